Background: an optimization exercise with open tools, aiming at small area, a short achievable clock period and few clock cycles per item. Do not read the settings as production practice.
The RTL was checked by simulation tests, not by an equivalence proof against the original design.
The runs stand in the order in which they began. Some may have run side by side, so a run need not build on the results above it, and the first need not be the original design.
Not every run is shown, and edits may drop behaviour that the tests do not exercise.
Power figures rest on the tool's default switching activity, not on a simulated workload.

==> design/flow/constraint.sdc <==
create_clock -name core_clock -period 6.0 [get_ports {i_clk}]
set_input_delay 1.2000 -clock core_clock [delete_from_list [all_inputs] [get_ports {i_clk}]]
set_output_delay 1.2000 -clock core_clock [all_outputs]
set_load 0.01 [all_outputs]
==> design/flow/design.v <==
package tksl_pkg;
    localparam logic [1:0] CMD_OFFER = 2'd0;
    localparam logic [1:0] CMD_READ  = 2'd1;
    localparam logic [1:0] CMD_CLEAR = 2'd2;
    localparam logic       REG_CAPACITY = 1'b0;
    localparam logic [4:0] CAP_RESET    = 5'd16;
endpackage
module tksl_cell (
    input  logic        i_clk,
    input  logic        i_we,
    input  logic [15:0] i_wid,
    input  logic [31:0] i_wscore,
    input  logic [31:0] i_cscore,
    output logic [15:0] o_id,
    output logic [31:0] o_score,
    output logic        o_ge
);
    logic [15:0] r_id;
    logic [31:0] r_score;
    assign o_ge    = !($signed(r_score) < $signed(i_cscore));
    assign o_id    = r_id;
    assign o_score = r_score;
    always_ff @(posedge i_clk) begin
        if (i_we) begin
            r_id    <= i_wid;
            r_score <= i_wscore;
        end
    end
endmodule
module top_k_score_list #(
    parameter int LIST_DEPTH = 16
) (
    input  logic        i_clk,
    input  logic        i_rst_n,
    input  logic        i_req_valid,
    output logic        i_req_ready,
    input  logic [1:0]  i_req_cmd,
    input  logic [15:0] i_req_hit_id,
    input  logic [31:0] i_req_hit_score,
    input  logic [3:0]  i_req_read_pos,
    output logic        o_rsp_valid,
    input  logic        o_rsp_ready,
    output logic        o_rsp_placed,
    output logic [3:0]  o_rsp_place_pos,
    output logic        o_rsp_dropped_valid,
    output logic [15:0] o_rsp_dropped_id,
    output logic [31:0] o_rsp_dropped_score,
    output logic        o_rsp_read_valid,
    output logic [15:0] o_rsp_read_id,
    output logic [31:0] o_rsp_read_score,
    output logic [4:0]  o_rsp_fill_count,
    input  logic        psel,
    input  logic        penable,
    input  logic        pwrite,
    input  logic [2:0]  paddr,
    input  logic [31:0] pwdata,
    output logic [31:0] prdata,
    output logic        pready
);
    localparam int D  = 16;
    localparam int RW = 60;    
    function automatic logic [4:0] f_eff_cap(input logic [4:0] cap);
        logic [4:0] res;
        if (cap == 5'd0) begin
            res = 5'd1;
        end else if (cap > 5'd16) begin
            res = 5'd16;
        end else begin
            res = cap;
        end
        f_eff_cap = res;
    endfunction
    logic [4:0] r_capacity;
    logic [4:0] r_eff_cap;
    logic       r_pready;
    logic [4:0] r_prdata;
    logic       w_cfg_wr;
    logic [4:0] w_new_cap;
    assign pready    = r_pready;
    assign prdata    = {27'd0, r_prdata};
    assign w_cfg_wr  = psel && penable && r_pready && pwrite && (paddr[2] == tksl_pkg::REG_CAPACITY);
    assign w_new_cap = f_eff_cap(pwdata[4:0]);
    always_ff @(posedge i_clk) begin
        if (!i_rst_n) begin
            r_pready <= 1'b0;
        end else begin
            r_pready <= psel && penable && !r_pready;
        end
        r_prdata <= (paddr[2] == tksl_pkg::REG_CAPACITY) ? r_capacity : 5'd0;
    end
    logic        r_skid_v;
    logic        w_adv;
    logic        w_acc;
    logic        r0_v;
    logic [1:0]  r0_cmd;
    logic [15:0] r0_id;
    logic [31:0] r0_score;
    logic [3:0]  r0_pos;
    logic        r1_v;
    logic [1:0]  r1_cmd;
    logic [15:0] r1_id;
    logic [31:0] r1_score;
    logic [3:0]  r1_pos;
    logic [D-1:0] r1_ge;       
    logic        r1_ge_p1;     
    logic        r1_ge_p2;     
    logic        r2_v;
    logic [15:0] r2_id;
    logic [31:0] r2_score;
    logic [D-1:0] r2_wsel;     
    logic [D-1:0] r2_rsel;     
    logic        r2_placed;
    logic [3:0]  r2_pos;
    logic        r2_dropped;
    logic        r2_read;
    logic [4:0]  r2_fill;
    logic [D-1:0] r3_wsel;     
    logic [D-1:0]     r_valid;
    logic [4*D-1:0]   r_rank;
    logic [4:0]       r_count;
    logic [D-1:0]     w_slot_we;
    logic [16*D-1:0]  w_slot_id;
    logic [32*D-1:0]  w_slot_score;
    logic [D-1:0]     w_slot_ge;
    assign w_adv       = !r_skid_v;
    assign i_req_ready = w_adv;
    assign w_acc       = i_req_valid && w_adv && i_rst_n;
    for (genvar g = 0; g < D; g++) begin : g_slot
        assign w_slot_we[g] = w_adv && r2_wsel[g];
        tksl_cell u_cell (
            .i_clk    (i_clk),
            .i_we     (w_slot_we[g]),
            .i_wid    (r2_id),
            .i_wscore (r2_score),
            .i_cscore (r0_score),
            .o_id     (w_slot_id[g*16 +: 16]),
            .o_score  (w_slot_score[g*32 +: 32]),
            .o_ge     (w_slot_ge[g])
        );
    end
    logic w_ge_p1;
    logic w_ge_p2;
    assign w_ge_p1 = !($signed(r1_score) < $signed(r0_score));
    assign w_ge_p2 = !($signed(r2_score) < $signed(r0_score));
    logic [D-1:0] w_ge_eff;
    logic [D-1:0] w_ge;
    logic [D-1:0] w_lt;
    logic [D-1:0] w_last;
    logic [D-1:0] w_free;
    logic [D-1:0] w_rsel;
    logic [D-1:0] w_wsel;
    logic [D-1:0] w_rdsel;
    logic         w_any_lt;
    logic         w_full;
    logic         w_offer;
    logic         w_read;
    logic         w_clear;
    logic         w_placed;
    logic         w_dropped;
    logic         w_rd_valid;
    logic [4:0]   w_ppos;
    logic [3:0]   w_last_rank;
    logic [4:0]   w_count_n;
    logic [4*D-1:0] w_rank_n;
    logic [D-1:0] w_valid_n;
    assign w_offer = r1_v && (r1_cmd == tksl_pkg::CMD_OFFER);
    assign w_read  = r1_v && (r1_cmd == tksl_pkg::CMD_READ);
    assign w_clear = r1_v && (r1_cmd == tksl_pkg::CMD_CLEAR);
    assign w_full      = r_count >= r_eff_cap;
    assign w_last_rank = r_count[3:0] - 4'd1;
    always_comb begin
        w_ppos = 5'd0;
        for (int i = 0; i < D; i++) begin
            w_ge_eff[i] = r2_wsel[i] ? r1_ge_p1 : (r3_wsel[i] ? r1_ge_p2 : r1_ge[i]);
            w_ge[i]     = r_valid[i] && w_ge_eff[i];
            w_lt[i]     = r_valid[i] && !w_ge_eff[i];
            w_last[i]   = r_valid[i] && (r_rank[4*i +: 4] == w_last_rank);
            w_rsel[i]   = r_valid[i] && (r_rank[4*i +: 4] == r1_pos);
            w_ppos      = w_ppos + 5'(w_ge[i]);
        end
        w_free = ~r_valid & (r_valid + 16'd1);    
    end
    assign w_any_lt   = |w_lt;
    assign w_placed   = w_offer && (!w_full || w_any_lt);
    assign w_dropped  = w_offer && w_full && w_any_lt;
    assign w_rd_valid = w_read && ({1'b0, r1_pos} < r_count);
    assign w_wsel     = !w_placed ? '0 : (w_full ? w_last : w_free);
    assign w_rdsel    = w_read ? w_rsel : (w_dropped ? w_last : '0);
    always_comb begin
        w_count_n = r_count;
        if (w_clear) begin
            w_count_n = 5'd0;
        end else if (w_offer && !w_full) begin
            w_count_n = r_count + 5'd1;
        end
        w_valid_n = w_clear ? '0 : (r_valid | w_wsel);
        for (int i = 0; i < D; i++) begin
            if (w_wsel[i]) begin
                w_rank_n[4*i +: 4] = w_ppos[3:0];
            end else if (w_placed && w_lt[i]) begin
                w_rank_n[4*i +: 4] = r_rank[4*i +: 4] + 4'd1;
            end else begin
                w_rank_n[4*i +: 4] = r_rank[4*i +: 4];
            end
        end
    end
    logic [47:0]   w_rd_ent;
    logic [RW-1:0] w_res;
    always_comb begin
        w_rd_ent = '0;
        for (int i = 0; i < D; i++) begin
            w_rd_ent = w_rd_ent | ({48{r2_rsel[i]}} & {w_slot_id[i*16 +: 16], w_slot_score[i*32 +: 32]});
        end
    end
    assign w_res = {r2_placed, r2_pos, r2_dropped, r2_read, r2_fill, w_rd_ent};
    logic          r_out_v;
    logic [RW-1:0] r_out;
    logic [RW-1:0] r_skid;
    logic          w_take;
    logic          w_new;
    assign w_take = r_out_v && o_rsp_ready;
    assign w_new  = w_adv && r2_v;
    always_ff @(posedge i_clk) begin
        if (!i_rst_n) begin
            r_out_v  <= 1'b0;
            r_skid_v <= 1'b0;
        end else if (r_skid_v) begin
            if (w_take) begin
                r_skid_v <= 1'b0;
            end
        end else if (w_new) begin
            if (r_out_v && !o_rsp_ready) begin
                r_skid_v <= 1'b1;
            end else begin
                r_out_v <= 1'b1;
            end
        end else if (w_take) begin
            r_out_v <= 1'b0;
        end
    end
    always_ff @(posedge i_clk) begin
        if (r_skid_v) begin
            if (o_rsp_ready) begin
                r_out <= r_skid;
            end
        end else if (!r_out_v || o_rsp_ready) begin
            r_out <= w_res;
        end
        if (!r_skid_v) begin
            r_skid <= w_res;
        end
    end
    assign o_rsp_valid         = r_out_v;
    assign o_rsp_placed        = r_out[59];
    assign o_rsp_place_pos     = r_out[58:55];
    assign o_rsp_dropped_valid = r_out[54];
    assign o_rsp_read_valid    = r_out[53];
    assign o_rsp_fill_count    = r_out[52:48];
    assign o_rsp_dropped_id    = r_out[54] ? r_out[47:32] : 16'd0;
    assign o_rsp_dropped_score = r_out[54] ? r_out[31:0]  : 32'd0;
    assign o_rsp_read_id       = r_out[53] ? r_out[47:32] : 16'd0;
    assign o_rsp_read_score    = r_out[53] ? r_out[31:0]  : 32'd0;
    always_ff @(posedge i_clk) begin
        if (!i_rst_n) begin
            r0_v <= 1'b0;
            r1_v <= 1'b0;
            r2_v <= 1'b0;
        end else if (w_adv) begin
            r0_v <= w_acc;
            r1_v <= r0_v;
            r2_v <= r1_v;
        end
    end
    always_ff @(posedge i_clk) begin
        if (w_adv) begin
            r0_cmd   <= i_req_cmd;
            r0_id    <= i_req_hit_id;
            r0_score <= i_req_hit_score;
            r0_pos   <= i_req_read_pos;
            r1_cmd   <= r0_cmd;
            r1_id    <= r0_id;
            r1_score <= r0_score;
            r1_pos   <= r0_pos;
            r1_ge    <= w_slot_ge;
            r1_ge_p1 <= w_ge_p1;
            r1_ge_p2 <= w_ge_p2;
            r2_id      <= r1_id;
            r2_score   <= r1_score;
            r2_wsel    <= w_wsel;
            r2_rsel    <= w_rdsel;
            r2_placed  <= w_placed;
            r2_pos     <= w_placed ? w_ppos[3:0] : 4'd0;
            r2_dropped <= w_dropped;
            r2_read    <= w_rd_valid;
            r2_fill    <= w_count_n;
            r3_wsel    <= r2_wsel;
            r_rank     <= w_rank_n;
        end
    end
    always_ff @(posedge i_clk) begin
        if (!i_rst_n) begin
            r_capacity <= tksl_pkg::CAP_RESET;
            r_eff_cap  <= 5'd16;
            r_count    <= 5'd0;
            r_valid    <= '0;
        end else if (w_cfg_wr) begin
            r_capacity <= pwdata[4:0];
            r_eff_cap  <= w_new_cap;
            if (r_count > w_new_cap) begin
                r_count <= w_new_cap;
            end
            for (int i = 0; i < D; i++) begin
                if ({1'b0, r_rank[4*i +: 4]} >= w_new_cap) begin
                    r_valid[i] <= 1'b0;
                end
            end
        end else if (w_adv) begin
            r_count <= w_count_n;
            r_valid <= w_valid_n;
        end
    end
endmodule
==> design/flow/run.sh <==
#!/bin/bash
# synth_recipe.tcl (not shown) runs the flow's synth.tcl, then flattens the netlist and writes it again
# the make line also repeats each setting of config.mk as NAME=value (left out here)
make -C /OpenROAD-flow-scripts/flow DESIGN_CONFIG=/design/flow/config.mk WORK_HOME=/design/flow/orfs CLKGATE_MAP_FILE= SYNTH_SCRIPT=/design/flow/synth_recipe.tcl finish
==> design/flow/config.mk <==
export PLATFORM = sky130hd
export DESIGN_NAME = top_k_score_list
export DESIGN_NICKNAME = top_k_score_list
export VERILOG_FILES = /design/flow/design.v
export SDC_FILE = /design/flow/constraint.sdc
export NUM_CORES = 4
export LEC_CHECK = 0
export CAP_MARGIN = 20
export CORE_MARGIN = 2
export CORE_UTILIZATION = 40
export PLACE_DENSITY = 0.6
export SLEW_MARGIN = 20
==> results of run 1 <==
-- power groups by stage --
stage	clock (µW)	combinational [µW]	sequential (µW)
after global routing	8580	1100	9670
after floorplan	0	615	9770
after global placement	0	958	9830
final	8140	997	9660
after detailed placement	0	983	9840
after CTS	8250	989	9660
-- registers in the layout, summed over array words and instances (netlist names), 32 cells and up --
| signal | count |
|---|---|
| g_slot.u_cell.r_score | 512 |
| g_slot.u_cell.r_id | 256 |
| r_out | 60 |
| r0_score | 32 |
| r2_score | 32 |
| r_skid | 60 |
| r1_score | 32 |
| r_rank | 64 |
-- cells by family (layout without fill, tap and decap cells) --
family	Yosys count	in the layout	share of synthesized area [%]
fa+ha+maj	668	668	13.7
buf+inv	313	645	2.22
xor+xnor	166	166	2.38
simple gates	716	716	6.50
other cells	1	29	0.00609
compound gates	1182	1182	13.7
mux	132	132	2.28
flops	1228	1228	59.2
-- worst register-to-register path, delay by kind of cell, from the launching register on --
kind / cells / cell delay, ps
buf+inv: 5 / 450
xor+xnor: 1 / 300
compound gates: 2 / 610
mux: 1 / 230
flops: 1 / 770
simple gates: 2 / 220
fa+ha+maj: 6 / 2620
-- synthesized netlist by cell type (all sizes together), types with 10 or more instances --
cell type,instances
o21ai,193
nand3,74
a21o,154
nor3,35
nor4,25
dfxtp,42
a211oi,29
a221oi,196
nor2,57
or3,14
inv,117
mux2i,65
a32o,12
ha,658
o21a,25
clkbuf,113
a211o,21
a31oi,12
mux2,67
nor2b,53
a21oi,232
xor2,126
o211ai,42
a2111oi,11
and2,110
nand2,126
xnor2,40
edfxtp,1186
buf,82
nand4,151
fa,10
a22o,198
nand2b,34
-- final cells by class --
cell class | count | area [µm²]
tap | 2030 | 2540
clock inverter | 66 | 673
inverter | 118 | 450
timing repair buffer | 292 | 2710
multi-input combinational | 2891 | 24000
antenna | 2 | 5.00
sequential | 1228 | 36500
clock buffer | 169 | 3590
fill | 13400 | 81900
-- metal layers --
layer	vias up	share of wire, %	global-route usage (%)
li1	18100	-	-
met3	331	8.9	5.02
met4	0	2.9	7.65
met2	1962	46	38.2
met1	20500	42	33.0
met5	-	0	0
-- worst min-delay path by stage --
stage	end	start	cells past startpoint
6_report	r1_pos[3]	r0_pos[3]	0
5_1_grt	r1_pos[3]	r0_pos[3]	0
4_1_cts	r2_id[3]	r1_id[3]	0
3_5_place_dp	r1_pos[1]	r0_pos[1]	0
3_3_place_gp	r2_id[5]	r1_id[5]	0
2_1_floorplan	r1_cmd[0]	r0_cmd[0]	0
-- stage by stage --
step                area (µm²)  total power (µW)  worst slack [ps]  utilization, %
finish                   70400             18800               558            46.2
global route             70400             19400               266            46.2
CTS                      70400             18900               533            46.2
detailed placement       66100             10800               581            43.4
global placement         66000             10800               714            43.4
floorplan                61600             10400               316               -
==> flow_metrics.env, run 1 <==
export IMPL_p_leak_uw=0.0262
export IMPL_antenna_found_initial=5
export IMPL_rsz0062_at_grt="false"
export IMPL_synth_seq_cells=1228
export IMPL_seqPwrFrac_pct=51.4
export IMPL_dp_hpwl_um=124000
export IMPL_drt_first_iter_violations=4371
export IMPL_area_growth_pct=14.4
export IMPL_track_usage_pct=24.1
export IMPL_num_nets_final=5431
export IMPL_grt_pass1_wl_um=277000
export IMPL_cp_depth=17
export IMPL_drive_gt1_share_pct=8.33
export IMPL_place_gp_congestion=0.919
export IMPL_cp_start_kind="flip-flop"
export IMPL_grt_max_degree=86
export IMPL_power_switching_uw=4370
export IMPL_clockBufferDepth=3
export IMPL_portBuffers=182
export IMPL_grt_overflow=0
export IMPL_fin_cells=6796
export IMPL_p_clk_share_pct=43.3
export IMPL_drc=0
export IMPL_ys_flop_type="edfxtp_1"
export IMPL_seq_area_frac_synth_pct=59.2
export IMPL_critical_path_slowest_cell="edfxtp_1"
export IMPL_layout_common_cells="edfxtp_1 (1186), ha_1 (658), a21oi_1 (232), a22o_1 (198), a221oi_1 (196)"
export IMPL_initial_utilization_pct=40.4
export IMPL_drv_cap=0
export IMPL_finClkSkew_ps=28.4
export IMPL_final_common_cell="edfxtp_1"
export IMPL_fp_row_count=143
export IMPL_cts_tree="done"
export IMPL_rr_endpoint="r_rank[54]"
export IMPL_cp_num_buf_inv=5
export IMPL_first_global_vias=40700
export IMPL_ff2ff_path_depth=17
export IMPL_synth_async_reset_ratio_pct=0
export IMPL_synth_warnings=2
export IMPL_syn_instance_count=4406
export IMPL_synth_edff_count=1186
export IMPL_synth_largest_area_cell="edfxtp_1"
export IMPL_critPathLaunch="r1_ge_p2"
export IMPL_internal_power_uw=14400
export IMPL_ir_drop_uv=253
export IMPL_fin_tns_setup_ps=0
export IMPL_switching_share_pct=23.3
export IMPL_path_clk_slew_ps=60
export IMPL_vias=41000
export IMPL_end_kind="flip-flop"
export IMPL_p_per_area_nw_per_um2=267
export IMPL_ctsHtreeMaxLevel=4
export IMPL_min_period_over_period_pct=90.7
export IMPL_slew_viol_final=0
export IMPL_cts_buffers=136
export IMPL_period_minus_slack_ps=5440
export IMPL_cts_root_buf="clkbuf_16"
export IMPL_hold_viol_final=0
export IMPL_setup_viol_count_final=0
export IMPL_avgSynthCellArea_um2=14.0
export IMPL_crit_type="flip-flop to flip-flop"
export IMPL_crit_top_cell="fa_1"
export IMPL_cp_slowest_stage_delay_ps=770
export IMPL_ys_types=72
export IMPL_viasPerCell=6.03
export IMPL_worstPathArrival_ps=5970
export IMPL_path_delay_family="adder cells"
export IMPL_fmax_mhz=184
export IMPL_io_pins=239
export IMPL_cp_required_ps=6530
export IMPL_crit_path_end="r_rank[54]"
export IMPL_cts_setup_buffers=0
export IMPL_die_area_um2=157000
export IMPL_syn_cell_area_um2=61500
export IMPL_path_cells="mux2i_1 > o21ai_0 > nand2_1 > fa_1 > inv_1 > fa_1 > inv_1 > fa_1 > inv_1 > fa_1 > ha_1 > inv_1 > fa_1 > xor2_1 > nand2_1 > buf_4 > o32a_1"
export IMPL_dieWidth_um=396
export IMPL_clkSinkCount=1228
export IMPL_yosys_area_top_type_share_pct=57.9
export IMPL_routedWlPerCell_um=28.2
export IMPL_ant_nets=0
export IMPL_first_pass_iters=5
export IMPL_cts_resized=0
export IMPL_die_h_um=396
export IMPL_insertion_delay_ps=800
export IMPL_worst_slew_pin_slew_ps=1190
export IMPL_holdBufCountCts=0
export IMPL_status="no timing/DRC/antenna violations"
export IMPL_relSlewSlack_pct=20.1
export IMPL_p_comb_share_pct=5.3
export IMPL_core_area_um2=152000
export IMPL_worst_r2r_startpoint="r1_ge_p2"
export IMPL_critPathMaxFanout=16
export IMPL_dpl_cell_count=6558
export IMPL_hold_ws_ps=417
export IMPL_hp_class="flip-flop to flip-flop"
export IMPL_synth_area_leaders="edfxtp_1 (58%), ha_1 (13%), a22o_1 (2.8%), a221oi_1 (2.8%), a21oi_1 (1.9%)"
export IMPL_reg2reg_slack_ps=560
export IMPL_wirelength_um=192000
Testbench counts, summed over its fixed seeds: cycles 24,032, items 24,000.
==> run 2, diff against run 1 <==
--- a/design/flow/design.v
+++ b/design/flow/design.v
@@ -5,4 +5,35 @@
     localparam logic       REG_CAPACITY = 1'b0;
     localparam logic [4:0] CAP_RESET    = 5'd16;
+    function automatic logic f_ge(input logic [31:0] a, input logic [31:0] b);
+        logic [31:0] g0, p0;
+        logic [15:0] g1, p1;
+        logic [7:0]  g2, p2;
+        logic [3:0]  g3, p3;
+        logic [1:0]  g4, p4;
+        logic [31:0] x, y;
+        x = {~a[31], a[30:0]};
+        y = {~b[31], b[30:0]};
+        for (int i = 0; i < 32; i++) begin
+            g0[i] = x[i] & ~y[i];
+            p0[i] = x[i] | ~y[i];
+        end
+        for (int i = 0; i < 16; i++) begin
+            g1[i] = g0[2*i+1] | (p0[2*i+1] & g0[2*i]);
+            p1[i] = p0[2*i+1] & p0[2*i];
+        end
+        for (int i = 0; i < 8; i++) begin
+            g2[i] = g1[2*i+1] | (p1[2*i+1] & g1[2*i]);
+            p2[i] = p1[2*i+1] & p1[2*i];
+        end
+        for (int i = 0; i < 4; i++) begin
+            g3[i] = g2[2*i+1] | (p2[2*i+1] & g2[2*i]);
+            p3[i] = p2[2*i+1] & p2[2*i];
+        end
+        for (int i = 0; i < 2; i++) begin
+            g4[i] = g3[2*i+1] | (p3[2*i+1] & g3[2*i]);
+            p4[i] = p3[2*i+1] & p3[2*i];
+        end
+        f_ge = g4[1] | (p4[1] & (g4[0] | p4[0]));
+    endfunction
 endpackage
 module tksl_cell (
@@ -18,5 +49,5 @@
     logic [15:0] r_id;
     logic [31:0] r_score;
-    assign o_ge    = !($signed(r_score) < $signed(i_cscore));
+    assign o_ge    = tksl_pkg::f_ge(r_score, i_cscore);
     assign o_id    = r_id;
     assign o_score = r_score;
@@ -60,4 +91,5 @@
     localparam int D  = 16;
     localparam int RW = 60;    
+    localparam int OW = 108;   
     function automatic logic [4:0] f_eff_cap(input logic [4:0] cap);
         logic [4:0] res;
@@ -92,9 +124,4 @@
     logic        w_adv;
     logic        w_acc;
-    logic        r0_v;
-    logic [1:0]  r0_cmd;
-    logic [15:0] r0_id;
-    logic [31:0] r0_score;
-    logic [3:0]  r0_pos;
     logic        r1_v;
     logic [1:0]  r1_cmd;
@@ -116,7 +143,9 @@
     logic [4:0]  r2_fill;
     logic [D-1:0] r3_wsel;     
-    logic [D-1:0]     r_valid;
-    logic [4*D-1:0]   r_rank;
+    logic [4*D-1:0]   r_ptr;     
     logic [4:0]       r_count;
+    logic             r_full;    
+    logic [3:0]       r_end;     
+    logic [3:0]       r_x;       
     logic [D-1:0]     w_slot_we;
     logic [16*D-1:0]  w_slot_id;
@@ -133,5 +162,5 @@
             .i_wid    (r2_id),
             .i_wscore (r2_score),
-            .i_cscore (r0_score),
+            .i_cscore (i_req_hit_score),
             .o_id     (w_slot_id[g*16 +: 16]),
             .o_score  (w_slot_score[g*32 +: 32]),
@@ -141,66 +170,116 @@
     logic w_ge_p1;
     logic w_ge_p2;
-    assign w_ge_p1 = !($signed(r1_score) < $signed(r0_score));
-    assign w_ge_p2 = !($signed(r2_score) < $signed(r0_score));
-    logic [D-1:0] w_ge_eff;
-    logic [D-1:0] w_ge;
-    logic [D-1:0] w_lt;
-    logic [D-1:0] w_last;
-    logic [D-1:0] w_free;
-    logic [D-1:0] w_rsel;
+    assign w_ge_p1 = tksl_pkg::f_ge(r1_score, i_req_hit_score);
+    assign w_ge_p2 = tksl_pkg::f_ge(r2_score, i_req_hit_score);
+    logic [D-1:0] w_ge_eff;    
+    logic [D-1:0] w_gep;       
+    logic [D-1:0] w_front;     
+    logic [D-1:0] w_inrange;   
     logic [D-1:0] w_wsel;
     logic [D-1:0] w_rdsel;
-    logic         w_any_lt;
-    logic         w_full;
+    logic [D-1:0] w_x_dec;
+    logic [D-1:0] w_rd_dec;
     logic         w_offer;
     logic         w_read;
     logic         w_clear;
+    logic         w_any_lt;
     logic         w_placed;
     logic         w_dropped;
     logic         w_rd_valid;
-    logic [4:0]   w_ppos;
-    logic [3:0]   w_last_rank;
-    logic [4:0]   w_count_n;
-    logic [4*D-1:0] w_rank_n;
-    logic [D-1:0] w_valid_n;
+    logic         w_at_end;    
+    logic [3:0]   w_ppos;
+    logic [3:0]   w_rd_slot;
+    logic [4*D-1:0] w_ptr_n;
     assign w_offer = r1_v && (r1_cmd == tksl_pkg::CMD_OFFER);
     assign w_read  = r1_v && (r1_cmd == tksl_pkg::CMD_READ);
     assign w_clear = r1_v && (r1_cmd == tksl_pkg::CMD_CLEAR);
-    assign w_full      = r_count >= r_eff_cap;
-    assign w_last_rank = r_count[3:0] - 4'd1;
+    assign w_rd_slot = r_ptr[4*r1_pos +: 4];
     always_comb begin
-        w_ppos = 5'd0;
         for (int i = 0; i < D; i++) begin
             w_ge_eff[i] = r2_wsel[i] ? r1_ge_p1 : (r3_wsel[i] ? r1_ge_p2 : r1_ge[i]);
-            w_ge[i]     = r_valid[i] && w_ge_eff[i];
-            w_lt[i]     = r_valid[i] && !w_ge_eff[i];
-            w_last[i]   = r_valid[i] && (r_rank[4*i +: 4] == w_last_rank);
-            w_rsel[i]   = r_valid[i] && (r_rank[4*i +: 4] == r1_pos);
-            w_ppos      = w_ppos + 5'(w_ge[i]);
-        end
-        w_free = ~r_valid & (r_valid + 16'd1);    
-    end
-    assign w_any_lt   = |w_lt;
-    assign w_placed   = w_offer && (!w_full || w_any_lt);
-    assign w_dropped  = w_offer && w_full && w_any_lt;
+            w_x_dec[i]  = r_x == 4'(i);
+            w_rd_dec[i] = w_rd_slot == 4'(i);
+        end
+        for (int k = 0; k < D; k++) begin
+            w_gep[k]     = (5'(k) < r_count) && w_ge_eff[r_ptr[4*k +: 4]];
+            w_inrange[k] = 4'(k) <= r_end;
+        end
+        w_front[0] = !w_gep[0];
+        for (int k = 1; k < D; k++) begin
+            w_front[k] = w_gep[k-1] && !w_gep[k];
+        end
+        w_ppos = 4'd0;
+        for (int k = 0; k < D; k++) begin
+            w_ppos = w_ppos | (w_front[k] ? 4'(k) : 4'd0);
+        end
+    end
+    assign w_any_lt   = |(w_x_dec & ~w_ge_eff);
+    assign w_placed   = w_offer && (!r_full || w_any_lt);
+    assign w_dropped  = w_offer && r_full && w_any_lt;
     assign w_rd_valid = w_read && ({1'b0, r1_pos} < r_count);
-    assign w_wsel     = !w_placed ? '0 : (w_full ? w_last : w_free);
-    assign w_rdsel    = w_read ? w_rsel : (w_dropped ? w_last : '0);
+    assign w_wsel     = w_placed ? w_x_dec : '0;
+    assign w_rdsel    = w_rd_valid ? w_rd_dec : (w_dropped ? w_x_dec : '0);
+    assign w_at_end   = |(w_front & ~(w_inrange >> 1));
+    always_comb begin
+        w_ptr_n[3:0] = (w_offer && w_front[0]) ? r_x : r_ptr[3:0];
+        for (int k = 1; k < D; k++) begin
+            if (w_offer && w_inrange[k] && !w_gep[k-1]) begin
+                w_ptr_n[4*k +: 4] = r_ptr[4*(k-1) +: 4];
+            end else if (w_offer && w_inrange[k] && w_front[k]) begin
+                w_ptr_n[4*k +: 4] = r_x;
+            end else begin
+                w_ptr_n[4*k +: 4] = r_ptr[4*k +: 4];
+            end
+        end
+    end
+    logic [4:0] w_count_n;
+    logic       w_full_n;
+    logic [3:0] w_end_n;
+    logic [3:0] w_x_n;
+    logic       w_grow;        
+    logic       w_inc_full;    
+    logic [4:0] w_apb_count;
+    logic       w_apb_full;
+    logic [3:0] w_apb_end;
+    logic [3:0] w_esel;        
+    logic [3:0] w_x_pick;
+    assign w_grow      = w_offer && !r_full;
+    assign w_inc_full  = (r_count + 5'd1) >= r_eff_cap;
+    assign w_apb_count = (r_count > w_new_cap) ? w_new_cap : r_count;
+    assign w_apb_full  = w_apb_count >= w_new_cap;
+    assign w_apb_end   = w_apb_full ? (w_apb_count[3:0] - 4'd1) : w_apb_count[3:0];
+    always_comb begin
+        if (w_cfg_wr) begin
+            w_esel = w_apb_end;
+        end else if (w_clear) begin
+            w_esel = 4'd0;
+        end else if (w_grow && !w_inc_full) begin
+            w_esel = r_end + 4'd1;
+        end else begin
+            w_esel = r_end - 4'd1;
+        end
+    end
+    assign w_x_pick = r_ptr[4*w_esel +: 4];
     always_comb begin
         w_count_n = r_count;
+        w_full_n  = r_full;
+        w_end_n   = r_end;
+        w_x_n     = r_x;
         if (w_clear) begin
             w_count_n = 5'd0;
-        end else if (w_offer && !w_full) begin
+            w_full_n  = 1'b0;
+            w_end_n   = 4'd0;
+            w_x_n     = w_x_pick;
+        end else if (w_grow) begin
             w_count_n = r_count + 5'd1;
-        end
-        w_valid_n = w_clear ? '0 : (r_valid | w_wsel);
-        for (int i = 0; i < D; i++) begin
-            if (w_wsel[i]) begin
-                w_rank_n[4*i +: 4] = w_ppos[3:0];
-            end else if (w_placed && w_lt[i]) begin
-                w_rank_n[4*i +: 4] = r_rank[4*i +: 4] + 4'd1;
-            end else begin
-                w_rank_n[4*i +: 4] = r_rank[4*i +: 4];
+            w_full_n  = w_inc_full;
+            if (!w_inc_full) begin
+                w_end_n = r_end + 4'd1;
+                w_x_n   = w_x_pick;
+            end else if (!w_at_end) begin
+                w_x_n   = w_x_pick;
             end
+        end else if (w_placed && !w_at_end) begin
+            w_x_n     = w_x_pick;
         end
     end
@@ -215,6 +294,8 @@
     assign w_res = {r2_placed, r2_pos, r2_dropped, r2_read, r2_fill, w_rd_ent};
     logic          r_out_v;
-    logic [RW-1:0] r_out;
+    logic [OW-1:0] r_out;
     logic [RW-1:0] r_skid;
+    logic [RW-1:0] w_res_o;
+    logic [OW-1:0] w_out_n;
     logic          w_take;
     logic          w_new;
@@ -239,11 +320,11 @@
         end
     end
+    assign w_res_o = r_skid_v ? r_skid : w_res;
+    assign w_out_n = {w_res_o[59:48],
+                      w_res_o[54] ? w_res_o[47:0] : 48'd0,
+                      w_res_o[53] ? w_res_o[47:0] : 48'd0};
     always_ff @(posedge i_clk) begin
-        if (r_skid_v) begin
-            if (o_rsp_ready) begin
-                r_out <= r_skid;
-            end
-        end else if (!r_out_v || o_rsp_ready) begin
-            r_out <= w_res;
+        if (r_skid_v ? o_rsp_ready : (!r_out_v || o_rsp_ready)) begin
+            r_out <= w_out_n;
         end
         if (!r_skid_v) begin
@@ -252,21 +333,19 @@
     end
     assign o_rsp_valid         = r_out_v;
-    assign o_rsp_placed        = r_out[59];
-    assign o_rsp_place_pos     = r_out[58:55];
-    assign o_rsp_dropped_valid = r_out[54];
-    assign o_rsp_read_valid    = r_out[53];
-    assign o_rsp_fill_count    = r_out[52:48];
-    assign o_rsp_dropped_id    = r_out[54] ? r_out[47:32] : 16'd0;
-    assign o_rsp_dropped_score = r_out[54] ? r_out[31:0]  : 32'd0;
-    assign o_rsp_read_id       = r_out[53] ? r_out[47:32] : 16'd0;
-    assign o_rsp_read_score    = r_out[53] ? r_out[31:0]  : 32'd0;
+    assign o_rsp_placed        = r_out[107];
+    assign o_rsp_place_pos     = r_out[106:103];
+    assign o_rsp_dropped_valid = r_out[102];
+    assign o_rsp_read_valid    = r_out[101];
+    assign o_rsp_fill_count    = r_out[100:96];
+    assign o_rsp_dropped_id    = r_out[95:80];
+    assign o_rsp_dropped_score = r_out[79:48];
+    assign o_rsp_read_id       = r_out[47:32];
+    assign o_rsp_read_score    = r_out[31:0];
     always_ff @(posedge i_clk) begin
         if (!i_rst_n) begin
-            r0_v <= 1'b0;
             r1_v <= 1'b0;
             r2_v <= 1'b0;
         end else if (w_adv) begin
-            r0_v <= w_acc;
-            r1_v <= r0_v;
+            r1_v <= w_acc;
             r2_v <= r1_v;
         end
@@ -274,12 +353,8 @@
     always_ff @(posedge i_clk) begin
         if (w_adv) begin
-            r0_cmd   <= i_req_cmd;
-            r0_id    <= i_req_hit_id;
-            r0_score <= i_req_hit_score;
-            r0_pos   <= i_req_read_pos;
-            r1_cmd   <= r0_cmd;
-            r1_id    <= r0_id;
-            r1_score <= r0_score;
-            r1_pos   <= r0_pos;
+            r1_cmd   <= i_req_cmd;
+            r1_id    <= i_req_hit_id;
+            r1_score <= i_req_hit_score;
+            r1_pos   <= i_req_read_pos;
             r1_ge    <= w_slot_ge;
             r1_ge_p1 <= w_ge_p1;
@@ -290,10 +365,9 @@
             r2_rsel    <= w_rdsel;
             r2_placed  <= w_placed;
-            r2_pos     <= w_placed ? w_ppos[3:0] : 4'd0;
+            r2_pos     <= w_placed ? w_ppos : 4'd0;
             r2_dropped <= w_dropped;
             r2_read    <= w_rd_valid;
             r2_fill    <= w_count_n;
             r3_wsel    <= r2_wsel;
-            r_rank     <= w_rank_n;
         end
     end
@@ -303,19 +377,23 @@
             r_eff_cap  <= 5'd16;
             r_count    <= 5'd0;
-            r_valid    <= '0;
+            r_full     <= 1'b0;
+            r_end      <= 4'd0;
+            r_x        <= 4'd0;
+            for (int k = 0; k < D; k++) begin
+                r_ptr[4*k +: 4] <= 4'(k);
+            end
         end else if (w_cfg_wr) begin
             r_capacity <= pwdata[4:0];
             r_eff_cap  <= w_new_cap;
-            if (r_count > w_new_cap) begin
-                r_count <= w_new_cap;
-            end
-            for (int i = 0; i < D; i++) begin
-                if ({1'b0, r_rank[4*i +: 4]} >= w_new_cap) begin
-                    r_valid[i] <= 1'b0;
-                end
-            end
+            r_count    <= w_apb_count;
+            r_full     <= w_apb_full;
+            r_end      <= w_apb_end;
+            r_x        <= w_x_pick;
         end else if (w_adv) begin
             r_count <= w_count_n;
-            r_valid <= w_valid_n;
+            r_full  <= w_full_n;
+            r_end   <= w_end_n;
+            r_x     <= w_x_n;
+            r_ptr   <= w_ptr_n;
         end
     end
--- a/design/flow/config.mk
+++ b/design/flow/config.mk
@@ -10,3 +10,4 @@
 export CORE_UTILIZATION = 40
 export PLACE_DENSITY = 0.6
+export SETUP_SLACK_MARGIN = 3.5
 export SLEW_MARGIN = 20
==> flow_metrics.env, run 2 <==
export IMPL_status="no timing/DRC/antenna violations"
export IMPL_clockBufferDepth=3
export IMPL_die_area_um2=147000
export IMPL_grt_max_degree=97
export IMPL_synth_async_reset_ratio_pct=0
export IMPL_track_usage_pct=29.2
export IMPL_dieWidth_um=383
export IMPL_dpl_cell_area_um2=62100
export IMPL_fp_row_count=139
export IMPL_final_common_cell="edfxtp_1"
export IMPL_ys_types=93
export IMPL_cp_start_kind="input pin"
export IMPL_drv_cap=0
export IMPL_yosys_area_top_type_share_pct=55.2
export IMPL_place_gp_congestion=0.979
export IMPL_routedWlPerCell_um=30.6
export IMPL_p_per_area_nw_per_um2=275
export IMPL_path_delay_family="simple AND/OR/NAND/NOR gates"
export IMPL_largest_register="g_slot.u_cell.r_score"
export IMPL_core_area_um2=143000
export IMPL_cts_buffers=134
export IMPL_dp_hpwl_um=134000
export IMPL_fill_cells=12200
export IMPL_holdBufCountCts=0
export IMPL_rsz0062_at_grt="true"
export IMPL_synth_seq_cells=1214
export IMPL_crit_type="input pin to flip-flop"
export IMPL_syn_cell_area_um2=57500
export IMPL_insertion_delay_ps=800
export IMPL_ctsHtreeMaxLevel=4
export IMPL_path_cells="buf_6 > nor3_2 > nor2_1 > nor2_2 > ha_4 > nand2b_4 > a21oi_4 > o31ai_4 > buf_6 > mux2i_2 > ha_1 > nand2b_4 > a21o_1 > a21oi_2 > o21ai_4 > or3_4 > and2_4 > buf_12 > o21ai_0 > mux2i_1 > a211oi_2 > o41ai_2"
export IMPL_finalPower_uw=20100
export IMPL_viasPerCell=6.46
export IMPL_setup_viol_count_final=0
export IMPL_worst_slew_pin_slew_ps=1140
export IMPL_synth_edff_count=1056
export IMPL_cp_slowest_stage_delay_ps=460
export IMPL_clkSinkCount=1214
export IMPL_critPathMaxFanout=6
export IMPL_vias=46800
export IMPL_avgSynthCellArea_um2=12.2
export IMPL_first_global_vias=44500
export IMPL_grt_pass1_wl_um=314000
export IMPL_design_area_um2=73000
export IMPL_portBuffers=182
export IMPL_num_nets_final=5353
export IMPL_synthTopCellsByCount="edfxtp_1 (1056), nor2_1 (299), inv_1 (283), clkbuf_1 (274), a22oi_1 (269)"
export IMPL_end_kind="flip-flop"
export IMPL_cts_tree="done"
export IMPL_antenna_found_initial=6
export IMPL_drt_first_iter_violations=6703
export IMPL_synth_warnings=2
export IMPL_first_pass_iters=10
export IMPL_ir_drop_uv=222
export IMPL_slew_viol_final=0
export IMPL_period_minus_slack_ps=4220
export IMPL_yosysMostFrequentCell="edfxtp_1"
export IMPL_hold_viol_final=0
export IMPL_cp_required_ps=6650
export IMPL_relSlewSlack_pct=23.5
export IMPL_cts_root_buf="clkbuf_16"
export IMPL_p_leak_uw=0.0260
export IMPL_fmax_mhz=237
export IMPL_synth_area_leaders="edfxtp_1 (55%), dfxtp_1 (5.5%), a22oi_1 (3.5%), mux4_2 (2.7%), maj3_1 (2.3%)"
export IMPL_synth_largest_area_cell="edfxtp_1"
export IMPL_initial_utilization_pct=40.2
export IMPL_grt_overflow=0
export IMPL_wirelength_um=222000
export IMPL_drc=0
export IMPL_io_pins=239
export IMPL_largest_reg_flops=512
export IMPL_path_clk_slew_ps=50
export IMPL_layout_common_cells="edfxtp_1 (1056), buf_4 (355), nor2_1 (266), a22oi_1 (258), inv_1 (254)"
export IMPL_seq_area_frac_synth_pct=60.7
export IMPL_die_h_um=383
export IMPL_ant_nets=0
export IMPL_finClkSkew_ps=56.7
export IMPL_drive_gt1_share_pct=29.1
export IMPL_worstPathArrival_ps=4870
export IMPL_critical_path_slowest_cell="or3_4"
export IMPL_largestRegisters="g_slot.u_cell.r_score x512, g_slot.u_cell.r_id x256, r_out x108"
export IMPL_fin_tns_setup_ps=0
export IMPL_hp_class="flip-flop to flip-flop"
export IMPL_ys_flop_type="edfxtp_1"
export IMPL_syn_instance_count=4712
export IMPL_min_period_over_period_pct=70.3
export IMPL_area_growth_pct=27.0
export IMPL_cp_num_buf_inv=3
## run 2: logic make-up (layout without fill, tap and decap cells)
kind of cell,Yosys count,count (layout),synth area share [%]
adder cells (fa/ha/maj),154,154,2.79
AO/OA/AOI/OAI,1496,1499,18.7
other,1,31,0.00653
buffers and inverters,650,1245,4.49
AND/OR/NAND/NOR,1014,1019,8.65
multiplexers,170,170,4.53
XOR/XNOR,13,13,0.198
flip-flops,1214,1214,60.7
## run 2: final timing paths
kind                   start       end  slack, ps  depth (start not counted)
hold reg to reg     r_pready  r_pready        410                          1
setup reg to reg  r_count[0]    r_x[3]       1890                         19
hold / removal      r_pready  r_pready        410                          1
setup / recovery   pwdata[3]    r_x[3]       1780                         22
## run 2: power by group
| part | internal (µW) | switching [µW] |
|---|---|---|
| clock network | 4750 | 3620 |
| logic | 894 | 1250 |
| registers | 9370 | 206 |
## run 2: layer usage
layer	up-vias	share of wire [%]	GRT usage [%]	routed length, µm
met2	3165	45	45.1	99900
met1	23300	37	38.0	83000
met4	10	6.8	16.7	15100
li1	19600	-	-	-
met3	733	11	6.63	23800
met5	-	0.050	0	112
## run 2: worst register-to-register path: stages, from the launching register on
cell and delay, ps:
dfxtp_2 560, inv_1 220, ha_4 210, nand2b_4 140, a21oi_4 160, o31ai_4 70
buf_6 150, mux2i_2 150, ha_1 300, nand2b_4 140, a21o_1 160, a21oi_2 160
o21ai_4 100, or3_4 460, and2_4 230, buf_12 140, o21ai_0 140, mux2i_1 170
a211oi_2 250, o41ai_2 80
## run 2: per-stage QoR
step                      worst slack (ps)  util [%]  std cells  hold slack, ps
after floorplan                       1120         -       4738             400
after global placement                 215      43.4       6623             404
after detailed placement               182      43.4       6623             405
after CTS                             1830      49.8       7174             418
after global routing                  1650      51.0       7246             425
final                                 1780      51.0       7248             414
## run 2: repair_timing
item	4_1_cts	5_1_grt
gates cloned	18	1
setup buffers	289	69
pin swaps	275	179
endpoints found under the setup margin	379	645
resized for setup	1288	252
## run 2: cell type report
type                    count  area, µm²  area share [%]
repair inverters            5       37.5          0.0514
multi-input cells        2882      23600            32.4
inverters                 293       1260            1.73
clock inverters            82        933            1.28
well taps                1903       2380            3.26
diodes                      4       10.0          0.0137
repair buffers            703       6310            8.65
clock buffers             162       3500            4.80
flip-flops and latches   1214      34900            47.8
Testbench counts for the RTL of run 2, summed over its fixed seeds: cycles 24,024, items 24,000.
==> run 3, diff against run 2 <==
--- a/design/flow/design.v
+++ b/design/flow/design.v
@@ -90,5 +90,5 @@
 );
     localparam int D  = 16;
-    localparam int RW = 60;    
+    localparam int RW = 56;    
     localparam int OW = 108;   
     function automatic logic [4:0] f_eff_cap(input logic [4:0] cap);
@@ -108,9 +108,7 @@
     logic [4:0] r_prdata;
     logic       w_cfg_wr;
-    logic [4:0] w_new_cap;
     assign pready    = r_pready;
     assign prdata    = {27'd0, r_prdata};
     assign w_cfg_wr  = psel && penable && r_pready && pwrite && (paddr[2] == tksl_pkg::REG_CAPACITY);
-    assign w_new_cap = f_eff_cap(pwdata[4:0]);
     always_ff @(posedge i_clk) begin
         if (!i_rst_n) begin
@@ -122,4 +120,6 @@
     end
     logic        r_skid_v;
+    logic        r_ready;
+    logic        r_fix;        
     logic        w_adv;
     logic        w_acc;
@@ -138,14 +138,16 @@
     logic [D-1:0] r2_rsel;     
     logic        r2_placed;
-    logic [3:0]  r2_pos;
     logic        r2_dropped;
     logic        r2_read;
     logic [4:0]  r2_fill;
-    logic [D-1:0] r3_wsel;     
-    logic [4*D-1:0]   r_ptr;     
-    logic [4:0]       r_count;
-    logic             r_full;    
-    logic [3:0]       r_end;     
-    logic [3:0]       r_x;       
+    logic [4*D-1:0] r_ptr;     
+    logic [D-1:0]   r_sh;      
+    logic [D-1:0]   r_in;      
+    logic [3:0]     r_rx;      
+    logic [D-1:0]   r_in2;     
+    logic [4:0]     r_count;
+    logic           r_full;    
+    logic           r_incf;    
+    logic [D-1:0]   r_inr;     
     logic [D-1:0]     w_slot_we;
     logic [16*D-1:0]  w_slot_id;
@@ -153,6 +155,6 @@
     logic [D-1:0]     w_slot_ge;
     assign w_adv       = !r_skid_v;
-    assign i_req_ready = w_adv;
-    assign w_acc       = i_req_valid && w_adv && i_rst_n;
+    assign i_req_ready = r_ready;
+    assign w_acc       = i_req_valid && r_ready && i_rst_n;
     for (genvar g = 0; g < D; g++) begin : g_slot
         assign w_slot_we[g] = w_adv && r2_wsel[g];
@@ -172,117 +174,104 @@
     assign w_ge_p1 = tksl_pkg::f_ge(r1_score, i_req_hit_score);
     assign w_ge_p2 = tksl_pkg::f_ge(r2_score, i_req_hit_score);
-    logic [D-1:0] w_ge_eff;    
+    logic [4*D-1:0] w_ptr;     
+    logic [D-1:0] w_in2;       
+    logic [D-1:0] w_end;       
+    logic [D-1:0] w_geold;     
     logic [D-1:0] w_gep;       
     logic [D-1:0] w_front;     
-    logic [D-1:0] w_inrange;   
-    logic [D-1:0] w_wsel;
-    logic [D-1:0] w_rdsel;
+    logic [D-1:0] w_sh_n;
+    logic [D-1:0] w_in_n;
     logic [D-1:0] w_x_dec;
     logic [D-1:0] w_rd_dec;
+    logic [D-1:0] w_wsel;
+    logic [D-1:0] w_rdsel;
+    logic [3:0]   w_x;         
+    logic [3:0]   w_rd_slot;
     logic         w_offer;
     logic         w_read;
     logic         w_clear;
-    logic         w_any_lt;
+    logic         w_x_p1;      
+    logic         w_x_p2;      
+    logic         w_last_ge;   
     logic         w_placed;
     logic         w_dropped;
     logic         w_rd_valid;
-    logic         w_at_end;    
-    logic [3:0]   w_ppos;
-    logic [3:0]   w_rd_slot;
-    logic [4*D-1:0] w_ptr_n;
     assign w_offer = r1_v && (r1_cmd == tksl_pkg::CMD_OFFER);
     assign w_read  = r1_v && (r1_cmd == tksl_pkg::CMD_READ);
     assign w_clear = r1_v && (r1_cmd == tksl_pkg::CMD_CLEAR);
-    assign w_rd_slot = r_ptr[4*r1_pos +: 4];
     always_comb begin
+        for (int k = 0; k < D; k++) begin
+            if (k > 0 && r_sh[k]) begin
+                w_ptr[4*k +: 4] = r_ptr[4*(k-1) +: 4];
+                w_in2[k]        = r_in2[k-1];
+            end else if (r_in[k]) begin
+                w_ptr[4*k +: 4] = r_rx;
+                w_in2[k]        = 1'b0;
+            end else begin
+                w_ptr[4*k +: 4] = r_ptr[4*k +: 4];
+                w_in2[k]        = r_in2[k];
+            end
+            w_end[k] = r_inr[k] && (k == D-1 || !r_inr[(k+1) % D]);
+        end
+        w_x = 4'd0;
+        for (int k = 0; k < D; k++) begin
+            w_x = w_x | (w_end[k] ? w_ptr[4*k +: 4] : 4'd0);
+        end
+        w_rd_slot = w_ptr[4*r1_pos +: 4];
         for (int i = 0; i < D; i++) begin
-            w_ge_eff[i] = r2_wsel[i] ? r1_ge_p1 : (r3_wsel[i] ? r1_ge_p2 : r1_ge[i]);
-            w_x_dec[i]  = r_x == 4'(i);
+            w_x_dec[i]  = w_x == 4'(i);
             w_rd_dec[i] = w_rd_slot == 4'(i);
         end
         for (int k = 0; k < D; k++) begin
-            w_gep[k]     = (5'(k) < r_count) && w_ge_eff[r_ptr[4*k +: 4]];
-            w_inrange[k] = 4'(k) <= r_end;
+            w_geold[k] = r_in2[k] ? r1_ge_p2 : r1_ge[r_ptr[4*k +: 4]];
+        end
+        for (int k = 0; k < D; k++) begin
+            if (k > 0 && r_sh[k]) begin
+                w_gep[k] = (5'(k) < r_count) && w_geold[(k+D-1) % D];
+            end else if (r_in[k]) begin
+                w_gep[k] = (5'(k) < r_count) && r1_ge_p1;
+            end else begin
+                w_gep[k] = (5'(k) < r_count) && w_geold[k];
+            end
         end
         w_front[0] = !w_gep[0];
+        w_sh_n[0]  = 1'b0;
         for (int k = 1; k < D; k++) begin
             w_front[k] = w_gep[k-1] && !w_gep[k];
+            w_sh_n[k]  = w_offer && r_inr[k] && !w_gep[k-1];
         end
-        w_ppos = 4'd0;
-        for (int k = 0; k < D; k++) begin
-            w_ppos = w_ppos | (w_front[k] ? 4'(k) : 4'd0);
-        end
+        w_in_n = (w_offer ? r_inr : '0) & w_front;
     end
-    assign w_any_lt   = |(w_x_dec & ~w_ge_eff);
-    assign w_placed   = w_offer && (!r_full || w_any_lt);
-    assign w_dropped  = w_offer && r_full && w_any_lt;
+    assign w_x_p1     = |(r_in & w_end);
+    assign w_x_p2     = |(w_in2 & w_end);
+    assign w_last_ge  = w_x_p1 ? r1_ge_p1 : (w_x_p2 ? r1_ge_p2 : r1_ge[w_x]);
+    assign w_placed   = w_offer && (!r_full || !w_last_ge);
+    assign w_dropped  = w_offer && r_full && !w_last_ge;
     assign w_rd_valid = w_read && ({1'b0, r1_pos} < r_count);
     assign w_wsel     = w_placed ? w_x_dec : '0;
     assign w_rdsel    = w_rd_valid ? w_rd_dec : (w_dropped ? w_x_dec : '0);
-    assign w_at_end   = |(w_front & ~(w_inrange >> 1));
-    always_comb begin
-        w_ptr_n[3:0] = (w_offer && w_front[0]) ? r_x : r_ptr[3:0];
-        for (int k = 1; k < D; k++) begin
-            if (w_offer && w_inrange[k] && !w_gep[k-1]) begin
-                w_ptr_n[4*k +: 4] = r_ptr[4*(k-1) +: 4];
-            end else if (w_offer && w_inrange[k] && w_front[k]) begin
-                w_ptr_n[4*k +: 4] = r_x;
-            end else begin
-                w_ptr_n[4*k +: 4] = r_ptr[4*k +: 4];
-            end
-        end
-    end
-    logic [4:0] w_count_n;
-    logic       w_full_n;
-    logic [3:0] w_end_n;
-    logic [3:0] w_x_n;
-    logic       w_grow;        
-    logic       w_inc_full;    
-    logic [4:0] w_apb_count;
-    logic       w_apb_full;
-    logic [3:0] w_apb_end;
-    logic [3:0] w_esel;        
-    logic [3:0] w_x_pick;
-    assign w_grow      = w_offer && !r_full;
-    assign w_inc_full  = (r_count + 5'd1) >= r_eff_cap;
-    assign w_apb_count = (r_count > w_new_cap) ? w_new_cap : r_count;
-    assign w_apb_full  = w_apb_count >= w_new_cap;
-    assign w_apb_end   = w_apb_full ? (w_apb_count[3:0] - 4'd1) : w_apb_count[3:0];
-    always_comb begin
-        if (w_cfg_wr) begin
-            w_esel = w_apb_end;
-        end else if (w_clear) begin
-            w_esel = 4'd0;
-        end else if (w_grow && !w_inc_full) begin
-            w_esel = r_end + 4'd1;
-        end else begin
-            w_esel = r_end - 4'd1;
-        end
-    end
-    assign w_x_pick = r_ptr[4*w_esel +: 4];
+    logic [4:0]   w_count_n;
+    logic         w_full_n;
+    logic         w_incf_n;
+    logic [D-1:0] w_inr_n;
     always_comb begin
         w_count_n = r_count;
         w_full_n  = r_full;
-        w_end_n   = r_end;
-        w_x_n     = r_x;
+        w_inr_n   = r_inr;
         if (w_clear) begin
             w_count_n = 5'd0;
             w_full_n  = 1'b0;
-            w_end_n   = 4'd0;
-            w_x_n     = w_x_pick;
-        end else if (w_grow) begin
+            w_inr_n   = 16'd1;
+        end else if (w_offer && !r_full) begin
             w_count_n = r_count + 5'd1;
-            w_full_n  = w_inc_full;
-            if (!w_inc_full) begin
-                w_end_n = r_end + 4'd1;
-                w_x_n   = w_x_pick;
-            end else if (!w_at_end) begin
-                w_x_n   = w_x_pick;
+            w_full_n  = r_incf;
+            if (!r_incf) begin
+                w_inr_n = {r_inr[D-2:0], 1'b1};
             end
-        end else if (w_placed && !w_at_end) begin
-            w_x_n     = w_x_pick;
         end
+        w_incf_n = (w_count_n + 5'd1) >= r_eff_cap;
     end
     logic [47:0]   w_rd_ent;
+    logic [3:0]    w_ppos;
     logic [RW-1:0] w_res;
     always_comb begin
@@ -291,35 +280,54 @@
             w_rd_ent = w_rd_ent | ({48{r2_rsel[i]}} & {w_slot_id[i*16 +: 16], w_slot_score[i*32 +: 32]});
         end
+        w_ppos = 4'd0;
+        for (int k = 0; k < D; k++) begin
+            w_ppos = w_ppos | (r_in[k] ? 4'(k) : 4'd0);
+        end
     end
-    assign w_res = {r2_placed, r2_pos, r2_dropped, r2_read, r2_fill, w_rd_ent};
+    assign w_res = {r2_placed, r2_dropped, r2_read, r2_fill, w_rd_ent};
     logic          r_out_v;
     logic [OW-1:0] r_out;
     logic [RW-1:0] r_skid;
+    logic [3:0]    r_skid_pos;
     logic [RW-1:0] w_res_o;
+    logic [3:0]    w_pos_o;
     logic [OW-1:0] w_out_n;
     logic          w_take;
     logic          w_new;
+    logic          w_skid_n;
     assign w_take = r_out_v && o_rsp_ready;
     assign w_new  = w_adv && r2_v;
+    always_comb begin
+        w_skid_n = r_skid_v;
+        if (r_skid_v) begin
+            if (w_take) begin
+                w_skid_n = 1'b0;
+            end
+        end else if (w_new && r_out_v && !o_rsp_ready) begin
+            w_skid_n = 1'b1;
+        end
+    end
     always_ff @(posedge i_clk) begin
         if (!i_rst_n) begin
             r_out_v  <= 1'b0;
             r_skid_v <= 1'b0;
-        end else if (r_skid_v) begin
-            if (w_take) begin
-                r_skid_v <= 1'b0;
-            end
-        end else if (w_new) begin
-            if (r_out_v && !o_rsp_ready) begin
-                r_skid_v <= 1'b1;
-            end else begin
+            r_fix    <= 1'b0;
+            r_ready  <= 1'b1;
+        end else begin
+            r_skid_v <= w_skid_n;
+            r_fix    <= w_cfg_wr;
+            r_ready  <= !w_skid_n && !w_cfg_wr;
+            if (r_skid_v) begin
+                r_out_v <= 1'b1;
+            end else if (w_new) begin
                 r_out_v <= 1'b1;
+            end else if (w_take) begin
+                r_out_v <= 1'b0;
             end
-        end else if (w_take) begin
-            r_out_v <= 1'b0;
         end
     end
     assign w_res_o = r_skid_v ? r_skid : w_res;
-    assign w_out_n = {w_res_o[59:48],
+    assign w_pos_o = r_skid_v ? r_skid_pos : (r2_placed ? w_ppos : 4'd0);
+    assign w_out_n = {w_res_o[55], w_pos_o, w_res_o[54:48],
                       w_res_o[54] ? w_res_o[47:0] : 48'd0,
                       w_res_o[53] ? w_res_o[47:0] : 48'd0};
@@ -329,5 +337,6 @@
         end
         if (!r_skid_v) begin
-            r_skid <= w_res;
+            r_skid     <= w_res;
+            r_skid_pos <= r2_placed ? w_ppos : 4'd0;
         end
     end
@@ -365,9 +374,7 @@
             r2_rsel    <= w_rdsel;
             r2_placed  <= w_placed;
-            r2_pos     <= w_placed ? w_ppos : 4'd0;
             r2_dropped <= w_dropped;
             r2_read    <= w_rd_valid;
             r2_fill    <= w_count_n;
-            r3_wsel    <= r2_wsel;
         end
     end
@@ -378,6 +385,10 @@
             r_count    <= 5'd0;
             r_full     <= 1'b0;
-            r_end      <= 4'd0;
-            r_x        <= 4'd0;
+            r_incf     <= 1'b0;
+            r_inr      <= 16'd1;
+            r_sh       <= '0;
+            r_in       <= '0;
+            r_in2      <= '0;
+            r_rx       <= 4'd0;
             for (int k = 0; k < D; k++) begin
                 r_ptr[4*k +: 4] <= 4'(k);
@@ -385,15 +396,30 @@
         end else if (w_cfg_wr) begin
             r_capacity <= pwdata[4:0];
-            r_eff_cap  <= w_new_cap;
-            r_count    <= w_apb_count;
-            r_full     <= w_apb_full;
-            r_end      <= w_apb_end;
-            r_x        <= w_x_pick;
+            r_eff_cap  <= f_eff_cap(pwdata[4:0]);
+        end else if (r_fix) begin
+            if (r_count >= r_eff_cap) begin
+                r_count <= r_eff_cap;
+                r_full  <= 1'b1;
+                r_incf  <= 1'b1;
+                for (int k = 0; k < D; k++) begin
+                    r_inr[k] <= 5'(k) < r_eff_cap;
+                end
+            end else begin
+                r_full  <= 1'b0;
+                r_incf  <= (r_count + 5'd1) >= r_eff_cap;
+                for (int k = 0; k < D; k++) begin
+                    r_inr[k] <= 5'(k) <= r_count;
+                end
+            end
         end else if (w_adv) begin
             r_count <= w_count_n;
             r_full  <= w_full_n;
-            r_end   <= w_end_n;
-            r_x     <= w_x_n;
-            r_ptr   <= w_ptr_n;
+            r_incf  <= w_incf_n;
+            r_inr   <= w_inr_n;
+            r_ptr   <= w_ptr;
+            r_sh    <= w_sh_n;
+            r_in    <= w_in_n;
+            r_in2   <= r_in;
+            r_rx    <= w_x;
         end
     end
==> flow_metrics.env, run 3 <==
export IMPL_dieWidth_um=390
export IMPL_num_nets_final=5421
export IMPL_drive_gt1_share_pct=25.8
export IMPL_fin_tns_setup_ps=0
export IMPL_viasPerCell=6.44
export IMPL_synth_seq_cells=1256
export IMPL_yosys_area_top_type_share_pct=52.3
export IMPL_vias=47400
export IMPL_worst_slew_pin_slew_ps=1160
export IMPL_hp_class="flip-flop to flip-flop"
export IMPL_insertion_delay_ps=810
export IMPL_syn_cell_area_um2=59500
export IMPL_period_minus_slack_ps=3360
export IMPL_synth_edff_count=1036
export IMPL_final_common_cell="edfxtp_1"
export IMPL_drt_first_iter_violations=6346
export IMPL_grt_overflow=0
export IMPL_fp_row_count=141
export IMPL_synth_area_leaders="edfxtp_1 (52%), dfxtp_1 (7.4%), mux4_2 (3.7%), a22oi_1 (3.2%), maj3_1 (2.7%)"
export IMPL_timing_final_ws_setup_ps=2640
export IMPL_first_global_vias=45500
export IMPL_die_area_um2=152000
export IMPL_synth_warnings=4
export IMPL_critical_path_slowest_cell="maj3_2"
export IMPL_largestRegisters="g_slot.u_cell.r_score x512, g_slot.u_cell.r_id x256, r_out x108"
export IMPL_path_cells="buf_12 > inv_8 > maj3_2 > maj3_2 > maj3_2 > maj3_2 > maj3_2 > a211oi_4 > o31ai_4 > a221oi_4 > o41ai_1"
export IMPL_core_area_um2=148000
export IMPL_grt_max_degree=109
export IMPL_p_per_area_nw_per_um2=292
export IMPL_ys_flop_type="edfxtp_1"
export IMPL_hold_viol_final=0
export IMPL_status="no timing/DRC/antenna violations"
export IMPL_crit_top_cell="maj3_2"
export IMPL_drc=0
export IMPL_yosysMostFrequentCell="edfxtp_1"
export IMPL_initial_utilization_pct=40.3
export IMPL_clockBufferDepth=3
export IMPL_dp_hpwl_um=136000
export IMPL_holdBufCountCts=0
export IMPL_relSlewSlack_pct=22.7
export IMPL_synth_async_reset_ratio_pct=0
export IMPL_slew_viol_final=0
export IMPL_drv_cap=0
export IMPL_area_growth_pct=22.9
export IMPL_routedWlPerCell_um=30.8
export IMPL_seq_area_frac_synth_pct=59.7
export IMPL_wirelength_um=226000
export IMPL_path_delay_family="adder cells"
export IMPL_ys_types=83
export IMPL_p_leak_uw=0.0260
export IMPL_ant_nets=0
export IMPL_worstPathArrival_ps=3900
export IMPL_post_place_ws_ps=566
export IMPL_syn_instance_count=4927
export IMPL_largest_register="g_slot.u_cell.r_score"
export IMPL_cp_num_buf_inv=2
export IMPL_grt_pass1_wl_um=316000
export IMPL_path_clk_slew_ps=60
export IMPL_synth_largest_area_cell="edfxtp_1"
export IMPL_cp_slowest_stage_delay_ps=360
export IMPL_portBuffers=182
export IMPL_rsz0062_at_grt="true"
export IMPL_io_pins=239
export IMPL_largest_reg_flops=512
export IMPL_setup_viol_count_final=0
export IMPL_layout_common_cells="edfxtp_1 (1036), nor2_1 (299), nand2_1 (294), buf_4 (265), a21oi_1 (254)"
export IMPL_cts_buffers=143
export IMPL_place_gp_congestion=0.944
export IMPL_cp_required_ps=6550
export IMPL_crit_type="input pin to flip-flop"
export IMPL_critPathMaxFanout=14
export IMPL_antenna_found_initial=7
export IMPL_clkSinkCount=1256
export IMPL_ctsHtreeMaxLevel=4
export IMPL_die_h_um=390
export IMPL_finClkSkew_ps=54.9
export IMPL_synthTopCellsByCount="edfxtp_1 (1036), nor2_1 (329), nand2_1 (304), a21oi_1 (274), clkbuf_1 (271)"
export IMPL_dpl_cell_area_um2=63500
export IMPL_fmax_mhz=298
export IMPL_design_area_um2=73100
export IMPL_cts_root_buf="clkbuf_16"
export IMPL_cp_start_kind="input pin"
export IMPL_end_kind="flip-flop"
export IMPL_cts_tree="done"
export IMPL_avgSynthCellArea_um2=12.1
export IMPL_track_usage_pct=28.5
export IMPL_first_pass_iters=7
export IMPL_min_period_over_period_pct=56.0
export IMPL_ir_drop_uv=299
-- run 3: worst paths after layout --
| check | startpoint | to | slack (ps) | cells after the start |
|---|---|---|---|---|
| hold reg to reg | r1_id[2] | r2_id[2] | 410 | 0 |
| hold / removal | r1_id[2] | r2_id[2] | 410 | 0 |
| setup reg to reg | r_in[15] | r2_wsel[6] | 2680 | 12 |
| setup / recovery | i_req_hit_score[1] | r1_ge_p2 | 2640 | 11 |
-- run 3: logic make-up (layout without fill, tap and decap cells) --
family                   after synthesis  after routing  share of synthesized area, %
adder cells (fa/ha/maj)              182            182                          3.16
other                                  1             31                       0.00630
XOR/XNOR                              10             10                         0.147
AO/OA/AOI/OAI                       1534           1534                          17.9
buffers and inverters                633           1100                          4.31
flip-flops                          1256           1256                          59.7
multiplexers                         235            235                          6.18
AND/OR/NAND/NOR                     1076           1077                          8.60
-- run 3: repair_timing --
item | in CTS | in global routing
pin swaps | 183 | 125
cloned | 13 | 13
endpoints found under the setup margin | 321 | 269
setup buffers | 190 | 55
gates resized for setup | 1172 | 207
-- run 3: where the power goes --
group	total, µW	internal [µW]	switching [µW]
Clock	8970	5130	3840
Sequential	10000	9730	309
Combinational	2320	941	1380
-- run 3: layer usage --
layer	routed length [µm]	global-route usage, %	vias to the layer above
met1	85400	36.9	23600
met5	40	0	-
met2	104000	45.1	3112
li1	-	-	19900
met4	14000	14.7	6
met3	23200	5.73	726
-- run 3: layout make-up --
type	instances	area, µm²
Fill cell	12800	74500
Sequential cell	1256	35600
Multi-Input combinational cell	3065	23800
Timing Repair Buffer	573	5320
Clock buffer	190	3900
Tap cell	1930	2410
Inverter	260	1100
Clock inverter	73	952
Timing Repair inverter	4	38.8
Antenna cell	4	10.0
-- run 3: per-stage QoR --
step	utilization, %	std cells	hold slack [ps]	power [µW]
after CTS	48.5	7283	409	21200
after global placement	43.0	6817	405	11900
final	49.5	7355	413	21300
after detailed placement	43.0	6817	406	11900
after global routing	49.5	7352	426	21900
after floorplan	-	4953	400	11100
Testbench counts for the RTL of run 3, summed over its fixed seeds: cycles 24,024, items 24,000.
==> run 4, diff against run 3 <==
--- a/design/flow/design.v
+++ b/design/flow/design.v
@@ -122,4 +122,5 @@
     logic        r_ready;
     logic        r_fix;        
+    logic        r_fix2;       
     logic        w_adv;
     logic        w_acc;
@@ -137,4 +138,5 @@
     logic [D-1:0] r2_wsel;     
     logic [D-1:0] r2_rsel;     
+    logic [D-1:0] r3_wsel;     
     logic        r2_placed;
     logic        r2_dropped;
@@ -150,4 +152,7 @@
     logic           r_incf;    
     logic [D-1:0]   r_inr;     
+    logic [3:0]     r_x;       
+    logic [D-1:0]   r_xdec;    
+    logic           r_cap1;    
     logic [D-1:0]     w_slot_we;
     logic [16*D-1:0]  w_slot_id;
@@ -182,15 +187,12 @@
     logic [D-1:0] w_sh_n;
     logic [D-1:0] w_in_n;
-    logic [D-1:0] w_x_dec;
+    logic [D-1:0] w_ge_eff;    
     logic [D-1:0] w_rd_dec;
     logic [D-1:0] w_wsel;
     logic [D-1:0] w_rdsel;
-    logic [3:0]   w_x;         
     logic [3:0]   w_rd_slot;
     logic         w_offer;
     logic         w_read;
     logic         w_clear;
-    logic         w_x_p1;      
-    logic         w_x_p2;      
     logic         w_last_ge;   
     logic         w_placed;
@@ -214,12 +216,8 @@
             w_end[k] = r_inr[k] && (k == D-1 || !r_inr[(k+1) % D]);
         end
-        w_x = 4'd0;
-        for (int k = 0; k < D; k++) begin
-            w_x = w_x | (w_end[k] ? w_ptr[4*k +: 4] : 4'd0);
-        end
         w_rd_slot = w_ptr[4*r1_pos +: 4];
         for (int i = 0; i < D; i++) begin
-            w_x_dec[i]  = w_x == 4'(i);
             w_rd_dec[i] = w_rd_slot == 4'(i);
+            w_ge_eff[i] = r2_wsel[i] ? r1_ge_p1 : (r3_wsel[i] ? r1_ge_p2 : r1_ge[i]);
         end
         for (int k = 0; k < D; k++) begin
@@ -243,32 +241,65 @@
         w_in_n = (w_offer ? r_inr : '0) & w_front;
     end
-    assign w_x_p1     = |(r_in & w_end);
-    assign w_x_p2     = |(w_in2 & w_end);
-    assign w_last_ge  = w_x_p1 ? r1_ge_p1 : (w_x_p2 ? r1_ge_p2 : r1_ge[w_x]);
+    assign w_last_ge  = |(r_xdec & w_ge_eff);
     assign w_placed   = w_offer && (!r_full || !w_last_ge);
     assign w_dropped  = w_offer && r_full && !w_last_ge;
     assign w_rd_valid = w_read && ({1'b0, r1_pos} < r_count);
-    assign w_wsel     = w_placed ? w_x_dec : '0;
-    assign w_rdsel    = w_rd_valid ? w_rd_dec : (w_dropped ? w_x_dec : '0);
+    assign w_wsel     = w_placed ? r_xdec : '0;
+    assign w_rdsel    = w_rd_valid ? w_rd_dec : (w_dropped ? r_xdec : '0);
     logic [4:0]   w_count_n;
     logic         w_full_n;
     logic         w_incf_n;
     logic [D-1:0] w_inr_n;
+    logic [3:0]   w_x_n;
+    logic [D-1:0] w_xdec_n;
+    logic [3:0]   w_x_up;      
+    logic [3:0]   w_x_dn;      
+    logic [3:0]   w_x_0;       
+    logic [3:0]   w_x_e;       
+    logic         w_at_end;    
+    logic         w_grow;
+    assign w_grow   = w_offer && !r_full;
+    assign w_at_end = w_end[0] || |(w_gep & (w_end >> 1));
+    always_comb begin
+        w_x_up = 4'd0;
+        w_x_dn = 4'd0;
+        for (int k = 0; k < D; k++) begin
+            w_x_up = w_x_up | ((k > 0 && w_end[(k+D-1) % D]) ? w_ptr[4*k +: 4] : 4'd0);
+            w_x_dn = w_x_dn | ((k < D-1 && w_end[(k+1) % D]) ? w_ptr[4*k +: 4] : 4'd0);
+        end
+        w_x_0 = w_ptr[3:0];
+        w_x_e = 4'd0;
+        for (int k = 0; k < D; k++) begin
+            w_x_e = w_x_e | (w_end[k] ? w_ptr[4*k +: 4] : 4'd0);
+        end
+    end
     always_comb begin
         w_count_n = r_count;
         w_full_n  = r_full;
         w_inr_n   = r_inr;
+        w_incf_n  = r_incf;
+        w_x_n     = r_x;
         if (w_clear) begin
             w_count_n = 5'd0;
             w_full_n  = 1'b0;
             w_inr_n   = 16'd1;
-        end else if (w_offer && !r_full) begin
+            w_incf_n  = r_cap1;
+            w_x_n     = w_x_0;
+        end else if (w_grow) begin
             w_count_n = r_count + 5'd1;
             w_full_n  = r_incf;
+            w_incf_n  = (r_count + 5'd2) >= r_eff_cap;
             if (!r_incf) begin
                 w_inr_n = {r_inr[D-2:0], 1'b1};
+                w_x_n   = w_x_up;
+            end else if (!w_at_end) begin
+                w_x_n   = w_x_dn;
             end
+        end else if (w_placed && !w_at_end) begin
+            w_x_n     = w_x_dn;
+        end
+        for (int i = 0; i < D; i++) begin
+            w_xdec_n[i] = w_x_n == 4'(i);
         end
-        w_incf_n = (w_count_n + 5'd1) >= r_eff_cap;
     end
     logic [47:0]   w_rd_ent;
@@ -313,9 +344,11 @@
             r_skid_v <= 1'b0;
             r_fix    <= 1'b0;
+            r_fix2   <= 1'b0;
             r_ready  <= 1'b1;
         end else begin
             r_skid_v <= w_skid_n;
             r_fix    <= w_cfg_wr;
-            r_ready  <= !w_skid_n && !w_cfg_wr;
+            r_fix2   <= r_fix;
+            r_ready  <= !w_skid_n && !w_cfg_wr && !r_fix;
             if (r_skid_v) begin
                 r_out_v <= 1'b1;
@@ -377,4 +410,5 @@
             r2_read    <= w_rd_valid;
             r2_fill    <= w_count_n;
+            r3_wsel    <= r2_wsel;
         end
     end
@@ -383,4 +417,13 @@
             r_capacity <= tksl_pkg::CAP_RESET;
             r_eff_cap  <= 5'd16;
+            r_cap1     <= 1'b0;
+        end else if (w_cfg_wr) begin
+            r_capacity <= pwdata[4:0];
+            r_eff_cap  <= f_eff_cap(pwdata[4:0]);
+            r_cap1     <= f_eff_cap(pwdata[4:0]) == 5'd1;
+        end
+    end
+    always_ff @(posedge i_clk) begin
+        if (!i_rst_n) begin
             r_count    <= 5'd0;
             r_full     <= 1'b0;
@@ -391,10 +434,9 @@
             r_in2      <= '0;
             r_rx       <= 4'd0;
+            r_x        <= 4'd0;
+            r_xdec     <= 16'd1;
             for (int k = 0; k < D; k++) begin
                 r_ptr[4*k +: 4] <= 4'(k);
             end
-        end else if (w_cfg_wr) begin
-            r_capacity <= pwdata[4:0];
-            r_eff_cap  <= f_eff_cap(pwdata[4:0]);
         end else if (r_fix) begin
             if (r_count >= r_eff_cap) begin
@@ -412,4 +454,9 @@
                 end
             end
+        end else if (r_fix2) begin
+            r_x     <= w_x_e;
+            for (int i = 0; i < D; i++) begin
+                r_xdec[i] <= w_x_e == 4'(i);
+            end
         end else if (w_adv) begin
             r_count <= w_count_n;
@@ -421,5 +468,7 @@
             r_in    <= w_in_n;
             r_in2   <= r_in;
-            r_rx    <= w_x;
+            r_rx    <= r_x;
+            r_x     <= w_x_n;
+            r_xdec  <= w_xdec_n;
         end
     end
--- a/design/flow/config.mk
+++ b/design/flow/config.mk
@@ -6,7 +6,10 @@
 export NUM_CORES = 4
 export LEC_CHECK = 0
+export ABC_AREA = 1
 export CAP_MARGIN = 20
 export CORE_MARGIN = 2
 export CORE_UTILIZATION = 40
+export CTS_CLUSTER_DIAMETER = 80
+export CTS_CLUSTER_SIZE = 24
 export PLACE_DENSITY = 0.6
 export SETUP_SLACK_MARGIN = 3.5
==> flow_metrics.env, run 4 <==
export IMPL_drive_gt1_share_pct=16.8
export IMPL_ctsHtreeMaxLevel=3
export IMPL_fmax_mhz=309
export IMPL_yosysMostFrequentCell="nand2_1"
export IMPL_cp_slowest_stage_delay_ps=500
export IMPL_ff2ff_path_depth=26
export IMPL_cts_buffers=83
export IMPL_cp_required_ps=6680
export IMPL_synth_area_leaders="edfxtp_1 (50%), nand2_1 (8.2%), dfxtp_1 (7.7%), o21ai_0 (4.3%), a21oi_1 (3.8%)"
export IMPL_fin_tns_setup_ps=0
export IMPL_clockBufferDepth=3
export IMPL_grt_overflow=0
export IMPL_status="no timing/DRC/antenna violations"
export IMPL_p_comb_share_pct=10.2
export IMPL_drt_met1_wl_um=91900
export IMPL_yosys_area_top_type_share_pct=50.5
export IMPL_timing_final_ws_setup_ps=2770
export IMPL_switching_share_pct=26.4
export IMPL_end_kind="flip-flop"
export IMPL_setup_viol_count_final=0
export IMPL_cts_root_buf="clkbuf_16"
export IMPL_vias=53700
export IMPL_clkSinkCount=1294
export IMPL_p_leak_uw=0.0278
export IMPL_dieWidth_um=400
export IMPL_slew_viol_final=0
export IMPL_first_global_vias=49600
export IMPL_io_pins=239
export IMPL_synth_async_reset_ratio_pct=0
export IMPL_period_minus_slack_ps=3230
export IMPL_layout_common_cells="nand2_1 (1311), edfxtp_1 (1052), inv_1 (588), o21ai_0 (460), a21oi_1 (455)"
export IMPL_rsz0062_at_grt="true"
export IMPL_internal_power_uw=13500
export IMPL_path_clk_slew_ps=90
export IMPL_portBuffers=182
export IMPL_dr_wl_met2_um=107000
export IMPL_drt_first_iter_violations=6169
export IMPL_hold_viol_final=0
export IMPL_insertion_delay_ps=750
export IMPL_crit_top_cell="nand2_1"
export IMPL_area_growth_pct=16.9
export IMPL_multi_input_area_um2=24000
export IMPL_largest_register="g_slot.u_cell.r_score"
export IMPL_place_gp_congestion=1.02
export IMPL_wirelength_um=234000
export IMPL_track_usage_pct=28.5
export IMPL_syn_instance_count=6687
export IMPL_worst_slew_pin_slew_ps=1180
export IMPL_hp_class="flip-flop to flip-flop"
export IMPL_worstPathArrival_ps=3920
export IMPL_syn_cell_area_um2=62600
export IMPL_seq_area_frac_synth_pct=58.2
export IMPL_seqPwrFrac_pct=54.6
export IMPL_die_h_um=400
export IMPL_grt_max_degree=109
export IMPL_cp_start_kind="flip-flop"
export IMPL_final_util_pct=47.0
export IMPL_ir_drop_uv=273
export IMPL_reg2reg_slack_ps=2770
export IMPL_num_nets_final=7038
export IMPL_crit_path_end="r_xdec[2]"
export IMPL_power_switching_uw=4840
export IMPL_dpl_cell_count=8706
export IMPL_final_common_cell="nand2_1"
export IMPL_routedWlPerCell_um=25.9
export IMPL_rr_endpoint="r_xdec[2]"
export IMPL_drc=0
export IMPL_highest_layer="met5"
export IMPL_first_pass_iters=8
export IMPL_initial_utilization_pct=40.2
export IMPL_ys_types=63
export IMPL_synthTopCellsByCount="nand2_1 (1375), edfxtp_1 (1052), inv_1 (623), o21ai_0 (536), nor2_1 (507)"
export IMPL_ys_flop_type="edfxtp_1"
export IMPL_die_area_um2=160000
export IMPL_cts_tree="done"
export IMPL_critPathLaunch="r1_ge[14]"
export IMPL_critPathMaxFanout=8
export IMPL_drv_cap=0
export IMPL_fin_cells=9045
export IMPL_viasPerCell=5.94
export IMPL_antenna_found_initial=13
export IMPL_grt_pass1_wl_um=336000
export IMPL_largest_reg_flops=512
export IMPL_synth_largest_area_cell="edfxtp_1"
export IMPL_critical_path_slowest_cell="edfxtp_1"
export IMPL_fp_row_count=145
export IMPL_min_period_over_period_pct=53.9
export IMPL_relSlewSlack_pct=21.6
export IMPL_p_clk_share_pct=35.3
export IMPL_ant_nets=0
export IMPL_post_place_ws_ps=1180
export IMPL_wl_met3_um=20900
export IMPL_p_per_area_nw_per_um2=250
export IMPL_largestRegisters="g_slot.u_cell.r_score x512, g_slot.u_cell.r_id x256, r_out x108"
export IMPL_fill_cells=14500
export IMPL_finClkSkew_ps=98.4
export IMPL_worst_r2r_startpoint="r1_ge[14]"
export IMPL_synth_edff_count=1052
export IMPL_synth_seq_cells=1294
export IMPL_dp_hpwl_um=147000
export IMPL_core_area_um2=156000
export IMPL_avgSynthCellArea_um2=9.36
export IMPL_synth_warnings=4
export IMPL_seq_area_um2=36500
export IMPL_crit_type="flip-flop to flip-flop"
## run 4: cell types whose count changed in the layout (fill, tap and decap cells not counted), moves of 56 or more
cell and delta:
nand3_1 +363, a22oi_1 -238, o21ai_0 +265, nand2b_1 -63, mux4_2 -99, a21oi_1 +201
clkbuf_16 -66, maj3_1 -92, nand2_1 +1017, nand2_2 +56, nor2_1 +142, inv_1 +362
## run 4: worst min-delay path by stage
stage,start,end,slack (ps),depth (start not counted)
finish,r1_id[14],r2_id[14],430,0
global route,r1_id[14],r2_id[14],440,0
CTS,r1_id[6],r2_id[6],430,0
detailed placement,r1_id[6],r2_id[6],400,0
global placement,r1_id[14],r2_id[14],400,0
floorplan,r1_id[0],r2_id[0],400,0
## run 4: power groups by stage
stage / registers, µW / clock network (µW) / logic (µW)
after CTS: 9980 / 6550 / 1710
after detailed placement: 10200 / 0 / 1410
after floorplan: 10100 / 0 / 892
after global placement: 10200 / 0 / 1390
after global routing: 10000 / 6850 / 1970
final: 9990 / 6460 / 1860
## run 4: area by class of cell
| class | instances | area share, % |
|---|---|---|
| Clock inverter | 51 | 0.988 |
| Timing Repair Buffer | 501 | 6.01 |
| Timing Repair inverter | 11 | 0.137 |
| Sequential cell | 1294 | 49.9 |
| Multi-Input combinational cell | 4361 | 32.7 |
| Clock buffer | 101 | 3.00 |
| Tap cell | 2058 | 3.52 |
| Antenna cell | 2 | 0.00684 |
| Inverter | 666 | 3.69 |
## run 4: stage by stage
step	hold WS, ps	power [µW]	instance area, µm²
2_1_floorplan	400	11000	63000
3_3_place_gp	402	11600	66600
3_5_place_dp	405	11700	66600
4_1_cts	426	18200	71800
5_1_grt	436	18800	73200
6_report	425	18300	73200
## run 4: critical path, delay by kind of cell (launching register included)
kind            cells  cell delay (ps)
compound gates      2              170
buf+inv             3              460
flops               1              500
simple gates       21             2010
## run 4: cells by family after synthesis
group	after synthesis	synth area share [%]
adders and majority gates	42	0.767
other	1	0.00599
and+or+nand+nor	2582	17.4
xor gates and xnor gates	4	0.0559
DFF	1294	58.2
AOI/OAI and AO/OA	1705	16.6
buffers and inverters	1059	6.98
## run 4: repair_timing
action                      CTS  global route
pin swaps                   131           151
setup endpoints to repair   606           320
gates cloned                 14             5
hold buffers                  0             0
gates resized for setup    1013           257
setup buffers               120            46
## run 4: per-layer routing
| layer | vias up | track usage, % |
|---|---|---|
| met2 | 2847 | 45.4 |
| met1 | 26200 | 37.3 |
| met3 | 584 | 4.53 |
| met4 | 14 | 15.2 |
| met5 | - | 0 |
| li1 | 24100 | - |
Testbench counts for the RTL of run 4, summed over its fixed seeds: cycles 24,024, items 24,000.
==> run 5, diff against run 4 <==
--- a/design/flow/config.mk
+++ b/design/flow/config.mk
@@ -9,8 +9,8 @@
 export CAP_MARGIN = 20
 export CORE_MARGIN = 2
-export CORE_UTILIZATION = 40
+export CORE_UTILIZATION = 55
 export CTS_CLUSTER_DIAMETER = 80
 export CTS_CLUSTER_SIZE = 24
-export PLACE_DENSITY = 0.6
+export PLACE_DENSITY = 0.7
 export SETUP_SLACK_MARGIN = 3.5
 export SLEW_MARGIN = 20
==> flow_metrics.env, run 5 <==
export IMPL_p_per_area_nw_per_um2=241
export IMPL_min_period_over_period_pct=54.5
export IMPL_dieWidth_um=341
export IMPL_end_kind="flip-flop"
export IMPL_grt_overflow=0
export IMPL_internal_power_uw=12800
export IMPL_first_pass_iters=7
export IMPL_rsz0062_at_grt="true"
export IMPL_fp_row_count=123
export IMPL_worst_slew_pin_slew_ps=1090
export IMPL_setup_viol_count_final=0
export IMPL_insertion_delay_ps=720
export IMPL_critPathLaunch="r1_ge[9]"
export IMPL_fill_cells=9093
export IMPL_drive_gt1_share_pct=16.9
export IMPL_p_leak_uw=0.0275
export IMPL_cp_required_ps=6630
export IMPL_hold_viol_final=0
export IMPL_fmax_mhz=306
export IMPL_die_area_um2=117000
export IMPL_synth_largest_area_cell="edfxtp_1"
export IMPL_synth_seq_cells=1294
export IMPL_period_minus_slack_ps=3270
export IMPL_final_util_pct=64.0
export IMPL_holdBufCountCts=0
export IMPL_final_common_cell="nand2_1"
export IMPL_grt_max_degree=131
export IMPL_seq_area_frac_synth_pct=58.2
export IMPL_largest_reg_flops=512
export IMPL_vias=53900
export IMPL_portBuffers=182
export IMPL_largestRegisters="g_slot.u_cell.r_score x512, g_slot.u_cell.r_id x256, r_out x108"
export IMPL_post_place_ws_ps=1260
export IMPL_finClkSkew_ps=46.8
export IMPL_ff2ff_path_depth=27
export IMPL_finalPower_uw=17400
export IMPL_grt_pass1_wl_um=321000
export IMPL_clkSinkCount=1294
export IMPL_crit_type="flip-flop to flip-flop"
export IMPL_yosys_area_top_type_share_pct=50.5
export IMPL_synth_warnings=4
export IMPL_p_comb_share_pct=10.9
export IMPL_critPathMaxFanout=8
export IMPL_timing_final_ws_setup_ps=2730
export IMPL_num_nets_final=7014
export IMPL_cp_start_kind="flip-flop"
export IMPL_ys_types=63
export IMPL_area_growth_pct=15.2
export IMPL_relSlewSlack_pct=27.2
export IMPL_path_clk_slew_ps=100
export IMPL_cts_buffers=69
export IMPL_synthTopCellsByCount="nand2_1 (1375), edfxtp_1 (1052), inv_1 (623), o21ai_0 (536), nor2_1 (507)"
export IMPL_io_pins=239
export IMPL_die_h_um=341
export IMPL_ys_flop_type="edfxtp_1"
export IMPL_routedWlPerCell_um=26.5
export IMPL_p_clk_share_pct=31.6
export IMPL_largest_register="g_slot.u_cell.r_score"
export IMPL_first_global_vias=49600
export IMPL_avgSynthCellArea_um2=9.36
export IMPL_status="no timing/DRC/antenna violations"
export IMPL_core_area_um2=113000
export IMPL_crit_path_end="r_xdec[7]"
export IMPL_wirelength_um=224000
export IMPL_worstPathArrival_ps=3900
export IMPL_yosysMostFrequentCell="nand2_1"
export IMPL_hp_class="flip-flop to flip-flop"
export IMPL_drc=0
export IMPL_synth_edff_count=1052
export IMPL_slew_viol_final=0
export IMPL_fin_tns_setup_ps=0
export IMPL_dpl_cell_count=8132
export IMPL_place_gp_congestion=1.03
export IMPL_cts_tree="done"
export IMPL_clockBufferDepth=3
export IMPL_switching_share_pct=26.0
export IMPL_worst_r2r_startpoint="r1_ge[9]"
export IMPL_track_usage_pct=37.1
export IMPL_syn_instance_count=6687
export IMPL_drv_cap=0
export IMPL_antenna_found_initial=8
export IMPL_layout_common_cells="nand2_1 (1284), edfxtp_1 (1052), inv_1 (591), o21ai_0 (466), a21oi_1 (454)"
export IMPL_drt_first_iter_violations=7433
export IMPL_synth_area_leaders="edfxtp_1 (50%), nand2_1 (8.2%), dfxtp_1 (7.7%), o21ai_0 (4.3%), a21oi_1 (3.8%)"
export IMPL_rr_endpoint="r_xdec[7]"
export IMPL_initial_utilization_pct=55.6
export IMPL_seqPwrFrac_pct=57.5
export IMPL_reg2reg_slack_ps=2730
export IMPL_dp_hpwl_um=141000
export IMPL_syn_cell_area_um2=62600
export IMPL_ir_drop_uv=220
export IMPL_cts_root_buf="clkbuf_16"
export IMPL_ctsHtreeMaxLevel=3
export IMPL_power_switching_uw=4520
export IMPL_fin_cells=8450
export IMPL_synth_async_reset_ratio_pct=0
export IMPL_viasPerCell=6.38
export IMPL_ant_nets=0
==> run 5: critical path, stage by stage (launching register included) <==
cell and delay (ps):
edfxtp_1 500, buf_12 210, buf_4 140, nand2_1 60, nand3_1 100, nand3_1 120
nand2_1 50, nand2_1 70, nand2_2 110, nand2_2 90, nand3_1 60, nand2_1 80
nand2_2 70, nand3_2 70, nand2_2 70, nor2_4 120, nand2_4 120, nor2_8 180
nand2_2 70, nand3_2 70, nand2_2 60, nand2_2 90, nand2_2 70, nand2_4 100
nand3_4 100, nor2_4 190, nand2_2 80, a21oi_2 120
==> run 5: cells by family (layout without fill, tap and decap cells) <==
group,Yosys count,in the layout,synth area share [%]
DFF,1294,1294,58.2
AOI/OAI and AO/OA,1705,1705,16.6
and+or+nand+nor,2582,2582,17.4
adders and majority gates,42,42,0.767
other,1,29,0.00599
xor gates and xnor gates,4,4,0.0559
buffers and inverters,1059,1294,6.98
==> run 5: through the flow <==
step / cell area, µm² / hold WS (ps)
floorplan: 63000 / 400
global placement: 65800 / 401
detailed placement: 65800 / 405
CTS: 70400 / 426
global route: 72100 / 431
finish: 72100 / 421
==> run 5: cell type report <==
type	instances	area, µm²	share of cell area, %
diodes	2	5.00	0.00694
clock buffers	101	1860	2.57
clock inverters	24	407	0.564
inverters	666	2720	3.77
multi-input cells	4360	24200	33.5
flip-flops and latches	1294	36500	50.6
well taps	1500	1880	2.60
repair buffers	490	4440	6.15
repair inverters	13	121	0.168
==> run 5: worst min path at each step <==
stage                     end  slack [ps]      start  depth (start not counted)
floorplan            r2_id[0]         400   r1_id[0]                          0
global placement    r2_id[10]         400  r1_id[10]                          0
detailed placement   r2_id[2]         410   r1_id[2]                          0
CTS                  r_pready         430   r_pready                          1
global route         r2_id[5]         430   r1_id[5]                          0
finish               r_pready         420   r_pready                          1
==> run 5: per-layer routing <==
layer	track usage, %	wire length [µm]	vias up	share of wire (%)
met5	0	56	-	0.025
met4	26.7	19700	8	8.8
met3	6.99	23100	825	10
met2	57.2	100000	3408	45
met1	47.0	80600	25700	36
li1	-	-	24000	-
==> run 5: power groups by stage <==
stage               combinational (µW)  sequential [µW]  clock (µW)
floorplan                          892            10100           0
global placement                  1350            10300           0
detailed placement                1360            10300           0
CTS                               1700             9980        5540
global route                      1990            10000        5840
finish                            1890             9980        5490
==> run 5: what timing repair did <==
item                       4_1_cts  5_1_grt
gates resized for setup        991      347
setup buffers                  127       44
pin swaps                      127      194
setup endpoints to repair      483      181
cloned                          12        8
==> run 6, diff against run 5 <==
--- a/design/flow/design.v
+++ b/design/flow/design.v
@@ -36,4 +36,36 @@
         f_ge = g4[1] | (p4[1] & (g4[0] | p4[0]));
     endfunction
+    function automatic logic [1:0] f_gp16(input logic [15:0] a, input logic [15:0] b);
+        logic [15:0] g0, p0;
+        logic [7:0]  g1, p1;
+        logic [3:0]  g2, p2;
+        logic [1:0]  g3, p3;
+        for (int i = 0; i < 16; i++) begin
+            g0[i] = a[i] & ~b[i];
+            p0[i] = a[i] | ~b[i];
+        end
+        for (int i = 0; i < 8; i++) begin
+            g1[i] = g0[2*i+1] | (p0[2*i+1] & g0[2*i]);
+            p1[i] = p0[2*i+1] & p0[2*i];
+        end
+        for (int i = 0; i < 4; i++) begin
+            g2[i] = g1[2*i+1] | (p1[2*i+1] & g1[2*i]);
+            p2[i] = p1[2*i+1] & p1[2*i];
+        end
+        for (int i = 0; i < 2; i++) begin
+            g3[i] = g2[2*i+1] | (p2[2*i+1] & g2[2*i]);
+            p3[i] = p2[2*i+1] & p2[2*i];
+        end
+        f_gp16 = {g3[1] | (p3[1] & g3[0]), p3[1] & p3[0]};
+    endfunction
+    function automatic logic [2:0] f_ge_parts(input logic [31:0] a, input logic [31:0] b);
+        logic [1:0] hi, lo;
+        hi = f_gp16({~a[31], a[30:16]}, {~b[31], b[30:16]});
+        lo = f_gp16(a[15:0], b[15:0]);
+        f_ge_parts = {hi, lo[1] | lo[0]};
+    endfunction
+    function automatic logic f_ge_join(input logic [2:0] parts);
+        f_ge_join = parts[2] | (parts[1] & parts[0]);
+    endfunction
 endpackage
 module tksl_cell (
@@ -45,9 +77,9 @@
     output logic [15:0] o_id,
     output logic [31:0] o_score,
-    output logic        o_ge
+    output logic [2:0]  o_ge
 );
     logic [15:0] r_id;
     logic [31:0] r_score;
-    assign o_ge    = tksl_pkg::f_ge(r_score, i_cscore);
+    assign o_ge    = tksl_pkg::f_ge_parts(r_score, i_cscore);
     assign o_id    = r_id;
     assign o_score = r_score;
@@ -130,7 +162,10 @@
     logic [31:0] r1_score;
     logic [3:0]  r1_pos;
-    logic [D-1:0] r1_ge;       
-    logic        r1_ge_p1;     
-    logic        r1_ge_p2;     
+    logic [3*D-1:0] r1_gep;    
+    logic [2:0]  r1_gep_p1;    
+    logic [2:0]  r1_gep_p2;    
+    logic [D-1:0] r1_ge;
+    logic        r1_ge_p1;
+    logic        r1_ge_p2;
     logic        r2_v;
     logic [15:0] r2_id;
@@ -158,5 +193,5 @@
     logic [16*D-1:0]  w_slot_id;
     logic [32*D-1:0]  w_slot_score;
-    logic [D-1:0]     w_slot_ge;
+    logic [3*D-1:0]   w_slot_ge;
     assign w_adv       = !r_skid_v;
     assign i_req_ready = r_ready;
@@ -172,11 +207,18 @@
             .o_id     (w_slot_id[g*16 +: 16]),
             .o_score  (w_slot_score[g*32 +: 32]),
-            .o_ge     (w_slot_ge[g])
+            .o_ge     (w_slot_ge[3*g +: 3])
         );
     end
-    logic w_ge_p1;
-    logic w_ge_p2;
-    assign w_ge_p1 = tksl_pkg::f_ge(r1_score, i_req_hit_score);
-    assign w_ge_p2 = tksl_pkg::f_ge(r2_score, i_req_hit_score);
+    logic [2:0] w_ge_p1;
+    logic [2:0] w_ge_p2;
+    assign w_ge_p1 = tksl_pkg::f_ge_parts(r1_score, i_req_hit_score);
+    assign w_ge_p2 = tksl_pkg::f_ge_parts(r2_score, i_req_hit_score);
+    always_comb begin
+        for (int i = 0; i < D; i++) begin
+            r1_ge[i] = tksl_pkg::f_ge_join(r1_gep[3*i +: 3]);
+        end
+        r1_ge_p1 = tksl_pkg::f_ge_join(r1_gep_p1);
+        r1_ge_p2 = tksl_pkg::f_ge_join(r1_gep_p2);
+    end
     logic [4*D-1:0] w_ptr;     
     logic [D-1:0] w_in2;       
@@ -260,5 +302,15 @@
     logic         w_grow;
     assign w_grow   = w_offer && !r_full;
-    assign w_at_end = w_end[0] || |(w_gep & (w_end >> 1));
+    logic [D-1:0] w_dec_up;
+    logic [D-1:0] w_dec_dn;
+    logic [D-1:0] w_dec_0;
+    always_comb begin
+        for (int i = 0; i < D; i++) begin
+            w_dec_up[i] = w_x_up == 4'(i);
+            w_dec_dn[i] = w_x_dn == 4'(i);
+            w_dec_0[i]  = w_x_0 == 4'(i);
+        end
+    end
+    assign w_at_end = w_end[0] || |(w_dec_dn & w_ge_eff);
     always_comb begin
         w_x_up = 4'd0;
@@ -280,4 +332,5 @@
         w_incf_n  = r_incf;
         w_x_n     = r_x;
+        w_xdec_n  = r_xdec;
         if (w_clear) begin
             w_count_n = 5'd0;
@@ -286,4 +339,5 @@
             w_incf_n  = r_cap1;
             w_x_n     = w_x_0;
+            w_xdec_n  = w_dec_0;
         end else if (w_grow) begin
             w_count_n = r_count + 5'd1;
@@ -292,13 +346,13 @@
             if (!r_incf) begin
                 w_inr_n = {r_inr[D-2:0], 1'b1};
-                w_x_n   = w_x_up;
+                w_x_n    = w_x_up;
+                w_xdec_n = w_dec_up;
             end else if (!w_at_end) begin
-                w_x_n   = w_x_dn;
+                w_x_n    = w_x_dn;
+                w_xdec_n = w_dec_dn;
             end
         end else if (w_placed && !w_at_end) begin
             w_x_n     = w_x_dn;
-        end
-        for (int i = 0; i < D; i++) begin
-            w_xdec_n[i] = w_x_n == 4'(i);
+            w_xdec_n  = w_dec_dn;
         end
     end
@@ -399,7 +453,7 @@
             r1_score <= i_req_hit_score;
             r1_pos   <= i_req_read_pos;
-            r1_ge    <= w_slot_ge;
-            r1_ge_p1 <= w_ge_p1;
-            r1_ge_p2 <= w_ge_p2;
+            r1_gep    <= w_slot_ge;
+            r1_gep_p1 <= w_ge_p1;
+            r1_gep_p2 <= w_ge_p2;
             r2_id      <= r1_id;
             r2_score   <= r1_score;
--- a/design/flow/config.mk
+++ b/design/flow/config.mk
@@ -9,8 +9,8 @@
 export CAP_MARGIN = 20
 export CORE_MARGIN = 2
-export CORE_UTILIZATION = 55
+export CORE_UTILIZATION = 40
 export CTS_CLUSTER_DIAMETER = 80
 export CTS_CLUSTER_SIZE = 24
-export PLACE_DENSITY = 0.7
+export PLACE_DENSITY = 0.6
 export SETUP_SLACK_MARGIN = 3.5
 export SLEW_MARGIN = 20
==> flow_metrics.env, run 6 <==
export IMPL_status="no timing/DRC/antenna violations"
export IMPL_dieWidth_um=408
export IMPL_ir_drop_uv=215
export IMPL_fin_tns_setup_ps=0
export IMPL_ys_types=60
export IMPL_track_usage_pct=30.0
export IMPL_grt_max_degree=109
export IMPL_dp_hpwl_um=166000
export IMPL_initial_utilization_pct=40.2
export IMPL_final_util_pct=47.5
export IMPL_portBuffers=182
export IMPL_avgSynthCellArea_um2=9.03
export IMPL_die_h_um=408
export IMPL_rsz0062_at_grt="true"
export IMPL_setup_viol_count_final=0
export IMPL_p_leak_uw=0.0299
export IMPL_cp_num_buf_inv=3
export IMPL_clkSinkCount=1330
export IMPL_drive_gt1_share_pct=16.6
export IMPL_synthTopCellsByCount="nand2_1 (1737), edfxtp_1 (1088), nor2_1 (699), o21ai_0 (678), inv_1 (623)"
export IMPL_fmax_mhz=365
export IMPL_first_global_vias=52800
export IMPL_hold_ws_ps=410
export IMPL_largest_register="g_slot.u_cell.r_score"
export IMPL_ant_nets=0
export IMPL_finClkSkew_ps=46.7
export IMPL_hold_viol_final=0
export IMPL_wirelength_um=260000
export IMPL_design_area_um2=77200
export IMPL_syn_instance_count=7237
export IMPL_path_cells="buf_6 > nand2_1 > nand3_2 > nand3_2 > nand2_1 > nor2_2 > nand2_1 > nor2_4 > buf_12 > nor2_4 > nand3b_1 > nand2_1 > nor2_4 > nand3_4 > o21bai_4 > buf_6 > nand3_1 > nand2_1 > nor2_1"
export IMPL_critPathMaxFanout=7
export IMPL_drv_cap=0
export IMPL_io_pins=239
export IMPL_finalPower_uw=19600
export IMPL_reg2reg_slack_ps=3260
export IMPL_fp_row_count=148
export IMPL_use_met1_pct=38.6
export IMPL_period_minus_slack_ps=2740
export IMPL_slew_viol_final=0
export IMPL_path_delay_family="simple AND/OR/NAND/NOR gates"
export IMPL_area_growth_pct=18.1
export IMPL_seq_area_frac_synth_pct=57.4
export IMPL_core_area_um2=163000
export IMPL_p_per_area_nw_per_um2=254
export IMPL_grt_busiest_layer="met2"
export IMPL_largestRegisters="g_slot.u_cell.r_score x512, g_slot.u_cell.r_id x256, r_out x108"
export IMPL_synth_async_reset_ratio_pct=0
export IMPL_drt_first_iter_violations=6673
export IMPL_synth_seq_cells=1330
export IMPL_grt_overflow=0
export IMPL_synth_warnings=4
export IMPL_ctsHtreeMaxLevel=3
export IMPL_routedWlPerCell_um=26.7
export IMPL_synth_area_leaders="edfxtp_1 (50%), nand2_1 (10%), dfxtp_1 (7.4%), o21ai_0 (5.2%), nor2_1 (4.0%)"
export IMPL_grt_use_met2_pct=47.7
export IMPL_worst_slew_pin_slew_ps=1150
export IMPL_worstPathArrival_ps=3360
export IMPL_first_pass_iters=8
export IMPL_synth_largest_area_cell="edfxtp_1"
export IMPL_path_clk_slew_ps=90
export IMPL_die_area_um2=167000
export IMPL_cp_required_ps=6610
export IMPL_yosysMostFrequentCell="nand2_1"
export IMPL_layout_common_cells="nand2_1 (1652), edfxtp_1 (1088), nor2_1 (641), o21ai_0 (591), inv_1 (555)"
export IMPL_min_period_over_period_pct=45.7
export IMPL_antenna_found_initial=6
export IMPL_synth_edff_count=1088
export IMPL_critical_path_slowest_cell="dfxtp_4"
export IMPL_viasPerCell=5.85
export IMPL_largest_reg_flops=512
export IMPL_drc=0
export IMPL_met3_usage_pct=4.27
export IMPL_cts_root_buf="clkbuf_16"
export IMPL_hp_class="flip-flop to flip-flop"
export IMPL_cp_start_kind="flip-flop"
export IMPL_relSlewSlack_pct=23.6
export IMPL_num_nets_final=7602
export IMPL_final_common_cell="nand2_1"
export IMPL_grt_pass1_wl_um=368000
export IMPL_ys_flop_type="edfxtp_1"
export IMPL_clockBufferDepth=3
export IMPL_dpl_cell_area_um2=69400
export IMPL_syn_cell_area_um2=65400
export IMPL_cts_buffers=86
export IMPL_yosys_area_top_type_share_pct=50.0
export IMPL_cp_slowest_stage_delay_ps=370
export IMPL_insertion_delay_ps=760
export IMPL_cts_tree="done"
export IMPL_crit_type="flip-flop to flip-flop"
export IMPL_end_kind="flip-flop"
export IMPL_holdBufCountCts=0
export IMPL_place_gp_congestion=1.01
export IMPL_vias=57000
export IMPL_crit_top_cell="nand2_1"
[run 6: cell count changes after synthesis, sizes merged, moves of 32 or more]
cell	change
nand2	+353
nor2	+207
o21ai	+139
a21oi	-131
nand3	-88
o221ai	-40
clkbuf	+38
and2	+36
edfxtp	+36
o211ai	+32
[run 6: repair_timing]
| action | 4_1_cts | 5_1_grt |
|---|---|---|
| setup buffers | 136 | 71 |
| resized for setup | 1015 | 404 |
| hold endpoints to repair | 0 | 0 |
| pin swaps | 76 | 116 |
| gates cloned | 18 | 6 |
| endpoints found under the setup margin | 945 | 287 |
[run 6: area by class of cell]
class | instances | area, µm²
fillers | 15400 | 85400
flip-flops and latches | 1330 | 37700
multi-input cells | 4859 | 25800
repair buffers | 518 | 4920
inverters | 676 | 2880
well taps | 2175 | 2720
clock buffers | 103 | 2240
clock inverters | 59 | 871
repair inverters | 11 | 75.1
diodes | 7 | 17.5
[run 6: path summary, 6_finish.rpt]
| path | start | endpoint | depth (start not counted) |
|---|---|---|---|
| max | r_rx[0] | r_xdec[1] | 19 |
| min | r_pready | r_pready | 1 |
| max reg2reg | r_rx[0] | r_xdec[1] | 19 |
| min reg2reg | r_pready | r_pready | 1 |
[run 6: cells by family after synthesis]
group           share of synthesized area (%)
flops                                    57.4
compound gates                           16.2
xor+xnor                               0.0402
buf+inv                                  6.50
fa+ha+maj                               0.475
simple gates                             19.3
other cells                           0.00574
[run 6: layer usage]
metal,up-vias,share of wire [%]
met5,-,0.013
met4,6,7.3
met3,662,8.4
met2,3011,45
met1,27600,39
li1,25700,-
[run 6: through the flow]
step	instances	setup WS, ps
floorplan	7263	3130
global placement	9338	1830
detailed placement	9338	1800
CTS	9654	3250
global route	9731	3130
finish	9738	3260
[run 6: where the power goes]
part           internal, µW  leakage, µW  total [µW]  switching, µW
Combinational           809       0.0158        2370           1560
Clock                  3180      0.00148        6850           3670
Sequential            10100       0.0126       10400            213
Testbench counts for the RTL of run 6, summed over its fixed seeds: cycles 24,024, items 24,000.
==> run 7, diff against run 6 <==
==> design/flow/design.v: back to that of run 4 <==
--- a/design/flow/config.mk
+++ b/design/flow/config.mk
@@ -13,4 +13,4 @@
 export CTS_CLUSTER_SIZE = 24
 export PLACE_DENSITY = 0.6
-export SETUP_SLACK_MARGIN = 3.5
+export SETUP_SLACK_MARGIN = 2.7
 export SLEW_MARGIN = 20
==> flow_metrics.env, run 7 <==
export IMPL_status="no timing/DRC/antenna violations"
export IMPL_grt_max_degree=120
export IMPL_track_usage_pct=27.9
export IMPL_worst_r2r_startpoint="r_sh[6]"
export IMPL_drc=0
export IMPL_synthTopCellsByCount="nand2_1 (1375), edfxtp_1 (1052), inv_1 (623), o21ai_0 (536), nor2_1 (507)"
export IMPL_largest_reg_flops=512
export IMPL_initial_utilization_pct=40.2
export IMPL_hold_ws_ps=426
export IMPL_crit_type="input pin to flip-flop"
export IMPL_hold_path_cell_count=0
export IMPL_dp_hpwl_um=149000
export IMPL_min_period_over_period_pct=54.8
export IMPL_grt_overflow=0
export IMPL_drv_cap=0
export IMPL_final_common_cell="nand2_1"
export IMPL_cp_num_buf_inv=4
export IMPL_fmax_mhz=304
export IMPL_cts_tree="done"
export IMPL_holdBufCountCts=0
export IMPL_end_kind="flip-flop"
export IMPL_ir_drop_uv=229
export IMPL_syn_instance_count=6687
export IMPL_synth_largest_area_cell="edfxtp_1"
export IMPL_internal_power_uw=13400
export IMPL_synth_async_reset_ratio_pct=0
export IMPL_ff2ff_path_depth=14
export IMPL_seq_area_frac_synth_pct=58.2
export IMPL_worstPathArrival_ps=3760
export IMPL_post_place_ws_ps=1070
export IMPL_die_area_um2=160000
export IMPL_setup_viol_count_final=0
export IMPL_cp_required_ps=6470
export IMPL_fill_cells=14500
export IMPL_hp_start="r1_id[11]"
export IMPL_ctsHtreeMaxLevel=3
export IMPL_synthMuxAreaShare_pct=0
export IMPL_worst_slew_pin_slew_ps=1210
export IMPL_cts_buffers=81
export IMPL_synth_fa_ha_area_share_pct=0.767
export IMPL_vias=53000
export IMPL_synth_area_leaders="edfxtp_1 (50%), nand2_1 (8.2%), dfxtp_1 (7.7%), o21ai_0 (4.3%), a21oi_1 (3.8%)"
export IMPL_p_leak_uw=0.0267
export IMPL_drt_first_iter_violations=6285
export IMPL_rsz0062_at_grt="true"
export IMPL_power_switching_uw=4780
export IMPL_grt_pass1_wl_um=329000
export IMPL_critPathMaxFanout=22
export IMPL_reg2reg_slack_ps=2760
export IMPL_viasPerCell=5.92
export IMPL_p_per_area_nw_per_um2=255
export IMPL_slew_viol_final=0
export IMPL_hp_class="flip-flop to flip-flop"
export IMPL_avgSynthCellArea_um2=9.36
export IMPL_synth_seq_cells=1294
export IMPL_place_gp_congestion=0.970
export IMPL_relSlewSlack_pct=19.6
export IMPL_synth_xor_area_share_pct=0.0559
export IMPL_seqPwrFrac_pct=54.9
export IMPL_num_nets_final=6939
export IMPL_core_area_um2=156000
export IMPL_finalPower_uw=18200
export IMPL_p_clk_share_pct=35.9
export IMPL_portBuffers=182
export IMPL_wirelength_um=230000
export IMPL_ys_flop_type="edfxtp_1"
export IMPL_cp_start_kind="input pin"
export IMPL_yosys_area_share_simple_pct=17.4
export IMPL_synth_warnings=4
export IMPL_synth_edff_count=1052
export IMPL_path_clk_slew_ps=90
export IMPL_cts_root_buf="clkbuf_16"
export IMPL_insertion_delay_ps=750
export IMPL_first_global_vias=48500
export IMPL_path_cells="clkdlybuf4s50_1 > buf_4 > clkinvlp_4 > buf_4 > o221ai_1 > a21oi_1 > a221oi_1 > o211ai_1 > nand2_1 > nand3_1"
export IMPL_syn_cell_area_um2=62600
export IMPL_hold_viol_final=0
export IMPL_cp_slowest_stage_delay_ps=560
export IMPL_critical_path_slowest_cell="a221oi_1"
export IMPL_largest_register="g_slot.u_cell.r_score"
export IMPL_routedWlPerCell_um=25.7
export IMPL_first_pass_iters=9
export IMPL_clkSinkCount=1294
export IMPL_fin_tns_setup_ps=0
export IMPL_path_delay_family="buffers and inverters"
export IMPL_io_pins=239
export IMPL_ant_nets=0
export IMPL_drive_gt1_share_pct=9.90
export IMPL_rr_endpoint="r_xdec[3]"
export IMPL_switching_share_pct=26.3
export IMPL_synth_compound_area_share_pct=16.6
export IMPL_yosysMostFrequentCell="nand2_1"
export IMPL_layout_common_cells="nand2_1 (1333), edfxtp_1 (1052), inv_1 (611), o21ai_0 (502), nor2_1 (481)"
export IMPL_antenna_found_initial=12
export IMPL_largestRegisters="g_slot.u_cell.r_score x512, g_slot.u_cell.r_id x256, r_out x108"
export IMPL_multi_input_area_um2=22700
export IMPL_yosys_area_top_type_share_pct=50.5
export IMPL_dieWidth_um=400
export IMPL_timing_final_ws_setup_ps=2710
export IMPL_period_minus_slack_ps=3290
export IMPL_fp_row_count=145
export IMPL_synth_comb_area_leader="simple AND/OR/NAND/NOR gates"
export IMPL_design_area_um2=71300
export IMPL_area_growth_pct=13.9
export IMPL_ys_types=63
export IMPL_seq_area_um2=36500
export IMPL_crit_top_cell="buf_4"
export IMPL_p_comb_share_pct=9.2
export IMPL_finClkSkew_ps=77.6
export IMPL_die_h_um=400
export IMPL_dpl_cell_area_um2=66700
export IMPL_clockBufferDepth=3
export IMPL_hold_path_end="r2_id[11]"
run 7: worst max-delay path by stage:
stage | from | to | slack [ps] | depth (start not counted)
floorplan | r_skid_v | g_slot[0].u_cell.r_id[0] | 2540 | 4
detailed placement | i_req_hit_score[1] | r1_ge[4] | 1070 | 13
global placement | i_req_hit_score[1] | r1_ge[4] | 1040 | 13
global route | r1_ge[8] | r_xdec[4] | 2590 | 22
finish | i_req_hit_score[22] | r1_ge[12] | 2710 | 10
CTS | i_req_hit_score[3] | r1_ge[9] | 2650 | 16
run 7: kinds of logic (layout without fill, tap and decap cells):
family                   Yosys count  count (layout)
other                              1              33
XOR/XNOR                           4               4
AND/OR/NAND/NOR                 2582            2582
buffers and inverters           1059            1233
adder cells (fa/ha/maj)           42              42
AO/OA/AOI/OAI                   1705            1705
flip-flops                      1294            1294
run 7: repair_timing:
item | 4_1_cts | 5_1_grt
gates cloned | 6 | 4
setup buffers | 37 | 27
endpoints found under the setup margin | 54 | 46
pin swaps | 18 | 57
resized for setup | 112 | 180
run 7: cell type report:
type / count / share of cell area [%]
clock inverter: 52 / 1.11
inverter: 666 / 3.65
timing repair buffer: 410 / 5.47
tap: 2058 / 3.61
antenna: 6 / 0.0211
timing repair inverter: 6 / 0.0509
multi-input combinational: 4360 / 31.9
sequential: 1294 / 51.2
clock buffer: 99 / 3.05
run 7: metal layers:
layer	up-vias	GRT usage, %	wire (µm)
met2	2792	45.2	107000
met5	-	0	56
li1	23900	-	-
met3	531	4.37	19900
met1	25700	36.6	90700
met4	10	13.2	12400
run 7: per-stage QoR:
step,instances,utilization (%)
after global placement,8715,42.7
final,8951,45.8
after global routing,8946,45.7
after CTS,8914,45.3
after floorplan,6713,-
after detailed placement,8720,42.8
run 7: power groups by stage:
stage	clock network (µW)	registers (µW)	logic, µW
6_report	6530	10000	1680
5_1_grt	6920	10000	1780
4_1_cts	6640	9990	1570
3_5_place_dp	0	10300	1420
3_3_place_gp	0	10300	1380
2_1_floorplan	0	10100	884
Testbench counts for the RTL of run 7, summed over its fixed seeds: cycles 24,024, items 24,000.
==> run 8, diff against run 7 <==
==> design/flow/design.v: back to that of run 6 <==
--- a/design/flow/config.mk
+++ b/design/flow/config.mk
@@ -13,4 +13,4 @@
 export CTS_CLUSTER_SIZE = 24
 export PLACE_DENSITY = 0.6
-export SETUP_SLACK_MARGIN = 2.7
+export SETUP_SLACK_MARGIN = 3.15
 export SLEW_MARGIN = 20
==> flow_metrics.env, run 8 <==
export IMPL_status="no timing/DRC/antenna violations"
export IMPL_dp_hpwl_um=166000
export IMPL_hold_path_cell_count=0
export IMPL_track_usage_pct=29.4
export IMPL_largest_reg_flops=512
export IMPL_grt_overflow=0
export IMPL_portBuffers=182
export IMPL_viasPerCell=5.83
export IMPL_wirelength_um=253000
export IMPL_worstPathArrival_ps=3400
export IMPL_final_util_pct=45.9
export IMPL_ir_drop_uv=223
export IMPL_cp_start_kind="input pin"
export IMPL_final_common_cell="nand2_1"
export IMPL_avgSynthCellArea_um2=9.03
export IMPL_period_minus_slack_ps=2920
export IMPL_die_area_um2=167000
export IMPL_cts_tree="done"
export IMPL_yosys_area_top_type_share_pct=50.0
export IMPL_initial_utilization_pct=40.2
export IMPL_routedWlPerCell_um=26.3
export IMPL_drt_first_iter_violations=6820
export IMPL_clkSinkCount=1330
export IMPL_first_global_vias=51300
export IMPL_slew_viol_final=0
export IMPL_synth_area_leaders="edfxtp_1 (50%), nand2_1 (10%), dfxtp_1 (7.4%), o21ai_0 (5.2%), nor2_1 (4.0%)"
export IMPL_synth_edff_count=1088
export IMPL_syn_instance_count=7237
export IMPL_synthTopCellsByCount="nand2_1 (1737), edfxtp_1 (1088), nor2_1 (699), o21ai_0 (678), inv_1 (623)"
export IMPL_hp_start="r1_id[15]"
export IMPL_crit_type="input pin to flip-flop"
export IMPL_critical_path_slowest_cell="dlygate4sd2_1"
export IMPL_synth_warnings=4
export IMPL_dieWidth_um=408
export IMPL_num_nets_final=7496
export IMPL_cts_root_buf="clkbuf_16"
export IMPL_fmax_mhz=342
export IMPL_core_area_um2=163000
export IMPL_drc=0
export IMPL_rr_endpoint="r_xdec[9]"
export IMPL_hp_class="flip-flop to flip-flop"
export IMPL_insertion_delay_ps=740
export IMPL_fp_row_count=148
export IMPL_p_per_area_nw_per_um2=256
export IMPL_path_clk_slew_ps=90
export IMPL_ant_nets=0
export IMPL_path_cells="dlygate4sd2_1 > buf_4 > nand2_1 > o21ai_0 > nor2_1 > nand2_1 > a31o_2 > o2111ai_1"
export IMPL_largestRegisters="g_slot.u_cell.r_score x512, g_slot.u_cell.r_id x256, r_out x108"
export IMPL_min_period_over_period_pct=48.7
export IMPL_hold_path_end="r2_id[15]"
export IMPL_yosysMostFrequentCell="nand2_1"
export IMPL_relSlewSlack_pct=9.42
export IMPL_fin_tns_setup_ps=0
export IMPL_timing_final_ws_setup_ps=3080
export IMPL_synth_largest_area_cell="edfxtp_1"
export IMPL_layout_common_cells="nand2_1 (1711), edfxtp_1 (1088), o21ai_0 (669), nor2_1 (657), inv_1 (586)"
export IMPL_drive_gt1_share_pct=9.81
export IMPL_area_growth_pct=14.1
export IMPL_fill_cells=15700
export IMPL_worst_r2r_startpoint="r1_gep_p1[0]"
export IMPL_clockBufferDepth=3
export IMPL_synth_async_reset_ratio_pct=0
export IMPL_ff2ff_path_depth=20
export IMPL_largest_register="g_slot.u_cell.r_score"
export IMPL_synth_seq_cells=1330
export IMPL_place_gp_congestion=1.02
export IMPL_ys_flop_type="edfxtp_1"
export IMPL_ys_types=60
export IMPL_antenna_found_initial=9
export IMPL_drv_cap=0
export IMPL_cp_required_ps=6480
export IMPL_seq_area_frac_synth_pct=57.4
export IMPL_die_h_um=408
export IMPL_reg2reg_slack_ps=3080
export IMPL_ctsHtreeMaxLevel=3
export IMPL_post_place_ws_ps=1660
export IMPL_worst_slew_pin_slew_ps=1340
export IMPL_rsz0062_at_grt="true"
export IMPL_cp_slowest_stage_delay_ps=760
export IMPL_first_pass_iters=6
export IMPL_setup_viol_count_final=0
export IMPL_end_kind="flip-flop"
export IMPL_syn_cell_area_um2=65400
export IMPL_critPathMaxFanout=21
export IMPL_vias=56200
export IMPL_hold_viol_final=0
export IMPL_crit_top_cell="nand2_1"
export IMPL_p_leak_uw=0.0290
export IMPL_cts_buffers=85
export IMPL_io_pins=239
export IMPL_critPathLaunch="i_req_hit_score[24]"
export IMPL_grt_max_degree=109
export IMPL_finClkSkew_ps=48.1
export IMPL_grt_pass1_wl_um=360000
## run 8: worst max path at each step
stage                               end  slack, ps  cells after the start
4_1_cts         o_rsp_dropped_score[18]       3150                      1
5_1_grt                      r_xdec[11]       2990                     20
3_3_place_gp                 r1_gep[39]       1670                     12
3_5_place_dp                 r1_gep[39]       1660                     12
2_1_floorplan  g_slot[0].u_cell.r_id[0]       2610                      5
6_report                   r1_gep_p1[2]       3080                      8
## run 8: worst max-delay path, delay by kind of cell
family	cells	cell delay, ps
buf+inv	2	1060
simple gates	3	550
compound gates	3	580
## run 8: cell families after synthesis
family | synth area share [%]
AND/OR/NAND/NOR | 19.3
adder cells (fa/ha/maj) | 0.475
AO/OA/AOI/OAI | 16.2
buffers and inverters | 6.50
other | 0.00574
XOR/XNOR | 0.0402
flip-flops | 57.4
## run 8: area by class of cell
| class | count | area (µm²) | area share [%] |
|---|---|---|---|
| Inverter | 676 | 2730 | 3.66 |
| Clock inverter | 55 | 749 | 1.01 |
| Tap cell | 2175 | 2720 | 3.65 |
| Timing Repair Buffer | 419 | 3880 | 5.21 |
| Timing Repair inverter | 6 | 42.5 | 0.0571 |
| Clock buffer | 105 | 2230 | 2.99 |
| Sequential cell | 1330 | 37600 | 50.4 |
| Multi-Input combinational cell | 4858 | 24600 | 33.0 |
| Antenna cell | 3 | 7.51 | 0.0101 |
## run 8: report_power, final
part | leakage [µW] | internal [µW] | total (µW) | switching (µW)
sequential | 0.0126 | 10200 | 10400 | 206
combinational | 0.0150 | 634 | 2090 | 1450
clock | 0.00144 | 3000 | 6650 | 3650
## run 8: metal layers
layer,wire (µm),track usage [%],vias up
met5,11,0,-
met2,117000,47.4,2849
li1,-,-,25500
met3,21200,4.39,569
met1,99300,37.9,27300
met4,15800,16.3,2
## run 8: what timing repair did
action,in CTS,in global routing
gates resized for setup,321,131
hold buffers,0,0
endpoints found under the setup margin,377,120
setup buffers,73,43
gates cloned,5,6
pin swaps,25,48
## run 8: metrics by stage
stage	instance area [µm²]	cells	hold slack, ps	total power, µW
detailed placement	69400	9337	405	12400
global placement	69400	9337	402	12300
floorplan	65500	7263	400	11500
CTS	73600	9575	423	19100
global route	74600	9625	428	19600
finish	74600	9627	424	19100
Testbench counts for the RTL of run 8, summed over its fixed seeds: cycles 24,024, items 24,000.
==> run 9, diff against run 8 <==
--- a/design/flow/design.v
+++ b/design/flow/design.v
@@ -187,6 +187,13 @@
     logic           r_incf;    
     logic [D-1:0]   r_inr;     
-    logic [3:0]     r_x;       
-    logic [D-1:0]   r_xdec;    
+    logic [3:0]     r_xa;
+    logic [D-1:0]   r_xadec;   
+    logic [3:0]     r_xb;
+    logic [D-1:0]   r_xbdec;
+    logic           r_xsel;
+    logic [3:0]     w_x;
+    logic [D-1:0]   w_xdec;
+    assign w_x    = r_xsel ? r_xb : r_xa;
+    assign w_xdec = r_xsel ? r_xbdec : r_xadec;
     logic           r_cap1;    
     logic [D-1:0]     w_slot_we;
@@ -283,16 +290,17 @@
         w_in_n = (w_offer ? r_inr : '0) & w_front;
     end
-    assign w_last_ge  = |(r_xdec & w_ge_eff);
+    assign w_last_ge  = |(w_xdec & w_ge_eff);
     assign w_placed   = w_offer && (!r_full || !w_last_ge);
     assign w_dropped  = w_offer && r_full && !w_last_ge;
     assign w_rd_valid = w_read && ({1'b0, r1_pos} < r_count);
-    assign w_wsel     = w_placed ? r_xdec : '0;
-    assign w_rdsel    = w_rd_valid ? w_rd_dec : (w_dropped ? r_xdec : '0);
+    assign w_wsel     = w_placed ? w_xdec : '0;
+    assign w_rdsel    = w_rd_valid ? w_rd_dec : (w_dropped ? w_xdec : '0);
     logic [4:0]   w_count_n;
     logic         w_full_n;
     logic         w_incf_n;
     logic [D-1:0] w_inr_n;
-    logic [3:0]   w_x_n;
-    logic [D-1:0] w_xdec_n;
+    logic [3:0]   w_xa_n;
+    logic [D-1:0] w_xadec_n;
+    logic         w_xsel_n;
     logic [3:0]   w_x_up;      
     logic [3:0]   w_x_dn;      
@@ -331,6 +339,6 @@
         w_inr_n   = r_inr;
         w_incf_n  = r_incf;
-        w_x_n     = r_x;
-        w_xdec_n  = r_xdec;
+        w_xa_n    = w_x;
+        w_xadec_n = w_xdec;
         if (w_clear) begin
             w_count_n = 5'd0;
@@ -338,6 +346,6 @@
             w_inr_n   = 16'd1;
             w_incf_n  = r_cap1;
-            w_x_n     = w_x_0;
-            w_xdec_n  = w_dec_0;
+            w_xa_n    = w_x_0;
+            w_xadec_n = w_dec_0;
         end else if (w_grow) begin
             w_count_n = r_count + 5'd1;
@@ -345,16 +353,11 @@
             w_incf_n  = (r_count + 5'd2) >= r_eff_cap;
             if (!r_incf) begin
-                w_inr_n = {r_inr[D-2:0], 1'b1};
-                w_x_n    = w_x_up;
-                w_xdec_n = w_dec_up;
-            end else if (!w_at_end) begin
-                w_x_n    = w_x_dn;
-                w_xdec_n = w_dec_dn;
+                w_inr_n   = {r_inr[D-2:0], 1'b1};
+                w_xa_n    = w_x_up;
+                w_xadec_n = w_dec_up;
             end
-        end else if (w_placed && !w_at_end) begin
-            w_x_n     = w_x_dn;
-            w_xdec_n  = w_dec_dn;
         end
     end
+    assign w_xsel_n = w_offer && !w_at_end && (r_full ? !w_last_ge : r_incf);
     logic [47:0]   w_rd_ent;
     logic [3:0]    w_ppos;
@@ -488,6 +491,9 @@
             r_in2      <= '0;
             r_rx       <= 4'd0;
-            r_x        <= 4'd0;
-            r_xdec     <= 16'd1;
+            r_xa       <= 4'd0;
+            r_xadec    <= 16'd1;
+            r_xb       <= 4'd0;
+            r_xbdec    <= 16'd1;
+            r_xsel     <= 1'b0;
             for (int k = 0; k < D; k++) begin
                 r_ptr[4*k +: 4] <= 4'(k);
@@ -509,7 +515,8 @@
             end
         end else if (r_fix2) begin
-            r_x     <= w_x_e;
+            r_xa    <= w_x_e;
+            r_xsel  <= 1'b0;
             for (int i = 0; i < D; i++) begin
-                r_xdec[i] <= w_x_e == 4'(i);
+                r_xadec[i] <= w_x_e == 4'(i);
             end
         end else if (w_adv) begin
@@ -522,7 +529,10 @@
             r_in    <= w_in_n;
             r_in2   <= r_in;
-            r_rx    <= r_x;
-            r_x     <= w_x_n;
-            r_xdec  <= w_xdec_n;
+            r_rx    <= w_x;
+            r_xa    <= w_xa_n;
+            r_xadec <= w_xadec_n;
+            r_xb    <= w_x_dn;
+            r_xbdec <= w_dec_dn;
+            r_xsel  <= w_xsel_n;
         end
     end
--- a/design/flow/config.mk
+++ b/design/flow/config.mk
@@ -13,4 +13,4 @@
 export CTS_CLUSTER_SIZE = 24
 export PLACE_DENSITY = 0.6
-export SETUP_SLACK_MARGIN = 3.15
+export SETUP_SLACK_MARGIN = 3.3
 export SLEW_MARGIN = 20
==> flow_metrics.env, run 9 <==
export IMPL_p_per_area_nw_per_um2=258
export IMPL_ctsHtreeMaxLevel=3
export IMPL_fill_cells=15600
export IMPL_syn_instance_count=7347
export IMPL_cts_root_buf="clkbuf_16"
export IMPL_rsz0062_at_grt="true"
export IMPL_routedWlPerCell_um=26.5
export IMPL_worst_slew_pin_slew_ps=1180
export IMPL_first_pass_iters=6
export IMPL_drt_first_iter_violations=7207
export IMPL_seq_area_frac_synth_pct=57.3
export IMPL_area_growth_pct=14.2
export IMPL_design_area_um2=75600
export IMPL_ys_types=58
export IMPL_worstPathArrival_ps=3210
export IMPL_timing_final_ws_setup_ps=3260
export IMPL_synth_async_reset_ratio_pct=0
export IMPL_yosysMostFrequentCell="nand2_1"
export IMPL_fmax_mhz=365
export IMPL_cts_tree="done"
export IMPL_ir_drop_uv=280
export IMPL_min_period_over_period_pct=45.7
export IMPL_ys_flop_type="edfxtp_1"
export IMPL_critPathLaunch="i_req_hit_score[30]"
export IMPL_viasPerCell=5.89
export IMPL_worst_r2r_startpoint="r2_rsel[9]"
export IMPL_setup_viol_count_final=0
export IMPL_yosys_area_top_type_share_pct=49.4
export IMPL_dp_hpwl_um=172000
export IMPL_path_clk_slew_ps=90
export IMPL_critPathMaxFanout=20
export IMPL_p_leak_uw=0.0291
export IMPL_wirelength_um=259000
export IMPL_period_minus_slack_ps=2740
export IMPL_slew_viol_final=0
export IMPL_hp_class="flip-flop to flip-flop"
export IMPL_finClkSkew_ps=64.8
export IMPL_syn_cell_area_um2=66200
export IMPL_relSlewSlack_pct=20.7
export IMPL_synth_largest_area_cell="edfxtp_1"
export IMPL_die_area_um2=169000
export IMPL_cp_required_ps=6470
export IMPL_num_nets_final=7619
export IMPL_dieWidth_um=411
export IMPL_cts_buffers=91
export IMPL_clockBufferDepth=3
export IMPL_post_place_ws_ps=1660
export IMPL_fin_tns_setup_ps=0
export IMPL_io_pins=239
export IMPL_die_h_um=411
export IMPL_drc=0
export IMPL_grt_overflow=0
export IMPL_final_common_cell="nand2_1"
export IMPL_clkSinkCount=1351
export IMPL_synth_edff_count=1088
export IMPL_final_util_pct=45.9
export IMPL_hold_viol_final=0
export IMPL_grt_pass1_wl_um=368000
export IMPL_first_global_vias=53300
export IMPL_layout_common_cells="nand2_1 (1679), edfxtp_1 (1088), o21ai_0 (693), nor2_1 (649), inv_1 (626)"
export IMPL_portBuffers=182
export IMPL_dpl_cell_area_um2=70200
export IMPL_avgSynthCellArea_um2=9.01
export IMPL_track_usage_pct=29.7
export IMPL_vias=57500
export IMPL_largest_reg_flops=512
export IMPL_largestRegisters="g_slot.u_cell.r_score x512, g_slot.u_cell.r_id x256, r_out x108"
export IMPL_initial_utilization_pct=40.2
export IMPL_antenna_found_initial=12
export IMPL_hp_start="r1_id[8]"
export IMPL_drive_gt1_share_pct=9.50
export IMPL_end_kind="flip-flop"
export IMPL_synth_warnings=4
export IMPL_place_gp_congestion=1.06
export IMPL_synthTopCellsByCount="nand2_1 (1712), edfxtp_1 (1088), o21ai_0 (726), nor2_1 (675), inv_1 (668)"
export IMPL_grt_max_degree=111
export IMPL_largest_register="g_slot.u_cell.r_score"
export IMPL_synth_area_leaders="edfxtp_1 (49%), nand2_1 (9.7%), dfxtp_1 (8.0%), o21ai_0 (5.5%), nor2_1 (3.8%)"
export IMPL_ant_nets=0
export IMPL_insertion_delay_ps=780
export IMPL_drv_cap=0
export IMPL_status="no timing/DRC/antenna violations"
export IMPL_core_area_um2=165000
export IMPL_synth_seq_cells=1351
export IMPL_fp_row_count=149
export IMPL_crit_type="input pin to flip-flop"
export IMPL_cp_start_kind="input pin"
[run 9: changes by cell type in the layout (fill, tap and decap cells not counted), moves of 27 or more]
cell	change
nand2_1	-32
o21ai_1	+39
a21oi_1	+42
and2_1	-28
inv_1	+40
dlygate4sd2_1	-27
dfxtp_1	+30
clkdlybuf4s15_1	+40
nand3_1	+35
[run 9: critical path, cell delays in order]
cell,delay [ps]
clkdlybuf4s50_1,600
clkinvlp_4,190
buf_4,230
o21ai_1,460
a211oi_1,130
nand2_1,160
a31o_2,140
o2111ai_1,90
[run 9: worst paths after layout]
path	end	slack, ps	depth (start not counted)
setup / recovery	r1_gep[17]	3260	8
hold / removal	r2_id[8]	430	0
setup reg to reg	r_out[7]	3280	5
hold reg to reg	r2_id[8]	430	0
[run 9: repair_timing]
action / 4_1_cts / 5_1_grt
setup buffers: 72 / 43
cloned: 10 / 4
endpoints found under the setup margin: 457 / 244
hold buffers: 0 / 0
resized for setup: 335 / 175
pin swaps: 10 / 15
[run 9: kinds of logic after synthesis]
family | Yosys count | synth area share [%]
AND/OR/NAND/NOR | 2989 | 18.5
multiplexers | 3 | 0.0454
AO/OA/AOI/OAI | 1837 | 16.6
flip-flops | 1351 | 57.3
other | 1 | 0.00567
buffers and inverters | 1121 | 6.69
XOR/XNOR | 3 | 0.0397
adder cells (fa/ha/maj) | 42 | 0.726
[run 9: cell type report]
| cell class | instances | area (µm²) | area share (%) |
|---|---|---|---|
| flip-flops and latches | 1351 | 38000 | 50.3 |
| well taps | 2189 | 2740 | 3.62 |
| clock buffers | 106 | 2400 | 3.18 |
| clock inverters | 60 | 896 | 1.19 |
| inverters | 723 | 2910 | 3.85 |
| repair inverters | 13 | 87.6 | 0.116 |
| multi-input cells | 4901 | 24700 | 32.7 |
| repair buffers | 418 | 3830 | 5.07 |
| diodes | 1 | 2.50 | 0.00331 |
[run 9: metal layers]
| metal | vias up | GRT usage [%] | routed length [µm] |
|---|---|---|---|
| met5 | - | 0 | 49 |
| met4 | 8 | 16.2 | 16800 |
| met3 | 704 | 4.25 | 21400 |
| met2 | 3086 | 47.6 | 118000 |
| met1 | 27900 | 38.9 | 103000 |
| li1 | 25800 | - | - |
[run 9: per-stage QoR]
| stage | cells | power [µW] | hold WS (ps) |
|---|---|---|---|
| after CTS | 9714 | 19500 | 427 |
| after floorplan | 7373 | 11600 | 400 |
| after detailed placement | 9466 | 12400 | 406 |
| after global placement | 9466 | 12400 | 402 |
| after global routing | 9761 | 20100 | 438 |
| final | 9762 | 19500 | 427 |
[run 9: where the power goes]
part	internal [µW]	total, µW	switching [µW]
Sequential	10300	10500	178
Combinational	579	1970	1390
Clock	3320	7110	3790
Testbench counts for the RTL of run 9, summed over its fixed seeds: cycles 24,024, items 24,000.
==> run 10, diff against run 9 <==
--- a/design/flow/config.mk
+++ b/design/flow/config.mk
@@ -15,2 +15,3 @@
 export SETUP_SLACK_MARGIN = 3.3
 export SLEW_MARGIN = 20
+export TNS_END_PERCENT = 5
==> flow_metrics.env, run 10 <==
export IMPL_finalPower_uw=19300
export IMPL_synth_area_leaders="edfxtp_1 (49%), nand2_1 (9.7%), dfxtp_1 (8.0%), o21ai_0 (5.5%), nor2_1 (3.8%)"
export IMPL_synth_largest_area_cell="edfxtp_1"
export IMPL_rr_endpoint="r_out[20]"
export IMPL_synth_seq_cells=1351
export IMPL_dp_hpwl_um=173000
export IMPL_end_kind="flip-flop"
export IMPL_synthTopCellsByCount="nand2_1 (1712), edfxtp_1 (1088), o21ai_0 (726), nor2_1 (675), inv_1 (668)"
export IMPL_yosys_area_top_type_share_pct=49.4
export IMPL_largest_register="g_slot.u_cell.r_score"
export IMPL_drt_met1_wl_um=102000
export IMPL_fp_row_count=149
export IMPL_largest_reg_flops=512
export IMPL_clkSinkCount=1351
export IMPL_ctsHtreeMaxLevel=3
export IMPL_hp_start="r_capacity[2]"
export IMPL_viasPerCell=5.86
export IMPL_io_pins=239
export IMPL_first_global_vias=53000
export IMPL_die_area_um2=169000
export IMPL_num_nets_final=7593
export IMPL_multi_input_area_um2=24500
export IMPL_ys_types=58
export IMPL_dpl_cell_count=9470
export IMPL_fill_cells=15700
export IMPL_seq_area_frac_synth_pct=57.3
export IMPL_cts_root_buf="clkbuf_16"
export IMPL_final_common_cell="nand2_1"
export IMPL_worst_slew_pin_slew_ps=1290
export IMPL_min_period_over_period_pct=51.2
export IMPL_relSlewSlack_pct=13.4
export IMPL_path_clk_slew_ps=90
export IMPL_drv_cap=0
export IMPL_setup_viol_count_final=0
export IMPL_period_minus_slack_ps=3070
export IMPL_syn_instance_count=7347
export IMPL_place_gp_congestion=1.02
export IMPL_cts_buffers=90
export IMPL_crit_type="flip-flop to flip-flop"
export IMPL_p_per_area_nw_per_um2=258
export IMPL_clockBufferDepth=3
export IMPL_cp_slowest_stage_delay_ps=870
export IMPL_fin_cells=9739
export IMPL_ys_flop_type="edfxtp_1"
export IMPL_fin_tns_setup_ps=0
export IMPL_dieWidth_um=411
export IMPL_worstPathArrival_ps=3680
export IMPL_drc=0
export IMPL_seq_area_um2=38000
export IMPL_reg2reg_slack_ps=2930
export IMPL_highest_layer="met5"
export IMPL_track_usage_pct=29.9
export IMPL_hold_path_cell_count=2
export IMPL_slew_viol_final=0
export IMPL_finClkSkew_ps=71.9
export IMPL_wl_met3_um=21500
export IMPL_drive_gt1_share_pct=8.21
export IMPL_drt_first_iter_violations=7237
export IMPL_core_area_um2=165000
export IMPL_synth_warnings=4
export IMPL_fmax_mhz=326
export IMPL_hp_class="flip-flop to flip-flop"
export IMPL_avgSynthCellArea_um2=9.01
export IMPL_synth_async_reset_ratio_pct=0
export IMPL_p_leak_uw=0.0285
export IMPL_routedWlPerCell_um=26.6
export IMPL_ir_drop_uv=265
export IMPL_cp_start_kind="flip-flop"
export IMPL_rsz0062_at_grt="true"
export IMPL_layout_common_cells="nand2_1 (1693), edfxtp_1 (1088), o21ai_0 (702), nor2_1 (650), inv_1 (638)"
export IMPL_status="no timing/DRC/antenna violations"
export IMPL_vias=57000
export IMPL_wirelength_um=259000
export IMPL_area_growth_pct=13.2
export IMPL_die_h_um=411
export IMPL_hold_viol_final=0
export IMPL_yosysMostFrequentCell="nand2_1"
export IMPL_critical_path_slowest_cell="clkinv_1"
export IMPL_insertion_delay_ps=800
export IMPL_ant_nets=0
export IMPL_synth_edff_count=1088
export IMPL_dr_wl_met2_um=117000
export IMPL_grt_max_degree=101
export IMPL_path_cells="buf_4 > clkinv_1 > o2111ai_1 > o22ai_1 > nor2_1"
export IMPL_ff2ff_path_depth=5
export IMPL_portBuffers=182
export IMPL_antenna_found_initial=11
export IMPL_first_pass_iters=8
export IMPL_syn_cell_area_um2=66200
export IMPL_grt_overflow=0
export IMPL_initial_utilization_pct=40.2
export IMPL_grt_pass1_wl_um=369000
export IMPL_cp_required_ps=6610
export IMPL_worst_r2r_startpoint="r2_rsel[9]"
export IMPL_critPathMaxFanout=21
export IMPL_cts_tree="done"
export IMPL_largestRegisters="g_slot.u_cell.r_score x512, g_slot.u_cell.r_id x256, r_out x108"
export IMPL_hold_path_end="r_prdata[2]"
run 10: final cells by class:
type / count / area share [%]
Timing Repair inverter: 11 / 0.100
Multi-Input combinational cell: 4902 / 32.8
Tap cell: 2189 / 3.66
Clock inverter: 59 / 1.09
Timing Repair Buffer: 394 / 4.73
Clock buffer: 109 / 3.14
Inverter: 723 / 3.82
Antenna cell: 1 / 0.00334
Sequential cell: 1351 / 50.7
run 10: worst max path at each step:
stage / startpoint / end / slack [ps] / cells after the start
floorplan: r_skid_v / g_slot[13].u_cell.r_id[0] / 2680 / 4
global placement: i_req_hit_score[1] / r1_gep[9] / 1610 / 9
detailed placement: i_req_hit_score[1] / r1_gep[9] / 1540 / 9
CTS: i_req_hit_score[29] / r1_gep[11] / 2980 / 8
global route: r1_cmd[1] / r_xa[2] / 2990 / 9
finish: r2_rsel[9] / r_out[20] / 2930 / 5
run 10: critical path, delay by kind of cell (launching register included):
family	cells	cell delay, ps
buffers and inverters	2	1380
AO/OA/AOI/OAI	2	960
flip-flops	1	340
AND/OR/NAND/NOR	1	200
run 10: logic make-up (layout without fill, tap and decap cells):
kind of cell,after synthesis,in the layout,synth area share [%]
compound gates,1837,1837,16.6
xor+xnor,3,3,0.0397
flops,1351,1351,57.3
simple gates,2989,2990,18.5
other cells,1,28,0.00567
mux,3,3,0.0454
fa+ha+maj,42,42,0.726
buf+inv,1121,1296,6.69
run 10: what timing repair did:
action | 4_1_cts | 5_1_grt
gates resized for setup | 125 | 99
setup buffers | 35 | 53
pin swaps | 8 | 15
setup endpoints to repair | 415 | 359
hold buffers | 0 | 0
cloned | 9 | 3
run 10: metrics by stage:
step	setup WS [ps]	area (µm²)	util [%]	hold slack, ps
after global routing	2990	74900	45.5	432
after global placement	1610	70300	42.7	402
after floorplan	2680	66300	-	400
after detailed placement	1540	70300	42.7	405
after CTS	2980	74100	45.0	423
final	2930	74900	45.5	422
run 10: layer usage:
metal	global-route usage (%)	vias to the layer above
met5	0	-
met4	17.6	10
met3	4.60	682
met2	47.4	2987
met1	38.8	27600
li1	-	25800
run 10: power by group:
part | leakage [µW] | total [µW] | internal [µW] | switching, µW
combinational | 0.0143 | 1940 | 547 | 1390
clock | 0.00150 | 6910 | 3140 | 3770
sequential | 0.0127 | 10500 | 10300 | 173
total | 0.0285 | 19300 | 14000 | 5330
==> run 11, diff against run 10 <==
--- a/design/flow/config.mk
+++ b/design/flow/config.mk
@@ -13,5 +13,4 @@
 export CTS_CLUSTER_SIZE = 24
 export PLACE_DENSITY = 0.6
-export SETUP_SLACK_MARGIN = 3.3
+export SETUP_SLACK_MARGIN = 3.7
 export SLEW_MARGIN = 20
-export TNS_END_PERCENT = 5
==> flow_metrics.env, run 11 <==
export IMPL_setup_viol_count_final=0
export IMPL_reg2reg_slack_ps=3470
export IMPL_seq_area_frac_synth_pct=57.3
export IMPL_fin_cells=10100
export IMPL_ys_flop_type="edfxtp_1"
export IMPL_dp_hpwl_um=175000
export IMPL_first_global_vias=55600
export IMPL_status="no timing/DRC/antenna violations"
export IMPL_finalPower_uw=20200
export IMPL_io_pins=239
export IMPL_synth_compound_area_share_pct=16.6
export IMPL_path_delay_family="flip-flops"
export IMPL_grt_pass1_wl_um=392000
export IMPL_yosys_area_top_type_share_pct=49.4
export IMPL_wirelength_um=285000
export IMPL_synth_warnings=4
export IMPL_synth_fa_ha_area_share_pct=0.726
export IMPL_num_nets_final=7952
export IMPL_slew_viol_final=0
export IMPL_routedWlPerCell_um=28.3
export IMPL_hold_viol_final=0
export IMPL_vias=61100
export IMPL_cts_root_buf="clkbuf_16"
export IMPL_rr_endpoint="r2_wsel[4]"
export IMPL_ant_nets=0
export IMPL_cp_required_ps=4800
export IMPL_cp_start_kind="flip-flop"
export IMPL_insertion_delay_ps=790
export IMPL_finClkSkew_ps=95.9
export IMPL_p_leak_uw=0.0321
export IMPL_cp_num_buf_inv=1
export IMPL_relSlewSlack_pct=20.7
export IMPL_portBuffers=182
export IMPL_hp_class="flip-flop to flip-flop"
export IMPL_path_clk_slew_ps=100
export IMPL_ys_types=58
export IMPL_synth_largest_area_cell="edfxtp_1"
export IMPL_synth_xor_area_share_pct=0.0397
export IMPL_cts_buffers=90
export IMPL_dpl_cell_count=9464
export IMPL_antenna_found_initial=8
export IMPL_avgSynthCellArea_um2=9.01
export IMPL_grt_overflow=0
export IMPL_post_place_ws_ps=1610
export IMPL_timing_final_ws_setup_ps=3460
export IMPL_hp_start="r1_id[7]"
export IMPL_viasPerCell=6.05
export IMPL_rsz0062_at_grt="true"
export IMPL_worstPathArrival_ps=1340
export IMPL_synth_async_reset_ratio_pct=0
export IMPL_holdBufCountCts=0
export IMPL_clkSinkCount=1351
export IMPL_ir_drop_uv=304
export IMPL_largest_reg_flops=512
export IMPL_critical_path_slowest_cell="edfxtp_1"
export IMPL_path_cells="buf_2"
export IMPL_worst_slew_pin_slew_ps=1190
export IMPL_grt_max_degree=109
export IMPL_first_pass_iters=14
export IMPL_initial_utilization_pct=40.2
export IMPL_hold_ws_ps=415
export IMPL_end_kind="output port"
export IMPL_die_area_um2=169000
export IMPL_final_common_cell="nand2_1"
export IMPL_p_per_area_nw_per_um2=243
export IMPL_hold_path_end="r2_id[7]"
export IMPL_die_h_um=411
export IMPL_fin_tns_setup_ps=0
export IMPL_worst_r2r_startpoint="r1_gep[42]"
export IMPL_hold_path_cell_count=0
export IMPL_drt_first_iter_violations=7682
export IMPL_fp_row_count=149
export IMPL_synth_comb_area_leader="simple AND/OR/NAND/NOR gates"
export IMPL_syn_instance_count=7347
export IMPL_crit_type="flip-flop to output port"
export IMPL_cp_slowest_stage_delay_ps=390
export IMPL_drv_cap=0
export IMPL_layout_common_cells="nand2_1 (1462), edfxtp_1 (1088), o21ai_0 (643), inv_1 (559), nor2_1 (556)"
export IMPL_clockBufferDepth=3
export IMPL_min_period_over_period_pct=42.3
export IMPL_largestRegisters="g_slot.u_cell.r_score x512, g_slot.u_cell.r_id x256, r_out x108"
export IMPL_dieWidth_um=411
export IMPL_synthMuxAreaShare_pct=0.0454
export IMPL_fmax_mhz=394
export IMPL_critPathMaxFanout=1
export IMPL_ff2ff_path_depth=16
export IMPL_synth_edff_count=1088
export IMPL_synth_seq_cells=1351
export IMPL_syn_cell_area_um2=66200
export IMPL_synthTopCellsByCount="nand2_1 (1712), edfxtp_1 (1088), o21ai_0 (726), nor2_1 (675), inv_1 (668)"
export IMPL_synth_area_leaders="edfxtp_1 (49%), nand2_1 (9.7%), dfxtp_1 (8.0%), o21ai_0 (5.5%), nor2_1 (3.8%)"
export IMPL_drive_gt1_share_pct=24.0
export IMPL_cts_tree="done"
export IMPL_drc=0
export IMPL_ctsHtreeMaxLevel=3
export IMPL_largest_register="g_slot.u_cell.r_score"
export IMPL_place_gp_congestion=1.06
export IMPL_core_area_um2=165000
export IMPL_area_growth_pct=25.3
export IMPL_track_usage_pct=31.9
export IMPL_yosysMostFrequentCell="nand2_1"
export IMPL_period_minus_slack_ps=2540
export IMPL_yosys_area_share_simple_pct=18.5
## run 11: power by group
group	total [µW]	switching, µW	internal (µW)
clock network	7100	3860	3250
logic	2600	1670	932
registers	10500	213	10300
## run 11: worst max-delay path by stage
stage | from | to | slack, ps | depth (start not counted)
CTS | r_out[63] | o_rsp_dropped_score[15] | 3430 | 1
global route | r1_gep_p1[0] | r_xsel | 3420 | 20
global placement | i_req_hit_score[19] | r1_gep[46] | 1630 | 8
finish | r_out[63] | o_rsp_dropped_score[15] | 3460 | 1
detailed placement | i_req_hit_score[19] | r1_gep[46] | 1610 | 8
floorplan | r_skid_v | r_out[0] | 3150 | 4
## run 11: layout make-up
class	count	area (µm²)
fillers	15000	81700
multi-input cells	4905	28200
repair buffers	745	7400
diodes	7	17.5
well taps	2189	2740
repair inverters	16	138
clock buffers	111	2380
clock inverters	58	905
inverters	723	3090
flip-flops and latches	1351	38100
## run 11: routing by layer
layer,global-route usage [%],wire length [µm],share of wire (%),vias up
met3,5.44,27600,9.7,952
met4,20.3,23300,8.2,6
met5,0,37,0.013,-
met2,50.4,127000,45,3822
li1,-,-,-,26600
met1,40.5,107000,37,29800
## run 11: logic make-up (layout without fill, tap and decap cells)
family,after synthesis,after routing
simple gates,2989,2993
compound gates,1837,1837
flops,1351,1351
buf+inv,1121,1653
fa+ha+maj,42,42
xor+xnor,3,3
mux,3,3
other cells,1,34
## run 11: timing repair
action | 4_1_cts | 5_1_grt
endpoints found under the setup margin | 914 | 569
pin swaps | 145 | 332
gates resized for setup | 1347 | 784
cloned | 31 | 11
setup buffers | 237 | 186
## run 11: through the flow
step	cell area, µm²	util, %
floorplan	66400	-
CTS	78400	47.6
global route	82900	50.4
finish	82900	50.4
global placement	70200	42.7
detailed placement	70200	42.7
==> run 12, diff against run 11 <==
--- a/design/flow/config.mk
+++ b/design/flow/config.mk
@@ -13,4 +13,4 @@
 export CTS_CLUSTER_SIZE = 24
 export PLACE_DENSITY = 0.6
-export SETUP_SLACK_MARGIN = 3.7
+export SETUP_SLACK_MARGIN = 4.0
 export SLEW_MARGIN = 20
==> flow_metrics.env, run 12 <==
export IMPL_portBuffers=182
export IMPL_end_kind="output port"
export IMPL_largest_reg_flops=512
export IMPL_slew_viol_final=0
export IMPL_setup_viol_count_final=0
export IMPL_num_nets_final=8227
export IMPL_viasPerCell=6.06
export IMPL_critPathMaxFanout=1
export IMPL_period_minus_slack_ps=2540
export IMPL_drv_cap=0
export IMPL_synth_warnings=4
export IMPL_largestRegisters="g_slot.u_cell.r_score x512, g_slot.u_cell.r_id x256, r_out x108"
export IMPL_ant_nets=0
export IMPL_p_per_area_nw_per_um2=231
export IMPL_relSlewSlack_pct=45.4
export IMPL_ctsHtreeMaxLevel=3
export IMPL_dieWidth_um=411
export IMPL_rsz0062_at_grt="true"
export IMPL_synth_largest_area_cell="edfxtp_1"
export IMPL_path_cells="buf_2"
export IMPL_syn_cell_area_um2=66200
export IMPL_cp_start_kind="flip-flop"
export IMPL_ys_flop_type="edfxtp_1"
export IMPL_yosysMostFrequentCell="nand2_1"
export IMPL_core_area_um2=165000
export IMPL_seq_area_frac_synth_pct=57.3
export IMPL_finalPower_uw=20900
export IMPL_worst_slew_pin_slew_ps=811
export IMPL_grt_max_degree=80
export IMPL_fill_cells=14200
export IMPL_grt_pass1_wl_um=402000
export IMPL_cts_tree="done"
export IMPL_yosys_area_top_type_share_pct=49.4
export IMPL_place_gp_congestion=1.04
export IMPL_hold_viol_final=0
export IMPL_synth_fa_ha_area_share_pct=0.726
export IMPL_dp_hpwl_um=172000
export IMPL_ys_types=58
export IMPL_p_leak_uw=0.0356
export IMPL_synth_edff_count=1088
export IMPL_fp_row_count=149
export IMPL_cp_required_ps=4800
export IMPL_synth_comb_area_leader="simple AND/OR/NAND/NOR gates"
export IMPL_clkSinkCount=1351
export IMPL_largest_register="g_slot.u_cell.r_score"
export IMPL_synth_async_reset_ratio_pct=0
export IMPL_rr_endpoint="r2_rsel[4]"
export IMPL_layout_common_cells="nand2_1 (1384), edfxtp_1 (1088), o21ai_0 (535), inv_1 (526), nor2_1 (488)"
export IMPL_drive_gt1_share_pct=33.1
export IMPL_initial_utilization_pct=40.2
export IMPL_io_pins=239
export IMPL_cts_buffers=95
export IMPL_synth_xor_area_share_pct=0.0397
export IMPL_path_clk_slew_ps=100
export IMPL_synthTopCellsByCount="nand2_1 (1712), edfxtp_1 (1088), o21ai_0 (726), nor2_1 (675), inv_1 (668)"
export IMPL_critical_path_slowest_cell="edfxtp_1"
export IMPL_synth_compound_area_share_pct=16.6
export IMPL_antenna_found_initial=7
export IMPL_wirelength_um=299000
export IMPL_synthMuxAreaShare_pct=0.0454
export IMPL_first_pass_iters=8
export IMPL_hold_path_cell_count=2
export IMPL_drt_first_iter_violations=8370
export IMPL_syn_instance_count=7347
export IMPL_synth_seq_cells=1351
export IMPL_track_usage_pct=32.8
export IMPL_die_area_um2=169000
export IMPL_drc=0
export IMPL_insertion_delay_ps=790
export IMPL_path_delay_family="flip-flops"
export IMPL_final_common_cell="nand2_1"
export IMPL_fmax_mhz=394
export IMPL_ir_drop_uv=252
export IMPL_min_period_over_period_pct=42.3
export IMPL_status="no timing/DRC/antenna violations"
export IMPL_hold_path_end="r_prdata[3]"
export IMPL_hp_class="flip-flop to flip-flop"
export IMPL_hold_ws_ps=423
export IMPL_avgSynthCellArea_um2=9.01
export IMPL_yosys_area_share_simple_pct=18.5
export IMPL_grt_overflow=0
export IMPL_worstPathArrival_ps=1340
export IMPL_clockBufferDepth=3
export IMPL_cts_root_buf="clkbuf_16"
export IMPL_cp_num_buf_inv=1
export IMPL_crit_type="flip-flop to output port"
export IMPL_ff2ff_path_depth=13
export IMPL_vias=62900
export IMPL_routedWlPerCell_um=28.8
export IMPL_reg2reg_slack_ps=3550
export IMPL_die_h_um=411
export IMPL_hp_start="r_capacity[3]"
export IMPL_area_growth_pct=36.8
export IMPL_holdBufCountCts=0
export IMPL_fin_tns_setup_ps=0
export IMPL_synth_area_leaders="edfxtp_1 (49%), nand2_1 (9.7%), dfxtp_1 (8.0%), o21ai_0 (5.5%), nor2_1 (3.8%)"
export IMPL_finClkSkew_ps=64.1
export IMPL_first_global_vias=57200
export IMPL_cp_slowest_stage_delay_ps=400
export IMPL_worst_r2r_startpoint="r1_pos[0]"
==> run 12: cell counts after synthesis <==
No cell type changed its count.
==> run 12: metal layers <==
| metal | routed length (µm) | track usage, % | share of wire (%) |
|---|---|---|---|
| met1 | 110000 | 41.8 | 37 |
| met2 | 131000 | 50.7 | 44 |
| met3 | 30400 | 5.45 | 10 |
| met4 | 27600 | 23.6 | 9.2 |
| met5 | 65 | 0 | 0.022 |
==> run 12: cell type report <==
class                           instances  area (µm²)  share of cell area, %
Timing Repair Buffer                 1007       11300                   12.5
Timing Repair inverter                 22         198                  0.218
Clock inverter                         67        1030                   1.14
Inverter                              723        3110                   3.43
Antenna cell                            4        10.0                 0.0111
Multi-Input combinational cell       4907       31500                   34.8
Sequential cell                      1351       38100                   42.1
Tap cell                             2189        2740                   3.03
Clock buffer                          111        2440                   2.69
==> run 12: power breakdown <==
group / leakage [µW] / total [µW] / internal, µW / switching (µW)
combinational: 0.0212 / 2950 / 1120 / 1830
sequential: 0.0127 / 10500 / 10300 / 196
clock: 0.00166 / 7440 / 3500 / 3940
==> run 12: logic make-up (layout without fill, tap and decap cells) <==
family / Yosys count / in the layout
AND/OR/NAND/NOR: 2989 / 2995
AO/OA/AOI/OAI: 1837 / 1837
flip-flops: 1351 / 1351
buffers and inverters: 1121 / 1930
adder cells (fa/ha/maj): 42 / 42
XOR/XNOR: 3 / 3
multiplexers: 3 / 3
other: 1 / 31
==> run 12: per-stage QoR <==
stage | std cells | setup WS (ps) | instance area, µm² | utilization, %
after floorplan | 7373 | 3150 | 66400 | -
after global placement | 9466 | 1720 | 70200 | 42.7
after detailed placement | 9466 | 1720 | 70200 | 42.7
after CTS | 10100 | 3430 | 84000 | 51.1
after global routing | 10400 | 3430 | 90500 | 55.0
final | 10400 | 3460 | 90500 | 55.0
==> run 12: worst max-delay path by stage <==
| stage | from | to | slack, ps | cells past startpoint |
|---|---|---|---|---|
| floorplan | r_skid_v | r_out[0] | 3150 | 4 |
| global placement | i_req_hit_score[1] | r1_gep[9] | 1720 | 9 |
| detailed placement | i_req_hit_score[1] | r1_gep[9] | 1720 | 9 |
| CTS | r_out[13] | o_rsp_read_score[13] | 3430 | 1 |
| global route | r_out[13] | o_rsp_read_score[13] | 3430 | 1 |
| finish | r_out[13] | o_rsp_read_score[13] | 3460 | 1 |
==> run 12: what timing repair did <==
action,in CTS,in global routing
resized for setup,2220,1083
setup endpoints to repair,1372,602
gates cloned,51,30
setup buffers,427,225
endpoints found under the hold margin,0,0
pin swaps,477,598

## separate check: timing with driven ports
Ports are ideal in the flow. The routed layouts listed here were re-timed in OpenROAD.
Step 1: set_driving_cell puts a clkbuf_16 on i_clk and a buf_2 on each other input, an assumption about the parent block.
Step 2 moves the port delays by t, midway between the first and last clock arrival at a register: inputs arrive t later, outputs are due t later. That takes back most of the time a late clock gives input paths.
Slacks: no drivers / after step 1 / after step 2; pairs: no drivers / after step 1.
run	t (ns)	setup WS [ns]	worst setup path at the end
run 1	0.857	0.558 / 0.558 / 0.558	register to register
run 2	0.859	1.782 / 1.835 / 0.977	input to register
run 3	0.869	2.642 / 2.659 / 1.791	input to register
run 4	0.798	2.768 / 2.768 / 2.246	input to register
run 5	0.780	2.728 / 2.728 / 2.346	input to register
run 6	0.824	3.257 / 3.257 / 2.493	input to register
run 7	0.807	2.711 / 2.668 / 1.860	input to register
run 8	0.813	3.076 / 2.967 / 2.154	input to register
run 9	0.845	3.258 / 3.259 / 2.414	input to register
run 10	0.847	2.928 / 2.928 / 2.324	input to register
run 11	0.831	3.462 / 3.373 / 2.780	input to register
run 12	0.854	3.461 / 3.363 / 2.966	input to register
After both steps every run listed still meets setup and hold. For run 8, which loses most, drivers alone change the setup slack by -0.109 ns; drivers and shift together by -0.922 ns.
